This is an optimization exercise on Yosys and OpenROAD, whose aim is a short achievable clock period and few clock cycles, not a production implementation. RTL that was checked went through simulation tests only; none was proved equivalent to the original. Order is by start time. A run may have started before the one above it ended, and the first run may already hold edits. Not every run is shown, and edits may drop behaviour that the tests do not exercise. No functional check of the RTL was part of runs 5 to 8, 10 to 12, 14 to 18, 20 and 21. Power and IR drop assume default switching activity.

**flow/design.v**
```verilog
package ww_pkg;
	localparam int WORD_W = 16;
	localparam int ADDR_W = 11;
	localparam int OP_W = 5;
	localparam logic [ADDR_W-1:0] MEM_BASE = 11'o3740;
	localparam int MEM_WORDS = 32;
	localparam int FF_WORDS = 5;	 
	localparam int MEM_IDX_W = 5;
	localparam logic [7:0] REG_CONTROL = 8'h00;
	localparam logic [7:0] REG_STATUS = 8'h04;
	localparam logic [7:0] REG_AC = 8'h08;
	localparam logic [7:0] REG_PC = 8'h0C;
	localparam logic [7:0] MEM_WINDOW = 8'h80;
	localparam logic [OP_W-1:0] OP_TS = 5'o10;	 
	localparam logic [OP_W-1:0] OP_TD = 5'o11;	 
	localparam logic [OP_W-1:0] OP_CP = 5'o16;	 
	localparam logic [OP_W-1:0] OP_SP = 5'o17;	 
	localparam logic [OP_W-1:0] OP_CA = 5'o20;
	localparam logic [OP_W-1:0] OP_CS = 5'o21;
	localparam logic [OP_W-1:0] OP_AD = 5'o22;
	localparam logic [OP_W-1:0] OP_SU = 5'o23;
endpackage
`timescale 1ns/1ps
import ww_pkg::*;
module ww_control_panel (
	input logic clk,
	input logic reset,
	input logic psel,
	input logic penable,
	input logic pwrite,
	input logic [7:0] paddr,
	input logic [WORD_W-1:0] pwdata,
	output logic [WORD_W-1:0] prdata,
	output logic pready,
	output logic pslverr,
	input logic running,
	input logic running_nxt,
	input logic alarm_nxt,
	input logic [WORD_W-1:0] ac,
	input logic [ADDR_W-1:0] pc,
	input logic [MEM_WORDS*WORD_W-1:0] mem,
	output logic start,
	output logic [ADDR_W-1:0] start_pc,
	output logic mem_we,
	output logic [MEM_IDX_W-1:0] mem_idx,
	output logic [WORD_W-1:0] mem_wdata
);
	localparam int WAIT_MAX = 60;
	logic setup;
	logic waiting;
	logic is_mem;
	logic is_ctrl;
	logic is_stat;
	logic is_ac;
	logic is_pc;
	logic err;
	logic [MEM_IDX_W-1:0] idx;
	logic slow_rd;
	logic [ADDR_W-1:0] start_sw;	 
	logic [WORD_W-1:0] fast_rd;
	logic [5:0] wcnt;
	logic stat_q;	 
	logic [MEM_IDX_W-1:0] idx_q;
	assign setup = psel && !penable;
	assign waiting = psel && penable && !pready;
	assign idx = paddr[MEM_IDX_W+1:2];
	assign is_mem = paddr[7] && (paddr[1:0] == 2'b00);
	assign is_ctrl = paddr == REG_CONTROL;
	assign is_stat = paddr == REG_STATUS;
	assign is_ac = paddr == REG_AC;
	assign is_pc = paddr == REG_PC;
	assign err = !(is_mem || is_ctrl || is_stat || is_ac || is_pc) ||
		(pwrite && (is_stat || is_ac || is_pc)) ||
		(pwrite && running && (is_ctrl || is_mem));
	assign start = setup && pwrite && is_ctrl && !err;
	assign start_pc = pwdata[ADDR_W-1:0];
	assign slow_rd = !pwrite && is_mem && (idx >= MEM_IDX_W'(FF_WORDS));
	always_comb begin
		fast_rd = '0;
		if (is_mem) begin
			for (int i = 0; i < FF_WORDS; i++) begin
				if (idx == MEM_IDX_W'(i)) begin
					fast_rd = mem[i*WORD_W +: WORD_W];
				end
			end
		end else if (is_ctrl) begin
			fast_rd = {{(WORD_W-ADDR_W){1'b0}}, start_sw};
		end else if (is_stat) begin
			fast_rd = {{(WORD_W-2){1'b0}}, alarm_nxt, running_nxt};
		end else if (is_ac) begin
			fast_rd = ac;
		end else if (is_pc) begin
			fast_rd = {{(WORD_W-ADDR_W){1'b0}}, pc};
		end
	end
	always_ff @(posedge clk or negedge reset) begin
		if (!reset) begin
			start_sw <= '0;
			pready <= 1'b1;
			pslverr <= 1'b0;
			stat_q <= 1'b0;
			wcnt <= '0;
			mem_we <= 1'b0;
		end else begin
			mem_we <= setup && pwrite && is_mem && !err;
			if (start) begin
				start_sw <= start_pc;
			end
			if (setup) begin
				pslverr <= err;
				stat_q <= !pwrite && is_stat;
				wcnt <= '0;
				pready <= !(slow_rd || (!pwrite && is_stat && running_nxt));
			end else if (waiting) begin
				wcnt <= wcnt + 1'b1;
				if (!stat_q || !running_nxt || wcnt == 6'(WAIT_MAX)) begin
					pready <= 1'b1;
				end
			end else begin
				pready <= 1'b1;
			end
		end
	end
	always_ff @(posedge clk) begin
		if (setup) begin
			prdata <= fast_rd;
			idx_q <= idx;
			mem_idx <= idx;
			mem_wdata <= pwdata;
		end else if (waiting) begin
			if (stat_q) begin
				prdata <= {{(WORD_W-2){1'b0}}, alarm_nxt, running_nxt};
			end else begin
				prdata <= mem[idx_q*WORD_W +: WORD_W];
			end
		end
	end
endmodule
`timescale 1ns/1ps
import ww_pkg::*;
module ww_sequencer (
	input logic clk,
	input logic reset,
	input logic start,	 
	input logic [ADDR_W-1:0] start_pc,
	input logic [MEM_WORDS*WORD_W-1:0] mem_fwd,
	output logic [FF_WORDS-1:0] st,
	output logic st_td,
	output logic [WORD_W-1:0] ac,
	output logic running,
	output logic running_nxt,
	output logic alarm,
	output logic alarm_nxt,
	output logic [ADDR_W-1:0] pc_out
);
	logic xv;	 
	logic [WORD_W-1:0] ir;
	logic [WORD_W-1:0] opr;
	logic [ADDR_W-1:0] pc;	 
	logic [OP_W-1:0] op;
	logic [ADDR_W-1:0] ia;
	logic ex;
	logic is_ca, is_cs, is_ad, is_su, is_ts, is_td, is_cp, is_sp;
	logic stop_op;
	logic jump;
	logic [WORD_W-1:0] seq_w;
	logic [WORD_W-1:0] w;
	logic [WORD_W-1:0] w_opr;
	logic [WORD_W-1:0] addend;
	logic [WORD_W-1:0] sum;
	logic ovf_raw;
	logic ovf;
	logic stop;
	function automatic logic [WORD_W-1:0] rd(input logic [MEM_WORDS*WORD_W-1:0] m,
		input logic [ADDR_W-1:0] a);
		rd = '0;
		if (a[ADDR_W-1:MEM_IDX_W] == '1) begin
			rd = m[a[MEM_IDX_W-1:0]*WORD_W +: WORD_W];
		end
	endfunction
	assign op = ir[WORD_W-1:ADDR_W];
	assign ia = ir[ADDR_W-1:0];
	assign ex = running && xv;
	assign is_ca = op == OP_CA;
	assign is_cs = op == OP_CS;
	assign is_ad = op == OP_AD;
	assign is_su = op == OP_SU;
	assign is_ts = op == OP_TS;
	assign is_td = op == OP_TD;
	assign is_cp = op == OP_CP;
	assign is_sp = op == OP_SP;
	assign stop_op = !(is_ca || is_cs || is_ad || is_su || is_ts || is_td || is_cp || is_sp);
	assign jump = ex && (is_sp || (is_cp && ac[WORD_W-1]));
	for (genvar i = 0; i < FF_WORDS; i++) begin : g_st
		assign st[i] = ex && (is_ts || is_td) && ia == MEM_BASE + ADDR_W'(i);
	end
	assign st_td = is_td;
	assign seq_w = rd(mem_fwd, pc);
	assign w = jump ? opr : seq_w;
	assign w_opr = rd(mem_fwd, w[ADDR_W-1:0]);
	assign addend = is_su ? ~opr : opr;
	ww_arith u_add (
		.a(ac),
		.b(addend),
		.sum(sum),
		.overflow(ovf_raw)
	);
	assign ovf = ex && (is_ad || is_su) && ovf_raw;
	assign stop = ex && (stop_op || ovf);
	assign running_nxt = start || (running && !stop);
	assign alarm_nxt = !start && (alarm || ovf);
	always_ff @(posedge clk or negedge reset) begin
		if (!reset) begin
			running <= 1'b0;
			alarm <= 1'b0;
			xv <= 1'b0;
			pc <= '0;
			pc_out <= '0;
			ac <= '0;
		end else begin
			running <= running_nxt;
			alarm <= alarm_nxt;
			if (start) begin
				xv <= 1'b0;
				pc <= start_pc;
			end else if (running) begin
				xv <= 1'b1;
				pc <= (jump ? ia : pc) + 1'b1;
			end
			if (ex) begin
				pc_out <= pc;
				if (is_ca || is_cs) begin
					ac <= is_cs ? ~opr : opr;
				end else if (is_ad || is_su) begin
					ac <= sum;	 
				end
			end
		end
	end
	always_ff @(posedge clk) begin
		if (running) begin
			ir <= w;
			opr <= w_opr;
		end
	end
endmodule
`timescale 1ns/1ps
import ww_pkg::*;
module ww_storage (
	input logic clk,
	input logic reset,
	input logic pwe,	 
	input logic [MEM_IDX_W-1:0] pidx,
	input logic [WORD_W-1:0] pdata,
	input logic [FF_WORDS-1:0] st,	 
	input logic st_td,	 
	input logic [WORD_W-1:0] ac,
	output logic [MEM_WORDS*WORD_W-1:0] q,
	output logic [MEM_WORDS*WORD_W-1:0] fwd
);
	logic [WORD_W-1:0] mem [MEM_WORDS];
	logic [WORD_W-1:0] nxt [FF_WORDS];
	for (genvar i = 0; i < MEM_WORDS; i++) begin : g_out
		assign q[i*WORD_W +: WORD_W] = mem[i];
		if (i < FF_WORDS) begin : g_ff
			always_comb begin
				nxt[i] = mem[i];
				if (pwe && pidx == MEM_IDX_W'(i)) begin
					nxt[i] = pdata;
				end else if (st[i]) begin
					nxt[i] = st_td ? {mem[i][WORD_W-1:ADDR_W], ac[ADDR_W-1:0]} : ac;
				end
			end
			assign fwd[i*WORD_W +: WORD_W] = nxt[i];
		end else begin : g_sw
			assign fwd[i*WORD_W +: WORD_W] = mem[i];
		end
	end
	always_ff @(posedge clk or negedge reset) begin
		if (!reset) begin
			for (int i = 0; i < FF_WORDS; i++) begin
				mem[i] <= '0;	 
			end
		end else begin
			for (int i = 0; i < FF_WORDS; i++) begin
				mem[i] <= nxt[i];
			end
		end
	end
	always_ff @(posedge clk) begin
		for (int i = FF_WORDS; i < MEM_WORDS; i++) begin
			if (reset && pwe && (pidx == MEM_IDX_W'(i))) begin
				mem[i] <= pdata;
			end
		end
	end
endmodule
`timescale 1ns/1ps
import ww_pkg::*;
module ww_arith (
	input logic [WORD_W-1:0] a,
	input logic [WORD_W-1:0] b,
	output logic [WORD_W-1:0] sum,
	output logic overflow
);
	logic [WORD_W-1:0] g0;
	logic [WORD_W-1:0] p0;
	logic [WORD_W-1:0] g [0:4];	 
	logic [WORD_W-1:0] p [0:4];
	logic cout;
	logic [WORD_W-1:0] carry;
	assign g0 = a & b;
	assign p0 = a ^ b;
	assign g[0] = g0;
	assign p[0] = p0;
	for (genvar l = 0; l < 4; l++) begin : g_lvl
		for (genvar i = 0; i < WORD_W; i++) begin : g_bit
			if (i >= (1 << l)) begin : g_comb
				assign g[l+1][i] = g[l][i] | (p[l][i] & g[l][i-(1<<l)]);
				assign p[l+1][i] = p[l][i] & p[l][i-(1<<l)];
			end else begin : g_pass
				assign g[l+1][i] = g[l][i];
				assign p[l+1][i] = p[l][i];
			end
		end
	end
	assign cout = g[4][WORD_W-1];
	assign carry[0] = cout;
	for (genvar i = 1; i < WORD_W; i++) begin : g_carry
		assign carry[i] = g[4][i-1] | (p[4][i-1] & cout);
	end
	assign sum = p0 ^ carry;
	assign overflow = (a[WORD_W-1] == b[WORD_W-1]) && (sum[WORD_W-1] != a[WORD_W-1]);
endmodule
`timescale 1ns/1ps
import ww_pkg::*;
module ww_top (
	input logic clk,
	input logic reset,
	input logic psel,
	input logic penable,
	input logic pwrite,
	input logic [7:0] paddr,
	input logic [WORD_W-1:0] pwdata,
	output logic [WORD_W-1:0] prdata,
	output logic pready,
	output logic pslverr
);
	logic start;
	logic [ADDR_W-1:0] start_pc;
	logic running;
	logic running_nxt;
	logic alarm;
	logic alarm_nxt;
	logic [ADDR_W-1:0] pc;
	logic [WORD_W-1:0] ac;
	logic mem_we;
	logic [MEM_IDX_W-1:0] mem_idx;
	logic [WORD_W-1:0] mem_wdata;
	logic [FF_WORDS-1:0] st;
	logic st_td;
	logic [MEM_WORDS*WORD_W-1:0] mem_q;
	logic [MEM_WORDS*WORD_W-1:0] mem_fwd;
	ww_control_panel u_panel (
		.clk(clk),
		.reset(reset),
		.psel(psel),
		.penable(penable),
		.pwrite(pwrite),
		.paddr(paddr),
		.pwdata(pwdata),
		.prdata(prdata),
		.pready(pready),
		.pslverr(pslverr),
		.running(running),
		.running_nxt(running_nxt),
		.alarm_nxt(alarm_nxt),
		.ac(ac),
		.pc(pc),
		.mem(mem_q),
		.start(start),
		.start_pc(start_pc),
		.mem_we(mem_we),
		.mem_idx(mem_idx),
		.mem_wdata(mem_wdata)
	);
	ww_sequencer u_seq (
		.clk(clk),
		.reset(reset),
		.start(start),
		.start_pc(start_pc),
		.mem_fwd(mem_fwd),
		.st(st),
		.st_td(st_td),
		.ac(ac),
		.running(running),
		.running_nxt(running_nxt),
		.alarm(alarm),
		.alarm_nxt(alarm_nxt),
		.pc_out(pc)
	);
	ww_storage u_storage (
		.clk(clk),
		.reset(reset),
		.pwe(mem_we),
		.pidx(mem_idx),
		.pdata(mem_wdata),
		.st(st),
		.st_td(st_td),
		.ac(ac),
		.q(mem_q),
		.fwd(mem_fwd)
	);
endmodule
```
**flow/run.sh**
```bash
#!/bin/bash
# synth_recipe.tcl (not shown) runs the flow's synth.tcl, then flattens the netlist and writes it again
# the make line also repeats each setting of config.mk as NAME=value (left out here)
make -C /OpenROAD-flow-scripts/flow DESIGN_CONFIG=/design/flow/config.mk WORK_HOME=/design/flow/orfs CLKGATE_MAP_FILE= SYNTH_SCRIPT=/design/flow/synth_recipe.tcl finish
```
**flow/config.mk**
```make
export PLATFORM = sky130hd
export DESIGN_NAME = ww_top
export DESIGN_NICKNAME = ww_top
export VERILOG_FILES = /design/flow/design.v
export SDC_FILE = /design/flow/constraint.sdc
export NUM_CORES = 4
export LEC_CHECK = 0
export CAP_MARGIN = 20
export CORE_MARGIN = 2
export CORE_UTILIZATION = 40
export SLEW_MARGIN = 20
```
**flow/constraint.sdc**
```tcl
create_clock -name core_clock -period 9.0 [get_ports {clk}]
set_input_delay 1.8000 -clock core_clock [delete_from_list [all_inputs] [get_ports {clk}]]
set_output_delay 1.8000 -clock core_clock [all_outputs]
set_load 0.01 [all_outputs]
```
==> impl_metrics.py, run 1 <==
metrics = {
    "worst_setup_path": {
        "path_cells": "buf_4 > nand2_1 > nand4b_1 > o31ai_1 > a31oi_1 > mux4_2 > a221oi_4 > buf_4 > inv_2 > nor2_2 > buf_4 > a22oi_1 > nand2_1 > a22o_1",
        "path_class": "reg2reg",
        "required_ns": 9.49,
        "critPathLaunchType": "flop",
        "end_kind": "flop",
        "path_common_cell": "buf_4",
        "critPathMaxStageDelay_ns": 0.93,
        "arrival_ns": 7.08,
        "path_max_fanout": 46,
        "slowest_stage": "nand4b_1",
    },
    "run": {
        "drv_cap": 0,
    },
    "min_path": {
        "hold_class": "reg2reg",
    },
    "place": {
        "dp_slack_ns": 2.62,
        "gp_congestion": 0.942,
        "io_buffers": 46,
        "dpl.hpwl_um": 85200,
    },
    "drt": {
        "dr.first_iter.drc_count": 3582,
        "drtAntennaViolNets": 0,
        "drc": 0,
        "via_count": 26342,
        "routedWlPerCell_um": 31.8,
        "dr.pass1.iters": 7,
        "wl_um": 128000,
        "via_per_inst": 6.51,
    },
    "timing": {
        "postLayoutSetupSlackWorst_ns": 2.41,
        "final_max_slew_viol_count": 0,
        "hold_slack_ns": 0.479,
        "setup_viol": 0,
        "max_slew_margin": 0.234,
        "fin_setup_tns_ns": 0,
        "finalClockSkew_ns": 0.0289,
        "period_minus_slack_ns": 6.59,
        "hold_violations": 0,
        "finalCritPeriodShare": 0.733,
        "max_freq_mhz": 152,
        "worst_pin_slew_ns": 1.15,
        "rsz0062_at_grt": "false",
    },
    "clock_network": {
        "cts-hold-fix-buffers": 0,
        "clockBufferDepth": 3,
        "cts.sink_count": 643,
        "cts_resized": 0,
        "insertion_delay_ns": 0.65,
        "htreeDepth": 3,
        "cts_root_buffer": "clkbuf_16",
        "cts_tree": "built",
        "cts_buffers": 73,
        "cts_setup_buffers": 0,
        "clkTransAtPathRegs_ns": 0.06,
    },
    "global_routing": {
        "grt_pass1_vias": 26058,
        "grt_max_degree": 135,
        "grt_use_total": 0.266,
        "grt_antenna_before_repair": 2,
        "grt_pass1_wl_um": 186000,
        "grt-ovfl-total": 0,
    },
    "synthesis": {
        "synth_area_mm2": 0.0375,
        "synth.distinct_cells": 78,
        "yosys.area.top_type": "edfxtp_1",
        "synth-async-reset-ratio": 0.221,
        "synth.most_common_cell": "edfxtp_1",
        "synth_commonest_cells": "edfxtp_1, mux2i_1, mux4_2, nand2_1, nor2_1",
        "synth_edf_count": 501,
        "synth.top_cell.area_share": 0.401,
        "ys_ff_latch": 643,
        "synth_area_leaders": "edfxtp_1, mux4_2, mux2i_1, dfrtp_1, nand2_1",
        "synth.avg_cell_area_um2": 13.7,
        "seq_area_frac_synth": 0.496,
        "synth.net_count": 2785,
        "yosys_most_used_dff": "edfxtp_1",
        "synth_cells": 2736,
        "ys_warn_count": 8,
    },
    "power_and_ir_drop": {
        "total_power_mw": 6.75,
        "power_density_mw_per_mm2": 160,
        "p_leak_nw": 14.6,
        "irDropWorstVdd_v": 0.000121,
    },
    "floorplan": {
        "core_mm2": 0.0930,
        "ios": 47,
        "dieWidth_um": 310,
        "die_h_um": 310,
        "start_util": 0.403,
        "fp.dieArea_mm2": 0.0962,
        "row_count": 112,
    },
    "layout": {
        "final_nets": 2781,
        "layout-drive-gt1-share": 0.209,
        "areaGrowthSynthToFinish_pct": 12.2,
        "fill_cells": 8237,
        "insertedDiodeCount": 0,
    },
    "outcome": {
        "status": "timing/DRC/antenna clean",
    },
}
layer usage:
layer  wire [um]  vias up  track usage  share of wire
met3       12700      268       0.0512          0.098
met2       60000     1541        0.421           0.47
met4        4350        2       0.0966          0.034
met5          13        -            0        0.00010
met1       51500    13589        0.367           0.40
li1            -    10942            -              -
worst paths after layout:
path | start | cells past startpoint | endpoint | slack (ns)
worst max-delay path | u_seq.running | 14 | u_seq.opr[4] | 2.41
worst min-delay path | u_panel.start_sw[1] | 2 | u_panel.start_sw[1] | 0.48
worst max register to register | u_seq.running | 14 | u_seq.opr[4] | 2.41
worst min register to register | u_panel.start_sw[1] | 2 | u_panel.start_sw[1] | 0.48
max in group asynchronous | reset | 2 | u_seq.pc[0] | 6.64
min in group asynchronous | reset | 1 | u_storage.mem[0][14] | 1.09
placed cells by master (no fill, tap or decap), drive strengths merged, types with 14 or more instances in the layout:
cell and n:
a211oi 19, nand2 193, nand4 20, a21oi 106, xor2 37, o22ai 19, mux4 290, o31ai 14
buf 86, ha 19, o21ai 87, edfxtp 501, dfrtp 141, clkbuf 101, a221oi 28, a31oi 33
nor2 151, mux2i 448, nand2b 14, mux2 53, clkinv 22, nor2b 14, clkdlybuf4s50 44, nor3 19
inv 43, a22o 17, nand3 32, a22oi 76, xnor2 17
cell type report:
class | instances | area (um^2) | area share
clock inverter | 32 | 400 | 0.00952
clock buffer | 101 | 2070 | 0.0492
sequential | 643 | 18600 | 0.443
tap | 1254 | 1570 | 0.0373
timing repair buffer | 130 | 1260 | 0.0300
inverter | 42 | 158 | 0.00375
multi-input combinational | 1842 | 18000 | 0.428
where the power goes:
| group | internal, mW | leakage (nW) | switching [mW] |
|---|---|---|---|
| Combinational | 0.146 | 6.99 | 0.216 |
| Clock | 1.87 | 1.22 | 1.26 |
| Sequential | 3.23 | 6.43 | 0.0276 |
| Total | 5.24 | 14.6 | 1.50 |
stage by stage:
step                      cells  utilization  instance area [um^2]
after floorplan            2736            -                 37500
after global placement     3896        0.423                 39300
after detailed placement   3898        0.423                 39400
after CTS                  4031        0.450                 41800
after global routing       4044        0.452                 42000
final                      4044        0.452                 42000
worst max-delay path, delay by kind of cell (launching register included):
kind | cells | cell delay (ns)
AND/OR/NAND/NOR | 4 | 2.26
buffers and inverters | 4 | 1.95
AO/OA/AOI/OAI | 5 | 1.29
multiplexers | 1 | 0.53
flip-flops | 1 | 0.35
cells by family after synthesis:
group           share of synthesized area
mux                                 0.310
flops                               0.496
simple gates                       0.0619
compound gates                     0.0844
buf+inv                            0.0281
xor+xnor                           0.0126
fa+ha+maj                         0.00688
registers in the layout (all words and copies together), names as in the netlist, 5 cells and up:
signal,cells
u_seq.ac,16
u_panel.start_sw,11
u_seq.pc,11
u_panel.prdata,16
u_seq.opr,16
u_panel.mem_idx,5
u_panel.wcnt,6
u_seq.pc_out,11
u_panel.mem_wdata,16
u_storage.mem,512
u_seq.ir,16
Testbench counts, summed over its fixed seeds: cycles 25,610.
==> run 2: changes to the inputs <==
--- a/flow/config.mk
+++ b/flow/config.mk
@@ -5,7 +5,9 @@
 export SDC_FILE = /design/flow/constraint.sdc
 export NUM_CORES = 4
 export LEC_CHECK = 0
+export ABC_CLOCK_PERIOD_IN_PS = 2500
 export CAP_MARGIN = 20
 export CORE_MARGIN = 2
 export CORE_UTILIZATION = 40
+export SETUP_SLACK_MARGIN = 5
 export SLEW_MARGIN = 20
==> impl_metrics.py, run 2 <==
metrics = {
    "power_and_ir_drop": {
        "combPwrFrac": 0.062,
        "total_power_mw": 6.64,
        "p_int_mw": 5.10,
        "switching_share": 0.232,
        "irDropWorstVdd_v": 0.000130,
        "pwr-share-clk": 0.448,
        "power_frac_seq": 0.490,
        "power_density_mw_per_mm2": 147,
        "p_leak_nw": 15.8,
        "netSwitchingPower_mw": 1.54,
    },
    "clock_network": {
        "htreeDepth": 3,
        "cts_root_buffer": "clkbuf_16",
        "cts-hold-fix-buffers": 0,
        "clockBufferDepth": 3,
        "insertion_delay_ns": 0.65,
        "cts_buffers": 73,
        "cts.sink_count": 643,
        "clkTransAtPathRegs_ns": 0.06,
        "cts_tree": "built",
    },
    "worst_setup_path": {
        "critPathLaunchType": "flop",
        "end_kind": "flop",
        "required_ns": 9.39,
        "path_max_fanout": 5,
        "arrival_ns": 4.82,
        "critical_path_cell_count": 16,
        "reg2reg_depth": 16,
        "crit_family": "simple AND/OR/NAND/NOR gates",
        "path_cells": "buf_4 > nand2b_1 > or4_4 > nand4_1 > buf_4 > a211oi_1 > and2_1 > a221oi_4 > buf_6 > buf_12 > buf_12 > buf_16 > mux2i_2 > a221oi_2 > or4_1 > a22o_1",
        "path_buf_inv": 6,
        "path_class": "reg2reg",
        "critPathMaxStageDelay_ns": 0.56,
        "slowest_stage": "or4_4",
    },
    "global_routing": {
        "grt_pass1_vias": 27232,
        "grt_antenna_before_repair": 2,
        "grt_pass1_wl_um": 203000,
        "grt-ovfl-total": 0,
        "grt_max_degree": 67,
        "grt_use_total": 0.298,
    },
    "drt": {
        "dr.first_iter.drc_count": 4236,
        "drtAntennaViolNets": 0,
        "via_per_inst": 6.76,
        "via_count": 28213,
        "routedWlPerCell_um": 34.7,
        "dr.pass1.iters": 9,
        "wl_um": 145000,
        "drc": 0,
    },
    "synthesis": {
        "synth.avg_cell_area_um2": 13.7,
        "yosys_most_used_dff": "edfxtp_1",
        "synth_commonest_cells": "edfxtp_1, mux2i_1, mux4_2, nand2_1, nor2_1",
        "synth.net_count": 2785,
        "synth.most_common_cell": "edfxtp_1",
        "synth_edf_count": 501,
        "synth_cells": 2736,
        "synth_area_leaders": "edfxtp_1, mux4_2, mux2i_1, dfrtp_1, nand2_1",
        "ys_warn_count": 8,
        "yosys.area.top_type": "edfxtp_1",
        "synth-async-reset-ratio": 0.221,
        "synth.top_cell.area_share": 0.401,
        "seq_area_frac_synth": 0.496,
        "synth.distinct_cells": 78,
        "synth_area_mm2": 0.0375,
        "ys_ff_latch": 643,
    },
    "place": {
        "dpl.hpwl_um": 86000,
        "gp_congestion": 0.939,
        "postPlaceCellArea_mm2": 0.0393,
        "io_buffers": 46,
    },
    "layout": {
        "areaGrowthSynthToFinish_pct": 20.1,
        "largest_reg_flops": 512,
        "layout-drive-gt1-share": 0.296,
        "final_cell_mix": "edfxtp_1, mux2i_1, mux4_2, nand2_1, dfrtp_1",
        "fin_util": 0.484,
        "fin_area_mm2": 0.0450,
        "final_common_cell": "edfxtp_1",
        "fill_cells": 7897,
        "final_nets": 2909,
        "top_register": "u_storage.mem",
    },
    "timing": {
        "finalCritPeriodShare": 0.492,
        "hold_violations": 0,
        "period_minus_slack_ns": 4.43,
        "rsz0062_at_grt": "true",
        "worst_pin_slew_ns": 1.14,
        "max_slew_margin": 0.240,
        "final_max_slew_viol_count": 0,
        "finalClockSkew_ns": 0.0352,
        "setup_viol": 0,
        "fin_setup_tns_ns": 0,
        "max_freq_mhz": 226,
    },
    "outcome": {
        "status": "timing/DRC/antenna clean",
    },
    "run": {
        "drv_cap": 0,
    },
    "floorplan": {
        "die_h_um": 310,
        "row_count": 112,
        "core_mm2": 0.0930,
        "start_util": 0.403,
        "ios": 47,
        "fp.dieArea_mm2": 0.0962,
        "dieWidth_um": 310,
    },
    "min_path": {
        "hold_class": "reg2reg",
        "min_path_cells": 2,
    },
}
[run 2: cell counts after synthesis]
Identical to the previous run, type by type.
[run 2: cells by family after synthesis]
logic type	after synthesis	share of synthesized area
AO/OA/AOI/OAI	472	0.0844
AND/OR/NAND/NOR	505	0.0619
adder cells (fa/ha/maj)	20	0.00688
multiplexers	791	0.310
buffers and inverters	251	0.0281
flip-flops	643	0.496
XOR/XNOR	54	0.0126
[run 2: timing repair]
action,in CTS,in global routing
endpoints found under the setup margin,61,47
gates cloned,33,3
gates resized for setup,191,94
pin swaps,47,47
setup buffers,83,23
[run 2: worst paths after layout]
kind / from / slack [ns] / end
setup / recovery: u_seq.ir[15] / 4.57 / u_seq.opr[11]
min in group asynchronous: reset / 1.11 / u_storage.mem[1][11]
setup reg to reg: u_seq.ir[15] / 4.57 / u_seq.opr[11]
hold reg to reg: u_panel.start_sw[5] / 0.48 / u_panel.start_sw[5]
hold / removal: u_panel.start_sw[5] / 0.48 / u_panel.start_sw[5]
max in group asynchronous: reset / 5.98 / u_seq.pc[2]
[run 2: area by class of cell]
class                           instances  area, um^2  share of cell area
Antenna cell                            1        2.50           0.0000556
Clock buffer                           92        1970              0.0438
Tap cell                             1254        1570              0.0349
Multi-Input combinational cell       1844       18900               0.420
Clock inverter                         41         353             0.00784
Sequential cell                       643       18600               0.413
Timing Repair Buffer                  256        3400              0.0756
Inverter                               42         180             0.00400
[run 2: layer usage]
| layer | vias to the layer above | global-route usage | share of wire |
|---|---|---|---|
| met5 | - | 0 | 0 |
| met4 | 0 | 0.130 | 0.053 |
| met3 | 439 | 0.0702 | 0.12 |
| met2 | 2035 | 0.460 | 0.45 |
| met1 | 14516 | 0.403 | 0.37 |
| li1 | 11223 | - | - |
[run 2: power by group through the flow]
stage	sequential, mW	clock [mW]	combinational (mW)
3_3_place_gp	3.33	0	0.325
2_1_floorplan	3.32	0	0.183
4_1_cts	3.28	3.00	0.366
6_report	3.25	2.98	0.409
5_1_grt	3.25	3.11	0.421
3_5_place_dp	3.33	0	0.328
[run 2: worst register-to-register path: stages (launching register included)]
cell and delay (ns):
edfxtp_1 0.45, buf_4 0.18, nand2b_1 0.27, or4_4 0.56, nand4_1 0.28, buf_4 0.22, a211oi_1 0.07, and2_1 0.21
a221oi_4 0.32, buf_6 0.17, buf_12 0.14, buf_12 0.12, buf_16 0.12, mux2i_2 0.24, a221oi_2 0.09, or4_1 0.53
a22o_1 0.22
[run 2: per-stage QoR]
step,hold slack (ns),worst slack [ns],cells
3_5_place_dp,0.465,3.04,3886
3_3_place_gp,0.459,3.30,3885
5_1_grt,0.508,4.52,4172
6_report,0.477,4.57,4173
2_1_floorplan,0.444,5.00,2736
4_1_cts,0.479,4.74,4135
==> run 3: changes to the inputs <==
==> flow/config.mk (replaced) <==
export PLATFORM = sky130hd
export DESIGN_NAME = ww_top
export DESIGN_NICKNAME = ww_top
export VERILOG_FILES = /design/flow/design.v
export SDC_FILE = /design/flow/constraint.sdc
export NUM_CORES = 4
export LEC_CHECK = 0
export ABC_CLOCK_PERIOD_IN_PS = 2000
export CAP_MARGIN = 20
export CORE_MARGIN = 2
export CORE_UTILIZATION = 60
export PLACE_DENSITY = 0.75
export SETUP_SLACK_MARGIN = 5
export SLEW_MARGIN = 20
export TNS_END_PERCENT = 100
==> impl_metrics.py, run 3 <==
metrics = {
    "layout": {
        "multiInputGateArea_mm2": 0.0185,
        "final_cell_mix": "edfxtp_1, mux2i_1, mux4_2, nand2_1, dfrtp_1",
        "largest_reg_flops": 512,
        "top_register": "u_storage.mem",
        "fill_cells": 4065,
        "final_common_cell": "edfxtp_1",
        "fin_util": 0.709,
        "regArea_mm2": 0.0186,
        "areaGrowthSynthToFinish_pct": 16.7,
        "instances_no_fill": 3756,
        "layout-drive-gt1-share": 0.279,
        "final_nets": 2909,
    },
    "power_and_ir_drop": {
        "p_leak_nw": 15.7,
        "netSwitchingPower_mw": 1.50,
        "irDropWorstVdd_v": 0.000169,
        "p_int_mw": 5.13,
        "switching_share": 0.226,
        "power_density_mw_per_mm2": 152,
        "pwr-share-clk": 0.450,
        "combPwrFrac": 0.058,
        "power_frac_seq": 0.491,
    },
    "floorplan": {
        "row_count": 91,
        "die_h_um": 254,
        "fp.dieArea_mm2": 0.0645,
        "start_util": 0.607,
        "dieWidth_um": 254,
        "ios": 47,
        "core_mm2": 0.0617,
    },
    "place": {
        "dpl.hpwl_um": 80200,
        "dp.cells": 3489,
        "gp_congestion": 0.961,
        "io_buffers": 46,
    },
    "global_routing": {
        "grt_max_degree": 97,
        "grt_pass1_wl_um": 190000,
        "grt_pass1_vias": 27483,
        "grt_use_total": 0.411,
        "grt_antenna_before_repair": 3,
        "grt-ovfl-total": 0,
    },
    "drt": {
        "drc": 0,
        "drtAntennaViolNets": 0,
        "dr.first_iter.drc_count": 4552,
        "via_count": 28567,
        "dr.pass1.iters": 8,
        "wl_um": 133000,
        "routedWlPerCell_um": 35.4,
        "via_per_inst": 7.61,
    },
    "timing": {
        "finalCritPeriodShare": 0.486,
        "setup_viol": 0,
        "rsz0062_at_grt": "true",
        "final_max_slew_viol_count": 0,
        "max_freq_mhz": 228,
        "max_slew_margin": 0.226,
        "hold_violations": 0,
        "fin_setup_tns_ns": 0,
        "worst_pin_slew_ns": 1.16,
        "finalClockSkew_ns": 0.0318,
        "period_minus_slack_ns": 4.38,
    },
    "synthesis": {
        "synth.top_cell.area_share": 0.401,
        "ys_ff_latch": 643,
        "yosys.area.top_type": "edfxtp_1",
        "synth_cells": 2736,
        "seq_area_frac_synth": 0.496,
        "synth.distinct_cells": 78,
        "synth_commonest_cells": "edfxtp_1, mux2i_1, mux4_2, nand2_1, nor2_1",
        "synth.most_common_cell": "edfxtp_1",
        "synth_area_mm2": 0.0375,
        "ys_warn_count": 8,
        "synth-async-reset-ratio": 0.221,
        "synth_area_leaders": "edfxtp_1, mux4_2, mux2i_1, dfrtp_1, nand2_1",
        "synth_edf_count": 501,
        "yosys_most_used_dff": "edfxtp_1",
        "synth.avg_cell_area_um2": 13.7,
        "synth.net_count": 2785,
    },
    "worst_setup_path": {
        "rr_endpoint": "u_seq.opr[8]",
        "arrival_ns": 4.88,
        "reg2reg_from": "u_seq.pc[3]",
        "rrSetupSlack_ns": 4.62,
        "path_class": "reg2reg",
        "end_kind": "flop",
        "critPathLaunchType": "flop",
        "path_max_fanout": 42,
        "reg2reg_depth": 13,
        "required_ns": 9.50,
    },
    "run": {
        "drv_cap": 0,
    },
    "min_path": {
        "hold_start": "u_panel.start_sw[10]",
        "whs_endpoint": "u_panel.start_sw[10]",
        "min_path_cells": 2,
        "hold_class": "reg2reg",
    },
    "clock_network": {
        "clkTransAtPathRegs_ns": 0.06,
        "clockBufferDepth": 3,
        "htreeDepth": 3,
        "cts_root_buffer": "clkbuf_16",
        "cts_tree": "built",
        "cts_buffers": 73,
        "insertion_delay_ns": 0.64,
        "cts-hold-fix-buffers": 0,
        "cts.sink_count": 643,
    },
    "outcome": {
        "status": "timing/DRC/antenna clean",
    },
}
-- run 3: routing by layer --
metal / global-route usage / vias to the layer above / wire length [um]
met1: 0.553 / 14326 / 47000
met3: 0.139 / 547 / 19900
met4: 0.204 / 4 / 8160
li1: - / 11230 / -
met5: 0 / - / 24
met2: 0.600 / 2460 / 58000
-- run 3: cell families after synthesis --
group | synth area share
xor+xnor | 0.0126
simple gates | 0.0619
compound gates | 0.0844
flops | 0.496
buf+inv | 0.0281
fa+ha+maj | 0.00688
mux | 0.310
-- run 3: worst max-delay path, cell delays in order, from the launching register on --
cell and delay [ns]:
dfrtp_1 0.37, buf_6 0.21, clkinv_2 0.29, buf_8 0.36, nand2_1 0.35, or3_1 0.45
nand3_1 0.22, or3_4 0.21, o21a_4 0.31, buf_16 0.34, mux2i_1 0.60, a22oi_1 0.14
nand2_1 0.10, a22o_1 0.14
-- run 3: final cells by class --
| class | instances | area share |
|---|---|---|
| multi-input cells | 1844 | 0.424 |
| repair buffers | 256 | 0.0685 |
| clock buffers | 100 | 0.0457 |
| flip-flops and latches | 643 | 0.426 |
| clock inverters | 33 | 0.00821 |
| diodes | 1 | 0.0000572 |
| inverters | 42 | 0.00400 |
| well taps | 837 | 0.0239 |
-- run 3: power by group through the flow --
stage	Combinational [mW]	Clock (mW)	Sequential, mW
CTS	0.338	2.99	3.28
global placement	0.308	0	3.34
detailed placement	0.311	0	3.34
global route	0.400	3.11	3.26
floorplan	0.183	0	3.32
finish	0.388	2.98	3.26
-- run 3: how the worst max path moves through the flow --
stage | startpoint | to | slack, ns | cells after the start
6_report | u_seq.pc[3] | u_seq.opr[8] | 4.62 | 13
2_1_floorplan | u_panel.mem_idx[3] | u_seq.opr[11] | 5.00 | 13
3_3_place_gp | u_seq.running | u_seq.opr[8] | 3.44 | 12
5_1_grt | u_seq.ir[15] | u_seq.opr[8] | 4.61 | 14
4_1_cts | u_panel.mem_idx[4] | u_seq.opr[13] | 4.81 | 14
3_5_place_dp | u_seq.running | u_seq.opr[8] | 3.20 | 12
-- run 3: per-stage QoR --
| stage | power [mW] | hold WS [ns] | area (um^2) | worst slack [ns] |
|---|---|---|---|---|
| global route | 6.76 | 0.508 | 43700 | 4.61 |
| global placement | 3.65 | 0.458 | 38800 | 3.44 |
| CTS | 6.61 | 0.484 | 42900 | 4.81 |
| floorplan | 3.50 | 0.444 | 37500 | 5.00 |
| detailed placement | 3.65 | 0.466 | 38800 | 3.20 |
| finish | 6.63 | 0.479 | 43700 | 4.62 |
-- run 3: timing repair --
item	CTS	global route
hold endpoints to repair	0	0
gates cloned	17	2
resized for setup	143	84
setup endpoints to repair	39	32
pin swaps	31	31
setup buffers	72	29
==> run 4: changes to the inputs <==
==> flow/flow/run.sh (new file) <==
#!/bin/bash
# Standard ORFS layout, with the timing repair aiming for extra setup slack
# (the clock period and the SDC are left as they are).
set -euo pipefail
bash standard.sh SETUP_SLACK_MARGIN=6.3 finish > flow_make.log 2>&1
==> flow/standard.sh (new file) <==
#!/bin/bash
# synth_recipe.tcl (not shown) runs the flow's synth.tcl, then flattens the netlist and writes it again
# the make line also repeats each setting of config.mk as NAME=value (left out here)
make -C /OpenROAD-flow-scripts/flow DESIGN_CONFIG=/design/flow/config.mk WORK_HOME=/design/flow/orfs CLKGATE_MAP_FILE= SYNTH_SCRIPT=/design/flow/synth_recipe.tcl "${@:-finish}"
==> flow/config.mk (replaced) <==
export PLATFORM = sky130hd
export DESIGN_NAME = ww_top
export DESIGN_NICKNAME = ww_top
export VERILOG_FILES = /design/flow/design.v
export SDC_FILE = /design/flow/constraint.sdc
export NUM_CORES = 4
export LEC_CHECK = 0
export ABC_CLOCK_PERIOD_IN_PS = 2500
export CAP_MARGIN = 20
export CORE_MARGIN = 2
export CORE_UTILIZATION = 40
export SLEW_MARGIN = 20
removed: flow/run.sh
==> impl_metrics.py, run 4 <==
metrics = {
    "outcome": {
        "status": "timing/DRC/antenna clean",
    },
    "timing": {
        "setup_viol": 0,
        "finalClockSkew_ns": 0.0433,
        "fin_setup_tns_ns": 0,
        "max_freq_mhz": 225,
        "period_minus_slack_ns": 4.44,
        "final_max_slew_viol_count": 0,
        "max_slew_margin": 0.211,
        "hold_violations": 0,
        "worst_pin_slew_ns": 1.18,
        "finalCritPeriodShare": 0.494,
        "rsz0062_at_grt": "true",
        "hold_slack_ns": 0.485,
    },
    "place": {
        "gp_congestion": 0.925,
        "io_buffers": 46,
        "dpl.hpwl_um": 85200,
    },
    "clock_network": {
        "clockBufferDepth": 3,
        "htreeDepth": 3,
        "cts_tree": "built",
        "cts_root_buffer": "clkbuf_16",
        "clkTransAtPathRegs_ns": 0.07,
        "cts-hold-fix-buffers": 0,
        "cts.sink_count": 643,
        "insertion_delay_ns": 0.66,
        "cts_buffers": 74,
    },
    "global_routing": {
        "grt_antenna_before_repair": 6,
        "grt_max_degree": 74,
        "grt_pass1_wl_um": 216000,
        "grt_use_total": 0.316,
        "grt-ovfl-total": 0,
        "grt_pass1_vias": 29006,
    },
    "synthesis": {
        "yosys.area_share.simple": 0.0619,
        "synth_area_leaders": "edfxtp_1, mux4_2, mux2i_1, dfrtp_1, nand2_1",
        "synth_commonest_cells": "edfxtp_1, mux2i_1, mux4_2, nand2_1, nor2_1",
        "synth.net_count": 2785,
        "synth-async-reset-ratio": 0.221,
        "yosys.area.top_type": "edfxtp_1",
        "synth_comb_area_leader": "multiplexers",
        "synth.avg_cell_area_um2": 13.7,
        "seq_area_frac_synth": 0.496,
        "synth_edf_count": 501,
        "synth_cells": 2736,
        "yosys_most_used_dff": "edfxtp_1",
        "synthMuxAreaShare": 0.310,
        "synth_area_mm2": 0.0375,
        "synth.distinct_cells": 78,
        "synth_fa_ha_area_frac": 0.00688,
        "synth-xor-area-share": 0.0126,
        "synth_compound_area_frac": 0.0844,
        "synth.most_common_cell": "edfxtp_1",
        "ys_ff_latch": 643,
        "synth.top_cell.area_share": 0.401,
        "ys_warn_count": 8,
    },
    "layout": {
        "areaGrowthSynthToFinish_pct": 30.5,
        "final_common_cell": "edfxtp_1",
        "largest_reg_flops": 512,
        "final_nets": 3109,
        "layout-drive-gt1-share": 0.402,
        "fill_cells": 7489,
        "final_cell_mix": "edfxtp_1, mux2i_1, mux4_2, buf_4, nand2_1",
        "top_register": "u_storage.mem",
    },
    "worst_setup_path": {
        "worstSetupEndpoint": "u_seq.opr[1]",
        "arrival_ns": 4.85,
        "required_ns": 9.40,
        "rrSetupSlack_ns": 4.56,
        "path_common_cell": "buf_12",
        "path_class": "reg2reg",
        "slowest_stage": "or4_4",
        "crit_start": "u_panel.mem_idx[4]",
        "reg2reg_from": "u_panel.mem_idx[4]",
        "path_max_fanout": 27,
        "rr_endpoint": "u_seq.opr[1]",
        "critPathMaxStageDelay_ns": 0.59,
        "end_kind": "flop",
        "critPathLaunchType": "flop",
        "reg2reg_depth": 15,
        "path_cells": "buf_12 > buf_4 > nor4b_4 > nand2_1 > buf_12 > nor2_1 > a31oi_2 > mux4_2 > a221oi_4 > buf_6 > buf_12 > mux2i_2 > a221oi_1 > or4_4 > a22o_1",
    },
    "floorplan": {
        "ios": 47,
        "start_util": 0.403,
        "die_h_um": 310,
        "row_count": 112,
        "dieWidth_um": 310,
        "core_mm2": 0.0930,
        "fp.dieArea_mm2": 0.0962,
    },
    "drt": {
        "via_per_inst": 6.78,
        "drtAntennaViolNets": 0,
        "via_count": 29669,
        "routedWlPerCell_um": 35.3,
        "dr.first_iter.drc_count": 4283,
        "dr.pass1.iters": 8,
        "wl_um": 154000,
        "drc": 0,
    },
    "min_path": {
        "hold_class": "reg2reg",
        "hold_start": "u_seq.pc_out[3]",
    },
    "power_and_ir_drop": {
        "total_power_mw": 6.84,
        "power_density_mw_per_mm2": 140,
        "p_leak_nw": 17.3,
        "irDropWorstVdd_v": 0.000117,
    },
    "run": {
        "drv_cap": 0,
    },
}
[run 4: cell count changes in the layout (fill, tap and decap cells not counted), moves of 27 or more]
cell / delta
buf_4: +51
o21ai_0: -40
buf_12: +44
clkdlybuf4s50_1: -27
a22oi_1: -33
mux2i_1: -30
buf_6: +52
o21ai_1: +28
a22oi_2: +33
nor2_4: +28
nand2_1: -43
[run 4: area by class of cell]
class                      instances  area, um^2  area share
clock buffer                      91        1980      0.0404
inverter                          42         174     0.00356
multi-input combinational       1853       20300       0.414
clock inverter                    39         442     0.00903
timing repair inverter             1        7.51    0.000153
antenna                            5        12.5    0.000256
sequential                       643       18600       0.381
tap                             1254        1570      0.0321
timing repair buffer             445        5850       0.120
[run 4: metal layers]
metal,global-route usage,up-vias,routed length [um]
met2,0.481,2239,68400
met1,0.404,15211,55900
met5,0,-,11
li1,-,11674,-
met4,0.181,2,10200
met3,0.0926,543,19800
[run 4: logic make-up after synthesis]
| logic type | after synthesis |
|---|---|
| adder cells (fa/ha/maj) | 20 |
| AO/OA/AOI/OAI | 472 |
| XOR/XNOR | 54 |
| AND/OR/NAND/NOR | 505 |
| buffers and inverters | 251 |
| flip-flops | 643 |
| multiplexers | 791 |
[run 4: what timing repair did]
| action | 4_1_cts | 5_1_grt |
|---|---|---|
| setup buffers | 224 | 59 |
| endpoints found under the hold margin | 0 | 0 |
| pin swaps | 124 | 84 |
| gates resized for setup | 517 | 157 |
| gates cloned | 49 | 6 |
| setup endpoints to repair | 648 | 301 |
[run 4: report_power, final]
part | leakage, nW | switching [mW] | total (mW) | internal (mW)
clock | 1.18 | 1.30 | 3.10 | 1.80
combinational | 9.73 | 0.275 | 0.482 | 0.207
sequential | 6.43 | 0.0272 | 3.26 | 3.23
total | 17.3 | 1.61 | 6.84 | 5.23
[run 4: critical path, delay by kind of cell, from the launching register on]
family,cells,cell delay [ns]
buf+inv,5,0.90
simple gates,4,1.20
compound gates,4,0.80
flops,1,0.45
mux,2,0.83
[run 4: stage by stage]
stage / instances / setup slack [ns] / area (um^2) / utilization
detailed placement: 3887 / 2.64 / 39900 / 0.428
CTS: 4290 / 4.72 / 47300 / 0.509
finish: 4373 / 4.56 / 48900 / 0.526
global placement: 3884 / 2.33 / 39800 / 0.428
floorplan: 2736 / 5.07 / 38600 / -
global route: 4371 / 4.51 / 48900 / 0.526
[run 4: how the worst min path moves through the flow]
stage                           to  depth (start not counted)
3_5_place_dp   u_panel.start_sw[6]                          2
5_1_grt        u_panel.start_sw[3]                          2
2_1_floorplan  u_panel.start_sw[6]                          2
6_report           u_seq.pc_out[3]                          2
4_1_cts        u_panel.start_sw[2]                          2
3_3_place_gp       u_seq.pc_out[3]                          2
==> run 5: changes to the inputs <==
--- a/flow/design.v
+++ b/flow/design.v
@@ -143,7 +143,7 @@
 	input logic reset,
 	input logic start,	 
 	input logic [ADDR_W-1:0] start_pc,
-	input logic [MEM_WORDS*WORD_W-1:0] mem_fwd,
+	input logic [MEM_WORDS*WORD_W-1:0] mem,	 
 	output logic [FF_WORDS-1:0] st,
 	output logic st_td,
 	output logic [WORD_W-1:0] ac,
@@ -153,19 +153,30 @@
 	output logic alarm_nxt,
 	output logic [ADDR_W-1:0] pc_out
 );
-	logic xv;	 
+	localparam logic [1:0] M_EX = 2'd0;
+	localparam logic [1:0] M_F1 = 2'd1;
+	localparam logic [1:0] M_F2 = 2'd2;
+	logic [1:0] mode;
 	logic [WORD_W-1:0] ir;
 	logic [WORD_W-1:0] opr;
+	logic [WORD_W-1:0] seqw;
 	logic [ADDR_W-1:0] pc;	 
+	logic [ADDR_W-1:0] fa;	 
 	logic [OP_W-1:0] op;
 	logic [ADDR_W-1:0] ia;
 	logic ex;
 	logic is_ca, is_cs, is_ad, is_su, is_ts, is_td, is_cp, is_sp;
 	logic stop_op;
 	logic jump;
-	logic [WORD_W-1:0] seq_w;
+	logic [ADDR_W-1:0] nfa;	 
+	logic slow;
 	logic [WORD_W-1:0] w;
 	logic [WORD_W-1:0] w_opr;
+	logic [WORD_W-1:0] opr_j;
+	logic [WORD_W-1:0] opr_s;
+	logic [WORD_W-1:0] seq_j;
+	logic [WORD_W-1:0] seq_s;
+	logic hit_s;
 	logic [WORD_W-1:0] addend;
 	logic [WORD_W-1:0] sum;
 	logic ovf_raw;
@@ -178,9 +189,22 @@
 			rd = m[a[MEM_IDX_W-1:0]*WORD_W +: WORD_W];
 		end
 	endfunction
+	function automatic logic [WORD_W-1:0] fwd(input logic [WORD_W-1:0] w, input logic hit,
+		input logic td, input logic [WORD_W-1:0] acc);
+		fwd = w;
+		if (hit) begin
+			fwd[ADDR_W-1:0] = acc[ADDR_W-1:0];
+			if (!td) begin
+				fwd[WORD_W-1:ADDR_W] = acc[WORD_W-1:ADDR_W];
+			end
+		end
+	endfunction
+	function automatic logic in_ff(input logic [ADDR_W-1:0] a);
+		in_ff = a[ADDR_W-1:MEM_IDX_W] == '1 && a[MEM_IDX_W-1:0] < MEM_IDX_W'(FF_WORDS);
+	endfunction
 	assign op = ir[WORD_W-1:ADDR_W];
 	assign ia = ir[ADDR_W-1:0];
-	assign ex = running && xv;
+	assign ex = running && mode == M_EX;
 	assign is_ca = op == OP_CA;
 	assign is_cs = op == OP_CS;
 	assign is_ad = op == OP_AD;
@@ -195,9 +219,15 @@
 		assign st[i] = ex && (is_ts || is_td) && ia == MEM_BASE + ADDR_W'(i);
 	end
 	assign st_td = is_td;
-	assign seq_w = rd(mem_fwd, pc);
-	assign w = jump ? opr : seq_w;
-	assign w_opr = rd(mem_fwd, w[ADDR_W-1:0]);
+	assign nfa = jump ? ia : pc;
+	assign slow = in_ff(nfa);
+	assign hit_s = (st != '0) && seqw[ADDR_W-1:0] == ia;
+	assign opr_j = rd(mem, opr[ADDR_W-1:0]);
+	assign opr_s = fwd(rd(mem, seqw[ADDR_W-1:0]), hit_s, is_td, ac);
+	assign seq_j = rd(mem, ia + 1'b1);
+	assign seq_s = rd(mem, pc + 1'b1);
+	assign w = jump ? opr : seqw;
+	assign w_opr = jump ? opr_j : opr_s;
 	assign addend = is_su ? ~opr : opr;
 	ww_arith u_add (
 		.a(ac),
@@ -213,19 +243,34 @@
 		if (!reset) begin
 			running <= 1'b0;
 			alarm <= 1'b0;
-			xv <= 1'b0;
+			mode <= M_F1;
 			pc <= '0;
+			fa <= '0;
 			pc_out <= '0;
 			ac <= '0;
 		end else begin
 			running <= running_nxt;
 			alarm <= alarm_nxt;
 			if (start) begin
-				xv <= 1'b0;
-				pc <= start_pc;
+				mode <= M_F1;
+				fa <= start_pc;
 			end else if (running) begin
-				xv <= 1'b1;
-				pc <= (jump ? ia : pc) + 1'b1;
+				case (mode)
+					M_F1: begin
+						mode <= M_F2;
+						pc <= fa + 1'b1;
+					end
+					M_F2: begin
+						mode <= M_EX;
+					end
+					default: begin
+						pc <= nfa + 1'b1;
+						if (slow) begin
+							mode <= M_F1;
+							fa <= nfa;
+						end
+					end
+				endcase
 			end
 			if (ex) begin
 				pc_out <= pc;
@@ -239,8 +284,20 @@
 	end
 	always_ff @(posedge clk) begin
 		if (running) begin
-			ir <= w;
-			opr <= w_opr;
+			case (mode)
+				M_F1: begin
+					ir <= rd(mem, fa);
+				end
+				M_F2: begin
+					opr <= rd(mem, ia);
+					seqw <= rd(mem, pc);
+				end
+				default: begin
+					ir <= w;
+					opr <= w_opr;
+					seqw <= jump ? seq_j : seq_s;
+				end
+			endcase
 		end
 	end
 endmodule
@@ -255,8 +312,7 @@
 	input logic [FF_WORDS-1:0] st,	 
 	input logic st_td,	 
 	input logic [WORD_W-1:0] ac,
-	output logic [MEM_WORDS*WORD_W-1:0] q,
-	output logic [MEM_WORDS*WORD_W-1:0] fwd
+	output logic [MEM_WORDS*WORD_W-1:0] q
 );
 	logic [WORD_W-1:0] mem [MEM_WORDS];
 	logic [WORD_W-1:0] nxt [FF_WORDS];
@@ -271,9 +327,6 @@
 					nxt[i] = st_td ? {mem[i][WORD_W-1:ADDR_W], ac[ADDR_W-1:0]} : ac;
 				end
 			end
-			assign fwd[i*WORD_W +: WORD_W] = nxt[i];
-		end else begin : g_sw
-			assign fwd[i*WORD_W +: WORD_W] = mem[i];
 		end
 	end
 	always_ff @(posedge clk or negedge reset) begin
@@ -360,7 +413,6 @@
 	logic [FF_WORDS-1:0] st;
 	logic st_td;
 	logic [MEM_WORDS*WORD_W-1:0] mem_q;
-	logic [MEM_WORDS*WORD_W-1:0] mem_fwd;
 	ww_control_panel u_panel (
 		.clk(clk),
 		.reset(reset),
@@ -389,7 +441,7 @@
 		.reset(reset),
 		.start(start),
 		.start_pc(start_pc),
-		.mem_fwd(mem_fwd),
+		.mem(mem_q),
 		.st(st),
 		.st_td(st_td),
 		.ac(ac),
@@ -408,7 +460,6 @@
 		.st(st),
 		.st_td(st_td),
 		.ac(ac),
-		.q(mem_q),
-		.fwd(mem_fwd)
+		.q(mem_q)
 	);
 endmodule
==> impl_metrics.py, run 5 <==
metrics = {
    "synthesis": {
        "ys_ff_latch": 671,
        "synth-async-reset-ratio": 0.230,
        "synth.net_count": 3667,
        "yosys_most_used_dff": "edfxtp_1",
        "synth_cells": 3609,
        "synth_edf_count": 517,
        "synth_area_leaders": "mux4_2, edfxtp_1, dfrtp_1, mux2i_1, clkbuf_1",
        "synth_area_mm2": 0.0583,
        "ys_warn_count": 8,
        "yosys.area.top_type": "mux4_2",
        "synth.distinct_cells": 71,
        "synth.avg_cell_area_um2": 16.2,
        "synth.most_common_cell": "mux4_2",
        "synth.top_cell.area_share": 0.494,
        "seq_area_frac_synth": 0.332,
        "synth_commonest_cells": "mux4_2, edfxtp_1, mux2i_1, clkbuf_1, nand2_1",
    },
    "timing": {
        "hold_violations": 0,
        "hold_slack_ns": 0.503,
        "period_minus_slack_ns": 3.62,
        "setup_viol": 0,
        "max_slew_margin": 0.225,
        "worst_pin_slew_ns": 1.16,
        "finalCritPeriodShare": 0.403,
        "finalClockSkew_ns": 0.0468,
        "max_freq_mhz": 276,
        "final_max_slew_viol_count": 0,
        "rsz0062_at_grt": "true",
        "fin_setup_tns_ns": 0,
    },
    "place": {
        "gp_congestion": 0.994,
        "io_buffers": 46,
        "dpl.hpwl_um": 146000,
    },
    "clock_network": {
        "cts_root_buffer": "clkbuf_16",
        "clkTransAtPathRegs_ns": 0.07,
        "cts.sink_count": 671,
        "clockBufferDepth": 3,
        "insertion_delay_ns": 0.74,
        "htreeDepth": 3,
        "cts_tree": "built",
        "cts_buffers": 79,
    },
    "floorplan": {
        "ios": 47,
        "row_count": 140,
        "core_mm2": 0.145,
        "fp.dieArea_mm2": 0.149,
        "die_h_um": 386,
        "dieWidth_um": 386,
        "start_util": 0.402,
    },
    "worst_setup_path": {
        "path_class": "reg2reg",
        "rrSetupSlack_ns": 5.38,
        "reg2reg_from": "u_seq.ir[13]",
        "crit_family": "compound AO/OA/AOI/OAI gates",
        "path_buf_inv": 4,
        "critPathMaxStageDelay_ns": 0.41,
        "path_max_fanout": 5,
        "slowest_stage": "edfxtp_1",
        "end_kind": "flop",
        "rr_endpoint": "u_seq.ac[5]",
        "critPathLaunchType": "flop",
        "path_cells": "nor3b_2 > and3_4 > buf_12 > buf_6 > xor2_1 > ha_1 > nand4_1 > o22ai_4 > o31ai_4 > buf_4 > buf_6 > a221oi_4 > o31a_1 > nor2_2 > xor2_1 > o21ai_1",
        "arrival_ns": 4.21,
        "required_ns": 9.59,
        "reg2reg_depth": 16,
    },
    "layout": {
        "final_cell_mix": "mux4_2, edfxtp_1, buf_4, mux2i_1, nand2_1",
        "multiInputGateArea_mm2": 0.0393,
        "fill_cells": 11580,
        "largest_reg_flops": 512,
        "regArea_mm2": 0.0194,
        "final_nets": 3931,
        "areaGrowthSynthToFinish_pct": 24.5,
        "top_register": "u_storage.mem",
        "final_common_cell": "mux4_2",
        "layout-drive-gt1-share": 0.580,
    },
    "drt": {
        "via_count": 47922,
        "drtAntennaViolNets": 0,
        "via_per_inst": 8.18,
        "routedWlPerCell_um": 47.8,
        "dr.pass1.iters": 9,
        "wl_um": 280000,
        "drc": 0,
        "dr.first_iter.drc_count": 9239,
    },
    "global_routing": {
        "grt_max_degree": 87,
        "grt-ovfl-total": 0,
        "grt_pass1_vias": 44479,
        "grt_pass1_wl_um": 375000,
        "grt_use_total": 0.368,
        "grt_antenna_before_repair": 7,
    },
    "min_path": {
        "hold_class": "reg2reg",
        "min_path_cells": 2,
        "hold_start": "u_panel.start_sw[7]",
        "whs_endpoint": "u_panel.start_sw[7]",
    },
    "run": {
        "drv_cap": 0,
    },
    "power_and_ir_drop": {
        "p_leak_nw": 24.8,
        "irDropWorstVdd_v": 0.000136,
        "power_density_mw_per_mm2": 149,
    },
    "outcome": {
        "status": "timing/DRC/antenna clean",
    },
}
run 5: tightest hold or removal path, cell delays in order, from the launching register on:
cell	delay, ns
dfrtp_1	0.36
nand2_1	0.05
nand2_1	0.06
run 5: final cells by class:
class,instances,area share
Antenna cell,8,0.000276
Sequential cell,671,0.267
Timing Repair inverter,1,0.000224
Tap cell,1917,0.0330
Clock buffer,101,0.0295
Clock inverter,43,0.00644
Timing Repair Buffer,587,0.120
Inverter,21,0.00183
Multi-Input combinational cell,2512,0.542
run 5: cells by family (layout without fill, tap and decap cells):
logic type,Yosys count,after routing,share of synthesized area
compound gates,426,429,0.0459
xor+xnor,70,70,0.0105
fa+ha+maj,29,29,0.00635
buf+inv,432,753,0.0305
flops,671,671,0.332
mux,1538,1538,0.539
other cells,0,8,0
simple gates,443,446,0.0355
run 5: what timing repair did:
action	in CTS	in global routing
gates resized for setup	632	183
hold endpoints to repair	0	0
setup buffers	209	88
cloned	87	17
pin swaps	100	93
hold buffers	0	0
endpoints found under the setup margin	756	375
run 5: stage by stage:
stage          power (mW)  cell area [um^2]  cells  utilization  setup slack, ns
4_1_cts              10.5             70500   5747        0.485             5.63
6_report             10.8             72600   5861        0.500             5.38
2_1_floorplan        5.47             59300   3609            -             5.54
5_1_grt              11.0             72600   5854        0.500             5.32
3_3_place_gp         6.27             61300   5306        0.422             3.63
3_5_place_dp         6.29             61400   5307        0.423             3.57
run 5: worst max path at each step:
stage / end / start / cells after the start
finish: u_seq.ac[5] / u_seq.ir[13] / 16
global route: u_seq.ac[5] / u_seq.ir[13] / 16
CTS: u_panel.prdata[0] / u_seq.ir[14] / 14
detailed placement: u_panel.prdata[0] / paddr[4] / 9
global placement: u_panel.prdata[0] / paddr[6] / 9
floorplan: u_panel.prdata[0] / paddr[2] / 9
run 5: power breakdown:
group	switching (mW)	leakage, nW	total, mW	internal, mW
combinational	1.96	16.8	3.94	1.97
clock	1.50	1.27	3.40	1.90
sequential	0.0961	6.76	3.50	3.41
run 5: per-layer routing:
layer / wire length [um] / vias up / global-route usage
met5: 312 / - / 0.0104
met3: 52100 / 1346 / 0.184
met1: 86700 / 24487 / 0.451
met2: 114000 / 5450 / 0.501
met4: 27300 / 14 / 0.264
li1: - / 16625 / -
==> run 6: changes to the inputs <==
--- a/flow/design.v
+++ b/flow/design.v
@@ -96,8 +96,6 @@
 	always_ff @(posedge clk or negedge reset) begin
 		if (!reset) begin
 			start_sw <= '0;
-			pready <= 1'b1;
-			pslverr <= 1'b0;
 			stat_q <= 1'b0;
 			wcnt <= '0;
 			mem_we <= 1'b0;
@@ -107,18 +105,23 @@
 				start_sw <= start_pc;
 			end
 			if (setup) begin
-				pslverr <= err;
 				stat_q <= !pwrite && is_stat;
 				wcnt <= '0;
-				pready <= !(slow_rd || (!pwrite && is_stat && running_nxt));
 			end else if (waiting) begin
 				wcnt <= wcnt + 1'b1;
-				if (!stat_q || !running_nxt || wcnt == 6'(WAIT_MAX)) begin
-					pready <= 1'b1;
-				end
-			end else begin
+			end
+		end
+	end
+	always_ff @(posedge clk) begin
+		if (setup) begin
+			pslverr <= err;
+			pready <= !(slow_rd || (!pwrite && is_stat && running_nxt));
+		end else if (waiting) begin
+			if (!stat_q || !running_nxt || wcnt == 6'(WAIT_MAX)) begin
 				pready <= 1'b1;
 			end
+		end else begin
+			pready <= 1'b1;
 		end
 	end
 	always_ff @(posedge clk) begin
@@ -158,146 +161,181 @@
 	localparam logic [1:0] M_F2 = 2'd2;
 	logic [1:0] mode;
 	logic [WORD_W-1:0] ir;
-	logic [WORD_W-1:0] opr;
-	logic [WORD_W-1:0] seqw;
+	logic [7:0] dec;	 
+	logic [FF_WORDS-1:0] stsel;	 
+	logic [WORD_W-1:0] opr;	 
+	logic [MEM_WORDS-1:0] osel;	 
+	logic [WORD_W-1:0] seqw;	 
+	logic [MEM_WORDS-1:0] ssel;	 
+	logic [MEM_WORDS-1:0] p1sel;	 
+	logic [MEM_WORDS-1:0] i1sel;	 
 	logic [ADDR_W-1:0] pc;	 
 	logic [ADDR_W-1:0] fa;	 
-	logic [OP_W-1:0] op;
+	logic ovf_q;	 
 	logic [ADDR_W-1:0] ia;
 	logic ex;
-	logic is_ca, is_cs, is_ad, is_su, is_ts, is_td, is_cp, is_sp;
+	logic is_ld, is_add, is_ts, is_td, is_cp, is_sp;
 	logic stop_op;
 	logic jump;
 	logic [ADDR_W-1:0] nfa;	 
 	logic slow;
 	logic [WORD_W-1:0] w;
-	logic [WORD_W-1:0] w_opr;
+	logic [7:0] w_dec;
 	logic [WORD_W-1:0] opr_j;
 	logic [WORD_W-1:0] opr_s;
+	logic [WORD_W-1:0] w_opr;
 	logic [WORD_W-1:0] seq_j;
 	logic [WORD_W-1:0] seq_s;
+	logic [WORD_W-1:0] seq_n;
 	logic hit_s;
-	logic [WORD_W-1:0] addend;
+	logic [WORD_W-1:0] f1_w;
+	logic [WORD_W-1:0] f2_opr;
+	logic [WORD_W-1:0] f2_seq;
 	logic [WORD_W-1:0] sum;
 	logic ovf_raw;
 	logic ovf;
 	logic stop;
-	function automatic logic [WORD_W-1:0] rd(input logic [MEM_WORDS*WORD_W-1:0] m,
-		input logic [ADDR_W-1:0] a);
-		rd = '0;
+	function automatic logic [MEM_WORDS-1:0] onehot(input logic [ADDR_W-1:0] a);
+		onehot = '0;
 		if (a[ADDR_W-1:MEM_IDX_W] == '1) begin
-			rd = m[a[MEM_IDX_W-1:0]*WORD_W +: WORD_W];
+			onehot[a[MEM_IDX_W-1:0]] = 1'b1;
 		end
 	endfunction
-	function automatic logic [WORD_W-1:0] fwd(input logic [WORD_W-1:0] w, input logic hit,
-		input logic td, input logic [WORD_W-1:0] acc);
-		fwd = w;
-		if (hit) begin
-			fwd[ADDR_W-1:0] = acc[ADDR_W-1:0];
-			if (!td) begin
-				fwd[WORD_W-1:ADDR_W] = acc[WORD_W-1:ADDR_W];
-			end
+	function automatic logic [WORD_W-1:0] pick(input logic [MEM_WORDS*WORD_W-1:0] m,
+		input logic [MEM_WORDS-1:0] sel);
+		pick = '0;
+		for (int i = 0; i < MEM_WORDS; i++) begin
+			pick = pick | (m[i*WORD_W +: WORD_W] & {WORD_W{sel[i]}});
 		end
 	endfunction
+	function automatic logic [7:0] decode(input logic [OP_W-1:0] o);
+		logic ld, add, neg, ts, td, cp, sp;
+		ld = o == OP_CA || o == OP_CS;
+		add = o == OP_AD || o == OP_SU;
+		neg = o == OP_CS || o == OP_SU;
+		ts = o == OP_TS;
+		td = o == OP_TD;
+		cp = o == OP_CP;
+		sp = o == OP_SP;
+		decode = {!(ld || add || ts || td || cp || sp), sp, cp, td, ts, neg, add, ld};
+	endfunction
+	function automatic logic [FF_WORDS-1:0] store_sel(input logic [WORD_W-1:0] w);
+		logic [MEM_WORDS-1:0] oh;
+		oh = onehot(w[ADDR_W-1:0]);
+		store_sel = (w[WORD_W-1:ADDR_W] == OP_TS || w[WORD_W-1:ADDR_W] == OP_TD) ?
+			oh[FF_WORDS-1:0] : '0;
+	endfunction
 	function automatic logic in_ff(input logic [ADDR_W-1:0] a);
 		in_ff = a[ADDR_W-1:MEM_IDX_W] == '1 && a[MEM_IDX_W-1:0] < MEM_IDX_W'(FF_WORDS);
 	endfunction
-	assign op = ir[WORD_W-1:ADDR_W];
 	assign ia = ir[ADDR_W-1:0];
-	assign ex = running && mode == M_EX;
-	assign is_ca = op == OP_CA;
-	assign is_cs = op == OP_CS;
-	assign is_ad = op == OP_AD;
-	assign is_su = op == OP_SU;
-	assign is_ts = op == OP_TS;
-	assign is_td = op == OP_TD;
-	assign is_cp = op == OP_CP;
-	assign is_sp = op == OP_SP;
-	assign stop_op = !(is_ca || is_cs || is_ad || is_su || is_ts || is_td || is_cp || is_sp);
+	assign ex = running && mode == M_EX && !ovf_q;
+	assign is_ld = dec[0];
+	assign is_add = dec[1];
+	assign is_ts = dec[3];
+	assign is_td = dec[4];
+	assign is_cp = dec[5];
+	assign is_sp = dec[6];
+	assign stop_op = dec[7];
 	assign jump = ex && (is_sp || (is_cp && ac[WORD_W-1]));
-	for (genvar i = 0; i < FF_WORDS; i++) begin : g_st
-		assign st[i] = ex && (is_ts || is_td) && ia == MEM_BASE + ADDR_W'(i);
-	end
+	assign st = ex ? stsel : '0;
 	assign st_td = is_td;
 	assign nfa = jump ? ia : pc;
 	assign slow = in_ff(nfa);
-	assign hit_s = (st != '0) && seqw[ADDR_W-1:0] == ia;
-	assign opr_j = rd(mem, opr[ADDR_W-1:0]);
-	assign opr_s = fwd(rd(mem, seqw[ADDR_W-1:0]), hit_s, is_td, ac);
-	assign seq_j = rd(mem, ia + 1'b1);
-	assign seq_s = rd(mem, pc + 1'b1);
+	assign opr_j = pick(mem, osel);
+	assign hit_s = (ssel[FF_WORDS-1:0] & st) != '0;
+	always_comb begin
+		opr_s = pick(mem, ssel);
+		if (hit_s) begin
+			opr_s[ADDR_W-1:0] = ac[ADDR_W-1:0];
+			if (!is_td) begin
+				opr_s[WORD_W-1:ADDR_W] = ac[WORD_W-1:ADDR_W];
+			end
+		end
+	end
+	assign seq_j = pick(mem, i1sel);
+	assign seq_s = pick(mem, p1sel);
 	assign w = jump ? opr : seqw;
+	assign w_dec = decode(w[WORD_W-1:ADDR_W]);
 	assign w_opr = jump ? opr_j : opr_s;
-	assign addend = is_su ? ~opr : opr;
+	assign seq_n = jump ? seq_j : seq_s;
+	assign f1_w = pick(mem, onehot(fa));
+	assign f2_opr = pick(mem, onehot(ia));
+	assign f2_seq = pick(mem, onehot(pc));
 	ww_arith u_add (
 		.a(ac),
-		.b(addend),
+		.b(opr),
 		.sum(sum),
 		.overflow(ovf_raw)
 	);
-	assign ovf = ex && (is_ad || is_su) && ovf_raw;
-	assign stop = ex && (stop_op || ovf);
+	assign ovf = ex && is_add && ovf_raw;
+	assign stop = ovf_q || (ex && stop_op);
 	assign running_nxt = start || (running && !stop);
-	assign alarm_nxt = !start && (alarm || ovf);
+	assign alarm_nxt = !start && (alarm || ovf_q);
 	always_ff @(posedge clk or negedge reset) begin
 		if (!reset) begin
 			running <= 1'b0;
 			alarm <= 1'b0;
+			ovf_q <= 1'b0;
 			mode <= M_F1;
-			pc <= '0;
-			fa <= '0;
 			pc_out <= '0;
 			ac <= '0;
 		end else begin
 			running <= running_nxt;
 			alarm <= alarm_nxt;
+			ovf_q <= ovf;
 			if (start) begin
 				mode <= M_F1;
-				fa <= start_pc;
 			end else if (running) begin
 				case (mode)
-					M_F1: begin
-						mode <= M_F2;
-						pc <= fa + 1'b1;
-					end
-					M_F2: begin
-						mode <= M_EX;
-					end
+					M_F1: mode <= M_F2;
+					M_F2: mode <= M_EX;
 					default: begin
-						pc <= nfa + 1'b1;
 						if (slow) begin
 							mode <= M_F1;
-							fa <= nfa;
 						end
 					end
 				endcase
 			end
 			if (ex) begin
 				pc_out <= pc;
-				if (is_ca || is_cs) begin
-					ac <= is_cs ? ~opr : opr;
-				end else if (is_ad || is_su) begin
+				if (is_ld) begin
+					ac <= opr;
+				end else if (is_add) begin
 					ac <= sum;	 
 				end
 			end
 		end
 	end
 	always_ff @(posedge clk) begin
-		if (running) begin
-			case (mode)
-				M_F1: begin
-					ir <= rd(mem, fa);
-				end
-				M_F2: begin
-					opr <= rd(mem, ia);
-					seqw <= rd(mem, pc);
-				end
-				default: begin
-					ir <= w;
-					opr <= w_opr;
-					seqw <= jump ? seq_j : seq_s;
-				end
-			endcase
+		if (start) begin
+			fa <= start_pc;
+		end else if (mode == M_F1) begin
+			ir <= f1_w;
+			dec <= decode(f1_w[WORD_W-1:ADDR_W]);
+			stsel <= store_sel(f1_w);
+			pc <= fa + 1'b1;
+		end else if (mode == M_F2) begin
+			opr <= f2_opr ^ {WORD_W{dec[2]}};
+			osel <= onehot(f2_opr[ADDR_W-1:0]);
+			seqw <= f2_seq;
+			ssel <= onehot(f2_seq[ADDR_W-1:0]);
+			p1sel <= onehot(pc + 1'b1);
+			i1sel <= onehot(ia + 1'b1);
+		end else begin
+			ir <= w;
+			dec <= w_dec;
+			stsel <= store_sel(w);
+			opr <= w_opr ^ {WORD_W{w_dec[2]}};
+			osel <= onehot(w_opr[ADDR_W-1:0]);
+			seqw <= seq_n;
+			ssel <= onehot(seq_n[ADDR_W-1:0]);
+			pc <= nfa + 1'b1;
+			p1sel <= jump ? onehot(ia + 2'd2) : onehot(pc + 2'd2);
+			i1sel <= jump ? onehot(opr[ADDR_W-1:0] + 1'b1) : onehot(seqw[ADDR_W-1:0] + 1'b1);
+			if (slow) begin
+				fa <= nfa;
+			end
 		end
 	end
 endmodule
==> impl_metrics.py, run 6 <==
metrics = {
    "outcome": {
        "status": "did not finish",
        "lastStage": "global routing (5_1_grt)",
        "stop_error": "[ERROR GRT-0116] Global routing finished with congestion. Check the congestion regions in the DRC Viewer.",
    },
    "floorplan": {
        "dieWidth_um": 407,
        "row_count": 147,
        "ios": 47,
        "die_h_um": 407,
        "start_util": 0.404,
    },
    "clock_network": {
        "htreeDepth": 3,
        "cts_buffers": 90,
        "cts_root_buffer": "clkbuf_16",
        "clockBufferDepth": 3,
        "cts.sink_count": 807,
    },
    "synthesis": {
        "synth.avg_cell_area_um2": 9.24,
        "synth_edf_count": 676,
        "yosys.area.top_type": "edfxtp_1",
        "ys_ff_latch": 807,
        "synth.most_common_cell": "clkbuf_1",
        "synth_cells": 7027,
        "synth.top_cell.area_share": 0.313,
        "synth_commonest_cells": "clkbuf_1, a22oi_1, edfxtp_1, nand2_1, nor2_1",
        "ys_warn_count": 8,
        "synth_area_leaders": "edfxtp_1, a22oi_1, mux4_2, dfrtp_1, clkbuf_1",
        "synth.net_count": 7125,
        "seq_area_frac_synth": 0.363,
        "synth_area_mm2": 0.0649,
        "synth-async-reset-ratio": 0.162,
        "synth.distinct_cells": 95,
        "yosys_most_used_dff": "edfxtp_1",
    },
    "global_routing": {
        "grt_max_degree": 127,
        "grt_pass1_vias": 100848,
        "grt_pass1_wl_um": 1040000,
        "grt_use_total": 0.905,
        "grt-ovfl-total": 1370,
    },
    "place": {
        "dp.cells": 8745,
        "postPlaceCellArea_mm2": 0.0698,
        "gp_congestion": 1.30,
        "dpl.hpwl_um": 430000,
        "io_buffers": 46,
    },
}
==> run 6: how the worst max path moves through the flow <==
| stage | startpoint | to | slack, ns | cells after the start |
|---|---|---|---|---|
| 2_1_floorplan | penable | u_seq.i1sel[0] | 3.48 | 6 |
| 3_3_place_gp | u_seq.ir[0] | u_seq.osel[11] | 2.89 | 16 |
| 3_5_place_dp | u_seq.ir[0] | u_seq.osel[12] | 2.84 | 16 |
| 4_1_cts | u_seq.ir[1] | u_seq.osel[12] | 4.32 | 18 |
==> run 6: per-stage QoR <==
step	hold slack (ns)	total power [mW]	setup WS (ns)
floorplan	0.444	12.8	3.48
global placement	0.454	20.9	2.89
detailed placement	0.468	21.0	2.84
CTS	0.490	30.1	4.32
==> run 6: logic make-up after synthesis <==
kind of cell,after synthesis,synth area share
xor gates and xnor gates,121,0.0167
and+or+nand+nor,1949,0.151
buffers and inverters,1121,0.0663
adders and majority gates,69,0.0134
muxes,433,0.102
AOI/OAI and AO/OA,2527,0.288
DFF,807,0.363
==> run 6: layer usage <==
| layer | global-route usage | overflow |
|---|---|---|
| met3 | 0.856 | 253 |
| met4 | 0.868 | 397 |
| met2 | 0.966 | 503 |
| met5 | 0.729 | 33 |
| met1 | 0.916 | 184 |
==> run 6: repair_timing <==
action,in CTS
endpoints found under the setup margin,912
pin swaps,388
setup buffers,615
gates cloned,89
hold buffers,0
gates resized for setup,1531
==> run 6: power by group through the flow <==
stage	logic [mW]	registers, mW	clock network (mW)
floorplan	7.68	5.11	0
detailed placement	14.9	6.17	0
global placement	14.7	6.18	0
CTS	20.5	5.86	3.78
==> run 7: changes to the inputs <==
--- a/flow/config.mk
+++ b/flow/config.mk
@@ -9,4 +9,7 @@
 export CAP_MARGIN = 20
 export CORE_MARGIN = 2
 export CORE_UTILIZATION = 40
+export CTS_BUF_LIST = sky130_fd_sc_hd__clkbuf_16
+export CTS_CLUSTER_DIAMETER = 150
+export CTS_CLUSTER_SIZE = 40
 export SLEW_MARGIN = 20
==> impl_metrics.py, run 7 <==
metrics = {
    "synthesis": {
        "synth_edf_count": 676,
        "yosys.area.top_type": "edfxtp_1",
        "seq_area_frac_synth": 0.363,
        "synth-async-reset-ratio": 0.162,
        "ys_warn_count": 8,
        "yosys_most_used_dff": "edfxtp_1",
        "synth.avg_cell_area_um2": 9.24,
        "synth.distinct_cells": 95,
        "synth.net_count": 7125,
        "synth_cells": 7027,
        "synth_commonest_cells": "clkbuf_1, a22oi_1, edfxtp_1, nand2_1, nor2_1",
        "synth.most_common_cell": "clkbuf_1",
        "synth.top_cell.area_share": 0.313,
        "synth_area_leaders": "edfxtp_1, a22oi_1, mux4_2, dfrtp_1, clkbuf_1",
        "ys_ff_latch": 807,
        "synth_area_mm2": 0.0649,
    },
    "place": {
        "gp_congestion": 1.30,
        "dpl.hpwl_um": 430000,
        "dp.cells": 8745,
        "dp_slack_ns": 2.84,
        "io_buffers": 46,
        "postPlaceCellArea_mm2": 0.0698,
    },
    "floorplan": {
        "die_h_um": 407,
        "ios": 47,
        "row_count": 147,
        "dieWidth_um": 407,
        "start_util": 0.404,
    },
    "clock_network": {
        "clockBufferDepth": 3,
        "cts_root_buffer": "clkbuf_16",
        "cts_buffers": 27,
        "htreeDepth": 1,
        "cts.sink_count": 807,
    },
    "global_routing": {
        "grt_use_total": 0.898,
        "grt-ovfl-total": 1067,
        "grt_pass1_wl_um": 1030000,
        "grt_max_degree": 127,
        "grt_pass1_vias": 98590,
    },
    "outcome": {
        "status": "did not finish",
        "lastStage": "global routing (5_1_grt)",
        "stop_error": "[ERROR GRT-0116] Global routing finished with congestion. Check the congestion regions in the DRC Viewer.",
    },
}
run 7: cell counts after synthesis:
Identical to the previous run, type by type.
run 7: cell families after synthesis:
group,share of synthesized area
compound gates,0.288
simple gates,0.151
buf+inv,0.0663
flops,0.363
mux,0.102
xor+xnor,0.0167
fa+ha+maj,0.0134
run 7: per-layer routing:
metal | overflow | GRT usage
met1 | 161 | 0.912
met2 | 385 | 0.957
met3 | 203 | 0.847
met4 | 288 | 0.855
met5 | 30 | 0.722
run 7: power groups by stage:
stage / registers, mW / clock network, mW / logic, mW
floorplan: 5.11 / 0 / 7.68
detailed placement: 6.17 / 0 / 14.9
global placement: 6.18 / 0 / 14.7
CTS: 5.90 / 1.89 / 20.1
run 7: timing repair:
item	in CTS
gates cloned	89
endpoints found under the hold margin	0
setup buffers	583
hold buffers	0
setup endpoints to repair	933
resized for setup	1348
pin swaps	331
run 7: how the worst min path moves through the flow:
stage,start,end
after floorplan,u_seq.pc_out[0],u_seq.pc_out[0]
after global placement,u_seq.pc[3],u_seq.pc_out[3]
after detailed placement,u_seq.pc_out[10],u_seq.pc_out[10]
after CTS,u_seq.pc_out[10],u_seq.pc_out[10]
==> run 8: changes to the inputs <==
--- a/flow/design.v
+++ b/flow/design.v
@@ -157,8 +157,8 @@
 	output logic [ADDR_W-1:0] pc_out
 );
 	localparam logic [1:0] M_EX = 2'd0;
-	localparam logic [1:0] M_F1 = 2'd1;
-	localparam logic [1:0] M_F2 = 2'd2;
+	localparam logic [1:0] M_R1 = 2'd1;
+	localparam logic [1:0] M_R2 = 2'd2;
 	logic [1:0] mode;
 	logic [WORD_W-1:0] ir;
 	logic [7:0] dec;	 
@@ -170,7 +170,6 @@
 	logic [MEM_WORDS-1:0] p1sel;	 
 	logic [MEM_WORDS-1:0] i1sel;	 
 	logic [ADDR_W-1:0] pc;	 
-	logic [ADDR_W-1:0] fa;	 
 	logic ovf_q;	 
 	logic [ADDR_W-1:0] ia;
 	logic ex;
@@ -181,16 +180,9 @@
 	logic slow;
 	logic [WORD_W-1:0] w;
 	logic [7:0] w_dec;
-	logic [WORD_W-1:0] opr_j;
-	logic [WORD_W-1:0] opr_s;
 	logic [WORD_W-1:0] w_opr;
-	logic [WORD_W-1:0] seq_j;
-	logic [WORD_W-1:0] seq_s;
 	logic [WORD_W-1:0] seq_n;
 	logic hit_s;
-	logic [WORD_W-1:0] f1_w;
-	logic [WORD_W-1:0] f2_opr;
-	logic [WORD_W-1:0] f2_seq;
 	logic [WORD_W-1:0] sum;
 	logic ovf_raw;
 	logic ovf;
@@ -242,26 +234,19 @@
 	assign st_td = is_td;
 	assign nfa = jump ? ia : pc;
 	assign slow = in_ff(nfa);
-	assign opr_j = pick(mem, osel);
+	assign w = jump ? opr : seqw;
+	assign w_dec = decode(w[WORD_W-1:ADDR_W]);
 	assign hit_s = (ssel[FF_WORDS-1:0] & st) != '0;
 	always_comb begin
-		opr_s = pick(mem, ssel);
+		w_opr = pick(mem, jump ? osel : ssel);
 		if (hit_s) begin
-			opr_s[ADDR_W-1:0] = ac[ADDR_W-1:0];
+			w_opr[ADDR_W-1:0] = ac[ADDR_W-1:0];
 			if (!is_td) begin
-				opr_s[WORD_W-1:ADDR_W] = ac[WORD_W-1:ADDR_W];
+				w_opr[WORD_W-1:ADDR_W] = ac[WORD_W-1:ADDR_W];
 			end
 		end
 	end
-	assign seq_j = pick(mem, i1sel);
-	assign seq_s = pick(mem, p1sel);
-	assign w = jump ? opr : seqw;
-	assign w_dec = decode(w[WORD_W-1:ADDR_W]);
-	assign w_opr = jump ? opr_j : opr_s;
-	assign seq_n = jump ? seq_j : seq_s;
-	assign f1_w = pick(mem, onehot(fa));
-	assign f2_opr = pick(mem, onehot(ia));
-	assign f2_seq = pick(mem, onehot(pc));
+	assign seq_n = pick(mem, jump ? i1sel : p1sel);
 	ww_arith u_add (
 		.a(ac),
 		.b(opr),
@@ -277,7 +262,7 @@
 			running <= 1'b0;
 			alarm <= 1'b0;
 			ovf_q <= 1'b0;
-			mode <= M_F1;
+			mode <= M_R1;
 			pc_out <= '0;
 			ac <= '0;
 		end else begin
@@ -285,14 +270,14 @@
 			alarm <= alarm_nxt;
 			ovf_q <= ovf;
 			if (start) begin
-				mode <= M_F1;
+				mode <= M_R1;
 			end else if (running) begin
 				case (mode)
-					M_F1: mode <= M_F2;
-					M_F2: mode <= M_EX;
+					M_R1: mode <= M_R2;
+					M_R2: mode <= M_EX;
 					default: begin
 						if (slow) begin
-							mode <= M_F1;
+							mode <= M_R1;
 						end
 					end
 				endcase
@@ -308,34 +293,22 @@
 		end
 	end
 	always_ff @(posedge clk) begin
+		ir <= w;
+		dec <= w_dec;
+		stsel <= store_sel(w);
+		opr <= w_opr ^ {WORD_W{w_dec[2]}};
+		osel <= onehot(w_opr[ADDR_W-1:0]);
+		seqw <= seq_n;
+		ssel <= onehot(seq_n[ADDR_W-1:0]);
+		pc <= nfa + 1'b1;
+		p1sel <= jump ? onehot(ia + 2'd2) : onehot(pc + 2'd2);
+		i1sel <= jump ? onehot(opr[ADDR_W-1:0] + 1'b1) : onehot(seqw[ADDR_W-1:0] + 1'b1);
 		if (start) begin
-			fa <= start_pc;
-		end else if (mode == M_F1) begin
-			ir <= f1_w;
-			dec <= decode(f1_w[WORD_W-1:ADDR_W]);
-			stsel <= store_sel(f1_w);
-			pc <= fa + 1'b1;
-		end else if (mode == M_F2) begin
-			opr <= f2_opr ^ {WORD_W{dec[2]}};
-			osel <= onehot(f2_opr[ADDR_W-1:0]);
-			seqw <= f2_seq;
-			ssel <= onehot(f2_seq[ADDR_W-1:0]);
-			p1sel <= onehot(pc + 1'b1);
-			i1sel <= onehot(ia + 1'b1);
-		end else begin
-			ir <= w;
-			dec <= w_dec;
-			stsel <= store_sel(w);
-			opr <= w_opr ^ {WORD_W{w_dec[2]}};
-			osel <= onehot(w_opr[ADDR_W-1:0]);
-			seqw <= seq_n;
-			ssel <= onehot(seq_n[ADDR_W-1:0]);
-			pc <= nfa + 1'b1;
-			p1sel <= jump ? onehot(ia + 2'd2) : onehot(pc + 2'd2);
-			i1sel <= jump ? onehot(opr[ADDR_W-1:0] + 1'b1) : onehot(seqw[ADDR_W-1:0] + 1'b1);
-			if (slow) begin
-				fa <= nfa;
-			end
+			pc <= start_pc - 1'b1;
+			p1sel <= onehot(start_pc);
+		end else if (ex && slow) begin
+			pc <= nfa - 1'b1;
+			p1sel <= onehot(nfa);
 		end
 	end
 endmodule
--- a/flow/config.mk
+++ b/flow/config.mk
@@ -8,8 +8,5 @@
 export ABC_CLOCK_PERIOD_IN_PS = 2500
 export CAP_MARGIN = 20
 export CORE_MARGIN = 2
-export CORE_UTILIZATION = 40
-export CTS_BUF_LIST = sky130_fd_sc_hd__clkbuf_16
-export CTS_CLUSTER_DIAMETER = 150
-export CTS_CLUSTER_SIZE = 40
+export CORE_UTILIZATION = 35
 export SLEW_MARGIN = 20
==> impl_metrics.py, run 8 <==
metrics = {
    "synthesis": {
        "synth_area_mm2": 0.0424,
        "synth-async-reset-ratio": 0.165,
        "synth_cells": 3700,
        "synth.top_cell.area_share": 0.333,
        "synth_area_leaders": "edfxtp_1, dfxtp_1, mux4_2, dfrtp_1, a22oi_1",
        "synth_edf_count": 471,
        "ys_ff_latch": 795,
        "seq_area_frac_synth": 0.502,
        "synth.most_common_cell": "edfxtp_1",
        "synth.net_count": 3794,
        "synth.avg_cell_area_um2": 11.5,
        "synth.distinct_cells": 92,
        "ys_warn_count": 8,
        "yosys.area.top_type": "edfxtp_1",
        "yosys_most_used_dff": "edfxtp_1",
        "synth_commonest_cells": "edfxtp_1, nand2_1, a22oi_1, nor2_1, dfxtp_1",
    },
    "place": {
        "io_buffers": 46,
        "dpl.hpwl_um": 165000,
        "gp_congestion": 1.08,
        "postPlaceCellArea_mm2": 0.0459,
        "dp.cells": 5254,
    },
    "layout": {
        "final_common_cell": "edfxtp_1",
        "top_register": "u_storage.mem",
        "multiInputGateArea_mm2": 0.0248,
        "areaGrowthSynthToFinish_pct": 36.8,
        "fin_area_mm2": 0.0580,
        "largest_reg_flops": 512,
        "final_nets": 4229,
        "fill_cells": 10487,
        "instances_no_fill": 5840,
        "regArea_mm2": 0.0213,
        "final_cell_mix": "edfxtp_1, a22oi_1, nand2_1, buf_4, dfxtp_1",
        "layout-drive-gt1-share": 0.363,
    },
    "clock_network": {
        "cts_tree": "built",
        "clkTransAtPathRegs_ns": 0.07,
        "clockBufferDepth": 3,
        "cts-hold-fix-buffers": 0,
        "htreeDepth": 3,
        "insertion_delay_ns": 0.72,
        "cts.sink_count": 795,
        "cts_buffers": 89,
        "cts_root_buffer": "clkbuf_16",
    },
    "drt": {
        "drtAntennaViolNets": 0,
        "dr.first_iter.drc_count": 7254,
        "via_per_inst": 7.05,
        "dr.pass1.iters": 13,
        "routedWlPerCell_um": 43.6,
        "wl_um": 255000,
        "via_count": 41174,
        "drc": 0,
    },
    "global_routing": {
        "grt_use_total": 0.389,
        "grt-ovfl-total": 0,
        "grt_antenna_before_repair": 17,
        "grt_pass1_vias": 37583,
        "grt_pass1_wl_um": 331000,
        "grt_max_degree": 62,
    },
    "timing": {
        "period_minus_slack_ns": 4.50,
        "final_max_slew_viol_count": 0,
        "max_freq_mhz": 222,
        "worst_pin_slew_ns": 1.09,
        "fin_setup_tns_ns": 0,
        "hold_violations": 0,
        "rsz0062_at_grt": "true",
        "finalCritPeriodShare": 0.501,
        "setup_viol": 0,
        "max_slew_margin": 0.264,
        "finalClockSkew_ns": 0.0421,
    },
    "floorplan": {
        "die_h_um": 352,
        "row_count": 127,
        "start_util": 0.353,
        "ios": 47,
        "core_mm2": 0.120,
        "fp.dieArea_mm2": 0.124,
        "dieWidth_um": 352,
    },
    "min_path": {
        "hold_class": "reg2reg",
        "hold_start": "u_seq.pc[10]",
    },
    "worst_setup_path": {
        "path_buf_inv": 4,
        "arrival_ns": 5.11,
        "reg2reg_from": "u_seq.mode[1]",
        "crit_family": "simple AND/OR/NAND/NOR gates",
        "path_class": "reg2reg",
        "critPathLaunchType": "flop",
        "critPathMaxStageDelay_ns": 0.53,
        "crit_start": "u_seq.mode[1]",
        "path_cells": "inv_2 > ha_4 > and3b_4 > clkbuf_16 > nand3_4 > nand2_2 > buf_4 > a2111oi_1 > nand4_1 > o32ai_4 > a211oi_4 > nand4_1 > buf_4 > or3_4 > nor3_1",
        "path_max_fanout": 13,
        "required_ns": 9.60,
        "end_kind": "flop",
        "rrSetupSlack_ns": 4.50,
        "slowest_stage": "a211oi_4",
    },
    "power_and_ir_drop": {
        "p_leak_nw": 21.4,
        "combPwrFrac": 0.209,
        "irDropWorstVdd_v": 0.000148,
        "p_int_mw": 7.01,
        "power_frac_seq": 0.413,
        "pwr-share-clk": 0.377,
        "netSwitchingPower_mw": 3.17,
        "power_density_mw_per_mm2": 175,
        "switching_share": 0.312,
    },
    "run": {
        "drv_cap": 0,
    },
    "outcome": {
        "status": "timing/DRC/antenna clean",
    },
}
[run 8: cell count changes after synthesis, sizes merged, moves of 193 or more]
cell,change
dfxtp,+193
a221oi,-256
a22o,-227
edfxtp,-205
a22oi,-488
nand4,-226
clkbuf,-645
[run 8: final cells by class]
| type | instances | area share |
|---|---|---|
| antenna | 18 | 0.000776 |
| clock buffer | 110 | 0.0426 |
| clock inverter | 56 | 0.00938 |
| inverter | 52 | 0.00377 |
| multi-input combinational | 2635 | 0.428 |
| sequential | 795 | 0.368 |
| tap | 1612 | 0.0348 |
| timing repair buffer | 561 | 0.113 |
| timing repair inverter | 1 | 0.000194 |
[run 8: kinds of logic (layout without fill, tap and decap cells)]
logic type | after synthesis | after routing | share of synthesized area
AOI/OAI and AO/OA | 1138 | 1139 | 0.193
buffers and inverters | 277 | 780 | 0.0276
xor gates and xnor gates | 76 | 76 | 0.0162
DFF | 795 | 795 | 0.502
other | 0 | 18 | 0
adders and majority gates | 65 | 65 | 0.0195
and+or+nand+nor | 1036 | 1041 | 0.120
muxes | 313 | 314 | 0.122
[run 8: worst paths after layout]
| path | endpoint | depth (start not counted) |
|---|---|---|
| max | u_seq.osel[0] | 15 |
| min | u_seq.pc_out[10] | 2 |
| max reg2reg | u_seq.osel[0] | 15 |
| min reg2reg | u_seq.pc_out[10] | 2 |
| max in group asynchronous | u_storage.mem[1][4] | 2 |
| min in group asynchronous | u_seq.ac[0] | 1 |
[run 8: per-layer routing]
layer | routed length, um | up-vias | share of wire | track usage
li1 | - | 15512 | - | -
met1 | 91800 | 20533 | 0.36 | 0.491
met2 | 101000 | 3974 | 0.40 | 0.539
met3 | 38400 | 1147 | 0.15 | 0.172
met4 | 23200 | 8 | 0.091 | 0.252
met5 | 371 | - | 0.0015 | 0.0123
[run 8: worst min-delay path, cell delays in order, from the launching register on]
cell,delay (ns)
dfxtp_1,0.33
nand2_1,0.06
nand2_1,0.05
[run 8: metrics by stage]
step	setup WS, ns	power [mW]	util	hold WS [ns]
after floorplan	5.14	5.15	-	0.426
after global placement	3.07	5.72	0.381	0.454
after detailed placement	2.86	5.73	0.382	0.456
after CTS	4.89	9.74	0.450	0.464
after global routing	4.60	10.4	0.483	0.501
final	4.50	10.2	0.483	0.469
[run 8: power by group through the flow]
stage	combinational (mW)	sequential (mW)	clock, mW
final	2.13	4.21	3.84
after global routing	2.21	4.21	3.99
after CTS	1.70	4.19	3.84
after detailed placement	1.47	4.26	0
after global placement	1.46	4.27	0
after floorplan	0.985	4.17	0
[run 8: what timing repair did]
item | in CTS | in global routing
pin swaps | 143 | 215
setup buffers | 220 | 145
setup endpoints to repair | 774 | 448
gates resized for setup | 695 | 514
gates cloned | 24 | 8
==> run 9: changes to the inputs <==
--- a/flow/design.v
+++ b/flow/design.v
@@ -96,6 +96,8 @@
 	always_ff @(posedge clk or negedge reset) begin
 		if (!reset) begin
 			start_sw <= '0;
+			pready <= 1'b1;
+			pslverr <= 1'b0;
 			stat_q <= 1'b0;
 			wcnt <= '0;
 			mem_we <= 1'b0;
@@ -105,23 +107,18 @@
 				start_sw <= start_pc;
 			end
 			if (setup) begin
+				pslverr <= err;
 				stat_q <= !pwrite && is_stat;
 				wcnt <= '0;
+				pready <= !(slow_rd || (!pwrite && is_stat && running_nxt));
 			end else if (waiting) begin
 				wcnt <= wcnt + 1'b1;
-			end
-		end
-	end
-	always_ff @(posedge clk) begin
-		if (setup) begin
-			pslverr <= err;
-			pready <= !(slow_rd || (!pwrite && is_stat && running_nxt));
-		end else if (waiting) begin
-			if (!stat_q || !running_nxt || wcnt == 6'(WAIT_MAX)) begin
+				if (!stat_q || !running_nxt || wcnt == 6'(WAIT_MAX)) begin
+					pready <= 1'b1;
+				end
+			end else begin
 				pready <= 1'b1;
 			end
-		end else begin
-			pready <= 1'b1;
 		end
 	end
 	always_ff @(posedge clk) begin
@@ -157,49 +154,55 @@
 	output logic [ADDR_W-1:0] pc_out
 );
 	localparam logic [1:0] M_EX = 2'd0;
-	localparam logic [1:0] M_R1 = 2'd1;
-	localparam logic [1:0] M_R2 = 2'd2;
+	localparam logic [1:0] M_F1 = 2'd1;
+	localparam logic [1:0] M_F2 = 2'd2;
 	logic [1:0] mode;
 	logic [WORD_W-1:0] ir;
-	logic [7:0] dec;	 
-	logic [FF_WORDS-1:0] stsel;	 
 	logic [WORD_W-1:0] opr;	 
-	logic [MEM_WORDS-1:0] osel;	 
-	logic [WORD_W-1:0] seqw;	 
-	logic [MEM_WORDS-1:0] ssel;	 
-	logic [MEM_WORDS-1:0] p1sel;	 
-	logic [MEM_WORDS-1:0] i1sel;	 
-	logic [ADDR_W-1:0] pc;	 
+	logic [7:0] dec;	 
 	logic ovf_q;	 
+	logic [WORD_W-1:0] seqw;
+	logic [ADDR_W-1:0] pc;	 
+	logic [ADDR_W-1:0] fa;	 
 	logic [ADDR_W-1:0] ia;
 	logic ex;
-	logic is_ld, is_add, is_ts, is_td, is_cp, is_sp;
+	logic is_ld, is_add, is_neg, is_ts, is_td, is_cp, is_sp;
 	logic stop_op;
 	logic jump;
 	logic [ADDR_W-1:0] nfa;	 
 	logic slow;
 	logic [WORD_W-1:0] w;
-	logic [7:0] w_dec;
 	logic [WORD_W-1:0] w_opr;
-	logic [WORD_W-1:0] seq_n;
+	logic [WORD_W-1:0] opr_j;
+	logic [WORD_W-1:0] opr_s;
+	logic [WORD_W-1:0] seq_j;
+	logic [WORD_W-1:0] seq_s;
 	logic hit_s;
+	logic [7:0] w_dec;
 	logic [WORD_W-1:0] sum;
 	logic ovf_raw;
 	logic ovf;
 	logic stop;
-	function automatic logic [MEM_WORDS-1:0] onehot(input logic [ADDR_W-1:0] a);
-		onehot = '0;
+	function automatic logic [WORD_W-1:0] rd(input logic [MEM_WORDS*WORD_W-1:0] m,
+		input logic [ADDR_W-1:0] a);
+		rd = '0;
 		if (a[ADDR_W-1:MEM_IDX_W] == '1) begin
-			onehot[a[MEM_IDX_W-1:0]] = 1'b1;
+			rd = m[a[MEM_IDX_W-1:0]*WORD_W +: WORD_W];
 		end
 	endfunction
-	function automatic logic [WORD_W-1:0] pick(input logic [MEM_WORDS*WORD_W-1:0] m,
-		input logic [MEM_WORDS-1:0] sel);
-		pick = '0;
-		for (int i = 0; i < MEM_WORDS; i++) begin
-			pick = pick | (m[i*WORD_W +: WORD_W] & {WORD_W{sel[i]}});
+	function automatic logic [WORD_W-1:0] fwd(input logic [WORD_W-1:0] w, input logic hit,
+		input logic td, input logic [WORD_W-1:0] acc);
+		fwd = w;
+		if (hit) begin
+			fwd[ADDR_W-1:0] = acc[ADDR_W-1:0];
+			if (!td) begin
+				fwd[WORD_W-1:ADDR_W] = acc[WORD_W-1:ADDR_W];
+			end
 		end
 	endfunction
+	function automatic logic in_ff(input logic [ADDR_W-1:0] a);
+		in_ff = a[ADDR_W-1:MEM_IDX_W] == '1 && a[MEM_IDX_W-1:0] < MEM_IDX_W'(FF_WORDS);
+	endfunction
 	function automatic logic [7:0] decode(input logic [OP_W-1:0] o);
 		logic ld, add, neg, ts, td, cp, sp;
 		ld = o == OP_CA || o == OP_CS;
@@ -211,42 +214,31 @@
 		sp = o == OP_SP;
 		decode = {!(ld || add || ts || td || cp || sp), sp, cp, td, ts, neg, add, ld};
 	endfunction
-	function automatic logic [FF_WORDS-1:0] store_sel(input logic [WORD_W-1:0] w);
-		logic [MEM_WORDS-1:0] oh;
-		oh = onehot(w[ADDR_W-1:0]);
-		store_sel = (w[WORD_W-1:ADDR_W] == OP_TS || w[WORD_W-1:ADDR_W] == OP_TD) ?
-			oh[FF_WORDS-1:0] : '0;
-	endfunction
-	function automatic logic in_ff(input logic [ADDR_W-1:0] a);
-		in_ff = a[ADDR_W-1:MEM_IDX_W] == '1 && a[MEM_IDX_W-1:0] < MEM_IDX_W'(FF_WORDS);
-	endfunction
 	assign ia = ir[ADDR_W-1:0];
 	assign ex = running && mode == M_EX && !ovf_q;
 	assign is_ld = dec[0];
 	assign is_add = dec[1];
+	assign is_neg = dec[2];
 	assign is_ts = dec[3];
 	assign is_td = dec[4];
 	assign is_cp = dec[5];
 	assign is_sp = dec[6];
 	assign stop_op = dec[7];
 	assign jump = ex && (is_sp || (is_cp && ac[WORD_W-1]));
-	assign st = ex ? stsel : '0;
+	for (genvar i = 0; i < FF_WORDS; i++) begin : g_st
+		assign st[i] = ex && (is_ts || is_td) && ia == MEM_BASE + ADDR_W'(i);
+	end
 	assign st_td = is_td;
 	assign nfa = jump ? ia : pc;
 	assign slow = in_ff(nfa);
+	assign hit_s = (st != '0) && seqw[ADDR_W-1:0] == ia;
+	assign opr_j = rd(mem, opr[ADDR_W-1:0]);
+	assign opr_s = fwd(rd(mem, seqw[ADDR_W-1:0]), hit_s, is_td, ac);
+	assign seq_j = rd(mem, ia + 1'b1);
+	assign seq_s = rd(mem, pc + 1'b1);
 	assign w = jump ? opr : seqw;
 	assign w_dec = decode(w[WORD_W-1:ADDR_W]);
-	assign hit_s = (ssel[FF_WORDS-1:0] & st) != '0;
-	always_comb begin
-		w_opr = pick(mem, jump ? osel : ssel);
-		if (hit_s) begin
-			w_opr[ADDR_W-1:0] = ac[ADDR_W-1:0];
-			if (!is_td) begin
-				w_opr[WORD_W-1:ADDR_W] = ac[WORD_W-1:ADDR_W];
-			end
-		end
-	end
-	assign seq_n = pick(mem, jump ? i1sel : p1sel);
+	assign w_opr = (jump ? opr_j : opr_s) ^ {WORD_W{w_dec[2]}};
 	ww_arith u_add (
 		.a(ac),
 		.b(opr),
@@ -262,7 +254,9 @@
 			running <= 1'b0;
 			alarm <= 1'b0;
 			ovf_q <= 1'b0;
-			mode <= M_R1;
+			mode <= M_F1;
+			pc <= '0;
+			fa <= '0;
 			pc_out <= '0;
 			ac <= '0;
 		end else begin
@@ -270,14 +264,22 @@
 			alarm <= alarm_nxt;
 			ovf_q <= ovf;
 			if (start) begin
-				mode <= M_R1;
+				mode <= M_F1;
+				fa <= start_pc;
 			end else if (running) begin
 				case (mode)
-					M_R1: mode <= M_R2;
-					M_R2: mode <= M_EX;
+					M_F1: begin
+						mode <= M_F2;
+						pc <= fa + 1'b1;
+					end
+					M_F2: begin
+						mode <= M_EX;
+					end
 					default: begin
+						pc <= nfa + 1'b1;
 						if (slow) begin
-							mode <= M_R1;
+							mode <= M_F1;
+							fa <= nfa;
 						end
 					end
 				endcase
@@ -293,22 +295,23 @@
 		end
 	end
 	always_ff @(posedge clk) begin
-		ir <= w;
-		dec <= w_dec;
-		stsel <= store_sel(w);
-		opr <= w_opr ^ {WORD_W{w_dec[2]}};
-		osel <= onehot(w_opr[ADDR_W-1:0]);
-		seqw <= seq_n;
-		ssel <= onehot(seq_n[ADDR_W-1:0]);
-		pc <= nfa + 1'b1;
-		p1sel <= jump ? onehot(ia + 2'd2) : onehot(pc + 2'd2);
-		i1sel <= jump ? onehot(opr[ADDR_W-1:0] + 1'b1) : onehot(seqw[ADDR_W-1:0] + 1'b1);
-		if (start) begin
-			pc <= start_pc - 1'b1;
-			p1sel <= onehot(start_pc);
-		end else if (ex && slow) begin
-			pc <= nfa - 1'b1;
-			p1sel <= onehot(nfa);
+		if (running) begin
+			case (mode)
+				M_F1: begin
+					ir <= rd(mem, fa);
+					dec <= decode(rd(mem, fa) >> ADDR_W);
+				end
+				M_F2: begin
+					opr <= rd(mem, ia) ^ {WORD_W{is_neg}};
+					seqw <= rd(mem, pc);
+				end
+				default: begin
+					ir <= w;
+					dec <= w_dec;
+					opr <= w_opr;
+					seqw <= jump ? seq_j : seq_s;
+				end
+			endcase
 		end
 	end
 endmodule
--- a/flow/config.mk
+++ b/flow/config.mk
@@ -8,5 +8,5 @@
 export ABC_CLOCK_PERIOD_IN_PS = 2500
 export CAP_MARGIN = 20
 export CORE_MARGIN = 2
-export CORE_UTILIZATION = 35
+export CORE_UTILIZATION = 40
 export SLEW_MARGIN = 20
==> impl_metrics.py, run 9 <==
metrics = {
    "layout": {
        "regArea_mm2": 0.0195,
        "final_nets": 4098,
        "top_register": "u_storage.mem",
        "fin_util": 0.501,
        "largest_reg_flops": 512,
        "layout-drive-gt1-share": 0.568,
        "multiInputGateArea_mm2": 0.0401,
        "final_cell_mix": "mux4_2, edfxtp_1, buf_4, mux2i_1, nand2_1",
        "final_common_cell": "mux4_2",
        "fill_cells": 11634,
        "areaGrowthSynthToFinish_pct": 24.9,
    },
    "drt": {
        "via_count": 49492,
        "via_per_inst": 8.19,
        "dr.first_iter.drc_count": 8917,
        "routedWlPerCell_um": 47.2,
        "wl_um": 285000,
        "drtAntennaViolNets": 0,
        "drc": 0,
        "dr.pass1.iters": 7,
    },
    "floorplan": {
        "dieWidth_um": 388,
        "core_mm2": 0.147,
        "die_h_um": 388,
        "fp.dieArea_mm2": 0.151,
        "ios": 47,
        "row_count": 141,
        "start_util": 0.401,
    },
    "synthesis": {
        "synth_area_mm2": 0.0591,
        "synth.top_cell.area_share": 0.480,
        "synth.most_common_cell": "mux4_2",
        "seq_area_frac_synth": 0.330,
        "synth.net_count": 3834,
        "synth_commonest_cells": "mux4_2, edfxtp_1, mux2i_1, clkbuf_1, nand2_1",
        "ys_warn_count": 8,
        "synth_edf_count": 520,
        "synth-async-reset-ratio": 0.230,
        "ys_ff_latch": 675,
        "synth.avg_cell_area_um2": 15.7,
        "yosys.area.top_type": "mux4_2",
        "synth_cells": 3776,
        "yosys_most_used_dff": "edfxtp_1",
        "synth.distinct_cells": 72,
        "synth_area_leaders": "mux4_2, edfxtp_1, dfrtp_1, mux2i_1, clkbuf_1",
    },
    "place": {
        "dp_slack_ns": 3.64,
        "gp_congestion": 0.989,
        "dpl.hpwl_um": 150000,
        "io_buffers": 46,
    },
    "global_routing": {
        "grt_pass1_wl_um": 383000,
        "grt_max_degree": 117,
        "grt_use_total": 0.367,
        "grt-ovfl-total": 0,
        "grt_pass1_vias": 46414,
        "grt_antenna_before_repair": 8,
    },
    "timing": {
        "hold_violations": 0,
        "fin_setup_tns_ns": 0,
        "finalClockSkew_ns": 0.0522,
        "finalCritPeriodShare": 0.364,
        "final_max_slew_viol_count": 0,
        "postLayoutSetupSlackWorst_ns": 5.72,
        "rsz0062_at_grt": "true",
        "max_freq_mhz": 305,
        "hold_slack_ns": 0.472,
        "max_slew_margin": 0.277,
        "setup_viol": 0,
        "period_minus_slack_ns": 3.28,
        "worst_pin_slew_ns": 1.08,
    },
    "worst_setup_path": {
        "critPathMaxStageDelay_ns": 0.54,
        "path_max_fanout": 7,
        "crit_family": "multiplexers",
        "path_class": "reg2reg",
        "critPathLaunchType": "flop",
        "arrival_ns": 3.77,
        "required_ns": 9.50,
        "path_cells": "clkbuf_16 > inv_8 > ha_4 > buf_12 > buf_12 > buf_16 > mux4_2 > mux4_2 > mux2i_1 > o22ai_1 > o21a_1",
        "slowest_stage": "mux4_2",
        "end_kind": "flop",
        "path_buf_inv": 5,
    },
    "clock_network": {
        "htreeDepth": 3,
        "clockBufferDepth": 3,
        "clkTransAtPathRegs_ns": 0.07,
        "cts-hold-fix-buffers": 0,
        "cts_buffers": 84,
        "cts_tree": "built",
        "cts_root_buffer": "clkbuf_16",
        "insertion_delay_ns": 0.76,
        "cts.sink_count": 675,
    },
    "power_and_ir_drop": {
        "netSwitchingPower_mw": 3.58,
        "p_leak_nw": 25.1,
        "combPwrFrac": 0.365,
        "irDropWorstVdd_v": 0.000262,
        "power_density_mw_per_mm2": 150,
        "power_frac_seq": 0.312,
        "p_int_mw": 7.52,
        "switching_share": 0.323,
        "pwr-share-clk": 0.323,
    },
    "min_path": {
        "hold_class": "reg2reg",
    },
    "outcome": {
        "status": "timing/DRC/antenna clean",
    },
    "run": {
        "drv_cap": 0,
    },
}
-- run 9: changes by cell type after synthesis, sizes merged, moves of 101 or more --
| cell | before | now |
|---|---|---|
| dfxtp | 193 | 0 |
| nand2 | 359 | 219 |
| a21oi | 169 | 68 |
| mux4 | 161 | 1260 |
| a22oi | 311 | 44 |
| mux2i | 136 | 246 |
| a21boi | 192 | 11 |
-- run 9: final timing paths --
kind                            startpoint                  end  slack (ns)  depth (start not counted)
setup reg to reg               u_seq.ir[0]        u_seq.seqw[1]        5.72                         11
min in group asynchronous            reset  u_storage.mem[0][0]        0.93                          1
hold reg to reg            u_seq.pc_out[7]      u_seq.pc_out[7]        0.47                          2
hold / removal             u_seq.pc_out[7]      u_seq.pc_out[7]        0.47                          2
setup / recovery               u_seq.ir[0]        u_seq.seqw[1]        5.72                         11
max in group asynchronous            reset          u_seq.pc[4]        6.58                          3
-- run 9: logic make-up after synthesis --
kind of cell	count (synthesis)	share of synthesized area
AOI/OAI and AO/OA	495	0.0564
muxes	1528	0.526
and+or+nand+nor	568	0.0443
adders and majority gates	29	0.00627
xor gates and xnor gates	39	0.00578
buffers and inverters	442	0.0315
DFF	675	0.330
-- run 9: area by class of cell --
cell class,count,area share
Antenna cell,7,0.000237
Clock buffer,93,0.0301
Clock inverter,58,0.00742
Inverter,32,0.00222
Multi-Input combinational cell,2663,0.543
Sequential cell,675,0.265
Tap cell,1930,0.0327
Timing Repair Buffer,581,0.119
Timing Repair inverter,3,0.000322
-- run 9: layer usage --
layer,vias to the layer above,share of wire,track usage
li1,17218,-,-
met1,25155,0.31,0.445
met2,5608,0.40,0.498
met3,1497,0.19,0.196
met4,14,0.098,0.258
met5,-,0.00061,0.00128
-- run 9: through the flow --
stage | area, um^2 | total power [mW] | cells
2_1_floorplan | 60200 | 5.72 | 3776
3_3_place_gp | 62000 | 6.41 | 5473
3_5_place_dp | 62100 | 6.43 | 5476
4_1_cts | 71600 | 10.8 | 5934
5_1_grt | 73800 | 11.3 | 6036
6_report | 73800 | 11.1 | 6042
-- run 9: what timing repair did --
action                     4_1_cts  5_1_grt
setup endpoints to repair      762      365
setup buffers                  210       80
cloned                          97       15
resized for setup              633      203
pin swaps                       99       84
-- run 9: power by group through the flow --
stage	logic (mW)	clock network [mW]	registers (mW)
5_1_grt	4.10	3.70	3.46
2_1_floorplan	2.22	0	3.50
4_1_cts	3.73	3.57	3.47
6_report	4.05	3.58	3.46
3_5_place_dp	2.81	0	3.62
3_3_place_gp	2.80	0	3.61
-- run 9: worst register-to-register path, cell delays in order, from the launching register on --
cell	delay, ns
edfxtp_1	0.43
clkbuf_16	0.21
inv_8	0.04
ha_4	0.34
buf_12	0.18
buf_12	0.16
buf_16	0.15
mux4_2	0.54
mux4_2	0.49
mux2i_1	0.16
o22ai_1	0.11
o21a_1	0.21
Testbench counts for the RTL of run 9, summed over its fixed seeds: cycles 25,770.
==> run 10: changes to the inputs <==
--- a/flow/design.v
+++ b/flow/design.v
@@ -96,8 +96,6 @@
 	always_ff @(posedge clk or negedge reset) begin
 		if (!reset) begin
 			start_sw <= '0;
-			pready <= 1'b1;
-			pslverr <= 1'b0;
 			stat_q <= 1'b0;
 			wcnt <= '0;
 			mem_we <= 1'b0;
@@ -107,18 +105,23 @@
 				start_sw <= start_pc;
 			end
 			if (setup) begin
-				pslverr <= err;
 				stat_q <= !pwrite && is_stat;
 				wcnt <= '0;
-				pready <= !(slow_rd || (!pwrite && is_stat && running_nxt));
 			end else if (waiting) begin
 				wcnt <= wcnt + 1'b1;
-				if (!stat_q || !running_nxt || wcnt == 6'(WAIT_MAX)) begin
-					pready <= 1'b1;
-				end
-			end else begin
+			end
+		end
+	end
+	always_ff @(posedge clk) begin
+		if (setup) begin
+			pslverr <= err;
+			pready <= !(slow_rd || (!pwrite && is_stat && running_nxt));
+		end else if (waiting) begin
+			if (!stat_q || !running_nxt || wcnt == 6'(WAIT_MAX)) begin
 				pready <= 1'b1;
 			end
+		end else begin
+			pready <= 1'b1;
 		end
 	end
 	always_ff @(posedge clk) begin
@@ -154,33 +157,45 @@
 	output logic [ADDR_W-1:0] pc_out
 );
 	localparam logic [1:0] M_EX = 2'd0;
-	localparam logic [1:0] M_F1 = 2'd1;
-	localparam logic [1:0] M_F2 = 2'd2;
+	localparam logic [1:0] M_R1 = 2'd1;
+	localparam logic [1:0] M_R2 = 2'd2;
+	localparam logic [1:0] M_R3 = 2'd3;
 	logic [1:0] mode;
 	logic [WORD_W-1:0] ir;
-	logic [WORD_W-1:0] opr;	 
 	logic [7:0] dec;	 
-	logic ovf_q;	 
-	logic [WORD_W-1:0] seqw;
+	logic [WORD_W-1:0] opr;	 
+	logic [WORD_W-1:0] q1;	 
+	logic [7:0] dec1;
+	logic [WORD_W-1:0] q2;	 
+	logic [7:0] dec2;
 	logic [ADDR_W-1:0] pc;	 
-	logic [ADDR_W-1:0] fa;	 
+	logic ovf_q;	 
+	logic fe_q;	 
+	logic [WORD_W-1:0] ac_alt;	 
+	logic [ADDR_W-1:0] pc_alt;	 
 	logic [ADDR_W-1:0] ia;
 	logic ex;
-	logic is_ld, is_add, is_neg, is_ts, is_td, is_cp, is_sp;
+	logic is_ld, is_add, is_ts, is_td, is_cp, is_sp;
 	logic stop_op;
 	logic jump;
+	logic f_a;
+	logic f_e;
+	logic f_h;
+	logic fuse;
 	logic [ADDR_W-1:0] nfa;	 
 	logic slow;
-	logic [WORD_W-1:0] w;
-	logic [WORD_W-1:0] w_opr;
+	logic [WORD_W-1:0] y;	 
 	logic [WORD_W-1:0] opr_j;
-	logic [WORD_W-1:0] opr_s;
-	logic [WORD_W-1:0] seq_j;
-	logic [WORD_W-1:0] seq_s;
-	logic hit_s;
+	logic [WORD_W-1:0] opr_1;
+	logic [WORD_W-1:0] opr_2;
+	logic [WORD_W-1:0] w_opr;
+	logic [WORD_W-1:0] w;
 	logic [7:0] w_dec;
-	logic [WORD_W-1:0] sum;
-	logic ovf_raw;
+	logic hit;
+	logic [WORD_W-1:0] sum1;
+	logic ovf1;
+	logic [WORD_W-1:0] sum2;
+	logic ovf2;
 	logic ovf;
 	logic stop;
 	function automatic logic [WORD_W-1:0] rd(input logic [MEM_WORDS*WORD_W-1:0] m,
@@ -190,19 +205,6 @@
 			rd = m[a[MEM_IDX_W-1:0]*WORD_W +: WORD_W];
 		end
 	endfunction
-	function automatic logic [WORD_W-1:0] fwd(input logic [WORD_W-1:0] w, input logic hit,
-		input logic td, input logic [WORD_W-1:0] acc);
-		fwd = w;
-		if (hit) begin
-			fwd[ADDR_W-1:0] = acc[ADDR_W-1:0];
-			if (!td) begin
-				fwd[WORD_W-1:ADDR_W] = acc[WORD_W-1:ADDR_W];
-			end
-		end
-	endfunction
-	function automatic logic in_ff(input logic [ADDR_W-1:0] a);
-		in_ff = a[ADDR_W-1:MEM_IDX_W] == '1 && a[MEM_IDX_W-1:0] < MEM_IDX_W'(FF_WORDS);
-	endfunction
 	function automatic logic [7:0] decode(input logic [OP_W-1:0] o);
 		logic ld, add, neg, ts, td, cp, sp;
 		ld = o == OP_CA || o == OP_CS;
@@ -214,11 +216,13 @@
 		sp = o == OP_SP;
 		decode = {!(ld || add || ts || td || cp || sp), sp, cp, td, ts, neg, add, ld};
 	endfunction
+	function automatic logic in_ff(input logic [ADDR_W-1:0] a);
+		in_ff = a[ADDR_W-1:MEM_IDX_W] == '1 && a[MEM_IDX_W-1:0] < MEM_IDX_W'(FF_WORDS);
+	endfunction
 	assign ia = ir[ADDR_W-1:0];
 	assign ex = running && mode == M_EX && !ovf_q;
 	assign is_ld = dec[0];
 	assign is_add = dec[1];
-	assign is_neg = dec[2];
 	assign is_ts = dec[3];
 	assign is_td = dec[4];
 	assign is_cp = dec[5];
@@ -229,24 +233,42 @@
 		assign st[i] = ex && (is_ts || is_td) && ia == MEM_BASE + ADDR_W'(i);
 	end
 	assign st_td = is_td;
-	assign nfa = jump ? ia : pc;
+	assign f_a = is_ld && dec1[1];
+	assign f_e = (is_ld || is_add) && dec1[0];
+	assign f_h = (is_ld || is_ts || is_td || is_cp) && dec1[7];
+	assign fuse = ex && !jump && !in_ff(pc) && (f_a || f_e || f_h);
+	assign nfa = jump ? ia : (fuse ? pc + 1'b1 : pc);
 	assign slow = in_ff(nfa);
-	assign hit_s = (st != '0) && seqw[ADDR_W-1:0] == ia;
+	assign y = rd(mem, q1[ADDR_W-1:0]) ^ {WORD_W{dec1[2]}};
+	assign hit = (st != '0) && q1[ADDR_W-1:0] == ia;
 	assign opr_j = rd(mem, opr[ADDR_W-1:0]);
-	assign opr_s = fwd(rd(mem, seqw[ADDR_W-1:0]), hit_s, is_td, ac);
-	assign seq_j = rd(mem, ia + 1'b1);
-	assign seq_s = rd(mem, pc + 1'b1);
-	assign w = jump ? opr : seqw;
-	assign w_dec = decode(w[WORD_W-1:ADDR_W]);
-	assign w_opr = (jump ? opr_j : opr_s) ^ {WORD_W{w_dec[2]}};
-	ww_arith u_add (
+	always_comb begin
+		opr_1 = rd(mem, q1[ADDR_W-1:0]);
+		if (hit) begin
+			opr_1[ADDR_W-1:0] = ac[ADDR_W-1:0];
+			if (!is_td) begin
+				opr_1[WORD_W-1:ADDR_W] = ac[WORD_W-1:ADDR_W];
+			end
+		end
+	end
+	assign opr_2 = rd(mem, q2[ADDR_W-1:0]);
+	assign w = jump ? opr : (fuse ? q2 : q1);
+	assign w_dec = jump ? decode(opr[WORD_W-1:ADDR_W]) : (fuse ? dec2 : dec1);
+	assign w_opr = (jump ? opr_j : (fuse ? opr_2 : opr_1)) ^ {WORD_W{w_dec[2]}};
+	ww_arith u_add1 (
 		.a(ac),
 		.b(opr),
-		.sum(sum),
-		.overflow(ovf_raw)
+		.sum(sum1),
+		.overflow(ovf1)
 	);
-	assign ovf = ex && is_add && ovf_raw;
-	assign stop = ovf_q || (ex && stop_op);
+	ww_arith u_add2 (
+		.a(opr),
+		.b(y),
+		.sum(sum2),
+		.overflow(ovf2)
+	);
+	assign ovf = ex && ((fuse && f_a) ? ovf2 : (is_add && ovf1));
+	assign stop = ovf_q || (ex && (stop_op || (fuse && f_h)));
 	assign running_nxt = start || (running && !stop);
 	assign alarm_nxt = !start && (alarm || ovf_q);
 	always_ff @(posedge clk or negedge reset) begin
@@ -254,64 +276,73 @@
 			running <= 1'b0;
 			alarm <= 1'b0;
 			ovf_q <= 1'b0;
-			mode <= M_F1;
-			pc <= '0;
-			fa <= '0;
+			fe_q <= 1'b0;
+			mode <= M_R1;
 			pc_out <= '0;
 			ac <= '0;
 		end else begin
 			running <= running_nxt;
 			alarm <= alarm_nxt;
 			ovf_q <= ovf;
+			fe_q <= fuse && f_e;
 			if (start) begin
-				mode <= M_F1;
-				fa <= start_pc;
+				mode <= M_R1;
 			end else if (running) begin
 				case (mode)
-					M_F1: begin
-						mode <= M_F2;
-						pc <= fa + 1'b1;
-					end
-					M_F2: begin
-						mode <= M_EX;
-					end
+					M_R1: mode <= M_R2;
+					M_R2: mode <= M_R3;
+					M_R3: mode <= M_EX;
 					default: begin
-						pc <= nfa + 1'b1;
 						if (slow) begin
-							mode <= M_F1;
-							fa <= nfa;
+							mode <= M_R1;
 						end
 					end
 				endcase
 			end
 			if (ex) begin
-				pc_out <= pc;
-				if (is_ld) begin
+				pc_out <= fuse ? pc + 1'b1 : pc;
+				if (fuse && f_a) begin
+					ac <= sum2;
+				end else if (fuse && f_e) begin
+					ac <= y;
+				end else if (is_ld) begin
 					ac <= opr;
 				end else if (is_add) begin
-					ac <= sum;	 
+					ac <= sum1;	 
 				end
+			end else if (ovf_q && fe_q) begin
+				ac <= ac_alt;
+				pc_out <= pc_alt;
 			end
 		end
 	end
 	always_ff @(posedge clk) begin
-		if (running) begin
-			case (mode)
-				M_F1: begin
-					ir <= rd(mem, fa);
-					dec <= decode(rd(mem, fa) >> ADDR_W);
-				end
-				M_F2: begin
-					opr <= rd(mem, ia) ^ {WORD_W{is_neg}};
-					seqw <= rd(mem, pc);
-				end
-				default: begin
-					ir <= w;
-					dec <= w_dec;
-					opr <= w_opr;
-					seqw <= jump ? seq_j : seq_s;
-				end
-			endcase
+		ac_alt <= sum1;
+		pc_alt <= pc;
+		ir <= w;
+		dec <= w_dec;
+		opr <= w_opr;
+		if (jump) begin
+			q1 <= rd(mem, ia + 11'd1);
+			dec1 <= decode(rd(mem, ia + 11'd1) >> ADDR_W);
+			q2 <= rd(mem, ia + 11'd2);
+			dec2 <= decode(rd(mem, ia + 11'd2) >> ADDR_W);
+		end else if (fuse) begin
+			q1 <= rd(mem, pc + 11'd2);
+			dec1 <= decode(rd(mem, pc + 11'd2) >> ADDR_W);
+			q2 <= rd(mem, pc + 11'd3);
+			dec2 <= decode(rd(mem, pc + 11'd3) >> ADDR_W);
+		end else begin
+			q1 <= q2;
+			dec1 <= dec2;
+			q2 <= rd(mem, pc + 11'd2);
+			dec2 <= decode(rd(mem, pc + 11'd2) >> ADDR_W);
+		end
+		pc <= nfa + 1'b1;
+		if (start) begin
+			pc <= start_pc - 11'd2;
+		end else if (ex && slow) begin
+			pc <= nfa - 11'd2;
 		end
 	end
 endmodule
--- a/flow/config.mk
+++ b/flow/config.mk
@@ -8,5 +8,5 @@
 export ABC_CLOCK_PERIOD_IN_PS = 2500
 export CAP_MARGIN = 20
 export CORE_MARGIN = 2
-export CORE_UTILIZATION = 40
+export CORE_UTILIZATION = 35
 export SLEW_MARGIN = 20
==> impl_metrics.py, run 10 <==
metrics = {
    "outcome": {
        "status": "timing/DRC/antenna clean",
    },
    "worst_setup_path": {
        "reg2reg_from": "u_seq.q1[0]",
        "path_class": "reg2reg",
        "reg2reg_depth": 20,
        "path_max_fanout": 7,
        "critPathLaunchType": "flop",
        "rrSetupSlack_ns": 4.17,
        "arrival_ns": 5.44,
        "rr_endpoint": "u_seq.ac[15]",
        "required_ns": 9.61,
        "crit_start": "u_seq.q1[0]",
        "end_kind": "flop",
    },
    "place": {
        "dp.cells": 6254,
        "dpl.hpwl_um": 163000,
        "io_buffers": 46,
        "postPlaceCellArea_mm2": 0.0652,
        "dp_slack_ns": 3.01,
        "gp_congestion": 0.984,
    },
    "drt": {
        "drtAntennaViolNets": 0,
        "via_per_inst": 7.75,
        "drc": 0,
        "dr.first_iter.drc_count": 10093,
        "via_count": 53215,
        "routedWlPerCell_um": 44.5,
        "wl_um": 305000,
        "dr.pass1.iters": 9,
    },
    "layout": {
        "regArea_mm2": 0.0197,
        "final_common_cell": "mux4_2",
        "final_cell_mix": "mux4_2, edfxtp_1, nand2_1, buf_4, mux2i_1",
        "areaGrowthSynthToFinish_pct": 25.4,
        "layout-drive-gt1-share": 0.541,
        "final_nets": 4540,
        "fin_util": 0.442,
        "multiInputGateArea_mm2": 0.0421,
        "largest_reg_flops": 512,
        "fin_area_mm2": 0.0770,
        "instances_no_fill": 6868,
        "fill_cells": 14884,
        "top_register": "u_storage.mem",
    },
    "synthesis": {
        "yosys.area.top_type": "mux4_2",
        "synth.net_count": 4244,
        "synth_fa_ha_area_frac": 0.0113,
        "synth_comb_area_leader": "multiplexers",
        "synth.distinct_cells": 90,
        "seq_area_frac_synth": 0.320,
        "synth.top_cell.area_share": 0.468,
        "synthMuxAreaShare": 0.508,
        "synth_edf_count": 471,
        "ys_ff_latch": 713,
        "synth_area_mm2": 0.0614,
        "synth-async-reset-ratio": 0.185,
        "ys_warn_count": 8,
        "synth_area_leaders": "mux4_2, edfxtp_1, dfrtp_1, dfxtp_1, mux2i_1",
        "synth.avg_cell_area_um2": 14.8,
        "synth_commonest_cells": "mux4_2, edfxtp_1, nand2_1, clkbuf_1, mux2i_1",
        "synth-xor-area-share": 0.0174,
        "yosys.area_share.simple": 0.0530,
        "synth_cells": 4161,
        "synth_compound_area_frac": 0.0583,
        "yosys_most_used_dff": "edfxtp_1",
        "synth.most_common_cell": "mux4_2",
    },
    "min_path": {
        "whs_endpoint": "u_seq.pc_alt[10]",
        "hold_start": "u_seq.pc[10]",
        "hold_class": "reg2reg",
        "min_path_cells": 0,
    },
    "power_and_ir_drop": {
        "power_frac_seq": 0.350,
        "total_power_mw": 10.4,
        "power_density_mw_per_mm2": 135,
        "irDropWorstVdd_v": 0.000184,
        "pwr-share-clk": 0.365,
        "p_int_mw": 6.97,
        "switching_share": 0.331,
        "p_leak_nw": 25.0,
        "netSwitchingPower_mw": 3.45,
        "combPwrFrac": 0.286,
    },
    "clock_network": {
        "clockBufferDepth": 3,
        "clkTransAtPathRegs_ns": 0.06,
        "cts.sink_count": 713,
        "htreeDepth": 3,
        "cts_tree": "built",
        "insertion_delay_ns": 0.78,
        "cts_root_buffer": "clkbuf_16",
        "cts_buffers": 85,
    },
    "timing": {
        "finalCritPeriodShare": 0.537,
        "postLayoutSetupSlackWorst_ns": 4.17,
        "max_slew_margin": 0.137,
        "hold_violations": 0,
        "max_freq_mhz": 207,
        "final_max_slew_viol_count": 0,
        "fin_setup_tns_ns": 0,
        "period_minus_slack_ns": 4.83,
        "worst_pin_slew_ns": 1.30,
        "rsz0062_at_grt": "true",
        "finalClockSkew_ns": 0.0645,
        "setup_viol": 0,
        "hold_slack_ns": 0.443,
    },
    "floorplan": {
        "core_mm2": 0.174,
        "row_count": 153,
        "die_h_um": 423,
        "fp.dieArea_mm2": 0.179,
        "start_util": 0.353,
        "ios": 47,
        "dieWidth_um": 423,
    },
    "global_routing": {
        "grt_antenna_before_repair": 12,
        "grt_pass1_wl_um": 412000,
        "grt_max_degree": 78,
        "grt-ovfl-total": 0,
        "grt_use_met2": 0.444,
        "grt_use_total": 0.329,
        "grtUsageMet1": 0.393,
        "grt_pass1_vias": 49708,
        "grt-busiest-layer": "met2",
        "grt_util_met3": 0.177,
    },
    "run": {
        "drv_cap": 0,
    },
}
## run 10: cell types whose count changed after synthesis, sizes merged, moves of 33 or more
cell / before / now
a211oi: 42 / 4
a21oi: 68 / 161
dfxtp: 0 / 110
edfxtp: 520 / 471
mux2i: 246 / 213
nand2: 219 / 333
xnor2: 25 / 58
xor2: 14 / 63
## run 10: routing by layer
metal  up-vias  wire length, um
met3      1630            56500
met1     27066            96600
li1      18512                -
met4        12            28700
met5         -              576
met2      5995           123000
## run 10: layout make-up
| class | count | area share |
|---|---|---|
| Antenna cell | 13 | 0.000423 |
| Clock buffer | 115 | 0.0321 |
| Clock inverter | 45 | 0.00684 |
| Inverter | 41 | 0.00249 |
| Multi-Input combinational cell | 2985 | 0.547 |
| Sequential cell | 713 | 0.256 |
| Tap cell | 2325 | 0.0378 |
| Timing Repair Buffer | 631 | 0.117 |
## run 10: power groups by stage
stage                     registers (mW)  logic, mW  clock network, mW
after floorplan                     3.67       1.42                  0
after global placement              3.73       2.09                  0
after detailed placement            3.73       2.11                  0
after CTS                           3.65       2.66               3.81
after global routing                3.64       2.95               3.94
final                               3.64       2.98               3.80
## run 10: logic make-up after synthesis
group / Yosys count
buffers and inverters: 467
muxes: 1517
AOI/OAI and AO/OA: 575
adders and majority gates: 54
xor gates and xnor gates: 121
and+or+nand+nor: 714
DFF: 713
## run 10: worst max-delay path, cell delays in order (launching register included)
cell and delay [ns]:
dfxtp_4 0.45, buf_12 0.21, buf_4 0.16, buf_16 0.13, buf_12 0.14, mux4_2 0.49, mux4_2 0.50, nand2_2 0.12
a21oi_4 0.08, xor2_2 0.20, ha_4 0.32, and3_4 0.16, and4_1 0.16, a32oi_2 0.22, a211o_1 0.24, a21oi_4 0.09
a41o_1 0.23, o41a_1 0.39, xor2_1 0.17, a21oi_1 0.14, o22ai_1 0.08
## run 10: worst max path at each step
| stage | endpoint | slack (ns) | depth (start not counted) |
|---|---|---|---|
| 3_5_place_dp | u_seq.ovf_q | 3.01 | 15 |
| 4_1_cts | u_seq.ac[15] | 4.31 | 18 |
| 2_1_floorplan | u_seq.ac[15] | 4.60 | 20 |
| 6_report | u_seq.ac[15] | 4.17 | 20 |
| 5_1_grt | u_seq.ac[15] | 4.12 | 20 |
| 3_3_place_gp | u_seq.ac[15] | 3.02 | 16 |
## run 10: repair_timing
action / CTS / global route
setup endpoints to repair: 697 / 323
hold buffers: 0 / 0
pin swaps: 116 / 74
gates resized for setup: 586 / 229
setup buffers: 264 / 88
gates cloned: 65 / 15
==> run 11: changes to the inputs <==
--- a/flow/design.v
+++ b/flow/design.v
@@ -149,6 +149,7 @@
 	input logic [MEM_WORDS*WORD_W-1:0] mem,	 
 	output logic [FF_WORDS-1:0] st,
 	output logic st_td,
+	output logic [WORD_W-1:0] st_data,
 	output logic [WORD_W-1:0] ac,
 	output logic running,
 	output logic running_nxt,
@@ -181,6 +182,16 @@
 	logic f_a;
 	logic f_e;
 	logic f_h;
+	logic f_c;
+	logic f_d;
+	logic [FF_WORDS-1:0] st0;	 
+	logic [FF_WORDS-1:0] st1;	 
+	logic [WORD_W-1:0] acn;	 
+	logic [WORD_W-1:0] y_f;	 
+	logic hit2_0;
+	logic hit2_1;
+	logic [WORD_W-1:0] sum3;
+	logic ovf3;
 	logic fuse;
 	logic [ADDR_W-1:0] nfa;	 
 	logic slow;
@@ -229,18 +240,24 @@
 	assign is_sp = dec[6];
 	assign stop_op = dec[7];
 	assign jump = ex && (is_sp || (is_cp && ac[WORD_W-1]));
-	for (genvar i = 0; i < FF_WORDS; i++) begin : g_st
-		assign st[i] = ex && (is_ts || is_td) && ia == MEM_BASE + ADDR_W'(i);
-	end
-	assign st_td = is_td;
 	assign f_a = is_ld && dec1[1];
 	assign f_e = (is_ld || is_add) && dec1[0];
 	assign f_h = (is_ld || is_ts || is_td || is_cp) && dec1[7];
-	assign fuse = ex && !jump && !in_ff(pc) && (f_a || f_e || f_h);
+	assign f_c = (is_ts || is_td) && (dec1[0] || dec1[1]);
+	assign f_d = (is_ld || is_add) && (dec1[3] || dec1[4]);
+	assign fuse = ex && !jump && !in_ff(pc) && (f_a || f_e || f_h || f_c || f_d);
+	assign acn = is_ld ? opr : sum1;
+	for (genvar i = 0; i < FF_WORDS; i++) begin : g_st
+		assign st0[i] = ex && (is_ts || is_td) && ia == MEM_BASE + ADDR_W'(i);
+		assign st1[i] = fuse && f_d && q1[ADDR_W-1:0] == MEM_BASE + ADDR_W'(i);
+	end
+	assign st = (fuse && f_d) ? (ovf1 && is_add ? '0 : st1) : st0;
+	assign st_td = (fuse && f_d) ? dec1[4] : is_td;
+	assign st_data = (fuse && f_d) ? acn : ac;
 	assign nfa = jump ? ia : (fuse ? pc + 1'b1 : pc);
 	assign slow = in_ff(nfa);
 	assign y = rd(mem, q1[ADDR_W-1:0]) ^ {WORD_W{dec1[2]}};
-	assign hit = (st != '0) && q1[ADDR_W-1:0] == ia;
+	assign hit = (st0 != '0) && q1[ADDR_W-1:0] == ia;
 	assign opr_j = rd(mem, opr[ADDR_W-1:0]);
 	always_comb begin
 		opr_1 = rd(mem, q1[ADDR_W-1:0]);
@@ -251,7 +268,23 @@
 			end
 		end
 	end
-	assign opr_2 = rd(mem, q2[ADDR_W-1:0]);
+	assign y_f = opr_1 ^ {WORD_W{dec1[2]}};
+	assign hit2_0 = (st0 != '0) && q2[ADDR_W-1:0] == ia;
+	assign hit2_1 = (st1 != '0) && q2[ADDR_W-1:0] == q1[ADDR_W-1:0];
+	always_comb begin
+		opr_2 = rd(mem, q2[ADDR_W-1:0]);
+		if (hit2_0) begin
+			opr_2[ADDR_W-1:0] = ac[ADDR_W-1:0];
+			if (!is_td) begin
+				opr_2[WORD_W-1:ADDR_W] = ac[WORD_W-1:ADDR_W];
+			end
+		end else if (hit2_1) begin
+			opr_2[ADDR_W-1:0] = acn[ADDR_W-1:0];
+			if (!dec1[4]) begin
+				opr_2[WORD_W-1:ADDR_W] = acn[WORD_W-1:ADDR_W];
+			end
+		end
+	end
 	assign w = jump ? opr : (fuse ? q2 : q1);
 	assign w_dec = jump ? decode(opr[WORD_W-1:ADDR_W]) : (fuse ? dec2 : dec1);
 	assign w_opr = (jump ? opr_j : (fuse ? opr_2 : opr_1)) ^ {WORD_W{w_dec[2]}};
@@ -267,7 +300,14 @@
 		.sum(sum2),
 		.overflow(ovf2)
 	);
-	assign ovf = ex && ((fuse && f_a) ? ovf2 : (is_add && ovf1));
+	ww_arith u_add3 (
+		.a(ac),
+		.b(y_f),
+		.sum(sum3),
+		.overflow(ovf3)
+	);
+	assign ovf = ex && ((fuse && f_a) ? ovf2 : (fuse && f_c) ? (dec1[1] && ovf3) :
+		(is_add && ovf1));
 	assign stop = ovf_q || (ex && (stop_op || (fuse && f_h)));
 	assign running_nxt = start || (running && !stop);
 	assign alarm_nxt = !start && (alarm || ovf_q);
@@ -284,7 +324,7 @@
 			running <= running_nxt;
 			alarm <= alarm_nxt;
 			ovf_q <= ovf;
-			fe_q <= fuse && f_e;
+			fe_q <= fuse && (f_e || f_d);
 			if (start) begin
 				mode <= M_R1;
 			end else if (running) begin
@@ -305,6 +345,10 @@
 					ac <= sum2;
 				end else if (fuse && f_e) begin
 					ac <= y;
+				end else if (fuse && f_c && dec1[0]) begin
+					ac <= y_f;
+				end else if (fuse && f_c) begin
+					ac <= sum3;
 				end else if (is_ld) begin
 					ac <= opr;
 				end else if (is_add) begin
@@ -356,7 +400,7 @@
 	input logic [WORD_W-1:0] pdata,
 	input logic [FF_WORDS-1:0] st,	 
 	input logic st_td,	 
-	input logic [WORD_W-1:0] ac,
+	input logic [WORD_W-1:0] st_data,
 	output logic [MEM_WORDS*WORD_W-1:0] q
 );
 	logic [WORD_W-1:0] mem [MEM_WORDS];
@@ -369,7 +413,7 @@
 				if (pwe && pidx == MEM_IDX_W'(i)) begin
 					nxt[i] = pdata;
 				end else if (st[i]) begin
-					nxt[i] = st_td ? {mem[i][WORD_W-1:ADDR_W], ac[ADDR_W-1:0]} : ac;
+					nxt[i] = st_td ? {mem[i][WORD_W-1:ADDR_W], st_data[ADDR_W-1:0]} : st_data;
 				end
 			end
 		end
@@ -457,6 +501,7 @@
 	logic [WORD_W-1:0] mem_wdata;
 	logic [FF_WORDS-1:0] st;
 	logic st_td;
+	logic [WORD_W-1:0] st_data;
 	logic [MEM_WORDS*WORD_W-1:0] mem_q;
 	ww_control_panel u_panel (
 		.clk(clk),
@@ -489,6 +534,7 @@
 		.mem(mem_q),
 		.st(st),
 		.st_td(st_td),
+		.st_data(st_data),
 		.ac(ac),
 		.running(running),
 		.running_nxt(running_nxt),
@@ -504,7 +550,7 @@
 		.pdata(mem_wdata),
 		.st(st),
 		.st_td(st_td),
-		.ac(ac),
+		.st_data(st_data),
 		.q(mem_q)
 	);
 endmodule
==> impl_metrics.py, run 11 <==
metrics = {
    "worst_setup_path": {
        "slowest_stage": "dfxtp_4",
        "path_cells": "buf_6 > mux4_2 > nand2_1 > a311oi_2 > a21oi_4 > nor3_4 > mux2i_1 > xnor2_1 > ha_1 > a21oi_2 > o21ai_2 > a221oi_2 > buf_4 > o211ai_1 > buf_4 > a31oi_1 > o22ai_1 > nor3_2 > nor2_1 > o31a_1",
        "path_common_cell": "buf_4",
        "critPathMaxStageDelay_ns": 0.53,
        "crit_family": "compound AO/OA/AOI/OAI gates",
        "end_kind": "flop",
        "critPathLaunchType": "flop",
        "path_buf_inv": 3,
        "required_ns": 9.63,
        "path_class": "reg2reg",
        "path_max_fanout": 26,
        "arrival_ns": 5.78,
    },
    "floorplan": {
        "dieWidth_um": 435,
        "core_mm2": 0.185,
        "fp.dieArea_mm2": 0.189,
        "die_h_um": 435,
        "row_count": 158,
        "start_util": 0.351,
        "ios": 47,
    },
    "global_routing": {
        "grt_max_degree": 102,
        "grt-ovfl-total": 0,
        "grt_use_total": 0.327,
        "grt_pass1_wl_um": 435000,
        "grt_antenna_before_repair": 16,
        "grt_pass1_vias": 54544,
    },
    "synthesis": {
        "seq_area_frac_synth": 0.303,
        "synth.top_cell.area_share": 0.439,
        "ys_ff_latch": 713,
        "synth-async-reset-ratio": 0.185,
        "synth.distinct_cells": 98,
        "yosys.area.top_type": "mux4_2",
        "synth_area_mm2": 0.0649,
        "synth_edf_count": 471,
        "synth_area_leaders": "mux4_2, edfxtp_1, dfrtp_1, dfxtp_1, mux2i_1",
        "synth_commonest_cells": "mux4_2, edfxtp_1, nand2_1, nor2_1, clkbuf_1",
        "yosys_most_used_dff": "edfxtp_1",
        "synth.most_common_cell": "mux4_2",
        "synth.net_count": 4856,
        "synth.avg_cell_area_um2": 13.6,
        "ys_warn_count": 8,
        "synth_cells": 4756,
    },
    "place": {
        "io_buffers": 46,
        "gp_congestion": 1.00,
        "dp_slack_ns": 2.71,
        "dpl.hpwl_um": 183000,
        "dp.cells": 6958,
        "postPlaceCellArea_mm2": 0.0687,
    },
    "outcome": {
        "status": "timing/DRC/antenna clean",
    },
    "drt": {
        "via_per_inst": 7.56,
        "dr.first_iter.drc_count": 10504,
        "dr.pass1.iters": 9,
        "wl_um": 317000,
        "drtAntennaViolNets": 0,
        "drc": 0,
        "via_count": 57753,
        "routedWlPerCell_um": 41.5,
    },
    "power_and_ir_drop": {
        "p_leak_nw": 26.5,
        "power_frac_seq": 0.327,
        "switching_share": 0.342,
        "total_power_mw": 11.2,
        "combPwrFrac": 0.326,
        "pwr-share-clk": 0.347,
        "irDropWorstVdd_v": 0.000263,
        "netSwitchingPower_mw": 3.84,
        "p_int_mw": 7.39,
        "power_density_mw_per_mm2": 137,
    },
    "timing": {
        "postLayoutSetupSlackWorst_ns": 3.84,
        "final_max_slew_viol_count": 0,
        "finalClockSkew_ns": 0.0537,
        "max_slew_margin": 0.201,
        "worst_pin_slew_ns": 1.20,
        "hold_slack_ns": 0.415,
        "period_minus_slack_ns": 5.16,
        "finalCritPeriodShare": 0.573,
        "setup_viol": 0,
        "max_freq_mhz": 194,
        "fin_setup_tns_ns": 0,
        "rsz0062_at_grt": "true",
        "hold_violations": 0,
    },
    "layout": {
        "fin_area_mm2": 0.0819,
        "areaGrowthSynthToFinish_pct": 26.2,
        "final_nets": 5180,
        "largest_reg_flops": 512,
        "instances_no_fill": 7638,
        "final_common_cell": "mux4_2",
        "fin_util": 0.443,
        "layout-drive-gt1-share": 0.529,
        "top_register": "u_storage.mem",
        "final_cell_mix": "mux4_2, edfxtp_1, buf_4, nand2_1, nor2_1",
    },
    "clock_network": {
        "cts_tree": "built",
        "cts_buffers": 87,
        "cts_root_buffer": "clkbuf_16",
        "clockBufferDepth": 3,
        "insertion_delay_ns": 0.76,
        "htreeDepth": 3,
        "cts.sink_count": 713,
        "clkTransAtPathRegs_ns": 0.06,
    },
    "run": {
        "drv_cap": 0,
    },
    "min_path": {
        "hold_class": "reg2reg",
    },
}
run 11: cell count changes after synthesis, moves of 22 or more:
cell,previous run,this run
buf_2,105,129
inv_1,39,61
nand3_1,48,71
nor3_1,33,78
xnor2_1,57,106
a22o_1,0,34
a21oi_1,158,188
nand2_1,333,360
mux2i_1,213,152
mux2_2,29,56
nor2_1,157,277
a31oi_1,31,73
run 11: path summary, 6_finish.rpt:
check | slack (ns) | depth (start not counted) | start | endpoint
worst min register to register | 0.41 | 0 | u_seq.pc[10] | u_seq.pc_alt[10]
min in group asynchronous | 0.92 | 1 | reset | u_seq.ac[12]
worst min-delay path | 0.41 | 0 | u_seq.pc[10] | u_seq.pc_alt[10]
worst max-delay path | 3.84 | 20 | u_seq.q1[1] | u_seq.ac[3]
max in group asynchronous | 7.04 | 2 | reset | u_seq.ac[10]
worst max register to register | 3.84 | 20 | u_seq.q1[1] | u_seq.ac[3]
run 11: kinds of logic (layout without fill, tap and decap cells):
| group | after synthesis | count (layout) | synth area share |
|---|---|---|---|
| flip-flops | 713 | 713 | 0.303 |
| AO/OA/AOI/OAI | 788 | 791 | 0.0802 |
| adder cells (fa/ha/maj) | 71 | 71 | 0.0140 |
| AND/OR/NAND/NOR | 1027 | 1034 | 0.0735 |
| other | 0 | 4 | 0 |
| multiplexers | 1476 | 1476 | 0.473 |
| buffers and inverters | 527 | 915 | 0.0354 |
| XOR/XNOR | 154 | 154 | 0.0208 |
run 11: power by group through the flow:
stage	Combinational, mW	Sequential, mW	Clock [mW]
after floorplan	1.85	3.68	0
after detailed placement	2.72	3.77	0
after global placement	2.70	3.76	0
after CTS	3.27	3.68	3.91
final	3.66	3.67	3.90
after global routing	3.63	3.67	4.03
run 11: repair_timing:
item	4_1_cts	5_1_grt
resized for setup	757	263
hold buffers	0	0
endpoints found under the setup margin	708	306
pin swaps	146	117
cloned	73	14
setup buffers	299	118
run 11: layout make-up:
type	count	area, um^2
flip-flops and latches	713	19800
fillers	15927	103000
multi-input cells	3526	46600
repair buffers	689	9110
clock inverters	58	707
inverters	63	258
diodes	4	10.0
clock buffers	105	2350
well taps	2480	3100
run 11: per-layer routing:
metal,up-vias,wire [um],track usage
met3,1729,56800,0.161
met5,-,267,0.00435
li1,20892,-,-
met1,28870,96900,0.380
met4,26,31800,0.244
met2,6236,131000,0.464
==> run 12: changes to the inputs <==
--- a/flow/design.v
+++ b/flow/design.v
@@ -61,6 +61,7 @@
 	logic [5:0] wcnt;
 	logic stat_q;	 
 	logic [MEM_IDX_W-1:0] idx_q;
+	logic err_q;
 	assign setup = psel && !penable;
 	assign waiting = psel && penable && !pready;
 	assign idx = paddr[MEM_IDX_W+1:2];
@@ -114,28 +115,29 @@
 	end
 	always_ff @(posedge clk) begin
 		if (setup) begin
-			pslverr <= err;
+			err_q <= err;
+		end
+		pslverr <= setup ? err : err_q;
+		if (setup) begin
 			pready <= !(slow_rd || (!pwrite && is_stat && running_nxt));
 		end else if (waiting) begin
-			if (!stat_q || !running_nxt || wcnt == 6'(WAIT_MAX)) begin
-				pready <= 1'b1;
-			end
+			pready <= !stat_q || !running_nxt || wcnt == 6'(WAIT_MAX);
 		end else begin
 			pready <= 1'b1;
 		end
 	end
 	always_ff @(posedge clk) begin
 		if (setup) begin
-			prdata <= fast_rd;
 			idx_q <= idx;
 			mem_idx <= idx;
 			mem_wdata <= pwdata;
-		end else if (waiting) begin
-			if (stat_q) begin
-				prdata <= {{(WORD_W-2){1'b0}}, alarm_nxt, running_nxt};
-			end else begin
-				prdata <= mem[idx_q*WORD_W +: WORD_W];
-			end
+		end
+		if (setup) begin
+			prdata <= fast_rd;
+		end else if (stat_q) begin
+			prdata <= {{(WORD_W-2){1'b0}}, alarm_nxt, running_nxt};
+		end else begin
+			prdata <= mem[idx_q*WORD_W +: WORD_W];
 		end
 	end
 endmodule
@@ -174,12 +176,13 @@
 	logic fe_q;	 
 	logic [WORD_W-1:0] ac_alt;	 
 	logic [ADDR_W-1:0] pc_alt;	 
+	logic [FF_WORDS-1:0] st_alt;	 
+	logic [WORD_W-1:0] old_alt;	 
 	logic [ADDR_W-1:0] ia;
 	logic ex;
 	logic is_ld, is_add, is_ts, is_td, is_cp, is_sp;
 	logic stop_op;
 	logic jump;
-	logic f_a;
 	logic f_e;
 	logic f_h;
 	logic f_c;
@@ -189,9 +192,7 @@
 	logic [WORD_W-1:0] acn;	 
 	logic [WORD_W-1:0] y_f;	 
 	logic hit2_0;
-	logic hit2_1;
-	logic [WORD_W-1:0] sum3;
-	logic ovf3;
+	logic [WORD_W-1:0] old1;
 	logic fuse;
 	logic [ADDR_W-1:0] nfa;	 
 	logic slow;
@@ -205,8 +206,6 @@
 	logic hit;
 	logic [WORD_W-1:0] sum1;
 	logic ovf1;
-	logic [WORD_W-1:0] sum2;
-	logic ovf2;
 	logic ovf;
 	logic stop;
 	function automatic logic [WORD_W-1:0] rd(input logic [MEM_WORDS*WORD_W-1:0] m,
@@ -240,20 +239,21 @@
 	assign is_sp = dec[6];
 	assign stop_op = dec[7];
 	assign jump = ex && (is_sp || (is_cp && ac[WORD_W-1]));
-	assign f_a = is_ld && dec1[1];
 	assign f_e = (is_ld || is_add) && dec1[0];
 	assign f_h = (is_ld || is_ts || is_td || is_cp) && dec1[7];
-	assign f_c = (is_ts || is_td) && (dec1[0] || dec1[1]);
-	assign f_d = (is_ld || is_add) && (dec1[3] || dec1[4]);
-	assign fuse = ex && !jump && !in_ff(pc) && (f_a || f_e || f_h || f_c || f_d);
+	assign f_c = (is_ts || is_td) && dec1[0];
+	assign f_d = (is_ld || is_add) && (dec1[3] || dec1[4]) &&
+		!(in_ff(q1[ADDR_W-1:0]) && q2[ADDR_W-1:0] == q1[ADDR_W-1:0]);
+	assign fuse = ex && !jump && !in_ff(pc) && (f_e || f_h || f_c || f_d);
 	assign acn = is_ld ? opr : sum1;
 	for (genvar i = 0; i < FF_WORDS; i++) begin : g_st
 		assign st0[i] = ex && (is_ts || is_td) && ia == MEM_BASE + ADDR_W'(i);
 		assign st1[i] = fuse && f_d && q1[ADDR_W-1:0] == MEM_BASE + ADDR_W'(i);
 	end
-	assign st = (fuse && f_d) ? (ovf1 && is_add ? '0 : st1) : st0;
-	assign st_td = (fuse && f_d) ? dec1[4] : is_td;
-	assign st_data = (fuse && f_d) ? acn : ac;
+	assign st = (ovf_q && fe_q) ? st_alt : ((fuse && f_d) ? st1 : st0);
+	assign st_td = (fuse && f_d) ? dec1[4] : (is_td && !ovf_q);
+	assign st_data = (fuse && f_d) ? acn : (ovf_q ? old_alt : ac);
+	assign old1 = rd(mem, q1[ADDR_W-1:0]);
 	assign nfa = jump ? ia : (fuse ? pc + 1'b1 : pc);
 	assign slow = in_ff(nfa);
 	assign y = rd(mem, q1[ADDR_W-1:0]) ^ {WORD_W{dec1[2]}};
@@ -270,7 +270,6 @@
 	end
 	assign y_f = opr_1 ^ {WORD_W{dec1[2]}};
 	assign hit2_0 = (st0 != '0) && q2[ADDR_W-1:0] == ia;
-	assign hit2_1 = (st1 != '0) && q2[ADDR_W-1:0] == q1[ADDR_W-1:0];
 	always_comb begin
 		opr_2 = rd(mem, q2[ADDR_W-1:0]);
 		if (hit2_0) begin
@@ -278,11 +277,6 @@
 			if (!is_td) begin
 				opr_2[WORD_W-1:ADDR_W] = ac[WORD_W-1:ADDR_W];
 			end
-		end else if (hit2_1) begin
-			opr_2[ADDR_W-1:0] = acn[ADDR_W-1:0];
-			if (!dec1[4]) begin
-				opr_2[WORD_W-1:ADDR_W] = acn[WORD_W-1:ADDR_W];
-			end
 		end
 	end
 	assign w = jump ? opr : (fuse ? q2 : q1);
@@ -294,20 +288,7 @@
 		.sum(sum1),
 		.overflow(ovf1)
 	);
-	ww_arith u_add2 (
-		.a(opr),
-		.b(y),
-		.sum(sum2),
-		.overflow(ovf2)
-	);
-	ww_arith u_add3 (
-		.a(ac),
-		.b(y_f),
-		.sum(sum3),
-		.overflow(ovf3)
-	);
-	assign ovf = ex && ((fuse && f_a) ? ovf2 : (fuse && f_c) ? (dec1[1] && ovf3) :
-		(is_add && ovf1));
+	assign ovf = ex && is_add && ovf1;
 	assign stop = ovf_q || (ex && (stop_op || (fuse && f_h)));
 	assign running_nxt = start || (running && !stop);
 	assign alarm_nxt = !start && (alarm || ovf_q);
@@ -341,14 +322,10 @@
 			end
 			if (ex) begin
 				pc_out <= fuse ? pc + 1'b1 : pc;
-				if (fuse && f_a) begin
-					ac <= sum2;
-				end else if (fuse && f_e) begin
+				if (fuse && f_e) begin
 					ac <= y;
-				end else if (fuse && f_c && dec1[0]) begin
-					ac <= y_f;
 				end else if (fuse && f_c) begin
-					ac <= sum3;
+					ac <= y_f;
 				end else if (is_ld) begin
 					ac <= opr;
 				end else if (is_add) begin
@@ -363,6 +340,8 @@
 	always_ff @(posedge clk) begin
 		ac_alt <= sum1;
 		pc_alt <= pc;
+		st_alt <= (fuse && f_d) ? st1 : '0;
+		old_alt <= old1;
 		ir <= w;
 		dec <= w_dec;
 		opr <= w_opr;
==> impl_metrics.py, run 12 <==
metrics = {
    "timing": {
        "fin_setup_tns_ns": 0,
        "max_slew_margin": 0.171,
        "period_minus_slack_ns": 3.58,
        "setup_viol": 0,
        "worst_pin_slew_ns": 1.24,
        "hold_violations": 0,
        "finalCritPeriodShare": 0.398,
        "finalClockSkew_ns": 0.0770,
        "max_freq_mhz": 279,
        "final_max_slew_viol_count": 0,
        "rsz0062_at_grt": "true",
    },
    "worst_setup_path": {
        "rr_endpoint": "u_seq.pc[4]",
        "slowest_stage": "dfxtp_1",
        "required_ns": 9.69,
        "rrSetupSlack_ns": 5.42,
        "reg2reg_depth": 16,
        "worstSetupEndpoint": "u_seq.pc[4]",
        "critPathLaunchType": "flop",
        "path_max_fanout": 5,
        "arrival_ns": 4.27,
        "crit_family": "simple AND/OR/NAND/NOR gates",
        "reg2reg_from": "u_seq.q2[10]",
        "path_common_cell": "o21ai_4",
        "critical_path_cell_count": 16,
        "end_kind": "flop",
        "path_cells": "xor2_1 > nor4_4 > and4_4 > o21ai_4 > buf_12 > nand2_4 > o21ai_4 > o21ai_4 > inv_2 > buf_4 > buf_4 > buf_6 > or3_1 > nor3_1 > a21oi_1 > o31ai_1",
        "crit_start": "u_seq.q2[10]",
        "path_buf_inv": 5,
        "path_class": "reg2reg",
        "critPathMaxStageDelay_ns": 0.61,
    },
    "place": {
        "dp.cells": 6428,
        "postPlaceCellArea_mm2": 0.0660,
        "gp_congestion": 1.03,
        "io_buffers": 46,
        "dpl.hpwl_um": 165000,
    },
    "clock_network": {
        "clkTransAtPathRegs_ns": 0.06,
        "cts-hold-fix-buffers": 0,
        "cts_root_buffer": "clkbuf_16",
        "cts.sink_count": 734,
        "cts_buffers": 91,
        "htreeDepth": 3,
        "insertion_delay_ns": 0.82,
        "cts_tree": "built",
        "clockBufferDepth": 3,
    },
    "drt": {
        "wl_met1_um": 96700,
        "via_per_inst": 7.81,
        "dr.pass1.iters": 9,
        "met3WireLength_um": 63600,
        "wl_um": 314000,
        "drtAntennaViolNets": 0,
        "dr.first_iter.drc_count": 11110,
        "via_count": 56534,
        "top_layer": "met5",
        "routedWlPerCell_um": 43.4,
        "drc": 0,
        "dr_wl_met2_um": 124000,
    },
    "synthesis": {
        "ys_warn_count": 8,
        "synth_compound_area_frac": 0.0695,
        "yosys.area_share.simple": 0.0644,
        "yosys.area.top_type": "mux4_2",
        "synth_fa_ha_area_frac": 0.00673,
        "synth_comb_area_leader": "multiplexers",
        "synth_area_leaders": "mux4_2, edfxtp_1, dfrtp_1, dfxtp_1, mux2i_1",
        "synth_area_mm2": 0.0625,
        "synth_commonest_cells": "mux4_2, edfxtp_1, nand2_1, clkbuf_1, nor2_1",
        "synth-async-reset-ratio": 0.180,
        "ys_ff_latch": 734,
        "synth.distinct_cells": 104,
        "synthMuxAreaShare": 0.490,
        "synth.most_common_cell": "mux4_2",
        "synth-xor-area-share": 0.0167,
        "synth_edf_count": 454,
        "synth.net_count": 4403,
        "yosys_most_used_dff": "edfxtp_1",
        "synth_cells": 4341,
        "seq_area_frac_synth": 0.318,
        "synth.top_cell.area_share": 0.462,
        "synth.avg_cell_area_um2": 14.4,
    },
    "layout": {
        "fin_util": 0.463,
        "areaGrowthSynthToFinish_pct": 31.8,
        "top_register": "u_storage.mem",
        "final_common_cell": "mux4_2",
        "instances_no_fill": 7239,
        "fin_area_mm2": 0.0824,
        "final_nets": 4861,
        "largest_reg_flops": 512,
        "layout-drive-gt1-share": 0.588,
        "final_cell_mix": "mux4_2, edfxtp_1, buf_4, nand2_1, buf_6",
    },
    "global_routing": {
        "grt-ovfl-total": 0,
        "grt_max_degree": 66,
        "grt_antenna_before_repair": 13,
        "grt_use_total": 0.332,
        "grt_pass1_vias": 53095,
        "grt_pass1_wl_um": 423000,
    },
    "power_and_ir_drop": {
        "total_power_mw": 10.7,
        "p_leak_nw": 26.5,
        "irDropWorstVdd_v": 0.000166,
        "power_density_mw_per_mm2": 130,
    },
    "floorplan": {
        "row_count": 155,
        "core_mm2": 0.178,
        "start_util": 0.351,
        "fp.dieArea_mm2": 0.182,
        "dieWidth_um": 427,
        "ios": 47,
        "die_h_um": 427,
    },
    "run": {
        "drv_cap": 0,
    },
    "min_path": {
        "hold_class": "reg2reg",
    },
    "outcome": {
        "status": "timing/DRC/antenna clean",
    },
}
==> run 12: changes by cell type in the layout (fill, tap and decap cells not counted), sizes merged, moves of 27 or more <==
cell | before | now
nor3 | 79 | 51
a22o | 34 | 1
xnor2 | 106 | 69
clkbuf | 118 | 145
nor2 | 280 | 184
dfxtp | 110 | 148
o21ai | 184 | 136
buf | 640 | 725
ha | 68 | 32
mux2 | 56 | 12
o22ai | 38 | 68
a21oi | 193 | 159
==> run 12: cell families (layout without fill, tap and decap cells) <==
logic type / count (synthesis) / in the layout
compound gates: 665 / 666
buf+inv: 490 / 1019
other cells: 0 / 6
xor+xnor: 119 / 119
mux: 1453 / 1453
simple gates: 847 / 854
fa+ha+maj: 33 / 33
flops: 734 / 734
==> run 12: through the flow <==
| stage | hold WS (ns) | worst slack [ns] |
|---|---|---|
| after CTS | 0.406 | 5.68 |
| after global placement | 0.399 | 3.84 |
| after detailed placement | 0.396 | 3.81 |
| after global routing | 0.419 | 5.47 |
| after floorplan | 0.326 | 5.27 |
| final | 0.417 | 5.42 |
==> run 12: per-layer routing <==
metal / track usage / up-vias
li1: - / 19691
met3: 0.189 / 1724
met1: 0.398 / 28498
met5: 0.0265 / -
met4: 0.223 / 36
met2: 0.445 / 6585
==> run 12: repair_timing <==
item                       in CTS  in global routing
setup endpoints to repair     734                395
pin swaps                     226                184
resized for setup            1008                330
setup buffers                 401                111
cloned                         95                 21
==> run 12: worst min path at each step <==
stage / start / end / slack, ns / cells past startpoint
global placement: u_seq.pc[10] / u_seq.pc_alt[10] / 0.40 / 0
global route: u_seq.pc[10] / u_seq.pc_alt[10] / 0.42 / 0
finish: u_seq.pc[10] / u_seq.pc_alt[10] / 0.42 / 0
floorplan: u_seq.pc[5] / u_seq.pc_alt[5] / 0.33 / 0
detailed placement: u_seq.pc[10] / u_seq.pc_alt[10] / 0.40 / 0
CTS: u_seq.pc[10] / u_seq.pc_alt[10] / 0.41 / 0
==> run 12: layout make-up <==
type / instances / area, um^2
antenna: 6 / 15.0
tap: 2355 / 2950
inverter: 40 / 176
sequential: 734 / 20000
timing repair buffer: 807 / 11400
clock buffer: 121 / 2560
clock inverter: 51 / 644
multi-input combinational: 3125 / 44500
fill: 14747 / 95600
==> run 12: worst reg2reg max path: stages, from the launching register on <==
cell,delay (ns)
dfxtp_1,0.61
xor2_1,0.19
nor4_4,0.30
and4_4,0.38
o21ai_4,0.10
buf_12,0.14
nand2_4,0.06
o21ai_4,0.06
o21ai_4,0.18
inv_2,0.08
buf_4,0.14
buf_4,0.12
buf_6,0.12
or3_1,0.34
nor3_1,0.33
a21oi_1,0.12
o31ai_1,0.20
==> run 12: where the power goes <==
part	internal (mW)	switching, mW	total (mW)
registers	3.66	0.154	3.81
clock network	2.34	1.72	4.06
logic	1.20	1.66	2.86
total	7.20	3.53	10.7
==> run 13: changes to the inputs <==
--- a/flow/design.v
+++ b/flow/design.v
@@ -61,7 +61,6 @@
 	logic [5:0] wcnt;
 	logic stat_q;	 
 	logic [MEM_IDX_W-1:0] idx_q;
-	logic err_q;
 	assign setup = psel && !penable;
 	assign waiting = psel && penable && !pready;
 	assign idx = paddr[MEM_IDX_W+1:2];
@@ -115,29 +114,28 @@
 	end
 	always_ff @(posedge clk) begin
 		if (setup) begin
-			err_q <= err;
-		end
-		pslverr <= setup ? err : err_q;
-		if (setup) begin
+			pslverr <= err;
 			pready <= !(slow_rd || (!pwrite && is_stat && running_nxt));
 		end else if (waiting) begin
-			pready <= !stat_q || !running_nxt || wcnt == 6'(WAIT_MAX);
+			if (!stat_q || !running_nxt || wcnt == 6'(WAIT_MAX)) begin
+				pready <= 1'b1;
+			end
 		end else begin
 			pready <= 1'b1;
 		end
 	end
 	always_ff @(posedge clk) begin
 		if (setup) begin
+			prdata <= fast_rd;
 			idx_q <= idx;
 			mem_idx <= idx;
 			mem_wdata <= pwdata;
-		end
-		if (setup) begin
-			prdata <= fast_rd;
-		end else if (stat_q) begin
-			prdata <= {{(WORD_W-2){1'b0}}, alarm_nxt, running_nxt};
-		end else begin
-			prdata <= mem[idx_q*WORD_W +: WORD_W];
+		end else if (waiting) begin
+			if (stat_q) begin
+				prdata <= {{(WORD_W-2){1'b0}}, alarm_nxt, running_nxt};
+			end else begin
+				prdata <= mem[idx_q*WORD_W +: WORD_W];
+			end
 		end
 	end
 endmodule
==> impl_metrics.py, run 13 <==
metrics = {
    "power_and_ir_drop": {
        "combPwrFrac": 0.382,
        "pwr-share-clk": 0.305,
        "switching_share": 0.357,
        "p_leak_nw": 27.0,
        "power_density_mw_per_mm2": 152,
        "power_frac_seq": 0.313,
        "netSwitchingPower_mw": 4.48,
        "p_int_mw": 8.05,
        "irDropWorstVdd_v": 0.000173,
    },
    "synthesis": {
        "synth.distinct_cells": 95,
        "synthMuxAreaShare": 0.486,
        "seq_area_frac_synth": 0.321,
        "synth.avg_cell_area_um2": 14.1,
        "synth_commonest_cells": "mux4_2, edfxtp_1, nand2_1, clkbuf_1, nor2_1",
        "synth-async-reset-ratio": 0.180,
        "synth_compound_area_frac": 0.0670,
        "synth_area_leaders": "mux4_2, edfxtp_1, dfrtp_1, dfxtp_1, nand2_1",
        "ys_ff_latch": 734,
        "ys_warn_count": 8,
        "synth_comb_area_leader": "multiplexers",
        "yosys.area.top_type": "mux4_2",
        "yosys.area_share.simple": 0.0705,
        "synth_cells": 4433,
        "synth_fa_ha_area_frac": 0.00673,
        "synth.net_count": 4495,
        "synth_edf_count": 471,
        "synth-xor-area-share": 0.0164,
        "yosys_most_used_dff": "edfxtp_1",
        "synth.top_cell.area_share": 0.451,
        "synth.most_common_cell": "mux4_2",
        "synth_area_mm2": 0.0625,
    },
    "worst_setup_path": {
        "end_kind": "flop",
        "crit_family": "multiplexers",
        "slowest_stage": "mux4_2",
        "path_cells": "buf_6 > buf_6 > buf_12 > buf_6 > buf_12 > buf_16 > buf_12 > mux4_2 > mux4_2 > mux2i_4 > nor2_4 > a22o_1 > a21oi_1 > o22ai_1 > xor2_1",
        "path_class": "reg2reg",
        "path_buf_inv": 7,
        "path_max_fanout": 5,
        "critPathLaunchType": "flop",
        "arrival_ns": 4.14,
        "required_ns": 9.67,
        "critPathMaxStageDelay_ns": 0.53,
    },
    "clock_network": {
        "cts-hold-fix-buffers": 0,
        "cts_root_buffer": "clkbuf_16",
        "insertion_delay_ns": 0.77,
        "clockBufferDepth": 3,
        "clkTransAtPathRegs_ns": 0.08,
        "cts_buffers": 85,
        "cts_tree": "built",
        "htreeDepth": 3,
        "cts.sink_count": 734,
    },
    "floorplan": {
        "fp.dieArea_mm2": 0.182,
        "row_count": 155,
        "core_mm2": 0.178,
        "die_h_um": 426,
        "start_util": 0.351,
        "dieWidth_um": 426,
        "ios": 47,
    },
    "run": {
        "drv_cap": 0,
    },
    "timing": {
        "final_max_slew_viol_count": 0,
        "max_freq_mhz": 288,
        "hold_violations": 0,
        "worst_pin_slew_ns": 1.03,
        "fin_setup_tns_ns": 0,
        "finalClockSkew_ns": 0.0544,
        "hold_slack_ns": 0.448,
        "rsz0062_at_grt": "true",
        "period_minus_slack_ns": 3.48,
        "postLayoutSetupSlackWorst_ns": 5.52,
        "setup_viol": 0,
        "finalCritPeriodShare": 0.386,
        "max_slew_margin": 0.291,
    },
    "global_routing": {
        "grt_antenna_before_repair": 12,
        "grt-ovfl-total": 0,
        "grt_pass1_vias": 51901,
        "grt_pass1_wl_um": 416000,
        "grt_use_total": 0.327,
        "grt_max_degree": 105,
    },
    "layout": {
        "multiInputGateArea_mm2": 0.0446,
        "areaGrowthSynthToFinish_pct": 32.1,
        "regArea_mm2": 0.0202,
        "final_cell_mix": "mux4_2, edfxtp_1, buf_4, nand2_1, nor2_1",
        "largest_reg_flops": 512,
        "top_register": "u_storage.mem",
        "layout-drive-gt1-share": 0.584,
        "fill_cells": 14684,
        "instances_no_fill": 7338,
        "final_nets": 4969,
        "final_common_cell": "mux4_2",
        "fin_area_mm2": 0.0825,
    },
    "place": {
        "dp_slack_ns": 3.57,
        "postPlaceCellArea_mm2": 0.0664,
        "io_buffers": 46,
        "dp.cells": 6502,
        "dpl.hpwl_um": 165000,
        "gp_congestion": 0.961,
    },
    "drt": {
        "via_count": 56476,
        "dr.first_iter.drc_count": 10710,
        "drtAntennaViolNets": 0,
        "drc": 0,
        "dr.pass1.iters": 14,
        "routedWlPerCell_um": 42.3,
        "wl_um": 310000,
        "via_per_inst": 7.70,
    },
    "min_path": {
        "hold_class": "reg2reg",
    },
    "outcome": {
        "status": "timing/DRC/antenna clean",
    },
}
[run 13: stage by stage]
| stage | total power, mW | utilization |
|---|---|---|
| 2_1_floorplan | 6.23 | - |
| 5_1_grt | 12.6 | 0.464 |
| 6_report | 12.5 | 0.464 |
| 4_1_cts | 12.0 | 0.447 |
| 3_3_place_gp | 7.25 | 0.372 |
| 3_5_place_dp | 7.28 | 0.373 |
[run 13: worst paths after layout]
path                             start                  end  slack (ns)  cells past startpoint
setup / recovery           u_seq.q1[0]         u_seq.opr[5]        5.52                     15
hold / removal             u_seq.pc[8]      u_seq.pc_alt[8]        0.45                      0
setup reg to reg           u_seq.q1[0]         u_seq.opr[5]        5.52                     15
hold reg to reg            u_seq.pc[8]      u_seq.pc_alt[8]        0.45                      0
max in group asynchronous        reset        u_seq.running        6.65                      3
min in group asynchronous        reset  u_storage.mem[4][1]        0.88                      1
[run 13: power by group through the flow]
stage	combinational, mW	sequential [mW]	clock (mW)
4_1_cts	4.28	3.91	3.82
3_3_place_gp	3.23	4.03	0
2_1_floorplan	2.40	3.83	0
3_5_place_dp	3.25	4.03	0
6_report	4.79	3.92	3.82
5_1_grt	4.76	3.91	3.93
[run 13: layout make-up]
cell class | count | area share
Sequential cell | 734 | 0.245
Clock inverter | 46 | 0.00705
Multi-Input combinational cell | 3211 | 0.541
Tap cell | 2355 | 0.0357
Antenna cell | 7 | 0.000212
Timing Repair Buffer | 838 | 0.140
Inverter | 36 | 0.00212
Clock buffer | 110 | 0.0289
Timing Repair inverter | 1 | 0.0000910
[run 13: per-layer routing]
layer	up-vias	part of all wire	global-route usage
met5	-	0.0018	0.0177
met1	28214	0.30	0.376
met4	24	0.11	0.251
li1	19917	-	-
met3	1903	0.19	0.176
met2	6418	0.40	0.451
[run 13: cells by family (layout without fill, tap and decap cells)]
group,after synthesis,in the layout
compound gates,636,637
xor+xnor,117,117
fa+ha+maj,33,33
buf+inv,494,1031
flops,734,734
mux,1461,1461
other cells,0,7
simple gates,958,963
[run 13: worst reg2reg max path: cells and delay by family (launching register included)]
family,cells,cell delay [ns]
and+or+nand+nor,1,0.11
DFF,1,0.40
muxes,3,1.31
buffers and inverters,7,0.81
xor gates and xnor gates,1,0.26
AOI/OAI and AO/OA,3,0.49
[run 13: repair_timing]
action                     4_1_cts  5_1_grt
pin swaps                      248      210
setup buffers                  426      137
setup endpoints to repair      786      304
resized for setup              981      314
gates cloned                    88       12
Testbench counts for the RTL of run 13, summed over its fixed seeds: cycles 21,461.
==> run 14: changes to the inputs <==
--- a/flow/design.v
+++ b/flow/design.v
@@ -61,6 +61,7 @@
 	logic [5:0] wcnt;
 	logic stat_q;	 
 	logic [MEM_IDX_W-1:0] idx_q;
+	logic err_q;
 	assign setup = psel && !penable;
 	assign waiting = psel && penable && !pready;
 	assign idx = paddr[MEM_IDX_W+1:2];
@@ -114,28 +115,29 @@
 	end
 	always_ff @(posedge clk) begin
 		if (setup) begin
-			pslverr <= err;
+			err_q <= err;
+		end
+		pslverr <= setup ? err : err_q;
+		if (setup) begin
 			pready <= !(slow_rd || (!pwrite && is_stat && running_nxt));
 		end else if (waiting) begin
-			if (!stat_q || !running_nxt || wcnt == 6'(WAIT_MAX)) begin
-				pready <= 1'b1;
-			end
+			pready <= !stat_q || !running_nxt || wcnt == 6'(WAIT_MAX);
 		end else begin
 			pready <= 1'b1;
 		end
 	end
 	always_ff @(posedge clk) begin
 		if (setup) begin
-			prdata <= fast_rd;
 			idx_q <= idx;
 			mem_idx <= idx;
 			mem_wdata <= pwdata;
-		end else if (waiting) begin
-			if (stat_q) begin
-				prdata <= {{(WORD_W-2){1'b0}}, alarm_nxt, running_nxt};
-			end else begin
-				prdata <= mem[idx_q*WORD_W +: WORD_W];
-			end
+		end
+		if (setup) begin
+			prdata <= fast_rd;
+		end else if (stat_q) begin
+			prdata <= {{(WORD_W-2){1'b0}}, alarm_nxt, running_nxt};
+		end else begin
+			prdata <= mem[idx_q*WORD_W +: WORD_W];
 		end
 	end
 endmodule
@@ -191,6 +193,8 @@
 	logic [WORD_W-1:0] y_f;	 
 	logic hit2_0;
 	logic [WORD_W-1:0] old1;
+	logic same12;	 
+	logic [WORD_W-1:0] rj1, rj2, rf1, rf2, rs2;
 	logic fuse;
 	logic [ADDR_W-1:0] nfa;	 
 	logic slow;
@@ -227,7 +231,15 @@
 	function automatic logic in_ff(input logic [ADDR_W-1:0] a);
 		in_ff = a[ADDR_W-1:MEM_IDX_W] == '1 && a[MEM_IDX_W-1:0] < MEM_IDX_W'(FF_WORDS);
 	endfunction
+	function automatic logic same(input logic [WORD_W-1:0] a, input logic [WORD_W-1:0] b);
+		same = in_ff(a[ADDR_W-1:0]) && a[ADDR_W-1:0] == b[ADDR_W-1:0];
+	endfunction
 	assign ia = ir[ADDR_W-1:0];
+	assign rj1 = rd(mem, ia + 11'd1);
+	assign rj2 = rd(mem, ia + 11'd2);
+	assign rf1 = rd(mem, pc + 11'd2);
+	assign rf2 = rd(mem, pc + 11'd3);
+	assign rs2 = rf1;
 	assign ex = running && mode == M_EX && !ovf_q;
 	assign is_ld = dec[0];
 	assign is_add = dec[1];
@@ -240,8 +252,7 @@
 	assign f_e = (is_ld || is_add) && dec1[0];
 	assign f_h = (is_ld || is_ts || is_td || is_cp) && dec1[7];
 	assign f_c = (is_ts || is_td) && dec1[0];
-	assign f_d = (is_ld || is_add) && (dec1[3] || dec1[4]) &&
-		!(in_ff(q1[ADDR_W-1:0]) && q2[ADDR_W-1:0] == q1[ADDR_W-1:0]);
+	assign f_d = (is_ld || is_add) && (dec1[3] || dec1[4]) && !same12;
 	assign fuse = ex && !jump && !in_ff(pc) && (f_e || f_h || f_c || f_d);
 	assign acn = is_ld ? opr : sum1;
 	for (genvar i = 0; i < FF_WORDS; i++) begin : g_st
@@ -344,20 +355,23 @@
 		dec <= w_dec;
 		opr <= w_opr;
 		if (jump) begin
-			q1 <= rd(mem, ia + 11'd1);
-			dec1 <= decode(rd(mem, ia + 11'd1) >> ADDR_W);
-			q2 <= rd(mem, ia + 11'd2);
-			dec2 <= decode(rd(mem, ia + 11'd2) >> ADDR_W);
+			q1 <= rj1;
+			dec1 <= decode(rj1[WORD_W-1:ADDR_W]);
+			q2 <= rj2;
+			dec2 <= decode(rj2[WORD_W-1:ADDR_W]);
+			same12 <= same(rj1, rj2);
 		end else if (fuse) begin
-			q1 <= rd(mem, pc + 11'd2);
-			dec1 <= decode(rd(mem, pc + 11'd2) >> ADDR_W);
-			q2 <= rd(mem, pc + 11'd3);
-			dec2 <= decode(rd(mem, pc + 11'd3) >> ADDR_W);
+			q1 <= rf1;
+			dec1 <= decode(rf1[WORD_W-1:ADDR_W]);
+			q2 <= rf2;
+			dec2 <= decode(rf2[WORD_W-1:ADDR_W]);
+			same12 <= same(rf1, rf2);
 		end else begin
 			q1 <= q2;
 			dec1 <= dec2;
-			q2 <= rd(mem, pc + 11'd2);
-			dec2 <= decode(rd(mem, pc + 11'd2) >> ADDR_W);
+			q2 <= rs2;
+			dec2 <= decode(rs2[WORD_W-1:ADDR_W]);
+			same12 <= same(q2, rs2);
 		end
 		pc <= nfa + 1'b1;
 		if (start) begin
==> impl_metrics.py, run 14 <==
metrics = {
    "outcome": {
        "status": "timing/DRC/antenna clean",
    },
    "clock_network": {
        "insertion_delay_ns": 0.74,
        "cts_root_buffer": "clkbuf_16",
        "clkTransAtPathRegs_ns": 0.06,
        "cts-hold-fix-buffers": 0,
        "htreeDepth": 3,
        "cts.sink_count": 735,
        "clockBufferDepth": 3,
        "cts_tree": "built",
        "cts_buffers": 88,
    },
    "floorplan": {
        "dieWidth_um": 429,
        "core_mm2": 0.179,
        "start_util": 0.353,
        "ios": 47,
        "fp.dieArea_mm2": 0.184,
        "die_h_um": 429,
        "row_count": 155,
    },
    "global_routing": {
        "grtUsageMet1": 0.393,
        "grt_use_met2": 0.455,
        "grt_pass1_vias": 54122,
        "grt_max_degree": 54,
        "grt_pass1_wl_um": 435000,
        "grt_use_total": 0.333,
        "grt_util_met3": 0.190,
        "grt_antenna_before_repair": 16,
        "grt-busiest-layer": "met2",
        "grt-ovfl-total": 0,
    },
    "timing": {
        "finalCritPeriodShare": 0.396,
        "finalClockSkew_ns": 0.0283,
        "max_freq_mhz": 281,
        "period_minus_slack_ns": 3.56,
        "max_slew_margin": 0.181,
        "fin_setup_tns_ns": 0,
        "final_max_slew_viol_count": 0,
        "setup_viol": 0,
        "hold_violations": 0,
        "worst_pin_slew_ns": 1.23,
        "rsz0062_at_grt": "true",
        "postLayoutSetupSlackWorst_ns": 5.44,
    },
    "drt": {
        "routedWlPerCell_um": 42.6,
        "dr.first_iter.drc_count": 12062,
        "dr.pass1.iters": 14,
        "wl_um": 323000,
        "via_count": 58654,
        "drc": 0,
        "drtAntennaViolNets": 0,
        "via_per_inst": 7.75,
    },
    "layout": {
        "fill_cells": 15070,
        "areaGrowthSynthToFinish_pct": 30.9,
        "top_register": "u_storage.mem",
        "final_common_cell": "mux4_2",
        "final_cell_mix": "mux4_2, edfxtp_1, nand2_1, buf_4, nor2_1",
        "layout-drive-gt1-share": 0.531,
        "final_nets": 5199,
        "largest_reg_flops": 512,
    },
    "power_and_ir_drop": {
        "irDropWorstVdd_v": 0.000152,
        "power_density_mw_per_mm2": 126,
        "p_leak_nw": 26.5,
    },
    "worst_setup_path": {
        "path_cells": "inv_2 > ha_4 > nand3b_1 > buf_12 > a311o_2 > buf_4 > buf_4 > a2111oi_4 > xnor2_1 > a21oi_2 > nand2_2 > nor4_4 > mux2_4 > mux2i_1",
        "path_max_fanout": 6,
        "end_kind": "flop",
        "arrival_ns": 4.21,
        "critPathMaxStageDelay_ns": 0.45,
        "critPathLaunchType": "flop",
        "reg2reg_from": "u_seq.mode[1]",
        "crit_start": "u_seq.mode[1]",
        "required_ns": 9.64,
        "slowest_stage": "a311o_2",
        "path_common_cell": "buf_4",
        "path_class": "reg2reg",
    },
    "synthesis": {
        "ys_warn_count": 8,
        "seq_area_frac_synth": 0.316,
        "synth.distinct_cells": 90,
        "synth.most_common_cell": "mux4_2",
        "ys_ff_latch": 735,
        "synth.avg_cell_area_um2": 13.5,
        "synth.top_cell.area_share": 0.412,
        "synth.net_count": 4751,
        "synth-async-reset-ratio": 0.180,
        "yosys_most_used_dff": "edfxtp_1",
        "synth_area_leaders": "mux4_2, edfxtp_1, dfrtp_1, dfxtp_1, mux2i_1",
        "synth_commonest_cells": "mux4_2, edfxtp_1, nand2_1, clkbuf_1, nor2_1",
        "yosys.area.top_type": "mux4_2",
        "synth_area_mm2": 0.0631,
        "synth_cells": 4688,
        "synth_edf_count": 454,
    },
    "place": {
        "dpl.hpwl_um": 180000,
        "io_buffers": 46,
        "dp_slack_ns": 3.71,
        "gp_congestion": 1.03,
    },
    "min_path": {
        "hold_start": "u_seq.pc[10]",
        "hold_class": "reg2reg",
    },
    "run": {
        "drv_cap": 0,
    },
}
## run 14: metal layers
metal  up-vias  wire length [um]
met3      1823             63800
met5         -               742
met1     29213             98800
li1      20779                 -
met4        30             31300
met2      6809            128000
## run 14: area by class of cell
cell class / instances / area [um^2] / share of cell area
repair buffers: 816 / 11400 / 0.138
diodes: 6 / 15.0 / 0.000182
clock inverters: 45 / 515 / 0.00624
clock buffers: 117 / 2430 / 0.0293
inverters: 47 / 251 / 0.00304
multi-input cells: 3448 / 45000 / 0.545
well taps: 2355 / 2950 / 0.0356
flip-flops and latches: 735 / 20100 / 0.243
## run 14: cell families after synthesis
group | after synthesis | share of synthesized area
simple gates | 1055 | 0.0756
fa+ha+maj | 34 | 0.00686
xor+xnor | 129 | 0.0180
compound gates | 802 | 0.0836
buf+inv | 509 | 0.0357
flops | 735 | 0.316
mux | 1424 | 0.465
## run 14: critical path: cells and delay by family (launching register included)
kind            cells  cell delay [ns]
compound gates      3             0.98
xor+xnor            1             0.18
simple gates        3             0.67
buf+inv             4             0.58
flops               1             0.40
mux                 2             0.51
fa+ha+maj           1             0.15
## run 14: path summary, 6_finish.rpt
check | end | slack, ns | depth (start not counted)
worst max register to register | u_seq.pc[2] | 5.44 | 14
min in group asynchronous | u_seq.ac[3] | 0.91 | 1
max in group asynchronous | u_seq.ac[0] | 7.54 | 2
worst min register to register | u_seq.pc_alt[10] | 0.41 | 0
worst min-delay path | u_seq.pc_alt[10] | 0.41 | 0
worst max-delay path | u_seq.pc[2] | 5.44 | 14
## run 14: repair_timing
action / CTS / global route
cloned: 83 / 20
pin swaps: 179 / 155
setup buffers: 375 / 149
gates resized for setup: 987 / 344
setup endpoints to repair: 730 / 290
## run 14: metrics by stage
stage | cell area (um^2) | hold WS, ns | instances | power, mW | util
after floorplan | 65000 | 0.326 | 4688 | 4.97 | -
after global placement | 66700 | 0.396 | 6770 | 5.74 | 0.373
after detailed placement | 66800 | 0.391 | 6773 | 5.76 | 0.373
after CTS | 79500 | 0.401 | 7393 | 9.99 | 0.445
after global routing | 82700 | 0.412 | 7564 | 10.4 | 0.462
final | 82700 | 0.415 | 7569 | 10.4 | 0.462
## run 14: report_power, final
| part | switching, mW | internal (mW) | total, mW | leakage (nW) |
|---|---|---|---|---|
| combinational | 1.72 | 1.14 | 2.85 | 17.9 |
| clock | 1.64 | 2.16 | 3.80 | 1.42 |
| sequential | 0.104 | 3.64 | 3.74 | 7.13 |
| total | 3.46 | 6.94 | 10.4 | 26.5 |
==> run 15: changes to the inputs <==
--- a/flow/design.v
+++ b/flow/design.v
@@ -196,7 +196,6 @@
 	logic same12;	 
 	logic [WORD_W-1:0] rj1, rj2, rf1, rf2, rs2;
 	logic fuse;
-	logic [ADDR_W-1:0] nfa;	 
 	logic slow;
 	logic [WORD_W-1:0] y;	 
 	logic [WORD_W-1:0] opr_j;
@@ -263,8 +262,7 @@
 	assign st_td = (fuse && f_d) ? dec1[4] : (is_td && !ovf_q);
 	assign st_data = (fuse && f_d) ? acn : (ovf_q ? old_alt : ac);
 	assign old1 = rd(mem, q1[ADDR_W-1:0]);
-	assign nfa = jump ? ia : (fuse ? pc + 1'b1 : pc);
-	assign slow = in_ff(nfa);
+	assign slow = jump ? in_ff(ia) : (fuse ? in_ff(pc + 11'd1) : in_ff(pc));
 	assign y = rd(mem, q1[ADDR_W-1:0]) ^ {WORD_W{dec1[2]}};
 	assign hit = (st0 != '0) && q1[ADDR_W-1:0] == ia;
 	assign opr_j = rd(mem, opr[ADDR_W-1:0]);
@@ -373,11 +371,12 @@
 			dec2 <= decode(rs2[WORD_W-1:ADDR_W]);
 			same12 <= same(q2, rs2);
 		end
-		pc <= nfa + 1'b1;
 		if (start) begin
 			pc <= start_pc - 11'd2;
 		end else if (ex && slow) begin
-			pc <= nfa - 11'd2;
+			pc <= jump ? ia - 11'd2 : (fuse ? pc - 11'd1 : pc - 11'd2);
+		end else begin
+			pc <= jump ? ia + 11'd1 : (fuse ? pc + 11'd2 : pc + 11'd1);
 		end
 	end
 endmodule
==> impl_metrics.py, run 15 <==
metrics = {
    "layout": {
        "largest_reg_flops": 512,
        "final_common_cell": "mux4_2",
        "areaGrowthSynthToFinish_pct": 31.1,
        "final_cell_mix": "mux4_2, edfxtp_1, buf_4, nand2_1, nor2_1",
        "top_register": "u_storage.mem",
        "fill_cells": 15246,
        "final_nets": 5248,
        "fin_util": 0.461,
        "layout-drive-gt1-share": 0.554,
    },
    "synthesis": {
        "synth.net_count": 4794,
        "ys_warn_count": 8,
        "seq_area_frac_synth": 0.311,
        "ys_ff_latch": 735,
        "synth-async-reset-ratio": 0.180,
        "synth_edf_count": 455,
        "yosys_most_used_dff": "edfxtp_1",
        "synth_commonest_cells": "mux4_2, edfxtp_1, nand2_1, nor2_1, clkbuf_1",
        "synth.top_cell.area_share": 0.420,
        "synth.avg_cell_area_um2": 13.6,
        "synth_area_leaders": "mux4_2, edfxtp_1, dfrtp_1, dfxtp_1, mux2i_1",
        "synth_cells": 4727,
        "synth.distinct_cells": 113,
        "yosys.area.top_type": "mux4_2",
        "synth_area_mm2": 0.0641,
        "synth.most_common_cell": "mux4_2",
    },
    "worst_setup_path": {
        "required_ns": 9.66,
        "path_class": "reg2reg",
        "end_kind": "flop",
        "path_max_fanout": 27,
        "reg2reg_depth": 11,
        "critPathLaunchType": "flop",
        "arrival_ns": 4.56,
    },
    "timing": {
        "period_minus_slack_ns": 3.89,
        "finalClockSkew_ns": 0.0568,
        "finalCritPeriodShare": 0.433,
        "setup_viol": 0,
        "final_max_slew_viol_count": 0,
        "fin_setup_tns_ns": 0,
        "max_slew_margin": 0.164,
        "rsz0062_at_grt": "true",
        "worst_pin_slew_ns": 1.25,
        "hold_violations": 0,
        "max_freq_mhz": 257,
    },
    "clock_network": {
        "clkTransAtPathRegs_ns": 0.07,
        "cts_root_buffer": "clkbuf_16",
        "cts_buffers": 86,
        "insertion_delay_ns": 0.76,
        "cts_tree": "built",
        "htreeDepth": 3,
        "cts.sink_count": 735,
        "clockBufferDepth": 3,
        "cts-hold-fix-buffers": 0,
    },
    "floorplan": {
        "die_h_um": 432,
        "fp.dieArea_mm2": 0.187,
        "start_util": 0.351,
        "row_count": 157,
        "ios": 47,
        "core_mm2": 0.182,
        "dieWidth_um": 432,
    },
    "run": {
        "drv_cap": 0,
    },
    "power_and_ir_drop": {
        "irDropWorstVdd_v": 0.000137,
        "p_leak_nw": 26.9,
        "power_density_mw_per_mm2": 112,
        "switching_share": 0.295,
        "pwr-share-clk": 0.413,
        "netSwitchingPower_mw": 2.77,
        "p_int_mw": 6.63,
        "combPwrFrac": 0.187,
        "power_frac_seq": 0.399,
    },
    "place": {
        "io_buffers": 46,
        "gp_congestion": 1.03,
        "dpl.hpwl_um": 178000,
    },
    "global_routing": {
        "grt-busiest-layer": "met2",
        "grt_max_degree": 55,
        "grtUsageMet1": 0.374,
        "grt_pass1_wl_um": 434000,
        "grt_pass1_vias": 54281,
        "grt_util_met3": 0.182,
        "grt_use_met2": 0.453,
        "grt_use_total": 0.330,
        "grt-ovfl-total": 0,
        "grt_antenna_before_repair": 17,
    },
    "outcome": {
        "status": "timing/DRC/antenna clean",
    },
    "drt": {
        "drc": 0,
        "wl_um": 323000,
        "routedWlPerCell_um": 42.2,
        "via_per_inst": 7.70,
        "via_count": 58820,
        "drtAntennaViolNets": 0,
        "dr.pass1.iters": 12,
        "dr.first_iter.drc_count": 12247,
    },
    "min_path": {
        "min_path_cells": 2,
        "hold_class": "reg2reg",
    },
}
run 15: power groups by stage:
stage | sequential, mW | clock (mW) | combinational [mW]
6_report | 3.75 | 3.88 | 1.76
5_1_grt | 3.75 | 4.00 | 1.74
4_1_cts | 3.75 | 3.86 | 1.55
3_5_place_dp | 3.81 | 0 | 1.26
3_3_place_gp | 3.81 | 0 | 1.25
2_1_floorplan | 3.77 | 0 | 0.743
run 15: what timing repair did:
action / 4_1_cts / 5_1_grt
setup buffers: 392 / 149
endpoints found under the setup margin: 737 / 388
cloned: 79 / 27
pin swaps: 190 / 220
gates resized for setup: 1047 / 384
run 15: final cells by class:
type                            instances  area, um^2  area share
Multi-Input combinational cell       3462       46000       0.548
Sequential cell                       735       20100       0.239
Timing Repair Buffer                  847       11700       0.139
Tap cell                             2385        2980      0.0355
Clock buffer                          104        2290      0.0273
Clock inverter                         52         712     0.00847
Inverter                               49         218     0.00259
Antenna cell                            8        20.0    0.000238
run 15: through the flow:
stage | instances | hold WS (ns) | setup slack, ns | power, mW | instance area, um^2
2_1_floorplan | 4727 | 0.326 | 5.24 | 4.51 | 65400
3_5_place_dp | 6827 | 0.438 | 3.33 | 5.07 | 67300
3_3_place_gp | 6821 | 0.431 | 3.34 | 5.06 | 67100
4_1_cts | 7454 | 0.441 | 5.48 | 9.16 | 80300
5_1_grt | 7634 | 0.458 | 5.18 | 9.48 | 84000
6_report | 7642 | 0.439 | 5.11 | 9.39 | 84000
run 15: logic make-up after synthesis:
family                     after synthesis  share of synthesized area
AOI/OAI and AO/OA                      790                     0.0821
xor gates and xnor gates               132                     0.0188
adders and majority gates               38                    0.00754
buffers and inverters                  537                     0.0423
DFF                                    735                      0.311
muxes                                 1449                      0.462
and+or+nand+nor                       1046                     0.0760
run 15: final timing paths:
path                                       from             endpoint  slack, ns
min in group asynchronous                 reset  u_storage.mem[2][5]       0.88
worst max-delay path                u_seq.ir[1]         u_seq.same12       5.11
max in group asynchronous                 reset         u_seq.ac[10]       7.04
worst max register to register      u_seq.ir[1]         u_seq.same12       5.11
worst min-delay path            u_seq.pc_alt[5]      u_seq.pc_out[5]       0.44
worst min register to register  u_seq.pc_alt[5]      u_seq.pc_out[5]       0.44
run 15: worst max-delay path, stage by stage, from the launching register on:
cell      delay [ns]
dfxtp_4         0.47
ha_4            0.21
buf_12          0.11
xor2_4          0.14
buf_4           0.51
mux2i_1         0.19
a32oi_1         0.36
nand4b_1        0.32
xor2_4          0.53
nand4_1         0.16
or4_4           0.52
o221ai_2        0.18
run 15: layer usage:
metal  share of wire  wire, um
met1            0.30     96400
met2            0.40    128000
met4            0.11     36700
met3            0.19     60800
met5          0.0021       669
==> run 16: changes to the inputs <==
--- a/flow/design.v
+++ b/flow/design.v
@@ -164,6 +164,7 @@
 	localparam logic [1:0] M_R2 = 2'd2;
 	localparam logic [1:0] M_R3 = 2'd3;
 	logic [1:0] mode;
+	logic exm;	 
 	logic [WORD_W-1:0] ir;
 	logic [7:0] dec;	 
 	logic [WORD_W-1:0] opr;	 
@@ -239,7 +240,7 @@
 	assign rf1 = rd(mem, pc + 11'd2);
 	assign rf2 = rd(mem, pc + 11'd3);
 	assign rs2 = rf1;
-	assign ex = running && mode == M_EX && !ovf_q;
+	assign ex = exm && !ovf_q;
 	assign is_ld = dec[0];
 	assign is_add = dec[1];
 	assign is_ts = dec[3];
@@ -306,6 +307,7 @@
 			ovf_q <= 1'b0;
 			fe_q <= 1'b0;
 			mode <= M_R1;
+			exm <= 1'b0;
 			pc_out <= '0;
 			ac <= '0;
 		end else begin
@@ -313,8 +315,10 @@
 			alarm <= alarm_nxt;
 			ovf_q <= ovf;
 			fe_q <= fuse && (f_e || f_d);
+			exm <= running_nxt && !start && running &&
+				(mode == M_R3 || (mode == M_EX && !slow));
 			if (start) begin
-				mode <= M_R1;
+				mode <= M_R2;
 			end else if (running) begin
 				case (mode)
 					M_R1: mode <= M_R2;
@@ -372,7 +376,9 @@
 			same12 <= same(q2, rs2);
 		end
 		if (start) begin
-			pc <= start_pc - 11'd2;
+			q2 <= rd(mem, start_pc);
+			dec2 <= decode(rd(mem, start_pc) >> ADDR_W);
+			pc <= start_pc - 11'd1;
 		end else if (ex && slow) begin
 			pc <= jump ? ia - 11'd2 : (fuse ? pc - 11'd1 : pc - 11'd2);
 		end else begin
==> impl_metrics.py, run 16 <==
metrics = {
    "floorplan": {
        "die_h_um": 444,
        "dieWidth_um": 444,
        "ios": 47,
        "start_util": 0.353,
        "fp.dieArea_mm2": 0.198,
        "row_count": 161,
        "core_mm2": 0.193,
    },
    "timing": {
        "setup_viol": 0,
        "finalClockSkew_ns": 0.0470,
        "finalCritPeriodShare": 0.408,
        "postLayoutSetupSlackWorst_ns": 5.33,
        "period_minus_slack_ns": 3.67,
        "rsz0062_at_grt": "true",
        "hold_violations": 0,
        "fin_setup_tns_ns": 0,
        "worst_pin_slew_ns": 1.32,
        "max_freq_mhz": 272,
        "max_slew_margin": 0.114,
        "final_max_slew_viol_count": 0,
    },
    "worst_setup_path": {
        "path_class": "reg2reg",
        "path_max_fanout": 8,
        "rrSetupSlack_ns": 5.33,
        "critPathLaunchType": "flop",
        "slowest_stage": "mux4_2",
        "path_buf_inv": 4,
        "critPathMaxStageDelay_ns": 0.58,
        "crit_family": "multiplexers",
        "required_ns": 9.67,
        "end_kind": "flop",
        "path_cells": "buf_4 > buf_8 > inv_8 > ha_4 > buf_16 > mux4_2 > mux4_2 > nand2_2 > a21oi_4 > nor2b_4 > nor3b_4 > a21oi_2 > nand4_1 > nand3_1",
        "arrival_ns": 4.34,
        "path_common_cell": "mux4_2",
    },
    "min_path": {
        "hold_class": "reg2reg",
    },
    "power_and_ir_drop": {
        "power_density_mw_per_mm2": 120,
        "pwr-share-clk": 0.362,
        "switching_share": 0.342,
        "irDropWorstVdd_v": 0.000176,
        "combPwrFrac": 0.279,
        "power_frac_seq": 0.359,
        "p_int_mw": 6.95,
        "p_leak_nw": 28.1,
        "netSwitchingPower_mw": 3.62,
    },
    "global_routing": {
        "grt-ovfl-total": 0,
        "grt_pass1_vias": 59683,
        "grt_pass1_wl_um": 485000,
        "grt_max_degree": 106,
        "grt_antenna_before_repair": 22,
        "grt_use_total": 0.350,
    },
    "clock_network": {
        "cts_root_buffer": "clkbuf_16",
        "htreeDepth": 3,
        "cts-hold-fix-buffers": 0,
        "clockBufferDepth": 3,
        "cts.sink_count": 736,
        "clkTransAtPathRegs_ns": 0.07,
        "cts_tree": "built",
        "insertion_delay_ns": 0.81,
        "cts_buffers": 85,
    },
    "synthesis": {
        "synth.most_common_cell": "mux4_2",
        "yosys_most_used_dff": "edfxtp_1",
        "seq_area_frac_synth": 0.294,
        "synth_edf_count": 455,
        "synth_area_mm2": 0.0679,
        "yosys.area.top_type": "mux4_2",
        "synth.avg_cell_area_um2": 13.2,
        "synth-async-reset-ratio": 0.181,
        "synth.distinct_cells": 99,
        "synth.top_cell.area_share": 0.443,
        "ys_warn_count": 8,
        "synth_commonest_cells": "mux4_2, nand2_1, edfxtp_1, clkbuf_1, nor2_1",
        "synth_area_leaders": "mux4_2, edfxtp_1, dfrtp_1, dfxtp_1, mux2i_1",
        "synth.net_count": 5227,
        "synth_cells": 5159,
        "ys_ff_latch": 736,
    },
    "drt": {
        "drtAntennaViolNets": 0,
        "wl_um": 367000,
        "via_count": 64535,
        "drc": 0,
        "via_per_inst": 7.96,
        "routedWlPerCell_um": 45.3,
        "dr.pass1.iters": 14,
        "dr.first_iter.drc_count": 13576,
    },
    "layout": {
        "final_cell_mix": "mux4_2, edfxtp_1, nand2_1, buf_4, nor2_1",
        "final_common_cell": "mux4_2",
        "fin_util": 0.458,
        "layout-drive-gt1-share": 0.557,
        "final_nets": 5561,
        "fin_area_mm2": 0.0882,
        "top_register": "u_storage.mem",
        "largest_reg_flops": 512,
        "areaGrowthSynthToFinish_pct": 29.9,
    },
    "place": {
        "gp_congestion": 1.02,
        "dp_slack_ns": 3.39,
        "dpl.hpwl_um": 196000,
        "io_buffers": 46,
        "postPlaceCellArea_mm2": 0.0711,
    },
    "run": {
        "drv_cap": 0,
    },
    "outcome": {
        "status": "timing/DRC/antenna clean",
    },
}
-- run 16: cell types whose count changed in the layout (fill, tap and decap cells not counted), moves of 26 or more --
cell	previous run	this run
nand3_1	58	84
mux4_2	1195	1336
nor2_1	170	219
nand2_1	368	433
a21oi_2	41	70
a21oi_1	87	147
-- run 16: kinds of logic (layout without fill, tap and decap cells) --
kind of cell             Yosys count  after routing  synth area share
multiplexers                    1556           1556             0.476
XOR/XNOR                         159            160            0.0208
adder cells (fa/ha/maj)           39             39           0.00730
flip-flops                       736            736             0.294
other                              0             18                 0
AO/OA/AOI/OAI                    838            838            0.0811
buffers and inverters            651           1049            0.0439
AND/OR/NAND/NOR                 1180           1187            0.0769
-- run 16: stage by stage --
| stage | cells | hold slack [ns] | power (mW) |
|---|---|---|---|
| final | 8109 | 0.442 | 10.6 |
| after floorplan | 5159 | 0.326 | 4.94 |
| after global placement | 7266 | 0.433 | 5.76 |
| after detailed placement | 7271 | 0.442 | 5.77 |
| after global routing | 8095 | 0.464 | 10.6 |
| after CTS | 7898 | 0.448 | 10.2 |
-- run 16: layer usage --
metal / track usage / up-vias / routed length (um)
met3: 0.207 / 2541 / 73100
met4: 0.289 / 30 / 42600
li1: - / 22323 / -
met1: 0.392 / 31873 / 108000
met2: 0.474 / 7768 / 143000
met5: 0.0286 / - / 1040
-- run 16: power by group through the flow --
stage | clock network, mW | logic, mW | registers [mW]
after floorplan | 0 | 1.15 | 3.79
after global placement | 0 | 1.88 | 3.88
after detailed placement | 0 | 1.90 | 3.88
after CTS | 3.81 | 2.56 | 3.80
after global routing | 3.94 | 2.88 | 3.79
final | 3.82 | 2.95 | 3.79
-- run 16: what timing repair did --
action                                  4_1_cts  5_1_grt
endpoints found under the setup margin      784      355
setup buffers                               361      159
pin swaps                                   204      170
endpoints found under the hold margin         0        0
gates cloned                                107       26
gates resized for setup                    1042      406
-- run 16: final timing paths --
| path | start | endpoint | depth (start not counted) |
|---|---|---|---|
| hold reg to reg | u_seq.pc_alt[6] | u_seq.pc_out[6] | 2 |
| setup reg to reg | u_seq.pc[0] | u_seq.dec2[7] | 14 |
| min in group asynchronous | reset | u_seq.ac[14] | 1 |
| hold / removal | u_seq.pc_alt[6] | u_seq.pc_out[6] | 2 |
| setup / recovery | u_seq.pc[0] | u_seq.dec2[7] | 14 |
| max in group asynchronous | reset | u_storage.mem[0][10] | 3 |
-- run 16: final cells by class --
cell class	count	area [um^2]
fill	16354	104000
multi-input combinational	3780	49600
sequential	736	20100
timing repair buffer	847	12000
tap	2526	3160
clock buffer	100	2310
clock inverter	59	658
inverter	39	214
timing repair inverter	4	57.6
antenna	18	45.0
-- run 16: tightest hold or removal path: cells and delay by family (launching register included) --
family | cells | cell delay (ns)
compound gates | 1 | 0.07
flops | 1 | 0.30
simple gates | 1 | 0.05
==> run 17: changes to the inputs <==
--- a/flow/design.v
+++ b/flow/design.v
@@ -195,7 +195,11 @@
 	logic hit2_0;
 	logic [WORD_W-1:0] old1;
 	logic same12;	 
-	logic [WORD_W-1:0] rj1, rj2, rf1, rf2, rs2;
+	localparam int XW = 3 + 8 + WORD_W;	 
+	logic [MEM_WORDS*XW-1:0] xt;	 
+	logic [XW-1:0] rj1, rj2, rf1, rf2, rs2, rst;
+	logic [2:0] dp1;	 
+	logic [2:0] dp2;
 	logic fuse;
 	logic slow;
 	logic [WORD_W-1:0] y;	 
@@ -231,15 +235,27 @@
 	function automatic logic in_ff(input logic [ADDR_W-1:0] a);
 		in_ff = a[ADDR_W-1:MEM_IDX_W] == '1 && a[MEM_IDX_W-1:0] < MEM_IDX_W'(FF_WORDS);
 	endfunction
-	function automatic logic same(input logic [WORD_W-1:0] a, input logic [WORD_W-1:0] b);
-		same = in_ff(a[ADDR_W-1:0]) && a[ADDR_W-1:0] == b[ADDR_W-1:0];
+	function automatic logic [XW-1:0] rdx(input logic [MEM_WORDS*XW-1:0] m,
+		input logic [ADDR_W-1:0] a);
+		rdx = {3'd0, 8'h80, {WORD_W{1'b0}}};
+		if (a[ADDR_W-1:MEM_IDX_W] == '1) begin
+			rdx = m[a[MEM_IDX_W-1:0]*XW +: XW];
+		end
 	endfunction
+	for (genvar i = 0; i < MEM_WORDS; i++) begin : g_xt
+		logic [WORD_W-1:0] mw;
+		assign mw = mem[i*WORD_W +: WORD_W];
+		assign xt[i*XW +: XW] = {in_ff(mw[ADDR_W-1:0]) ? mw[2:0] + 3'd1 : 3'd0,
+			decode(mw[WORD_W-1:ADDR_W]), mw};
+	end
 	assign ia = ir[ADDR_W-1:0];
-	assign rj1 = rd(mem, ia + 11'd1);
-	assign rj2 = rd(mem, ia + 11'd2);
-	assign rf1 = rd(mem, pc + 11'd2);
-	assign rf2 = rd(mem, pc + 11'd3);
+	assign rj1 = rdx(xt, ia + 11'd1);
+	assign rj2 = rdx(xt, ia + 11'd2);
+	assign rf1 = rdx(xt, pc + 11'd2);
+	assign rf2 = rdx(xt, pc + 11'd3);
 	assign rs2 = rf1;
+	assign rst = rdx(xt, start_pc);
+	assign same12 = dp1 != 3'd0 && dp1 == dp2;
 	assign ex = exm && !ovf_q;
 	assign is_ld = dec[0];
 	assign is_add = dec[1];
@@ -357,27 +373,19 @@
 		dec <= w_dec;
 		opr <= w_opr;
 		if (jump) begin
-			q1 <= rj1;
-			dec1 <= decode(rj1[WORD_W-1:ADDR_W]);
-			q2 <= rj2;
-			dec2 <= decode(rj2[WORD_W-1:ADDR_W]);
-			same12 <= same(rj1, rj2);
+			{dp1, dec1, q1} <= rj1;
+			{dp2, dec2, q2} <= rj2;
 		end else if (fuse) begin
-			q1 <= rf1;
-			dec1 <= decode(rf1[WORD_W-1:ADDR_W]);
-			q2 <= rf2;
-			dec2 <= decode(rf2[WORD_W-1:ADDR_W]);
-			same12 <= same(rf1, rf2);
+			{dp1, dec1, q1} <= rf1;
+			{dp2, dec2, q2} <= rf2;
 		end else begin
 			q1 <= q2;
 			dec1 <= dec2;
-			q2 <= rs2;
-			dec2 <= decode(rs2[WORD_W-1:ADDR_W]);
-			same12 <= same(q2, rs2);
+			dp1 <= dp2;
+			{dp2, dec2, q2} <= rs2;
 		end
 		if (start) begin
-			q2 <= rd(mem, start_pc);
-			dec2 <= decode(rd(mem, start_pc) >> ADDR_W);
+			{dp2, dec2, q2} <= rst;
 			pc <= start_pc - 11'd1;
 		end else if (ex && slow) begin
 			pc <= jump ? ia - 11'd2 : (fuse ? pc - 11'd1 : pc - 11'd2);
==> impl_metrics.py, run 17 <==
metrics = {
    "synthesis": {
        "synth_cells": 6545,
        "ys_warn_count": 8,
        "ys_ff_latch": 741,
        "synth_edf_count": 455,
        "synth_area_leaders": "mux4_2, edfxtp_1, dfrtp_1, dfxtp_1, nand2_1",
        "synth.avg_cell_area_um2": 12.3,
        "synth_commonest_cells": "mux4_2, nand2_1, clkbuf_1, edfxtp_1, nor2_1",
        "seq_area_frac_synth": 0.250,
        "synth.distinct_cells": 95,
        "synth.top_cell.area_share": 0.454,
        "synth.most_common_cell": "mux4_2",
        "synth.net_count": 6645,
        "yosys_most_used_dff": "edfxtp_1",
        "yosys.area.top_type": "mux4_2",
        "synth-async-reset-ratio": 0.179,
        "synth_area_mm2": 0.0803,
    },
    "layout": {
        "fin_area_mm2": 0.106,
        "top_register": "u_storage.mem",
        "final_nets": 7110,
        "layout-drive-gt1-share": 0.552,
        "largest_reg_flops": 512,
        "multiInputGateArea_mm2": 0.0625,
        "final_cell_mix": "mux4_2, buf_4, nand2_1, edfxtp_1, nor2_1",
        "final_common_cell": "mux4_2",
        "regArea_mm2": 0.0202,
        "areaGrowthSynthToFinish_pct": 31.7,
        "fill_cells": 19486,
    },
    "outcome": {
        "status": "timing/DRC/antenna clean",
    },
    "power_and_ir_drop": {
        "netSwitchingPower_mw": 7.13,
        "power_density_mw_per_mm2": 158,
        "pwr-share-clk": 0.236,
        "power_frac_seq": 0.232,
        "switching_share": 0.427,
        "total_power_mw": 16.7,
        "p_int_mw": 9.58,
        "p_leak_nw": 34.6,
        "irDropWorstVdd_v": 0.000292,
        "combPwrFrac": 0.533,
    },
    "floorplan": {
        "core_mm2": 0.228,
        "row_count": 175,
        "ios": 47,
        "fp.dieArea_mm2": 0.233,
        "dieWidth_um": 483,
        "start_util": 0.353,
        "die_h_um": 483,
    },
    "timing": {
        "setup_viol": 0,
        "max_freq_mhz": 286,
        "hold_slack_ns": 0.455,
        "period_minus_slack_ns": 3.49,
        "hold_violations": 0,
        "max_slew_margin": 0.262,
        "worst_pin_slew_ns": 1.11,
        "postLayoutSetupSlackWorst_ns": 5.51,
        "finalCritPeriodShare": 0.388,
        "rsz0062_at_grt": "true",
        "fin_setup_tns_ns": 0,
        "finalClockSkew_ns": 0.0598,
        "final_max_slew_viol_count": 0,
    },
    "clock_network": {
        "cts.sink_count": 741,
        "cts-hold-fix-buffers": 0,
        "insertion_delay_ns": 0.79,
        "htreeDepth": 3,
        "clkTransAtPathRegs_ns": 0.07,
        "cts_tree": "built",
        "cts_buffers": 90,
        "cts_root_buffer": "clkbuf_16",
        "clockBufferDepth": 3,
    },
    "place": {
        "gp_congestion": 1.05,
        "dpl.hpwl_um": 283000,
        "io_buffers": 46,
        "postPlaceCellArea_mm2": 0.0845,
        "dp_slack_ns": 3.48,
    },
    "drt": {
        "via_count": 81452,
        "drtAntennaViolNets": 0,
        "dr.pass1.iters": 13,
        "routedWlPerCell_um": 47.7,
        "via_per_inst": 8.05,
        "drc": 0,
        "wl_um": 483000,
        "dr.first_iter.drc_count": 17716,
    },
    "global_routing": {
        "grt_antenna_before_repair": 35,
        "grt_use_total": 0.396,
        "grt-ovfl-total": 0,
        "grt_pass1_vias": 75467,
        "grt_pass1_wl_um": 645000,
        "grt_max_degree": 60,
    },
    "worst_setup_path": {
        "arrival_ns": 4.17,
        "critPathLaunchType": "flop",
        "path_class": "reg2reg",
        "path_max_fanout": 12,
        "required_ns": 9.68,
        "end_kind": "flop",
    },
    "min_path": {
        "hold_class": "reg2reg",
    },
    "run": {
        "drv_cap": 0,
    },
}
[run 17: final timing paths]
| check | cells after the start | slack, ns | to | from |
|---|---|---|---|---|
| max reg2reg | 8 | 5.51 | u_seq.dp2[1] | u_storage.mem[3][8] |
| min reg2reg | 2 | 0.46 | u_seq.pc_out[7] | u_seq.pc_alt[7] |
| max in group asynchronous | 3 | 6.60 | u_storage.mem[4][12] | reset |
| max | 8 | 5.51 | u_seq.dp2[1] | u_storage.mem[3][8] |
| min | 2 | 0.46 | u_seq.pc_out[7] | u_seq.pc_alt[7] |
| min in group asynchronous | 1 | 0.85 | u_storage.mem[4][8] | reset |
[run 17: stage by stage]
stage / std cells / util
4_1_cts: 9886 / 0.448
6_report: 10116 / 0.465
5_1_grt: 10103 / 0.464
2_1_floorplan: 6545 / -
3_3_place_gp: 8984 / 0.371
3_5_place_dp: 8987 / 0.371
[run 17: area by class of cell]
class / instances / area share
multi-input combinational: 4917 / 0.591
antenna: 20 / 0.000473
timing repair buffer: 1182 / 0.148
clock inverter: 58 / 0.00583
timing repair inverter: 13 / 0.00195
inverter: 65 / 0.00344
tap: 3009 / 0.0356
clock buffer: 111 / 0.0230
sequential: 741 / 0.191
[run 17: worst max-delay path: stages (launching register included)]
cell	delay, ns
dfrtp_1	0.72
and4_1	0.51
nand4_1	0.43
mux4_2	0.58
or3_1	0.41
o21ai_0	0.11
a311oi_1	0.08
nor4_1	0.38
a221o_1	0.17
[run 17: timing repair]
action / 4_1_cts / 5_1_grt
cloned: 132 / 19
gates resized for setup: 1384 / 371
pin swaps: 280 / 217
setup buffers: 598 / 190
endpoints found under the setup margin: 779 / 469
[run 17: layer usage]
| layer | vias to the layer above | global-route usage | part of all wire | routed length, um |
|---|---|---|---|---|
| met4 | 64 | 0.331 | 0.12 | 58500 |
| met3 | 3123 | 0.242 | 0.19 | 93600 |
| met1 | 40421 | 0.432 | 0.29 | 142000 |
| met2 | 9724 | 0.536 | 0.39 | 186000 |
| li1 | 28120 | - | - | - |
| met5 | - | 0.0559 | 0.0049 | 2380 |
[run 17: power by group through the flow]
stage / logic, mW / clock network (mW) / registers (mW)
5_1_grt: 8.66 / 4.03 / 3.87
3_5_place_dp: 5.38 / 0 / 3.95
6_report: 8.90 / 3.94 / 3.87
4_1_cts: 7.41 / 3.91 / 3.85
2_1_floorplan: 3.56 / 0 / 3.84
3_3_place_gp: 5.35 / 0 / 3.95
[run 17: cells by family after synthesis]
| family | count (synthesis) | synth area share |
|---|---|---|
| xor gates and xnor gates | 162 | 0.0177 |
| adders and majority gates | 71 | 0.0111 |
| muxes | 1890 | 0.489 |
| buffers and inverters | 893 | 0.0433 |
| AOI/OAI and AO/OA | 957 | 0.0797 |
| and+or+nand+nor | 1831 | 0.110 |
| DFF | 741 | 0.250 |
==> run 18: changes to the inputs <==
--- a/flow/config.mk
+++ b/flow/config.mk
@@ -8,5 +8,5 @@
 export ABC_CLOCK_PERIOD_IN_PS = 2500
 export CAP_MARGIN = 20
 export CORE_MARGIN = 2
-export CORE_UTILIZATION = 35
+export CORE_UTILIZATION = 45
 export SLEW_MARGIN = 20
==> impl_metrics.py, run 18 <==
metrics = {
    "outcome": {
        "status": "timing/DRC/antenna clean",
    },
    "place": {
        "dp_slack_ns": 3.55,
        "dpl.hpwl_um": 292000,
        "gp_congestion": 1.05,
        "io_buffers": 46,
        "dp.cells": 8331,
    },
    "clock_network": {
        "cts_buffers": 93,
        "clkTransAtPathRegs_ns": 0.07,
        "insertion_delay_ns": 0.83,
        "cts.sink_count": 741,
        "htreeDepth": 3,
        "cts_tree": "built",
        "cts_root_buffer": "clkbuf_16",
        "cts-hold-fix-buffers": 0,
        "clockBufferDepth": 3,
    },
    "synthesis": {
        "synth.most_common_cell": "mux4_2",
        "synth.top_cell.area_share": 0.454,
        "seq_area_frac_synth": 0.250,
        "yosys.area.top_type": "mux4_2",
        "synth_area_leaders": "mux4_2, edfxtp_1, dfrtp_1, dfxtp_1, nand2_1",
        "synth-async-reset-ratio": 0.179,
        "synth_area_mm2": 0.0803,
        "ys_ff_latch": 741,
        "synth_edf_count": 455,
        "synth.distinct_cells": 95,
        "synth.avg_cell_area_um2": 12.3,
        "synth_cells": 6545,
        "synth_commonest_cells": "mux4_2, nand2_1, clkbuf_1, edfxtp_1, nor2_1",
        "yosys_most_used_dff": "edfxtp_1",
        "synth.net_count": 6645,
        "ys_warn_count": 8,
    },
    "worst_setup_path": {
        "end_kind": "flop",
        "critPathLaunchType": "input port",
        "crit_start": "pwdata[2]",
        "arrival_ns": 4.08,
        "required_ns": 9.65,
        "path_max_fanout": 24,
        "reg2reg_from": "u_storage.mem[20][3]",
        "path_class": "in2reg",
    },
    "timing": {
        "max_freq_mhz": 291,
        "rsz0062_at_grt": "true",
        "finalClockSkew_ns": 0.105,
        "setup_viol": 0,
        "fin_setup_tns_ns": 0,
        "worst_pin_slew_ns": 0.975,
        "finalCritPeriodShare": 0.382,
        "period_minus_slack_ns": 3.44,
        "max_slew_margin": 0.346,
        "hold_violations": 0,
        "postLayoutSetupSlackWorst_ns": 5.56,
        "final_max_slew_viol_count": 0,
    },
    "layout": {
        "final_nets": 7173,
        "layout-drive-gt1-share": 0.551,
        "fill_cells": 13547,
        "final_cell_mix": "mux4_2, buf_4, nand2_1, edfxtp_1, nor2_1",
        "multiInputGateArea_mm2": 0.0623,
        "areaGrowthSynthToFinish_pct": 31.0,
        "regArea_mm2": 0.0202,
        "final_common_cell": "mux4_2",
        "instances_no_fill": 9544,
        "top_register": "u_storage.mem",
        "largest_reg_flops": 512,
    },
    "power_and_ir_drop": {
        "switching_share": 0.427,
        "netSwitchingPower_mw": 7.22,
        "p_leak_nw": 34.8,
        "irDropWorstVdd_v": 0.000313,
        "power_density_mw_per_mm2": 161,
        "combPwrFrac": 0.530,
        "pwr-share-clk": 0.242,
        "p_int_mw": 9.69,
        "power_frac_seq": 0.229,
        "total_power_mw": 16.9,
    },
    "floorplan": {
        "row_count": 155,
        "dieWidth_um": 427,
        "fp.dieArea_mm2": 0.182,
        "start_util": 0.452,
        "die_h_um": 427,
        "ios": 47,
        "core_mm2": 0.178,
    },
    "drt": {
        "routedWlPerCell_um": 52.7,
        "dr.first_iter.drc_count": 19075,
        "wl_um": 503000,
        "drtAntennaViolNets": 0,
        "via_per_inst": 8.74,
        "dr.pass1.iters": 11,
        "via_count": 83371,
        "drc": 0,
    },
    "global_routing": {
        "grt-ovfl-total": 0,
        "grt_use_met2": 0.690,
        "grt_pass1_wl_um": 663000,
        "grt_pass1_vias": 75368,
        "grt_util_met3": 0.345,
        "grt_antenna_before_repair": 33,
        "grt_use_total": 0.538,
        "grtUsageMet1": 0.629,
        "grt-busiest-layer": "met2",
        "grt_max_degree": 65,
    },
    "min_path": {
        "hold_start": "u_seq.pc[8]",
        "hold_class": "reg2reg",
    },
    "run": {
        "drv_cap": 0,
    },
}
==> run 18: changes by cell type in the layout (fill, tap and decap cells not counted), moves of 11 or more <==
| cell | previous run | this run |
|---|---|---|
| buf_4 | 626 | 696 |
| nand2_1 | 529 | 555 |
| o21ai_2 | 37 | 17 |
| diode_2 | 20 | 37 |
| nand2_2 | 78 | 62 |
| o21ai_1 | 48 | 62 |
| nor2_2 | 19 | 31 |
| o21ai_0 | 99 | 110 |
==> run 18: per-stage QoR <==
stage          hold WS, ns  utilization  area (um^2)
6_report             0.446        0.592       105000
4_1_cts              0.440        0.574       102000
3_3_place_gp         0.440        0.471        83700
2_1_floorplan        0.326            -        82500
5_1_grt              0.442        0.592       105000
3_5_place_dp         0.438        0.471        83800
==> run 18: area by class of cell <==
type / instances / share of cell area
multi-input combinational: 4918 / 0.592
sequential: 741 / 0.192
timing repair buffer: 1241 / 0.151
tap: 2355 / 0.0280
clock buffer: 121 / 0.0255
clock inverter: 53 / 0.00538
inverter: 65 / 0.00346
timing repair inverter: 13 / 0.00182
antenna: 37 / 0.000879
==> run 18: logic make-up after synthesis <==
logic type                 Yosys count  share of synthesized area
AOI/OAI and AO/OA                  957                     0.0797
DFF                                741                      0.250
adders and majority gates           71                     0.0111
and+or+nand+nor                   1831                      0.110
buffers and inverters              893                     0.0433
xor gates and xnor gates           162                     0.0177
muxes                             1890                      0.489
==> run 18: repair_timing <==
item	CTS	global route
setup endpoints to repair	789	409
pin swaps	284	208
cloned	136	18
setup buffers	694	154
gates resized for setup	1317	349
==> run 18: critical path: stages <==
cell	delay [ns]
buf_4	0.37
buf_8	0.37
nand2_1	0.10
o311ai_0	0.12
o21ai_0	0.37
mux4_2	0.55
a221o_1	0.33
==> run 18: final timing paths <==
check                      slack [ns]  depth (start not counted)              endpoint
min in group asynchronous        0.84                          1       u_panel.wcnt[0]
hold reg to reg                  0.45                          0       u_seq.pc_alt[8]
max in group asynchronous        6.63                          3  u_storage.mem[4][11]
hold / removal                   0.45                          0       u_seq.pc_alt[8]
setup reg to reg                 5.58                          7          u_seq.dp2[1]
setup / recovery                 5.56                          7          u_seq.dp2[1]
==> run 18: layer usage <==
layer	routed length, um	vias up
li1	-	28302
met5	4090	-
met1	155000	41498
met3	102000	3024
met2	188000	10469
met4	53900	78
==> run 18: power groups by stage <==
stage	clock network (mW)	registers, mW	logic [mW]
2_1_floorplan	0	3.84	3.56
3_3_place_gp	0	3.92	5.45
3_5_place_dp	0	3.93	5.47
4_1_cts	4.05	3.85	7.78
5_1_grt	4.19	3.86	8.69
6_report	4.09	3.87	8.96
==> run 19: changes to the inputs <==
==> flow/design.v: back to that of run 13 <==
==> impl_metrics.py, run 19 <==
metrics = {
    "drt": {
        "dr_wl_met2_um": 125000,
        "top_layer": "met5",
        "via_count": 56793,
        "wl_um": 322000,
        "dr.first_iter.drc_count": 11512,
        "via_per_inst": 8.35,
        "routedWlPerCell_um": 47.4,
        "met3WireLength_um": 65100,
        "drc": 0,
        "dr.pass1.iters": 12,
        "wl_met1_um": 97500,
        "drtAntennaViolNets": 0,
    },
    "timing": {
        "fin_setup_tns_ns": 0,
        "finalCritPeriodShare": 0.379,
        "postLayoutSetupSlackWorst_ns": 5.59,
        "max_freq_mhz": 293,
        "final_max_slew_viol_count": 0,
        "period_minus_slack_ns": 3.41,
        "finalClockSkew_ns": 0.0520,
        "max_slew_margin": 0.354,
        "hold_violations": 0,
        "rsz0062_at_grt": "true",
        "setup_viol": 0,
        "worst_pin_slew_ns": 0.967,
    },
    "floorplan": {
        "ios": 47,
        "die_h_um": 377,
        "core_mm2": 0.138,
        "start_util": 0.454,
        "row_count": 136,
        "fp.dieArea_mm2": 0.142,
        "dieWidth_um": 377,
    },
    "layout": {
        "areaGrowthSynthToFinish_pct": 32.1,
        "layout-drive-gt1-share": 0.595,
        "top_register": "u_storage.mem",
        "final_common_cell": "mux4_2",
        "largest_reg_flops": 512,
        "final_cell_mix": "mux4_2, edfxtp_1, buf_4, nand2_1, buf_6",
        "final_nets": 4985,
    },
    "global_routing": {
        "grt_antenna_before_repair": 9,
        "grt_pass1_wl_um": 428000,
        "grt_pass1_vias": 52841,
        "grt_max_degree": 69,
        "grt-ovfl-total": 0,
        "grt_use_total": 0.437,
    },
    "place": {
        "dpl.hpwl_um": 172000,
        "gp_congestion": 1.04,
        "dp_slack_ns": 3.83,
        "io_buffers": 46,
    },
    "synthesis": {
        "synth.avg_cell_area_um2": 14.1,
        "yosys_most_used_dff": "edfxtp_1",
        "synth.top_cell.area_share": 0.451,
        "synth_area_leaders": "mux4_2, edfxtp_1, dfrtp_1, dfxtp_1, nand2_1",
        "ys_ff_latch": 734,
        "synth-async-reset-ratio": 0.180,
        "synth.net_count": 4495,
        "synth_commonest_cells": "mux4_2, edfxtp_1, nand2_1, clkbuf_1, nor2_1",
        "synth.distinct_cells": 95,
        "seq_area_frac_synth": 0.321,
        "ys_warn_count": 8,
        "synth_cells": 4433,
        "synth.most_common_cell": "mux4_2",
        "synth_edf_count": 471,
        "synth_area_mm2": 0.0625,
        "yosys.area.top_type": "mux4_2",
    },
    "worst_setup_path": {
        "path_max_fanout": 5,
        "end_kind": "flop",
        "path_common_cell": "mux2i_2",
        "path_class": "reg2reg",
        "crit_start": "u_seq.q2[5]",
        "path_cells": "xor2_1 > nor4_2 > and4_4 > buf_6 > o22ai_4 > mux2i_2 > a2111oi_4 > or3b_4 > nor3_4 > mux2_4 > mux2i_2",
        "slowest_stage": "dfxtp_2",
        "arrival_ns": 4.06,
        "path_buf_inv": 1,
        "critPathLaunchType": "flop",
        "critPathMaxStageDelay_ns": 0.49,
        "required_ns": 9.64,
        "reg2reg_from": "u_seq.q2[5]",
        "crit_family": "simple AND/OR/NAND/NOR gates",
    },
    "clock_network": {
        "htreeDepth": 3,
        "cts_root_buffer": "clkbuf_16",
        "clockBufferDepth": 3,
        "cts_tree": "built",
        "cts_buffers": 88,
        "insertion_delay_ns": 0.76,
        "clkTransAtPathRegs_ns": 0.06,
        "cts.sink_count": 734,
        "cts-hold-fix-buffers": 0,
    },
    "min_path": {
        "hold_class": "reg2reg",
        "hold_start": "u_seq.pc[9]",
    },
    "power_and_ir_drop": {
        "total_power_mw": 12.7,
        "power_density_mw_per_mm2": 154,
        "p_leak_nw": 27.3,
        "irDropWorstVdd_v": 0.000171,
    },
    "outcome": {
        "status": "timing/DRC/antenna clean",
    },
    "run": {
        "drv_cap": 0,
    },
}
## run 19: power by group
part / leakage (nW) / internal (mW) / switching, mW
Clock: 1.45 / 2.20 / 1.66
Sequential: 7.10 / 3.69 / 0.203
Combinational: 18.7 / 2.27 / 2.67
## run 19: cell type report
cell class | count | area, um^2
timing repair buffer | 849 | 11800
tap | 1794 | 2240
clock inverter | 53 | 567
sequential | 734 | 20200
inverter | 36 | 171
antenna | 9 | 22.5
fill | 9770 | 55100
clock buffer | 111 | 2430
multi-input combinational | 3213 | 45100
timing repair inverter | 1 | 7.51
## run 19: cell families (layout without fill, tap and decap cells)
kind of cell	count (synthesis)	after routing	synth area share
other cells	0	9	0
xor+xnor	117	117	0.0164
flops	734	734	0.321
buf+inv	494	1050	0.0323
simple gates	958	965	0.0705
fa+ha+maj	33	33	0.00673
compound gates	636	637	0.0670
mux	1461	1461	0.486
## run 19: routing by layer
| layer | up-vias | track usage |
|---|---|---|
| li1 | 19917 | - |
| met1 | 28437 | 0.520 |
| met2 | 6494 | 0.581 |
| met3 | 1910 | 0.254 |
| met4 | 35 | 0.314 |
| met5 | - | 0.0494 |
## run 19: worst paths after layout
kind                                        end  cells after the start  slack (ns)
setup / recovery                    u_seq.pc[2]                     11        5.59
hold / removal                  u_seq.pc_alt[9]                      0        0.42
setup reg to reg                    u_seq.pc[2]                     11        5.59
hold reg to reg                 u_seq.pc_alt[9]                      0        0.42
max in group asynchronous         u_seq.running                      2        7.04
min in group asynchronous  u_storage.mem[4][15]                      1        0.88
## run 19: per-stage QoR
stage / instance area, um^2 / hold slack (ns) / instances / util
floorplan: 64400 / 0.326 / 4433 / -
global placement: 65700 / 0.433 / 5957 / 0.477
detailed placement: 65700 / 0.437 / 5958 / 0.477
CTS: 78900 / 0.420 / 6616 / 0.573
global route: 82500 / 0.425 / 6791 / 0.599
finish: 82500 / 0.423 / 6800 / 0.599
## run 19: repair_timing
| item | CTS | global route |
|---|---|---|
| cloned | 95 | 28 |
| setup endpoints to repair | 697 | 438 |
| resized for setup | 1033 | 377 |
| pin swaps | 230 | 207 |
| setup buffers | 399 | 141 |
## run 19: worst register-to-register path: cells and delay by family (launching register included)
family                    cells  cell delay, ns
and+or+nand+nor               4            1.43
muxes                         3            0.73
DFF                           1            0.49
AOI/OAI and AO/OA             2            0.38
xor gates and xnor gates      1            0.15
buffers and inverters         1            0.14
Testbench counts for the RTL of run 19, summed over its fixed seeds: cycles 21,461.
==> run 20: changes to the inputs <==
--- a/flow/design.v
+++ b/flow/design.v
@@ -305,7 +305,7 @@
 			ovf_q <= ovf;
 			fe_q <= fuse && (f_e || f_d);
 			if (start) begin
-				mode <= M_R1;
+				mode <= M_R2;
 			end else if (running) begin
 				case (mode)
 					M_R1: mode <= M_R2;
@@ -361,7 +361,9 @@
 		end
 		pc <= nfa + 1'b1;
 		if (start) begin
-			pc <= start_pc - 11'd2;
+			q2 <= rd(mem, start_pc);
+			dec2 <= decode(rd(mem, start_pc) >> ADDR_W);
+			pc <= start_pc - 11'd1;
 		end else if (ex && slow) begin
 			pc <= nfa - 11'd2;
 		end
==> impl_metrics.py, run 20 <==
metrics = {
    "synthesis": {
        "yosys_most_used_dff": "edfxtp_1",
        "ys_warn_count": 8,
        "synth_cells": 4648,
        "synth-async-reset-ratio": 0.180,
        "synth.distinct_cells": 107,
        "synth.net_count": 4711,
        "synth_area_leaders": "mux4_2, edfxtp_1, dfrtp_1, dfxtp_1, mux2i_1",
        "synth_commonest_cells": "mux4_2, edfxtp_1, clkbuf_1, nand2_1, nor2_1",
        "synth_edf_count": 471,
        "ys_ff_latch": 734,
        "synth.most_common_cell": "mux4_2",
        "yosys.area.top_type": "mux4_2",
        "seq_area_frac_synth": 0.299,
        "synth.avg_cell_area_um2": 14.4,
        "synth_area_mm2": 0.0671,
        "synth.top_cell.area_share": 0.484,
    },
    "outcome": {
        "status": "timing/DRC/antenna clean",
    },
    "power_and_ir_drop": {
        "power_frac_seq": 0.344,
        "combPwrFrac": 0.277,
        "p_int_mw": 7.46,
        "irDropWorstVdd_v": 0.000148,
        "pwr-share-clk": 0.379,
        "p_leak_nw": 28.9,
        "netSwitchingPower_mw": 3.55,
        "power_density_mw_per_mm2": 127,
        "total_power_mw": 11.0,
        "switching_share": 0.323,
    },
    "worst_setup_path": {
        "crit_start": "u_seq.q2[10]",
        "critPathLaunchType": "flop",
        "required_ns": 9.65,
        "rr_endpoint": "u_seq.pc[6]",
        "path_cells": "xor2_1 > nor4_4 > nand4b_4 > buf_12 > a211oi_4 > a211oi_4 > nor2_4 > buf_6 > buf_6 > ha_4 > o21ai_4 > nor4_4 > buf_4 > xor2_1 > o21ai_1",
        "reg2reg_depth": 15,
        "path_class": "reg2reg",
        "rrSetupSlack_ns": 5.26,
        "slowest_stage": "dfxtp_1",
        "arrival_ns": 4.39,
        "end_kind": "flop",
        "reg2reg_from": "u_seq.q2[10]",
        "worstSetupEndpoint": "u_seq.pc[6]",
        "path_max_fanout": 6,
        "critPathMaxStageDelay_ns": 0.63,
    },
    "layout": {
        "fill_cells": 10713,
        "areaGrowthSynthToFinish_pct": 29.5,
        "final_common_cell": "mux4_2",
        "final_nets": 5110,
        "final_cell_mix": "mux4_2, edfxtp_1, buf_4, nand2_1, buf_6",
        "layout-drive-gt1-share": 0.620,
        "largest_reg_flops": 512,
        "instances_no_fill": 7074,
        "top_register": "u_storage.mem",
    },
    "timing": {
        "finalCritPeriodShare": 0.415,
        "hold_violations": 0,
        "max_freq_mhz": 267,
        "final_max_slew_viol_count": 0,
        "hold_slack_ns": 0.460,
        "rsz0062_at_grt": "true",
        "setup_viol": 0,
        "max_slew_margin": 0.100,
        "period_minus_slack_ns": 3.74,
        "fin_setup_tns_ns": 0,
        "worst_pin_slew_ns": 1.35,
        "finalClockSkew_ns": 0.0552,
    },
    "drt": {
        "via_count": 61167,
        "drtAntennaViolNets": 0,
        "wl_um": 348000,
        "dr.first_iter.drc_count": 12031,
        "via_per_inst": 8.65,
        "dr.pass1.iters": 22,
        "routedWlPerCell_um": 49.2,
        "drc": 0,
    },
    "place": {
        "io_buffers": 46,
        "gp_congestion": 1.03,
        "dp.cells": 6213,
        "dpl.hpwl_um": 186000,
    },
    "global_routing": {
        "grt_antenna_before_repair": 12,
        "grt_pass1_vias": 56337,
        "grt_use_total": 0.444,
        "grt_pass1_wl_um": 466000,
        "grt_max_degree": 61,
        "grt-ovfl-total": 0,
    },
    "floorplan": {
        "fp.dieArea_mm2": 0.152,
        "start_util": 0.454,
        "core_mm2": 0.148,
        "row_count": 141,
        "die_h_um": 390,
        "dieWidth_um": 390,
        "ios": 47,
    },
    "clock_network": {
        "cts_tree": "built",
        "htreeDepth": 3,
        "clkTransAtPathRegs_ns": 0.06,
        "cts-hold-fix-buffers": 0,
        "cts.sink_count": 734,
        "insertion_delay_ns": 0.79,
        "cts_root_buffer": "clkbuf_16",
        "clockBufferDepth": 3,
        "cts_buffers": 90,
    },
    "min_path": {
        "hold_start": "u_seq.pc_alt[2]",
        "hold_class": "reg2reg",
    },
    "run": {
        "drv_cap": 0,
    },
}
## run 20: logic make-up after synthesis
logic type               share of synthesized area
multiplexers                                 0.515
AO/OA/AOI/OAI                               0.0687
flip-flops                                   0.299
adder cells (fa/ha/maj)                    0.00645
buffers and inverters                       0.0380
XOR/XNOR                                    0.0147
AND/OR/NAND/NOR                             0.0576
## run 20: final cells by class
class                   instances  area, um^2  area share
inverters                      41         188     0.00216
flip-flops and latches        734       20200       0.232
diodes                         19        47.5    0.000547
multi-input cells            3316       48900       0.562
clock inverters                66         943      0.0109
well taps                    1930        2410      0.0278
clock buffers                 104        2370      0.0272
repair buffers                864       11900       0.137
## run 20: power groups by stage
| stage | registers [mW] | logic (mW) | clock network (mW) |
|---|---|---|---|
| global placement | 3.86 | 1.97 | 0 |
| global route | 3.78 | 3.01 | 4.28 |
| CTS | 3.79 | 2.67 | 4.15 |
| detailed placement | 3.86 | 1.99 | 0 |
| finish | 3.79 | 3.06 | 4.17 |
| floorplan | 3.76 | 1.36 | 0 |
## run 20: timing repair
| item | in CTS | in global routing |
|---|---|---|
| setup buffers | 426 | 137 |
| gates resized for setup | 1114 | 358 |
| gates cloned | 85 | 12 |
| pin swaps | 243 | 206 |
| endpoints found under the setup margin | 768 | 540 |
## run 20: worst min-delay path by stage
stage          slack [ns]  cells after the start              end
2_1_floorplan        0.33                      0  u_seq.pc_alt[6]
3_3_place_gp         0.44                      2  u_seq.pc_out[2]
3_5_place_dp         0.45                      2  u_seq.pc_out[2]
4_1_cts              0.45                      2  u_seq.pc_out[2]
5_1_grt              0.48                      0  u_seq.pc_alt[6]
6_report             0.46                      2  u_seq.pc_out[2]
## run 20: per-layer routing
metal / GRT usage / up-vias / routed length [um]
met5: 0.0625 / - / 1820
met3: 0.291 / 2124 / 72500
met1: 0.519 / 30666 / 104000
li1: - / 20917 / -
met2: 0.571 / 7408 / 132000
met4: 0.329 / 52 / 37100
## run 20: through the flow
stage          cell area, um^2  worst slack, ns  utilization
2_1_floorplan            68900             4.94            -
6_report                 86900             5.26        0.588
3_5_place_dp             69900             3.15        0.473
3_3_place_gp             69900             3.19        0.473
5_1_grt                  86900             5.29        0.588
4_1_cts                  83800             5.56        0.567
## run 20: critical path: cells and delay by family, from the launching register on
kind                     cells  cell delay, ns
XOR/XNOR                     2            0.36
AND/OR/NAND/NOR              4            1.18
flip-flops                   1            0.63
adder cells (fa/ha/maj)      1            0.14
buffers and inverters        4            0.59
AO/OA/AOI/OAI                4            0.68
==> run 21: changes to the inputs <==
--- a/flow/config.mk
+++ b/flow/config.mk
@@ -8,5 +8,5 @@
 export ABC_CLOCK_PERIOD_IN_PS = 2500
 export CAP_MARGIN = 20
 export CORE_MARGIN = 2
-export CORE_UTILIZATION = 45
+export CORE_UTILIZATION = 55
 export SLEW_MARGIN = 20
==> impl_metrics.py, run 21 <==
metrics = {
    "floorplan": {
        "dieWidth_um": 353,
        "die_h_um": 353,
        "row_count": 128,
        "start_util": 0.553,
        "core_mm2": 0.121,
        "ios": 47,
        "fp.dieArea_mm2": 0.125,
    },
    "synthesis": {
        "seq_area_frac_synth": 0.299,
        "synth.net_count": 4711,
        "synth_edf_count": 471,
        "synth_area_mm2": 0.0671,
        "ys_warn_count": 8,
        "synth-async-reset-ratio": 0.180,
        "yosys_most_used_dff": "edfxtp_1",
        "yosys.area.top_type": "mux4_2",
        "synth_commonest_cells": "mux4_2, edfxtp_1, clkbuf_1, nand2_1, nor2_1",
        "ys_ff_latch": 734,
        "synth_area_leaders": "mux4_2, edfxtp_1, dfrtp_1, dfxtp_1, mux2i_1",
        "synth.distinct_cells": 107,
        "synth.top_cell.area_share": 0.484,
        "synth.avg_cell_area_um2": 14.4,
        "synth_cells": 4648,
        "synth.most_common_cell": "mux4_2",
    },
    "worst_setup_path": {
        "critPathLaunchType": "input port",
        "end_kind": "flop",
        "required_ns": 9.47,
        "path_max_fanout": 8,
        "reg2reg_depth": 11,
        "rrSetupSlack_ns": 5.41,
        "reg2reg_from": "u_seq.ir[3]",
        "arrival_ns": 4.22,
        "path_class": "in2reg",
        "rr_endpoint": "u_seq.dec2[5]",
    },
    "layout": {
        "layout-drive-gt1-share": 0.610,
        "final_common_cell": "mux4_2",
        "final_nets": 5049,
        "areaGrowthSynthToFinish_pct": 26.7,
        "final_cell_mix": "mux4_2, edfxtp_1, buf_4, nand2_1, buf_6",
        "largest_reg_flops": 512,
        "top_register": "u_storage.mem",
    },
    "global_routing": {
        "grt_pass1_wl_um": 464000,
        "grt_use_total": 0.543,
        "grt_max_degree": 123,
        "grt_antenna_before_repair": 24,
        "grt_pass1_vias": 56073,
        "grt-ovfl-total": 0,
    },
    "clock_network": {
        "cts_root_buffer": "clkbuf_16",
        "htreeDepth": 3,
        "cts-hold-fix-buffers": 0,
        "insertion_delay_ns": 0.75,
        "clkTransAtPathRegs_ns": 0.06,
        "cts_buffers": 90,
        "cts_tree": "built",
        "clockBufferDepth": 3,
        "cts.sink_count": 734,
    },
    "timing": {
        "rsz0062_at_grt": "true",
        "fin_setup_tns_ns": 0,
        "period_minus_slack_ns": 3.75,
        "hold_violations": 0,
        "setup_viol": 0,
        "worst_pin_slew_ns": 1.29,
        "max_slew_margin": 0.141,
        "finalCritPeriodShare": 0.417,
        "hold_slack_ns": 0.449,
        "max_freq_mhz": 266,
        "final_max_slew_viol_count": 0,
        "finalClockSkew_ns": 0.0428,
    },
    "drt": {
        "routedWlPerCell_um": 51.6,
        "wl_um": 346000,
        "via_per_inst": 8.99,
        "drc": 0,
        "dr.first_iter.drc_count": 11718,
        "drtAntennaViolNets": 0,
        "via_count": 60241,
        "dr.pass1.iters": 9,
    },
    "power_and_ir_drop": {
        "irDropWorstVdd_v": 0.000266,
        "power_density_mw_per_mm2": 127,
        "p_leak_nw": 28.2,
    },
    "place": {
        "io_buffers": 46,
        "dpl.hpwl_um": 189000,
        "gp_congestion": 1.03,
    },
    "min_path": {
        "whs_endpoint": "u_seq.pc_out[2]",
        "hold_class": "reg2reg",
        "min_path_cells": 2,
        "hold_start": "u_seq.pc_alt[2]",
    },
    "run": {
        "drv_cap": 0,
    },
    "outcome": {
        "status": "timing/DRC/antenna clean",
    },
}
## run 21: how the worst max path moves through the flow
stage	startpoint	end	depth (start not counted)
2_1_floorplan	pwdata[0]	u_seq.dec2[7]	10
3_3_place_gp	paddr[6]	u_panel.prdata[0]	12
6_report	paddr[6]	u_panel.prdata[7]	10
3_5_place_dp	paddr[6]	u_panel.prdata[0]	12
5_1_grt	u_seq.mode[1]	u_seq.pc[2]	15
4_1_cts	pwdata[0]	u_seq.dec2[7]	9
## run 21: kinds of logic (layout without fill, tap and decap cells)
logic type / after synthesis / in the layout / synth area share
multiplexers: 1649 / 1649 / 0.515
XOR/XNOR: 112 / 112 / 0.0147
other: 0 / 13 / 0
buffers and inverters: 605 / 1011 / 0.0380
AND/OR/NAND/NOR: 819 / 824 / 0.0576
adder cells (fa/ha/maj): 34 / 34 / 0.00645
AO/OA/AOI/OAI: 695 / 698 / 0.0687
flip-flops: 734 / 734 / 0.299
## run 21: power by group
part	internal [mW]	leakage (nW)	switching, mW
clock	2.50	1.60	1.69
combinational	1.28	19.5	1.60
sequential	3.65	7.04	0.131
total	7.42	28.2	3.42
## run 21: metrics by stage
stage	util	cells	worst slack, ns	power [mW]	instance area, um^2
CTS	0.679	6561	5.48	10.5	82400
global route	0.701	6688	5.39	10.9	85000
global placement	0.573	5906	2.87	5.84	69500
floorplan	-	4648	4.94	5.12	68900
detailed placement	0.573	5908	2.81	5.86	69500
finish	0.701	6700	5.25	10.8	85100
## run 21: layout make-up
type / instances / area (um^2)
Multi-Input combinational cell: 3317 / 48700
Inverter: 41 / 185
Timing Repair Buffer: 802 / 10700
Fill cell: 7852 / 36300
Sequential cell: 734 / 20200
Clock inverter: 56 / 766
Tap cell: 1625 / 2030
Clock buffer: 112 / 2510
Antenna cell: 13 / 32.5
## run 21: worst max-delay path: stages
cell      delay (ns)
buf_8           0.09
nor3_4          0.05
buf_12          0.13
buf_12          0.12
and3_4          0.25
buf_6           0.17
a222oi_1        1.08
o22ai_1         0.21
nand2_1         0.21
o21ai_1         0.09
## run 21: layer usage
layer,track usage,wire length [um]
met5,0.0370,1190
met3,0.369,74400
met4,0.379,34000
met2,0.683,132000
met1,0.656,105000
## run 21: repair_timing
| action | CTS | global route |
|---|---|---|
| gates resized for setup | 1004 | 326 |
| pin swaps | 231 | 180 |
| setup buffers | 403 | 100 |
| setup endpoints to repair | 710 | 381 |
| gates cloned | 82 | 15 |

[re-timing with driven ports]
The results above use ideal ports. As a check the final layouts listed here were re-extracted and re-timed, cells and wires unchanged. Step 1 assumes that a clkbuf_16 drives the clock port and a buf_2 every other input. Step 2 adds t to the input delays and takes it off the output delays; t is the mean of the earliest and latest rising clock arrival at the registers after step 1. Input paths then give back, and output paths get back, about the clock's delay inside the block. Slacks: ideal ports / drivers / drivers and shift; pairs: ideal ports / drivers.
| run | shift t [ns] | slack for setup (ns) | worst setup path at the end | worst slew at a driven data input, ns | cell pins on the clock port's net |
|---|---|---|---|---|---|
| run 1 | 0.702 | 2.406 / 2.406 / 2.406 | register to register | 0.05 | 1 |
| run 2 | 0.703 | 4.574 / 4.574 / 4.422 | input to register | 0.05 | 1 |
| run 3 | 0.688 | 4.623 / 4.623 / 4.326 | input to register | 0.08 | 1 |
| run 4 | 0.712 | 4.555 / 4.555 / 4.555 | register to register | 0.06 | 1 |
| run 5 | 0.802 | 5.377 / 5.377 / 4.872 | input to register | 0.27 | 1 |
| run 8 | 0.778 | 4.495 / 4.495 / 4.495 | register to register | 0.23 | 1 |
| run 9 | 0.811 | 5.723 / 5.723 / 5.237 | input to register | 0.07 | 1 |
| run 10 | 0.824 | 4.168 / 4.168 / 4.168 | register to register | 0.30 | 1 |
| run 11 | 0.826 | 3.844 / 3.844 / 3.844 | register to register | 0.17 | 1 |
| run 12 | 0.861 | 5.416 / 5.416 / 4.664 | input to register | 0.11 | 1 |
| run 13 | 0.824 | 5.524 / 5.524 / 4.782 | input to register | 0.35 | 1 |
| run 14 | 0.818 | 5.436 / 5.436 / 5.167 | input to register | 0.32 | 1 |
| run 15 | 0.821 | 5.106 / 5.106 / 4.818 | input to register | 0.27 | 1 |
| run 16 | 0.881 | 5.330 / 5.078 / 4.198 | input to register | 0.78 | 1 |
| run 17 | 0.853 | 5.505 / 5.160 / 4.307 | input to register | 0.78 | 1 |
| run 18 | 0.880 | 5.564 / 5.361 / 4.481 | input to register | 0.55 | 1 |
| run 19 | 0.819 | 5.585 / 5.585 / 5.252 | input to register | 0.20 | 1 |
| run 20 | 0.844 | 5.261 / 4.999 / 4.155 | input to register | 0.67 | 1 |
| run 21 | 0.810 | 5.245 / 5.031 / 4.221 | input to register | 0.57 | 1 |
After both steps every run listed still meets setup and hold. For run 17, which loses most, drivers alone change the setup slack by -0.345 ns; drivers and shift together by -1.198 ns.
